Context: an optimization exercise on an open-source flow, tuned for small area, a short achievable clock period and few clock cycles per item. The choices shown serve that exercise and are no tape-out recipe.
RTL that was checked went through simulation tests only; none was proved equivalent to the original.
Order is by start time. A run may have started before the one above it ended, and the first run may already hold edits.
The series may have gaps, and a smaller design here may also do less where the tests do not look.
Function not checked in runs 5 and 6: the RTL went through the layout flow alone.

`design/flow/run.sh`:
```
#!/bin/bash
# synth_recipe.tcl (not shown) runs the flow's synth.tcl, then flattens the netlist and writes it again
# the make line also repeats each setting of config.mk as NAME=value (left out here)
make -C /OpenROAD-flow-scripts/flow DESIGN_CONFIG=/design/flow/config.mk WORK_HOME=/design/flow/orfs CLKGATE_MAP_FILE= SYNTH_SCRIPT=/design/flow/synth_recipe.tcl finish
```
`design/flow/config.mk`:
```
export PLATFORM = sky130hd
export DESIGN_NAME = pow_stream
export DESIGN_NICKNAME = pow_stream
export VERILOG_FILES = /design/flow/design.v
export SDC_FILE = /design/flow/constraint.sdc
export NUM_CORES = 4
export LEC_CHECK = 0
export CAP_MARGIN = 20
export CORE_MARGIN = 2
export CORE_UTILIZATION = 40
export SLEW_MARGIN = 20
```
`design/flow/constraint.sdc`:
```
create_clock -name core_clock -period 9.5 [get_ports {clk}]
set_input_delay 1.9000 -clock core_clock [delete_from_list [all_inputs] [get_ports {clk}]]
set_output_delay 1.9000 -clock core_clock [all_outputs]
set_load 0.01 [all_outputs]
```
`design/flow/design.v`:
```
module pow_stream #(
  parameter int DATA_W = 32,
  parameter int EXP_W  = 3,
  parameter int ID_W   = 1
) (
  input  logic              clk,
  input  logic              aresetn,
  input  logic              s_tvalid,
  output logic              s_tready,
  input  logic [DATA_W-1:0] s_tdata,
  input  logic [EXP_W-1:0]  s_texp,
  input  logic [ID_W-1:0]   s_tid,
  input  logic              s_tlast,
  output logic              m_tvalid,
  input  logic              m_tready,
  output logic [DATA_W-1:0] m_tdata,
  output logic [ID_W-1:0]   m_tid,
  output logic              m_tlast,
  output logic              m_tovf
);
  localparam int N = (1 << EXP_W) - 1;
  logic              r_v    [N];
  logic [DATA_W-1:0] r_acc  [N];
  logic [DATA_W-1:0] r_base [N];
  logic [EXP_W-1:0]  r_exp  [N];
  logic [ID_W-1:0]   r_id   [N];
  logic              r_last [N];
  logic [N-1:0]      w_en;
  logic [DATA_W-1:0] w_acc_nxt [N];
  logic              r_ovf     [N];
  logic              w_ovf_nxt [N];
  logic [2*DATA_W-1:0] w_prod;
  always_comb begin
    w_en = '0;
    w_en[N-1] = ~r_v[N-1] | m_tready;
    for (int k = N - 2; k >= 0; k--) begin
      w_en[k] = ~r_v[k] | w_en[k+1];
    end
  end
  always_comb begin
    w_prod = '0;
    for (int k = 0; k < N; k++) begin
      w_acc_nxt[k] = '0;
      w_ovf_nxt[k] = 1'b0;
    end
    w_acc_nxt[0] = (s_texp != '0) ? s_tdata : DATA_W'(1);
    for (int k = 1; k < N; k++) begin
      w_prod = {{DATA_W{1'b0}}, r_acc[k-1]} * {{DATA_W{1'b0}}, r_base[k-1]};
      if (r_exp[k-1] >= EXP_W'(k + 1)) begin
        w_acc_nxt[k] = w_prod[DATA_W-1:0];
        w_ovf_nxt[k] = r_ovf[k-1] | (|w_prod[2*DATA_W-1:DATA_W]);
      end else begin
        w_acc_nxt[k] = r_acc[k-1];
        w_ovf_nxt[k] = r_ovf[k-1];
      end
    end
  end
  always_ff @(posedge clk or negedge aresetn) begin
    if (!aresetn) begin
      for (int k = 0; k < N; k++) begin
        r_v[k]    <= 1'b0;
        r_acc[k]  <= '0;
        r_base[k] <= '0;
        r_exp[k]  <= '0;
        r_id[k]   <= '0;
        r_last[k] <= 1'b0;
        r_ovf[k]  <= 1'b0;
      end
    end else begin
      if (w_en[0]) begin
        r_v[0]    <= s_tvalid;
        r_acc[0]  <= w_acc_nxt[0];
        r_base[0] <= s_tdata;
        r_exp[0]  <= s_texp;
        r_id[0]   <= s_tid;
        r_last[0] <= s_tlast;
        r_ovf[0]  <= 1'b0;
      end
      for (int k = 1; k < N; k++) begin
        if (w_en[k]) begin
          r_v[k]    <= r_v[k-1];
          r_acc[k]  <= w_acc_nxt[k];
          r_base[k] <= r_base[k-1];
          r_exp[k]  <= r_exp[k-1];
          r_id[k]   <= r_id[k-1];
          r_last[k] <= r_last[k-1];
          r_ovf[k]  <= w_ovf_nxt[k];
        end
      end
    end
  end
  assign s_tready = aresetn & w_en[0];
  assign m_tvalid = r_v[N-1];
  assign m_tdata  = r_acc[N-1];
  assign m_tid    = r_id[N-1];
  assign m_tlast  = r_last[N-1];
  assign m_tovf   = r_ovf[N-1];
endmodule
```
==> results of run 1 <==
critical path: stages (launching register included):
cell and delay [ns]:
dfrtp_1 0.90, buf_4 0.28, nand2_1 0.08, fa_1 0.55, fa_1 0.48, fa_1 0.59
fa_1 0.45, fa_1 0.59, fa_1 0.43, fa_1 0.50, fa_1 0.54, inv_1 0.05
ha_1 0.50, nand2_1 0.15, o21ai_0 0.58, a211oi_1 0.14, a221o_1 0.38, nor4_1 0.28
and4_1 0.24, o2111a_1 0.20, nand4_1 0.12, nor4_1 0.27, nand4_1 0.15, a2111oi_0 0.49
a31oi_1 0.15
worst paths after layout:
path	depth (start not counted)	from	endpoint
setup / recovery	24	r_acc[3][25]$_DFFE_PN0P_	r_ovf[4]$_DFFE_PN0P_
hold reg to reg	2	r_id[3]$_DFFE_PN0P_	r_id[4]$_DFFE_PN0P_
hold / removal	2	r_id[3]$_DFFE_PN0P_	r_id[4]$_DFFE_PN0P_
max in group asynchronous	4	aresetn	r_acc[5][6]$_DFFE_PN0P_
setup reg to reg	24	r_acc[3][25]$_DFFE_PN0P_	r_ovf[4]$_DFFE_PN0P_
min in group asynchronous	1	aresetn	r_acc[1][13]$_DFFE_PN0P_
final cells by class:
type / count / area share
antenna: 5 / 0.0000539
clock buffer: 90 / 0.00898
clock inverter: 41 / 0.00237
inverter: 4674 / 0.0755
multi-input combinational: 17600 / 0.793
sequential: 461 / 0.0499
tap: 7234 / 0.0390
timing repair buffer: 870 / 0.0309
logic make-up after synthesis:
kind of cell,Yosys count,share of synthesized area
simple gates,8494,0.195
fa+ha+maj,6954,0.582
buf+inv,6146,0.106
compound gates,1771,0.0495
flops,461,0.0527
xor+xnor,256,0.0102
mux,96,0.00444
cells in the mapped netlist, types with 13 or more instances:
| library cell | count |
|---|---|
| a2111oi_0 | 16 |
| a211o_1 | 20 |
| a211oi_1 | 46 |
| a21boi_0 | 19 |
| a21o_1 | 130 |
| a21oi_1 | 623 |
| a221oi_1 | 13 |
| a31oi_1 | 68 |
| and2_1 | 3765 |
| and3_1 | 49 |
| and4_1 | 16 |
| buf_1 | 15 |
| buf_2 | 18 |
| clkbuf_1 | 1438 |
| dfrtp_1 | 461 |
| fa_1 | 5376 |
| ha_1 | 1578 |
| inv_1 | 4674 |
| mux2i_1 | 87 |
| nand2_1 | 3682 |
| nand2b_1 | 39 |
| nand3_1 | 146 |
| nand4_1 | 130 |
| nor2_1 | 412 |
| nor2b_1 | 25 |
| nor3_1 | 85 |
| nor4_1 | 38 |
| o2111ai_1 | 19 |
| o211ai_1 | 44 |
| o21a_1 | 69 |
| o21ai_0 | 436 |
| o21ai_1 | 18 |
| o21bai_1 | 63 |
| o221ai_1 | 13 |
| o22ai_1 | 15 |
| o31a_1 | 16 |
| o31ai_1 | 22 |
| or2_2 | 18 |
| or3_1 | 30 |
| or4_1 | 14 |
| xnor2_1 | 156 |
| xor2_1 | 100 |
stage by stage:
stage          utilization  hold slack [ns]  cells  setup slack (ns)  TNS [ns]
2_1_floorplan            -            0.439  24200              1.33         0
3_3_place_gp         0.421            0.450  30800            -0.386    -0.386
3_5_place_dp         0.421            0.457  30800            -0.400    -0.400
4_1_cts              0.426            0.405  30900            0.0405         0
5_1_grt              0.426            0.444  30900           0.00259         0
6_report             0.426            0.430  30900             0.273         0
cell usage in the layout, fill, tap and decap left out, types with 16 or more instances in the layout:
master              n
ha_1             1578
fa_1             5376
a21oi_1           622
or2_2              18
o31a_1             16
nand4_1           130
nand2_1          3677
buf_12             35
a31oi_1            68
clkdlybuf4s50_1    76
a21o_1            130
dfrtp_2            53
o21a_1             69
mux2i_1            86
nor2_1            411
o31ai_1            22
nand2b_1           39
inv_1            4674
a211oi_1           46
o2111ai_1          19
o21ai_1            17
xor2_1            100
dfrtp_1           408
clkbuf_16          77
a211o_1            20
nand3_1           144
xnor2_1           156
a21boi_0           19
o211ai_1           44
o21ai_0           436
and3_1             48
nor2b_1            24
and4_1             16
or3_1              30
o21bai_1           63
nor4_1             37
nor3_1             84
buf_4             757
and2_1           3762
layer usage:
metal / GRT usage / vias up
met5: 0 / -
met4: 0.0668 / 14
met3: 0.0336 / 961
met2: 0.410 / 4785
met1: 0.335 / 85500
li1: - / 70500
flip-flops by register name, indices dropped and copies added, names as in the netlist:
register,cells
r_acc,224
r_base,192
r_exp,18
r_id,7
r_last,7
r_ovf,6
r_v,7
timing repair:
| item | in CTS | in global routing |
|---|---|---|
| setup buffers | 1 | 0 |
| resized for setup | 0 | 51 |
| hold buffers | 0 | 0 |
| hold endpoints to repair | 0 | 0 |
| pin swaps | 1 | 0 |
| endpoints found under the setup margin | 1 | 6 |
==> flow_summary.json, run 1 <==
{
  "cp-start-kind": "flip-flop",
  "die_w_um": 744,
  "status": "finished clean",
  "ys_seq_elements": 461,
  "arrival_ns": 9.95,
  "grt_pass1_vias": 178000,
  "drt_iter0_markers": 10300,
  "grt_pass1_wl_mm": 1060,
  "ff2ff_setup_slack_ns": 0.27,
  "dp_hpwl_mm": 557,
  "finalWirelength_mm": 663,
  "final_layout_size_suffix_gt1_frac": 0.0445,
  "clock_path_buffers": 4,
  "min_period_ns": 9.23,
  "slew_viol_final": 0,
  "ios": 78,
  "synth_top_area_frac": 0.492,
  "route.detailed.drc": 0,
  "critPathCaptureType": "flip-flop",
  "crit_type": "reg -> reg",
  "dieArea_mm2": 0.553,
  "syn_inst": 24200,
  "fp.dieH_um": 744,
  "highest_layer": "met5",
  "setup_viol": 0,
  "fillCellCount": 53700,
  "seq_area_mm2": 0.0116,
  "port_buffers": 77,
  "async_flop_share": 1.00,
  "rsz0062_at_grt": "false",
  "h-tree-depth": 3,
  "dr.pass1.iters": 6,
  "finClkSkew_ns": 0.117,
  "max-slew-margin-rel": 0.195,
  "dr_total_vias": 162000,
  "wl_per_cell_um": 21.4,
  "path_clk_slew_ns": 0.07,
  "hold_path_class": "reg -> reg",
  "cp_max_fo": 13,
  "antenna_found_initial": 21,
  "cts_buffers": 76,
  "synth_warnings": 10,
  "area_delta_synth_final_pct": 6.16,
  "place.gp.congestion": 0.937,
  "via_per_inst": 5.23,
  "multiInputGateArea_mm2": 0.184,
  "yosysUniqueCellTypes": 88,
  "finalCritPeriodShare": 0.971,
  "worst_slew_pin_slew_ns": 1.21,
  "grt_max_degree": 113,
  "synthTopCellsByArea": "fa_1, and2_1, ha_1, inv_1, nand2_1",
  "max_freq_ghz": 0.108,
  "core.rowCount": 271,
  "nets": 30600,
  "numClockSinks": 461,
  "syn-mean-instance-area_um2": 9.05,
  "start_util": 0.402,
  "synth_edf_count": 0,
  "fin_area_mm2": 0.232,
  "wl_met1_mm": 287,
  "cts_tree": "built",
  "synth_ff_type": "dfrtp_1",
  "met2WireLength_mm": 315,
  "cts-root-buf": "clkbuf_16",
  "antenna_left": 0,
  "grt_overflow": 0,
  "required_ns": 10.22,
  "dr_wl_met3_mm": 40.5,
  "insertion_delay_ns": 0.89,
  "seq_area_frac_synth": 0.0527,
  "grt_usage": 0.245,
  "synth_top_area_cell": "fa_1",
  "synth_area_mm2": 0.219,
  "hold_violations": 0,
  "coreArea_mm2": 0.545,
  "dpl_cell_area_mm2": 0.230,
  "drv_cap": 0
}
Testbench counts, summed over its fixed seeds: cycles 8,056, items 8,000.
Power of run 1 is not shown: default switching activity piles up to over one toggle a cycle in this logic, so the estimate is an artifact.
## Run 2: large edit since run 1, in outline
design/flow/design.v: 98 -> 1507 lines; modules unchanged: 0
  pow_stream: edited, 98 -> 140 lines
  pw_mul: new, 939 lines, shown in part
  pw_sq: new, 428 lines, not shown
==> module pow_stream as of run 2 <==
module pow_stream #(
  parameter int DATA_W = 32,
  parameter int EXP_W  = 3,
  parameter int ID_W   = 1
) (
  input  logic              clk,
  input  logic              aresetn,
  input  logic              s_tvalid,
  output logic              s_tready,
  input  logic [DATA_W-1:0] s_tdata,
  input  logic [EXP_W-1:0]  s_texp,
  input  logic [ID_W-1:0]   s_tid,
  input  logic              s_tlast,
  output logic              m_tvalid,
  input  logic              m_tready,
  output logic [DATA_W-1:0] m_tdata,
  output logic [ID_W-1:0]   m_tid,
  output logic              m_tlast,
  output logic              m_tovf
);
  logic r_rdy;
  logic              r0_v;
  logic [31:0]       r0_x;
  logic [2:0]        r0_e;
  logic [ID_W-1:0]   r0_id;
  logic              r0_last;
  logic              r1_v;
  logic [31:0]       r1_x, r1_x2;
  logic [2:0]        r1_e;
  logic [ID_W-1:0]   r1_id;
  logic              r1_last, r1_ovf;
  logic              r2_v;
  logic [31:0]       r2_hi, r2_lo;
  logic              r2_mul;
  logic [ID_W-1:0]   r2_id;
  logic              r2_last, r2_ovf;
  logic              o_v, k_v;
  logic [31:0]       o_d, k_d;
  logic [ID_W-1:0]   o_id, k_id;
  logic              o_last, k_last, o_ovf, k_ovf;
  logic ovf0;
  always_comb begin
    case (r0_e)
      3'd2:    ovf0 = |r0_x[31:16];
      3'd3:    ovf0 = r0_x >= 32'd1626;
      3'd4:    ovf0 = |r0_x[31:8];
      3'd5:    ovf0 = r0_x >= 32'd85;
      3'd6:    ovf0 = r0_x >= 32'd41;
      3'd7:    ovf0 = r0_x >= 32'd24;
      default: ovf0 = 1'b0;
    endcase
  end
  logic [31:0] sq1, x3, x4, lo2, res;
  logic [31:0] sq1_s, sq1_c, x3_s, x3_c, x4_s, x4_c, p_s, p_c;
  pw_sq  u_sq1 (.a(r0_x), .s(sq1_s), .c(sq1_c));
  pw_mul u_x3  (.a(r1_x2), .b(r1_x), .s(x3_s), .c(x3_c));
  pw_sq  u_x4  (.a(r1_x2), .s(x4_s), .c(x4_c));
  pw_mul u_p   (.a(r2_hi), .b(r2_lo), .s(p_s), .c(p_c));
  assign sq1 = sq1_s + sq1_c;
  assign x3  = x3_s + x3_c;
  assign x4  = x4_s + x4_c;
  always_comb begin
    case (r1_e[1:0])
      2'd0: lo2 = 32'd1;
      2'd1: lo2 = r1_x;
      2'd2: lo2 = r1_x2;
      default: lo2 = x3;
    endcase
  end
  assign res = r2_mul ? (p_s + p_c) : r2_lo;
  always_ff @(posedge clk or negedge aresetn) begin
    if (!aresetn) begin
      r0_v <= 1'b0;
      r1_v <= 1'b0;
      r2_v <= 1'b0;
    end else if (r_rdy) begin
      r0_v <= s_tvalid;
      r1_v <= r0_v;
      r2_v <= r1_v;
    end
  end
  always_ff @(posedge clk) begin
    if (r_rdy) begin
      r0_x    <= s_tdata;
      r0_e    <= s_texp;
      r0_id   <= s_tid;
      r0_last <= s_tlast;
      r1_x    <= r0_x;
      r1_x2   <= sq1;
      r1_e    <= r0_e;
      r1_id   <= r0_id;
      r1_last <= r0_last;
      r1_ovf  <= ovf0;
      r2_hi   <= x4;
      r2_lo   <= lo2;
      r2_mul  <= r1_e[2];
      r2_id   <= r1_id;
      r2_last <= r1_last;
      r2_ovf  <= r1_ovf;
    end
  end
  logic o_en;
  assign o_en = ~o_v | m_tready;
  always_ff @(posedge clk or negedge aresetn) begin
    if (!aresetn) begin
      o_v   <= 1'b0;
      k_v   <= 1'b0;
      r_rdy <= 1'b0;
    end else begin
      if (r_rdy) begin
        if (o_en) o_v <= r2_v;
        else if (r2_v) k_v <= 1'b1;
        r_rdy <= o_en | ~r2_v;
      end else begin
        if (o_en) begin
          o_v <= k_v;
          k_v <= 1'b0;
          r_rdy <= 1'b1;
        end
      end
    end
  end
  always_ff @(posedge clk) begin
    if (r_rdy) begin
      if (o_en) begin
        o_d <= res; o_id <= r2_id; o_last <= r2_last; o_ovf <= r2_ovf;
      end else begin
        k_d <= res; k_id <= r2_id; k_last <= r2_last; k_ovf <= r2_ovf;
      end
    end else if (o_en) begin
      o_d <= k_d; o_id <= k_id; o_last <= k_last; o_ovf <= k_ovf;
    end
  end
  assign s_tready = r_rdy;
  assign m_tvalid = o_v;
  assign m_tdata  = o_d;
  assign m_tid    = o_id;
  assign m_tlast  = o_last;
  assign m_tovf   = o_ovf;
endmodule
==> module pw_mul as of run 2, first 30 of 939 lines <==
module pw_mul (
  input  logic [31:0] a,
  input  logic [31:0] b,
  output logic [31:0] s,
  output logic [31:0] c
);
  wire m0 = (a[0] & b[28]) ^ (a[10] & b[18]);
  wire m1 = (a[0] & b[28]) & (a[10] & b[18]);
  wire m2 = (a[0] & b[29]) ^ (a[10] & b[19]) ^ (a[11] & b[18]);
  wire m3 = ((a[0] & b[29]) & (a[10] & b[19])) | ((a[11] & b[18]) & ((a[0] & b[29]) ^ (a[10] & b[19])));
  wire m4 = (a[12] & b[17]) ^ (a[13] & b[16]);
  wire m5 = (a[12] & b[17]) & (a[13] & b[16]);
  wire m6 = (a[0] & b[30]) ^ (a[10] & b[20]) ^ (a[11] & b[19]);
  wire m7 = ((a[0] & b[30]) & (a[10] & b[20])) | ((a[11] & b[19]) & ((a[0] & b[30]) ^ (a[10] & b[20])));
  wire m8 = (a[12] & b[18]) ^ (a[13] & b[17]) ^ (a[14] & b[16]);
  wire m9 = ((a[12] & b[18]) & (a[13] & b[17])) | ((a[14] & b[16]) & ((a[12] & b[18]) ^ (a[13] & b[17])));
  wire m10 = (a[15] & b[15]) ^ (a[16] & b[14]);
  wire m11 = (a[15] & b[15]) & (a[16] & b[14]);
  wire m12 = (a[0] & b[31]) ^ (a[10] & b[21]) ^ (a[11] & b[20]);
  wire m13 = ((a[0] & b[31]) & (a[10] & b[21])) | ((a[11] & b[20]) & ((a[0] & b[31]) ^ (a[10] & b[21])));
  wire m14 = (a[12] & b[19]) ^ (a[13] & b[18]) ^ (a[14] & b[17]);
  wire m15 = ((a[12] & b[19]) & (a[13] & b[18])) | ((a[14] & b[17]) & ((a[12] & b[19]) ^ (a[13] & b[18])));
  wire m16 = (a[15] & b[16]) ^ (a[16] & b[15]) ^ (a[17] & b[14]);
  wire m17 = ((a[15] & b[16]) & (a[16] & b[15])) | ((a[17] & b[14]) & ((a[15] & b[16]) ^ (a[16] & b[15])));
  wire m18 = (a[18] & b[13]) ^ (a[19] & b[12]);
  wire m19 = (a[18] & b[13]) & (a[19] & b[12]);
  wire m20 = (a[0] & b[19]) ^ (a[10] & b[9]);
  wire m21 = (a[0] & b[19]) & (a[10] & b[9]);
  wire m22 = (a[0] & b[20]) ^ (a[10] & b[10]) ^ (a[11] & b[9]);
  wire m23 = ((a[0] & b[20]) & (a[10] & b[10])) | ((a[11] & b[9]) & ((a[0] & b[20]) ^ (a[10] & b[10])));
==> flow_summary.json, run 2 <==
{
  "hold_violations": 0,
  "die_w_um": 361,
  "fp.dieH_um": 361,
  "start_util": 0.402,
  "status": "finished clean",
  "async_flop_share": 0.0243,
  "final_layout_size_suffix_gt1_frac": 0.0462,
  "layout.cells.non_filler": 6855,
  "cp_max_fo": 28,
  "path_clk_slew_ns": 0.06,
  "via_per_inst": 5.17,
  "final_cell_mix": "inv_1, fa_1, and2_1",
  "yosysUniqueCellTypes": 69,
  "area_delta_synth_final_pct": 7.19,
  "max-slew-margin-rel": 0.181,
  "clock_path_buffers": 3,
  "ios": 78,
  "finalCritPeriodShare": 0.751,
  "final_common_cell": "inv_1",
  "synth_common_cells": "inv_1, fa_1, and2_1, nand2_1, ha_1",
  "synth_top_area_cell": "fa_1",
  "insertion_delay_ns": 0.60,
  "required_ns": 9.82,
  "placedCellCount": 6790,
  "hold_buffers": 0,
  "cts_resized": 0,
  "grt_pass1_vias": 39400,
  "slew_viol_final": 0,
  "dr.pass1.iters": 7,
  "synth_edf_count": 241,
  "post_cts_buffers": 0,
  "rsz0062_at_grt": "false",
  "yosysMostFrequentCell": "inv_1",
  "antenna_left": 0,
  "worst_slew_pin_slew_ns": 1.23,
  "cts-root-buf": "clkbuf_16",
  "grt_pass1_wl_mm": 238,
  "core.rowCount": 131,
  "max_freq_ghz": 0.140,
  "seq_area_frac_synth": 0.145,
  "crit_type": "reg -> reg",
  "dp_hpwl_mm": 112,
  "antenna_found_initial": 6,
  "dpl_cell_area_mm2": 0.0536,
  "syn-mean-instance-area_um2": 9.75,
  "grt_usage": 0.240,
  "synth_area_mm2": 0.0511,
  "cts_buffers": 35,
  "setup_ws_ns": 2.37,
  "grt_overflow": 0,
  "tns_ns": 0,
  "syn_inst": 5237,
  "fin_area_mm2": 0.0547,
  "drv_cap": 0,
  "synth_ff_type": "edfxtp_1",
  "numClockSinks": 247,
  "synthTopCellsByArea": "fa_1, edfxtp_1, and2_1, inv_1, ha_1",
  "h-tree-depth": 2,
  "cp-start-kind": "flip-flop",
  "place.gp.congestion": 0.897,
  "synth_warnings": 1,
  "dp_slack_ns": 2.43,
  "route.detailed.drc": 0,
  "ys_seq_elements": 247,
  "critPathCaptureType": "flip-flop",
  "wl_per_cell_um": 22.2,
  "dieArea_mm2": 0.131,
  "setup_viol": 0,
  "drt_iter0_markers": 2209,
  "port_buffers": 77,
  "finalWirelength_mm": 152,
  "grt_max_degree": 158,
  "hold_path_class": "reg -> reg",
  "cts_tree": "built",
  "min_period_ns": 7.13,
  "nets": 6547,
  "coreArea_mm2": 0.127,
  "synth_top_area_frac": 0.409,
  "arrival_ns": 7.45,
  "finClkSkew_ns": 0.0303,
  "dr_total_vias": 35400
}
## run 2: changes by cell type in the layout (fill, tap and decap cells not counted), moves of 403 or more
cell / before / now
a21oi_1: 622 / 86
inv_1: 4674 / 1079
nand2_1: 3677 / 586
buf_4: 757 / 81
fa_1: 5376 / 1043
and2_1: 3762 / 880
ha_1: 1578 / 298
dfrtp_1: 408 / 5
## run 2: critical path: stages, from the launching register on
cell	delay [ns]
edfxtp_1	1.14
and2_1	0.27
fa_1	0.44
fa_1	0.49
inv_1	0.05
fa_1	0.54
inv_1	0.05
fa_1	0.38
fa_1	0.49
inv_1	0.05
fa_1	0.47
inv_1	0.04
ha_1	0.35
a21o_1	0.21
a21o_1	0.19
a2111oi_0	0.54
nor3_1	0.13
a221oi_2	0.25
a211oi_2	0.11
xnor2_1	0.13
mux2_4	0.27
mux2_4	0.25
## run 2: area by class of cell
cell class | count | area, um2
antenna | 1 | 2.50
clock buffer | 42 | 943
clock inverter | 22 | 238
fill | 12300 | 72400
inverter | 1079 | 4050
multi-input combinational | 3642 | 38600
sequential | 247 | 7390
tap | 1662 | 2080
timing repair buffer | 160 | 1420
## run 2: path summary, 6_finish.rpt
kind	cells past startpoint	end	startpoint	slack, ns
worst min register to register	0	r2_mul$_DFFE_PP_	r1_e[2]$_DFFE_PP_	0.42
worst max register to register	21	o_d[31]$_DFFE_PP_	r2_lo[3]$_DFFE_PP_	2.37
worst max-delay path	21	o_d[31]$_DFFE_PP_	r2_lo[3]$_DFFE_PP_	2.37
min in group asynchronous	1	o_v$_DFFE_PN0P_	aresetn	1.56
max in group asynchronous	1	r_rdy$_DFF_PN0_	aresetn	7.69
worst min-delay path	0	r2_mul$_DFFE_PP_	r1_e[2]$_DFFE_PP_	0.42
## run 2: layer usage
metal,track usage,up-vias,part of all wire
li1,-,15500,-
met1,0.299,18300,0.40
met2,0.418,1243,0.49
met3,0.0344,364,0.061
met4,0.0991,6,0.047
met5,0,-,0.00020
## run 2: cells by family after synthesis
kind of cell	synth area share
AOI/OAI and AO/OA	0.0440
xor gates and xnor gates	0.0468
adders and majority gates	0.482
buffers and inverters	0.0992
DFF	0.145
muxes	0.0158
and+or+nand+nor	0.168
## run 2: stage by stage
step,hold WS [ns],util
after floorplan,0.400,-
after global placement,0.406,0.421
after detailed placement,0.407,0.421
after CTS,0.423,0.430
after global routing,0.426,0.430
final,0.420,0.430
Testbench counts for the RTL of run 2, summed over its fixed seeds: cycles 8,040, items 8,000.
Power of run 2 is left out for the same reason.
==> run 3, diff against run 2 <==
--- a/design/flow/config.mk
+++ b/design/flow/config.mk
@@ -8,4 +8,5 @@
 export CAP_MARGIN = 20
 export CORE_MARGIN = 2
 export CORE_UTILIZATION = 40
+export SETUP_SLACK_MARGIN = 3
 export SLEW_MARGIN = 20
==> flow_summary.json, run 3 <==
{
  "status": "finished clean",
  "cpPeakStageDelay_ns": 0.65,
  "highest_layer": "met5",
  "dr_wl_met3_mm": 10.4,
  "dp_hpwl_mm": 112,
  "cts_tree": "built",
  "synth_ff_type": "edfxtp_1",
  "cp.buffers_inverters": 2,
  "path_clk_slew_ns": 0.06,
  "yosysMostFrequentCell": "inv_1",
  "antenna_left": 0,
  "wl_per_cell_um": 22.5,
  "cp_max_fo": 8,
  "cp-endpoint": "o_d[31]$_DFFE_PP_",
  "wl_met1_mm": 61.1,
  "nets": 6703,
  "timing.rr.start": "r2_hi[24]$_DFFE_PP_",
  "synth_edf_count": 241,
  "max_freq_ghz": 0.157,
  "coreArea_mm2": 0.127,
  "final_layout_size_suffix_gt1_frac": 0.0793,
  "yosysUniqueCellTypes": 69,
  "route.detailed.drc": 0,
  "grt_overflow": 0,
  "crit_start": "r2_hi[24]$_DFFE_PP_",
  "required_ns": 9.82,
  "cts_buffers": 35,
  "ys_seq_elements": 247,
  "clock_path_buffers": 3,
  "arrival_ns": 6.68,
  "critPathCaptureType": "flip-flop",
  "crit_type": "reg -> reg",
  "finalWirelength_mm": 158,
  "final_cell_mix": "inv_1, fa_1, and2_1",
  "cpMaxStageDelayCell": "fa_1",
  "seq_area_frac_synth": 0.145,
  "dr_total_vias": 36400,
  "dr.pass1.iters": 5,
  "synth_warnings": 1,
  "rsz0062_at_grt": "true",
  "reg2reg_to": "o_d[31]$_DFFE_PP_",
  "synthTopCellsByArea": "fa_1, edfxtp_1, and2_1, inv_1, ha_1",
  "async_flop_share": 0.0243,
  "synth_common_cells": "inv_1, fa_1, and2_1, nand2_1, ha_1",
  "met2WireLength_mm": 76.8,
  "ff2ff_setup_slack_ns": 3.14,
  "insertion_delay_ns": 0.59,
  "area_delta_synth_final_pct": 10.6,
  "tns_ns": 0,
  "synth_top_area_cell": "fa_1",
  "h-tree-depth": 2,
  "hold_buffers": 0,
  "synth_area_mm2": 0.0511,
  "grt_pass1_vias": 40100,
  "grt_pass1_wl_mm": 244,
  "grt_max_degree": 158,
  "max-slew-margin-rel": 0.197,
  "cts-root-buf": "clkbuf_16",
  "drt_iter0_markers": 2598,
  "cp-start-kind": "flip-flop",
  "ios": 78,
  "cp_common_cell": "fa_1",
  "die_w_um": 361,
  "fillCellCount": 12100,
  "core.rowCount": 131,
  "min_period_ns": 6.36,
  "cp_cell_sequence": "and2_1 -> fa_1 -> inv_1 -> fa_1 -> fa_1 -> fa_1 -> fa_1 -> fa_1 -> inv_1 -> fa_1 -> xor2_1 -> xnor2_1 -> xnor2_1 -> xnor2_1 -> xnor2_1 -> xnor3_2 -> xnor2_1 -> mux2_4 -> mux2_4",
  "fp.dieH_um": 361,
  "port_buffers": 77,
  "syn_inst": 5237,
  "worst_slew_pin_slew_ns": 1.21,
  "slew_viol_final": 0,
  "syn-mean-instance-area_um2": 9.75,
  "path_delay_family": "adder cells",
  "grt_usage": 0.248,
  "synth_top_area_frac": 0.409,
  "drv_cap": 0,
  "r2r_cells": 19,
  "numClockSinks": 247,
  "antenna_found_initial": 6,
  "setup_viol": 0,
  "finClkSkew_ns": 0.0277,
  "finalCritPeriodShare": 0.669,
  "place.gp.congestion": 0.897,
  "hold_path_class": "reg -> reg",
  "cp.depth": 19,
  "via_per_inst": 5.20,
  "start_util": 0.402,
  "hold_violations": 0,
  "final_common_cell": "inv_1",
  "dieArea_mm2": 0.131
}
-- run 3: cell counts after synthesis --
Identical to the previous run, type by type.
-- run 3: layout make-up --
class | instances | area, um2 | share of cell area
clock inverters | 22 | 238 | 0.00421
clock buffers | 42 | 943 | 0.0167
flip-flops and latches | 247 | 7390 | 0.131
multi-input cells | 3642 | 38900 | 0.688
well taps | 1662 | 2080 | 0.0368
diodes | 1 | 2.50 | 0.0000443
inverters | 1079 | 4050 | 0.0717
repair buffers | 316 | 2890 | 0.0512
-- run 3: logic make-up (layout without fill, tap and decap cells) --
| family | Yosys count | after routing | synth area share |
|---|---|---|---|
| simple gates | 1631 | 1631 | 0.168 |
| buf+inv | 1348 | 1459 | 0.0992 |
| fa+ha+maj | 1341 | 1341 | 0.482 |
| compound gates | 330 | 330 | 0.0440 |
| xor+xnor | 269 | 269 | 0.0468 |
| flops | 247 | 247 | 0.145 |
| mux | 71 | 71 | 0.0158 |
| other cells | 0 | 1 | 0 |
-- run 3: how the worst min path moves through the flow --
stage / start / to / cells past startpoint
global route: r1_e[2]$_DFFE_PP_ / r2_mul$_DFFE_PP_ / 0
CTS: r0_id$_DFFE_PP_ / r1_id$_DFFE_PP_ / 0
detailed placement: r1_last$_DFFE_PP_ / r2_last$_DFFE_PP_ / 0
floorplan: r0_id$_DFFE_PP_ / r1_id$_DFFE_PP_ / 0
finish: r0_id$_DFFE_PP_ / r1_id$_DFFE_PP_ / 0
global placement: r1_e[2]$_DFFE_PP_ / r2_mul$_DFFE_PP_ / 0
-- run 3: metrics by stage --
step / cells / hold slack, ns / utilization / area (um2) / setup WS (ns)
after CTS: 6964 / 0.423 / 0.438 / 55800 / 2.96
after floorplan: 5237 / 0.400 / - / 51100 / 3.08
after detailed placement: 6790 / 0.407 / 0.421 / 53600 / 2.43
after global routing: 7010 / 0.426 / 0.444 / 56500 / 2.91
after global placement: 6790 / 0.406 / 0.421 / 53600 / 2.49
final: 7011 / 0.419 / 0.444 / 56500 / 3.14
-- run 3: repair_timing --
action                     CTS  global route
cloned                       0             1
setup endpoints to repair   26            22
setup buffers              110            45
gates resized for setup      7            57
pin swaps                    0            22
-- run 3: per-layer routing --
layer,global-route usage,vias to the layer above
met3,0.0369,447
met5,0,-
li1,-,15800
met4,0.120,4
met1,0.304,18700
met2,0.427,1448
Power of run 3 is left out for the same reason.
==> run 4, diff against run 3 <==
--- a/design/flow/config.mk
+++ b/design/flow/config.mk
@@ -8,5 +8,5 @@
 export CAP_MARGIN = 20
 export CORE_MARGIN = 2
 export CORE_UTILIZATION = 40
-export SETUP_SLACK_MARGIN = 3
+export SETUP_SLACK_MARGIN = 5
 export SLEW_MARGIN = 20
==> flow_summary.json, run 4 <==
{
  "rsz0062_at_grt": "true",
  "layout.cells.non_filler": 7259,
  "drv_cap": 0,
  "clock_path_buffers": 3,
  "required_ns": 9.88,
  "reg2reg_to": "o_d[31]$_DFFE_PP_",
  "synth_area_mm2": 0.0511,
  "min_period_ns": 6.26,
  "grt_pass1_vias": 41200,
  "ff2ff_setup_slack_ns": 3.24,
  "seq_area_frac_synth": 0.145,
  "h-tree-depth": 1,
  "final_layout_size_suffix_gt1_frac": 0.204,
  "area_delta_synth_final_pct": 21.9,
  "wl_per_cell_um": 23.2,
  "drt_iter0_markers": 2568,
  "synth_comb_area_leader": "adder cells",
  "crit_type": "reg -> reg",
  "fp.dieH_um": 361,
  "cp_max_fo": 21,
  "synth_top_area_cell": "fa_1",
  "dr_total_vias": 38100,
  "via_per_inst": 5.25,
  "grt_overflow": 0,
  "holdPathEnd": "r2_mul$_DFFE_PP_",
  "final_cell_mix": "inv_1, fa_1, and2_1",
  "slew_viol_final": 0,
  "dr.pass1.iters": 5,
  "grt_max_degree": 64,
  "fillCellCount": 11500,
  "core.rowCount": 131,
  "insertion_delay_ns": 0.65,
  "die_w_um": 361,
  "finalWirelength_mm": 169,
  "syn_inst": 5237,
  "syn-mean-instance-area_um2": 9.75,
  "antenna_left": 0,
  "yosysUniqueCellTypes": 69,
  "yosysMostFrequentCell": "inv_1",
  "synth_warnings": 1,
  "tns_ns": 0,
  "synth_ff_type": "edfxtp_1",
  "cp-start-kind": "flip-flop",
  "yosys.area_share.adder": 0.482,
  "synthTopCellsByArea": "fa_1, edfxtp_1, and2_1, inv_1, ha_1",
  "place.gp.congestion": 0.897,
  "route.detailed.drc": 0,
  "grt_pass1_wl_mm": 254,
  "status": "finished clean",
  "holdPathStages": 0,
  "hold_violations": 0,
  "setup_viol": 0,
  "dp_slack_ns": 2.72,
  "final_common_cell": "inv_1",
  "cts-root-buf": "clkbuf_16",
  "synth_compound_area_frac": 0.0440,
  "r2r_cells": 22,
  "coreArea_mm2": 0.127,
  "setup_ws_ns": 3.24,
  "ios": 78,
  "path_clk_slew_ns": 0.06,
  "min_from": "r1_e[2]$_DFFE_PP_",
  "synth_top_area_frac": 0.409,
  "synth_mux_area_frac": 0.0158,
  "synth-simple-area-share": 0.168,
  "max-slew-margin-rel": 0.161,
  "start_util": 0.402,
  "placedCellCount": 6787,
  "dp_hpwl_mm": 111,
  "antenna_found_initial": 8,
  "hold_path_class": "reg -> reg",
  "numClockSinks": 247,
  "timing.rr.start": "r2_hi[11]$_DFFE_PP_",
  "finClkSkew_ns": 0.0415,
  "port_buffers": 77,
  "nets": 6951,
  "synth_xor_area_frac": 0.0468,
  "synth_common_cells": "inv_1, fa_1, and2_1, nand2_1, ha_1",
  "critPathCaptureType": "flip-flop",
  "finalCritPeriodShare": 0.659,
  "cts_tree": "built",
  "synth_edf_count": 241,
  "arrival_ns": 6.64,
  "max_freq_ghz": 0.160,
  "cts_buffers": 31,
  "worst_slew_pin_slew_ns": 1.25,
  "ys_seq_elements": 247,
  "dieArea_mm2": 0.131,
  "grt_usage": 0.259,
  "async_flop_share": 0.0243
}
[run 4: how the worst max path moves through the flow]
stage / end / startpoint / cells past startpoint / slack (ns)
after floorplan: o_d[31]$_DFFE_PP_ / r2_hi[0]$_DFFE_PP_ / 22 / 3.50
after global placement: o_d[31]$_DFFE_PP_ / r2_lo[3]$_DFFE_PP_ / 21 / 2.81
after detailed placement: o_d[31]$_DFFE_PP_ / r2_lo[3]$_DFFE_PP_ / 21 / 2.72
after CTS: o_d[31]$_DFFE_PP_ / r2_lo[13]$_DFFE_PP_ / 23 / 3.31
after global routing: o_d[31]$_DFFE_PP_ / r2_lo[5]$_DFFE_PP_ / 23 / 3.06
final: o_d[31]$_DFFE_PP_ / r2_hi[11]$_DFFE_PP_ / 22 / 3.24
[run 4: cell type report]
cell class              instances  area [um2]  area share
diodes                          5        12.5    0.000201
repair buffers                568        6210      0.0997
inverters                    1079        4060      0.0652
clock inverters                23         199     0.00320
clock buffers                  33         783      0.0126
flip-flops and latches        247        7390       0.119
well taps                    1662        2080      0.0334
multi-input cells            3642       41500       0.667
[run 4: cells by family (layout without fill, tap and decap cells)]
family,after synthesis,count (layout)
flip-flops,247,247
buffers and inverters,1348,1703
AO/OA/AOI/OAI,330,330
adder cells (fa/ha/maj),1341,1341
other,0,5
AND/OR/NAND/NOR,1631,1631
multiplexers,71,71
XOR/XNOR,269,269
[run 4: per-layer routing]
layer	vias up	track usage	routed length (um)
li1	16300	-	-
met1	19700	0.320	64700
met2	1601	0.447	82000
met3	527	0.0306	10600
met4	4	0.130	11200
met5	-	0	33
[run 4: per-stage QoR]
stage	hold WS [ns]	util	area (um2)
6_report	0.419	0.490	62300
4_1_cts	0.422	0.475	60400
3_5_place_dp	0.408	0.427	54300
3_3_place_gp	0.404	0.427	54300
2_1_floorplan	0.400	-	52400
5_1_grt	0.428	0.489	62300
[run 4: worst max-delay path: stages (launching register included)]
cell and delay [ns]:
edfxtp_1 0.37, buf_6 0.20, and2_1 0.20, fa_2 0.40, fa_1 0.53, inv_1 0.05
fa_1 0.48, inv_1 0.05, fa_1 0.49, inv_2 0.04, fa_2 0.36, fa_2 0.44
fa_1 0.54, inv_2 0.05, ha_4 0.29, and3_4 0.21, nand2_4 0.09, nor3_4 0.19
a221oi_2 0.09, a211oi_2 0.32, xnor2_2 0.09, mux2_4 0.26, mux2_4 0.25
[run 4: what timing repair did]
action,CTS,global route
setup endpoints to repair,100,102
gates resized for setup,439,266
pin swaps,196,193
cloned,15,6
setup buffers,313,77
hold buffers,0,0
Power of run 4 is left out for the same reason.
==> run 5: too many edits to list; what changed since run 4 <==
design/flow/design.v: 1507 -> 4039 lines; modules unchanged: 0
  pow_stream: edited, 140 -> 4002 lines, shown in part
  pw_fa: new, 9 lines
  pw_ha: new, 8 lines
  pw_benc: new, 10 lines
  pw_bpp: new, 10 lines
  removed: pw_mul, pw_sq
==> module pow_stream, changes in run 5, first 52 of 4075 lines <==
@@ -18,65 +18,3939 @@
   output logic              m_tlast,
   output logic              m_tovf
 );
-  logic r_rdy;
-  logic              r0_v;
-  logic [31:0]       r0_x;
-  logic [2:0]        r0_e;
-  logic [ID_W-1:0]   r0_id;
-  logic              r0_last;
-  logic              r1_v;
-  logic [31:0]       r1_x, r1_x2;
-  logic [2:0]        r1_e;
-  logic [ID_W-1:0]   r1_id;
-  logic              r1_last, r1_ovf;
-  logic              r2_v;
-  logic [31:0]       r2_hi, r2_lo;
-  logic              r2_mul;
-  logic [ID_W-1:0]   r2_id;
-  logic              r2_last, r2_ovf;
-  logic              o_v, k_v;
-  logic [31:0]       o_d, k_d;
-  logic [ID_W-1:0]   o_id, k_id;
-  logic              o_last, k_last, o_ovf, k_ovf;
-  logic ovf0;
+  logic r_rdy;   
+  logic            r0_v, r1_v, r2_v, r3_v, r4_v, r5_v;
+  logic [31:0]     r0_x, r1_x;
+  logic [2:0]      r0_e, r1_e;
+  logic [ID_W-1:0] r0_id, r1_id, r2_id, r3_id, r4_id, r5_id;
+  logic            r0_last, r1_last, r2_last, r3_last, r4_last, r5_last;
+  logic            r1_ovf, r2_ovf, r3_ovf, r4_ovf, r5_ovf;
+  logic [31:0]     r2_a, r2_b, r2_h;
+  logic [31:0]     r4_hi, r4_lo;
+  logic [59:0] r1_q;
+  logic [62:0] r3_lo;
+  logic [59:0] r3_hi;
+  logic [62:0] r5_p;
+  logic [31:0] q_sq, lo4, hi4, res;
+  logic        ovf1;
   always_comb begin
     case (r0_e)
-      3'd2:    ovf0 = |r0_x[31:16];
-      3'd3:    ovf0 = r0_x >= 32'd1626;
-      3'd4:    ovf0 = |r0_x[31:8];
-      3'd5:    ovf0 = r0_x >= 32'd85;
-      3'd6:    ovf0 = r0_x >= 32'd41;
-      3'd7:    ovf0 = r0_x >= 32'd24;
-      default: ovf0 = 1'b0;
+      3'd2:    ovf1 = |r0_x[31:16];
+      3'd3:    ovf1 = (|r0_x[31:11]) | (r0_x[10:0] >= 11'd1626);
+      3'd4:    ovf1 = |r0_x[31:8];
==> module pw_fa as of run 5 <==
module pw_fa (
  input  logic a,
  input  logic b,
  input  logic c,
  output logic s,
  output logic co
);
  assign {co, s} = a + b + c;
endmodule
==> module pw_ha as of run 5 <==
module pw_ha (
  input  logic a,
  input  logic b,
  output logic s,
  output logic co
);
  assign {co, s} = a + b;
endmodule
==> module pw_benc as of run 5 <==
module pw_benc (
  input  logic b1,
  input  logic b0,
  input  logic bm,
  output logic one,
  output logic two
);
  assign one = b0 ^ bm;
  assign two = (b1 & ~b0 & ~bm) | (~b1 & b0 & bm);
endmodule
==> module pw_bpp as of run 5 <==
module pw_bpp (
  input  logic a1,
  input  logic a0,
  input  logic one,
  input  logic two,
  input  logic neg,
  output logic p
);
  assign p = ((one & a1) | (two & a0)) ^ neg;
endmodule
--- a/design/flow/config.mk
+++ b/design/flow/config.mk
@@ -10,3 +10,5 @@
 export CORE_UTILIZATION = 40
 export SETUP_SLACK_MARGIN = 5
 export SLEW_MARGIN = 20
+export SYNTH_HIERARCHICAL = 1
+export SYNTH_MINIMUM_KEEP_SIZE = 0
==> flow_summary.json, run 5 <==
{
  "max_freq_ghz": 0.192,
  "required_ns": 7.60,
  "syn-mean-instance-area_um2": 13.0,
  "route.detailed.drc": 0,
  "port_buffers": 77,
  "finalWirelength_mm": 150,
  "synth_area_mm2": 0.0545,
  "seq_area_frac_synth": 0.269,
  "min_period_ns": 5.20,
  "final_cell_mix": "fa_1, and2_1, xnor2_1",
  "hold_path_class": "reg -> reg",
  "synthTopCellsByArea": "fa_1, edfxtp_1, a22oi_2, xnor2_1, and2_1",
  "start_util": 0.403,
  "path_clk_slew_ns": 0.06,
  "grt_pass1_wl_mm": 233,
  "grt_max_degree": 164,
  "core.rowCount": 135,
  "max-slew-margin-rel": 0.260,
  "h-tree-depth": 2,
  "tns_ns": 0,
  "final_layout_size_suffix_gt1_frac": 0.296,
  "largest_reg_flops": 63,
  "synth_edf_count": 482,
  "synth_top_area_cell": "fa_1",
  "ys_seq_elements": 489,
  "antenna_left": 0,
  "die_w_um": 373,
  "cpMaxStageDelayCell": "edfxtp_1",
  "cp-start-kind": "flip-flop",
  "ios": 78,
  "numClockSinks": 489,
  "cts_buffers": 60,
  "drv_cap": 0,
  "hold_buffers": 0,
  "cts_tree": "built",
  "final_common_cell": "fa_1",
  "hold_violations": 0,
  "async_flop_share": 0.0143,
  "top_register": "r3_lo",
  "grt_usage": 0.213,
  "dr_total_vias": 36100,
  "top_regs": "r3_lo: 63 flops, r5_p: 62 flops, r3_hi: 58 flops",
  "coreArea_mm2": 0.135,
  "synth_ff_type": "edfxtp_1",
  "cpPeakStageDelay_ns": 0.41,
  "dp_hpwl_mm": 98.6,
  "insertion_delay_ns": 0.68,
  "area_delta_synth_final_pct": 21.3,
  "finClkSkew_ns": 0.0254,
  "grt_overflow": 0,
  "grt_pass1_vias": 38700,
  "slew_viol_final": 0,
  "finalCritPeriodShare": 0.547,
  "yosysUniqueCellTypes": 79,
  "rsz0062_at_grt": "true",
  "yosysMostFrequentCell": "fa_1",
  "via_per_inst": 5.50,
  "synth_common_cells": "fa_1, xnor2_1, and2_1, a22oi_2, edfxtp_1",
  "worst_slew_pin_slew_ns": 1.11,
  "crit_type": "reg -> out",
  "drt_iter0_markers": 2168,
  "synth_top_area_frac": 0.289,
  "antenna_found_initial": 0,
  "cp_max_fo": 8,
  "dr.pass1.iters": 5,
  "critPathCaptureType": "output pin",
  "place.gp.congestion": 0.849,
  "fp.dieH_um": 373,
  "wl_per_cell_um": 22.9,
  "nets": 5787,
  "status": "finished clean",
  "clock_path_buffers": 3,
  "dieArea_mm2": 0.139,
  "cp_cell_sequence": "ha_4 -> buf_4 -> nand4_1 -> o211ai_1 -> a31oi_2 -> nand2b_1 -> a211o_1 -> and2_4 -> a311o_1 -> buf_2",
  "cts-root-buf": "clkbuf_16",
  "synth_warnings": 7,
  "syn_inst": 4179,
  "setup_viol": 0,
  "arrival_ns": 3.30
}
[run 5: what timing repair did]
item / CTS / global route
setup buffers: 172 / 112
setup endpoints to repair: 112 / 68
cloned: 28 / 11
pin swaps: 74 / 76
gates resized for setup: 335 / 129
[run 5: worst max-delay path, delay by kind of cell (launching register included)]
family                   cells  cell delay [ns]
AO/OA/AOI/OAI                4             1.04
adder cells (fa/ha/maj)      1             0.30
buffers and inverters        2             0.30
flip-flops                   1             0.41
AND/OR/NAND/NOR              3             0.57
[run 5: cell type report]
cell class	count	area (um2)
repair buffers	490	5320
clock inverters	42	659
fillers	11800	69200
well taps	1781	2230
inverters	33	124
clock buffers	69	1540
multi-input cells	3654	41600
diodes	1	2.50
flip-flops and latches	489	14600
[run 5: final timing paths]
kind	end	from	cells after the start	slack [ns]
worst max register to register	r3_lo[55]$_DFFE_PN_	r2_b[3]$_SDFFCE_PN0N_	11	4.84
worst max-delay path	m_tdata[28]	r5_p[27]$_DFFE_PN_	10	4.30
worst min register to register	r1_id$_DFFE_PN_	r0_id$_DFFE_PN_	0	0.42
min in group asynchronous	r0_v$_DFFE_PN0N_	aresetn	1	1.47
max in group asynchronous	r3_v$_DFFE_PN0N_	aresetn	1	7.79
worst min-delay path	r1_id$_DFFE_PN_	r0_id$_DFFE_PN_	0	0.42
[run 5: cell families after synthesis]
group | count (synthesis) | share of synthesized area
AO/OA/AOI/OAI | 912 | 0.171
XOR/XNOR | 676 | 0.109
adder cells (fa/ha/maj) | 1018 | 0.342
buffers and inverters | 145 | 0.0106
flip-flops | 489 | 0.269
multiplexers | 9 | 0.00175
other | 2 | 0.000138
AND/OR/NAND/NOR | 928 | 0.0968
[run 5: modules after synthesis, one instance, submodules excluded]
module | cell area [um2] | flops+latches
pw_bpp | 21.3 | 0
pw_benc | 31.3 | 0
pw_fa | 20.0 | 0
pow_stream | 25400 | 489
pw_ha | 12.5 | 0
[run 5: routing by layer]
layer | up-vias | share of wire | GRT usage
met3 | 195 | 0.043 | 0.0226
met5 | - | 0 | 0
met4 | 0 | 0.026 | 0.0574
met2 | 960 | 0.50 | 0.368
li1 | 16000 | - | -
met1 | 18900 | 0.43 | 0.285
[run 5: metrics by stage]
step           area (um2)  instances  hold slack, ns  setup slack [ns]   util
2_1_floorplan       55300       4282           0.400              2.68      -
3_3_place_gp        58700       6124           0.402              3.62  0.434
3_5_place_dp        58800       6124           0.405              3.61  0.434
4_1_cts             64200       6435           0.421              4.27  0.475
5_1_grt             66100       6558           0.428              4.18  0.488
6_report            66100       6559           0.420              4.30  0.488
Power of run 5 is left out for the same reason.
==> run 6: too many edits to list; what changed since run 5 <==
design/flow/design.v: 4039 -> 4100 lines; modules unchanged: 4
  pow_stream: edited, 4002 -> 4037 lines, shown in part
  pw_bencm0: new, 13 lines
  pw_bencm: new, 13 lines
==> module pow_stream, changes in run 6, first 74 of 3299 lines <==
@@ -25,13 +25,14 @@
   logic [ID_W-1:0] r0_id, r1_id, r2_id, r3_id, r4_id, r5_id;
   logic            r0_last, r1_last, r2_last, r3_last, r4_last, r5_last;
   logic            r1_ovf, r2_ovf, r3_ovf, r4_ovf, r5_ovf;
-  logic [31:0]     r2_a, r2_b, r2_h;
+  logic [31:0]     r2_q, r2_b;
+  logic [2:1]      r2_e, r3_e;
   logic [31:0]     r4_hi, r4_lo;
   logic [59:0] r1_q;
   logic [62:0] r3_lo;
   logic [59:0] r3_hi;
   logic [62:0] r5_p;
-  logic [31:0] q_sq, lo4, hi4, res;
+  logic [31:0] q_sq, lo4, sq4, res;
   logic        ovf1;
   always_comb begin
     case (r0_e)
@@ -466,7 +467,7 @@
   logic s1_420;
   logic s3l_one_421;
   logic s3l_two_422;
-  logic s3l_pp_423;
+  logic s3l_neg_423;
   logic s3l_pp_424;
   logic s3l_pp_425;
   logic s3l_pp_426;
@@ -498,10 +499,10 @@
   logic s3l_pp_452;
   logic s3l_pp_453;
   logic s3l_pp_454;
-  logic s3l_one_455;
-  logic s3l_two_456;
-  logic s3l_pp_457;
-  logic s3l_pp_458;
+  logic s3l_pp_455;
+  logic s3l_one_456;
+  logic s3l_two_457;
+  logic s3l_neg_458;
   logic s3l_pp_459;
   logic s3l_pp_460;
   logic s3l_pp_461;
@@ -530,11 +531,11 @@
   logic s3l_pp_484;
   logic s3l_pp_485;
   logic s3l_pp_486;
-  logic s3l_one_487;
-  logic s3l_two_488;
-  logic s3l_pp_489;
-  logic s3l_pp_490;
-  logic s3l_pp_491;
+  logic s3l_pp_487;
+  logic s3l_pp_488;
+  logic s3l_one_489;
+  logic s3l_two_490;
+  logic s3l_neg_491;
   logic s3l_pp_492;
   logic s3l_pp_493;
   logic s3l_pp_494;
@@ -560,12 +561,12 @@
   logic s3l_pp_514;
   logic s3l_pp_515;
   logic s3l_pp_516;
-  logic s3l_one_517;
-  logic s3l_two_518;
+  logic s3l_pp_517;
+  logic s3l_pp_518;
   logic s3l_pp_519;
-  logic s3l_pp_520;
-  logic s3l_pp_521;
-  logic s3l_pp_522;
+  logic s3l_one_520;
+  logic s3l_two_521;
+  logic s3l_neg_522;
   logic s3l_pp_523;
==> module pw_bencm0 as of run 6 <==
module pw_bencm0 (
  input  logic m,
  input  logic b1,
  input  logic b0,
  input  logic bm,
  output logic one,
  output logic two,
  output logic neg
);
  assign one = m ? (b0 ^ bm) : 1'b1;
  assign two = m & ((b1 & ~b0 & ~bm) | (~b1 & b0 & bm));
  assign neg = m & b1;
endmodule
==> module pw_bencm as of run 6 <==
module pw_bencm (
  input  logic m,
  input  logic b1,
  input  logic b0,
  input  logic bm,
  output logic one,
  output logic two,
  output logic neg
);
  assign one = m & (b0 ^ bm);
  assign two = m & ((b1 & ~b0 & ~bm) | (~b1 & b0 & bm));
  assign neg = m & b1;
endmodule
==> flow_summary.json, run 6 <==
{
  "min_period_ns": 4.79,
  "fp.dieH_um": 371,
  "async_flop_share": 0.0161,
  "placedCellCount": 6012,
  "insertion_delay_ns": 0.70,
  "max-slew-margin-rel": -0.580,
  "route.detailed.drc": 0,
  "grt_pass1_wl_mm": 234,
  "hold_violations": 0,
  "finalWirelength_mm": 151,
  "ios": 78,
  "dieArea_mm2": 0.138,
  "hold_buffers": 0,
  "finish.utilization": 0.482,
  "dr_total_vias": 35100,
  "ys_seq_elements": 498,
  "whs_ns": 0.407,
  "slew_viol_final": 34,
  "coreArea_mm2": 0.134,
  "reg2reg_to": "r3_lo[55]$_DFFE_PN_",
  "grt_max_degree": 156,
  "grt_overflow": 0,
  "finClkSkew_ns": 0.0423,
  "synth_top_area_cell": "fa_1",
  "drv_cap": 0,
  "tns_ns": 0,
  "synth_edf_count": 490,
  "nets": 5598,
  "max_freq_ghz": 0.209,
  "crit_start": "r2_e[1]$_DFFE_PN_",
  "clock_path_buffers": 3,
  "core.rowCount": 134,
  "hold_path_class": "reg -> reg",
  "so_faults": "max-slew violations",
  "largest_reg_flops": 63,
  "via_per_inst": 5.52,
  "final_common_cell": "fa_1",
  "top_register": "r3_lo",
  "cp-start-kind": "flip-flop",
  "syn_inst": 4069,
  "antenna_left": 0,
  "rsz0062_at_grt": "true",
  "numClockSinks": 498,
  "ff2ff_setup_slack_ns": 4.71,
  "required_ns": 9.90,
  "final_cell_mix": "fa_1, xnor2_1, a22oi_2",
  "h-tree-depth": 2,
  "area_delta_synth_final_pct": 19.7,
  "place.gp.congestion": 0.869,
  "status": "complete, but fails checks",
  "final_layout_size_suffix_gt1_frac": 0.265,
  "r2r_cells": 15,
  "dp_hpwl_mm": 96.7,
  "wl_per_cell_um": 23.8,
  "synth_top_area_frac": 0.292,
  "dr.pass1.iters": 6,
  "drt_iter0_markers": 2209,
  "cp-endpoint": "r3_lo[55]$_DFFE_PN_",
  "top_regs": "r3_lo: 63 flops, r5_p: 62 flops, r3_hi: 58 flops",
  "path_clk_slew_ns": 0.07,
  "start_util": 0.403,
  "antenna_found_initial": 2,
  "finalCritPeriodShare": 0.504,
  "port_buffers": 77,
  "cts_tree": "built",
  "synth_warnings": 7,
  "synth_common_cells": "fa_1, xnor2_1, a22oi_2, and2_1, edfxtp_1",
  "synth_ff_type": "edfxtp_1",
  "synth_area_mm2": 0.0539,
  "critPathCaptureType": "flip-flop",
  "syn-mean-instance-area_um2": 13.2,
  "yosysMostFrequentCell": "fa_1",
  "layout.cells.non_filler": 6359,
  "cp_max_fo": 6,
  "crit_type": "reg -> reg",
  "setup_viol": 0,
  "die_w_um": 371,
  "grt_pass1_vias": 38200,
  "worst_slew_pin_slew_ns": 2.37,
  "yosysUniqueCellTypes": 74,
  "cts_buffers": 60,
  "timing.rr.start": "r2_e[1]$_DFFE_PN_",
  "min_from": "r5_p[0]$_DFFE_PN_",
  "synthTopCellsByArea": "fa_1, edfxtp_1, a22oi_2, xnor2_1, and2_1",
  "cts-root-buf": "clkbuf_16",
  "seq_area_frac_synth": 0.277,
  "arrival_ns": 5.19,
  "grt_usage": 0.222
}
[run 6: changes by cell type in the layout (fill, tap and decap cells not counted), sizes merged, moves of 18 or more]
cell and delta:
buf -97, and2 -27, clkdlybuf4s50 +27, conb -25
nand2b -25, inv +21, o21ai -18
[run 6: cell type report]
| cell class | count | area (um2) |
|---|---|---|
| Tap cell | 1768 | 2210 |
| Timing Repair Buffer | 419 | 5050 |
| Fill cell | 11700 | 69200 |
| Antenna cell | 2 | 5.00 |
| Multi-Input combinational cell | 3501 | 39900 |
| Inverter | 58 | 233 |
| Clock buffer | 66 | 1550 |
| Sequential cell | 498 | 14900 |
| Timing Repair inverter | 1 | 7.51 |
| Clock inverter | 46 | 572 |
[run 6: how the worst min path moves through the flow]
stage	endpoint	cells past startpoint
after global routing	o_d[0]$_DFFE_PN_	0
after floorplan	o_d[0]$_DFFE_PN_	0
after detailed placement	r2_e[1]$_DFFE_PN_	0
final	o_d[0]$_DFFE_PN_	0
after CTS	o_d[0]$_DFFE_PN_	0
after global placement	r2_e[1]$_DFFE_PN_	0
[run 6: stage by stage]
step / instance area [um2] / worst slack, ns
floorplan: 54600 / 3.48
CTS: 63700 / 4.71
global route: 64500 / 4.61
finish: 64500 / 4.71
detailed placement: 58200 / 3.57
global placement: 58200 / 3.62
[run 6: metal layers]
metal | global-route usage | share of wire | vias to the layer above
met4 | 0.0828 | 0.038 | 0
met5 | 0 | 0 | -
met2 | 0.369 | 0.48 | 1079
li1 | - | - | 15400
met1 | 0.291 | 0.43 | 18300
met3 | 0.0348 | 0.053 | 274
[run 6: modules after synthesis, one instance, submodules excluded]
module	copies in the design	flops+latches	cell area (um2)
pw_ha	116	0	12.5
pw_bencm0	1	0	42.5
pw_bpp	512	0	21.3
pw_bencm	15	0	38.8
pw_fa	784	0	20.0
pow_stream	1	498	24700
pw_benc	16	0	31.3
[run 6: logic make-up after synthesis]
group,Yosys count,share of synthesized area
and+or+nand+nor,849,0.0904
adders and majority gates,1018,0.346
other,2,0.000139
AOI/OAI and AO/OA,860,0.163
buffers and inverters,152,0.0107
DFF,498,0.277
xor gates and xnor gates,684,0.111
muxes,6,0.00123
[run 6: timing repair]
item / 4_1_cts / 5_1_grt
cloned: 40 / 3
setup buffers: 152 / 38
setup endpoints to repair: 88 / 50
resized for setup: 224 / 69
hold endpoints to repair: 0 / 0
pin swaps: 82 / 39
[run 6: critical path, stage by stage, from the launching register on]
cell	delay [ns]
edfxtp_1	0.39
buf_6	0.16
buf_6	0.12
buf_16	0.13
nand4b_1	0.13
o31ai_4	0.10
buf_12	0.14
buf_4	0.16
a22oi_2	0.18
xnor2_1	0.11
ha_1	0.37
fa_1	0.52
fa_2	0.56
fa_2	0.44
fa_2	0.55
fa_2	0.44
Power of run 6 is left out for the same reason.
==> run 7: too many edits to list; what changed since run 6 <==
design/flow/design.v: 4100 -> 4068 lines; modules unchanged: 4
  pow_stream: edited, 4037 -> 4031 lines, shown in part
  removed: pw_bencm0, pw_bencm
==> module pow_stream, changes in run 7, first 74 of 3324 lines <==
@@ -25,14 +25,13 @@
   logic [ID_W-1:0] r0_id, r1_id, r2_id, r3_id, r4_id, r5_id;
   logic            r0_last, r1_last, r2_last, r3_last, r4_last, r5_last;
   logic            r1_ovf, r2_ovf, r3_ovf, r4_ovf, r5_ovf;
-  logic [31:0]     r2_q, r2_b;
-  logic [2:1]      r2_e, r3_e;
+  logic [31:0]     r2_a, r2_b, r2_h;
   logic [31:0]     r4_hi, r4_lo;
   logic [59:0] r1_q;
   logic [62:0] r3_lo;
   logic [59:0] r3_hi;
   logic [62:0] r5_p;
-  logic [31:0] q_sq, lo4, sq4, res;
+  logic [31:0] q_sq, lo4, hi4, res;
   logic        ovf1;
   always_comb begin
     case (r0_e)
@@ -467,7 +466,7 @@
   logic s1_420;
   logic s3l_one_421;
   logic s3l_two_422;
-  logic s3l_neg_423;
+  logic s3l_pp_423;
   logic s3l_pp_424;
   logic s3l_pp_425;
   logic s3l_pp_426;
@@ -499,10 +498,10 @@
   logic s3l_pp_452;
   logic s3l_pp_453;
   logic s3l_pp_454;
-  logic s3l_pp_455;
-  logic s3l_one_456;
-  logic s3l_two_457;
-  logic s3l_neg_458;
+  logic s3l_one_455;
+  logic s3l_two_456;
+  logic s3l_pp_457;
+  logic s3l_pp_458;
   logic s3l_pp_459;
   logic s3l_pp_460;
   logic s3l_pp_461;
@@ -531,11 +530,11 @@
   logic s3l_pp_484;
   logic s3l_pp_485;
   logic s3l_pp_486;
-  logic s3l_pp_487;
-  logic s3l_pp_488;
-  logic s3l_one_489;
-  logic s3l_two_490;
-  logic s3l_neg_491;
+  logic s3l_one_487;
+  logic s3l_two_488;
+  logic s3l_pp_489;
+  logic s3l_pp_490;
+  logic s3l_pp_491;
   logic s3l_pp_492;
   logic s3l_pp_493;
   logic s3l_pp_494;
@@ -561,12 +560,12 @@
   logic s3l_pp_514;
   logic s3l_pp_515;
   logic s3l_pp_516;
-  logic s3l_pp_517;
-  logic s3l_pp_518;
+  logic s3l_one_517;
+  logic s3l_two_518;
   logic s3l_pp_519;
-  logic s3l_one_520;
-  logic s3l_two_521;
-  logic s3l_neg_522;
+  logic s3l_pp_520;
+  logic s3l_pp_521;
+  logic s3l_pp_522;
   logic s3l_pp_523;
--- a/design/flow/config.mk
+++ b/design/flow/config.mk
@@ -7,7 +7,9 @@
 export LEC_CHECK = 0
 export CAP_MARGIN = 20
 export CORE_MARGIN = 2
-export CORE_UTILIZATION = 40
+export CORE_UTILIZATION = 60
+export CTS_BUF_LIST = sky130_fd_sc_hd__clkbuf_8
+export CTS_CLUSTER_SIZE = 40
 export SETUP_SLACK_MARGIN = 5
 export SLEW_MARGIN = 20
 export SYNTH_HIERARCHICAL = 1
==> flow_summary.json, run 7 <==
{
  "path_clk_slew_ns": 0.06,
  "antenna_left": 0,
  "status": "finished clean",
  "synth_area_mm2": 0.0571,
  "crit_type": "reg -> reg",
  "port_buffers": 77,
  "coreArea_mm2": 0.0947,
  "synth_top_area_frac": 0.290,
  "fillCellCount": 6670,
  "arrival_ns": 5.25,
  "ff2ff_setup_slack_ns": 4.78,
  "slew_viol_final": 0,
  "synthTopCellsByArea": "edfxtp_1, fa_1, a22oi_2, xnor2_1, and2_1",
  "reg2reg_to": "r3_lo[59]$_DFFE_PP_",
  "max-slew-margin-rel": 0.269,
  "synth_edf_count": 552,
  "dr.pass1.iters": 6,
  "async_flop_share": 0.0160,
  "die_w_um": 313,
  "seq_area_frac_synth": 0.294,
  "synth_top_area_cell": "edfxtp_1",
  "core.rowCount": 113,
  "cts_tree": "built",
  "seq_area_mm2": 0.0168,
  "via_per_inst": 6.06,
  "required_ns": 10.03,
  "setup_ws_ns": 4.78,
  "drt_iter0_markers": 2615,
  "largest_reg_flops": 63,
  "hold_path_class": "reg -> reg",
  "hold_violations": 0,
  "dr_total_vias": 37400,
  "finClkSkew_ns": 0.0495,
  "fp.dieH_um": 313,
  "final_layout_size_suffix_gt1_frac": 0.271,
  "final_common_cell": "fa_1",
  "min_period_ns": 4.72,
  "tns_ns": 0,
  "grt_max_degree": 132,
  "wl_per_cell_um": 24.8,
  "holdPathEnd": "r3_id$_DFFE_PP_",
  "r2r_cells": 11,
  "grt_pass1_vias": 40100,
  "yosysMostFrequentCell": "fa_1",
  "h-tree-depth": 3,
  "insertion_delay_ns": 0.80,
  "cts-root-buf": "clkbuf_8",
  "antenna_found_initial": 5,
  "clock_path_buffers": 3,
  "synth_ff_type": "edfxtp_1",
  "dpl_cell_area_mm2": 0.0608,
  "cp_max_fo": 14,
  "synth_common_cells": "fa_1, xnor2_1, edfxtp_1, and2_1, a22oi_2",
  "fin_area_mm2": 0.0670,
  "setup_viol": 0,
  "numClockSinks": 561,
  "finalWirelength_mm": 153,
  "synth_warnings": 7,
  "syn-mean-instance-area_um2": 13.3,
  "max_freq_ghz": 0.212,
  "grt_usage": 0.319,
  "yosysUniqueCellTypes": 88,
  "dp_slack_ns": 3.57,
  "grt_pass1_wl_mm": 238,
  "min_from": "r2_id$_DFFE_PP_",
  "worst_slew_pin_slew_ns": 1.10,
  "place.gp.congestion": 0.897,
  "finalCritPeriodShare": 0.496,
  "dieArea_mm2": 0.0977,
  "timing.rr.start": "r2_b[3]$_SDFFCE_PN0P_",
  "nets": 5877,
  "rsz0062_at_grt": "true",
  "route.detailed.drc": 0,
  "syn_inst": 4312,
  "dp_hpwl_mm": 104,
  "hold_buffers": 0,
  "drv_cap": 0,
  "cts_buffers": 102,
  "holdPathStages": 0,
  "grt_overflow": 0,
  "critPathCaptureType": "flip-flop",
  "start_util": 0.603,
  "ios": 78,
  "cp-start-kind": "flip-flop",
  "final_cell_mix": "fa_1, edfxtp_1, xnor2_1",
  "multiInputGateArea_mm2": 0.0415,
  "area_delta_synth_final_pct": 17.2,
  "top_regs": "r3_lo: 63 flops, r5_p: 62 flops, r1_q: 60 flops",
  "top_register": "r3_lo",
  "ys_seq_elements": 561
}
## run 7: per-stage QoR
stage / hold WS [ns] / std cells / util
floorplan: 0.400 / 4415 / -
global placement: 0.402 / 5741 / 0.642
detailed placement: 0.405 / 5742 / 0.642
CTS: 0.417 / 6112 / 0.699
global route: 0.424 / 6164 / 0.707
finish: 0.413 / 6164 / 0.707
## run 7: layer usage
metal  GRT usage  routed length (um)  up-vias
met1       0.399               60200    19300
met4       0.141                7050        4
met3      0.0490                8510      368
met2       0.550               77300     1270
li1            -                   -    16400
met5           0                  27        -
## run 7: worst max path at each step
stage                            from             endpoint  slack (ns)
2_1_floorplan   r2_b[1]$_SDFFCE_PN0P_  r3_lo[55]$_DFFE_PP_        2.68
3_3_place_gp       r4_hi[7]$_DFFE_PP_   r5_p[55]$_DFFE_PP_        3.68
3_5_place_dp       r4_hi[7]$_DFFE_PP_   r5_p[57]$_DFFE_PP_        3.57
4_1_cts        r2_b[13]$_SDFFCE_PN0P_  r3_lo[61]$_DFFE_PP_        4.86
5_1_grt         r2_b[3]$_SDFFCE_PN0P_  r3_lo[59]$_DFFE_PP_        4.75
6_report        r2_b[3]$_SDFFCE_PN0P_  r3_lo[59]$_DFFE_PP_        4.78
## run 7: worst max-delay path, stage by stage, from the launching register on
cell	delay (ns)
edfxtp_1	0.44
buf_12	0.18
xor2_4	0.20
buf_12	0.19
a22oi_2	0.11
xnor2_1	0.33
fa_2	0.53
fa_2	0.50
fa_2	0.55
fa_2	0.45
fa_2	0.55
fa_2	0.42
## run 7: layout make-up
class	count	area share
Clock inverter	82	0.00979
Multi-Input combinational cell	3692	0.619
Clock buffer	102	0.0210
Timing Repair Buffer	427	0.0734
Antenna cell	1	0.0000374
Sequential cell	561	0.251
Inverter	34	0.00191
Tap cell	1265	0.0236
## run 7: kinds of logic after synthesis
group | after synthesis | synth area share
flip-flops | 561 | 0.294
AND/OR/NAND/NOR | 923 | 0.0918
multiplexers | 38 | 0.00731
XOR/XNOR | 679 | 0.104
AO/OA/AOI/OAI | 928 | 0.165
other | 1 | 0.0000656
adder cells (fa/ha/maj) | 1018 | 0.326
buffers and inverters | 164 | 0.0111
## run 7: per-module statistics from Yosys (local to each module, per instance)
| module | cell area (um2) | flip-flops and latches |
|---|---|---|
| pw_fa | 20.0 | 0 |
| pw_bpp | 21.3 | 0 |
| pow_stream | 28100 | 561 |
| pw_benc | 31.3 | 0 |
| pw_ha | 12.5 | 0 |
## run 7: timing repair
action,4_1_cts,5_1_grt
resized for setup,192,61
pin swaps,68,53
setup buffers,154,50
gates cloned,32,0
endpoints found under the setup margin,79,42
Testbench counts for the RTL of run 7, summed over its fixed seeds: cycles 8,064, items 8,000.
Power of run 7 is left out for the same reason.
==> run 8, diff against run 7 <==
--- a/design/flow/config.mk
+++ b/design/flow/config.mk
@@ -7,9 +7,7 @@
 export LEC_CHECK = 0
 export CAP_MARGIN = 20
 export CORE_MARGIN = 2
-export CORE_UTILIZATION = 60
-export CTS_BUF_LIST = sky130_fd_sc_hd__clkbuf_8
-export CTS_CLUSTER_SIZE = 40
+export CORE_UTILIZATION = 40
 export SETUP_SLACK_MARGIN = 5
 export SLEW_MARGIN = 20
 export SYNTH_HIERARCHICAL = 1
==> flow_summary.json, run 8 <==
{
  "status": "finished clean",
  "min_from": "r0_id$_DFFE_PP_",
  "holdPathStages": 0,
  "insertion_delay_ns": 0.67,
  "grt_overflow": 0,
  "multiInputGateArea_mm2": 0.0415,
  "synth_common_cells": "fa_1, xnor2_1, edfxtp_1, and2_1, a22oi_2",
  "largest_reg_flops": 63,
  "finalWirelength_mm": 151,
  "nets": 5810,
  "drv_cap": 0,
  "required_ns": 9.92,
  "tns_ns": 0,
  "coreArea_mm2": 0.142,
  "dp_hpwl_mm": 102,
  "synth_top_area_cell": "edfxtp_1",
  "final_cell_mix": "fa_1, edfxtp_1, xnor2_1",
  "synth_edf_count": 552,
  "arrival_ns": 5.03,
  "setup_viol": 0,
  "r2r_cells": 11,
  "whs_ns": 0.417,
  "grt_pass1_wl_mm": 239,
  "core.rowCount": 138,
  "clock_path_buffers": 3,
  "top_register": "r3_lo",
  "max_freq_ghz": 0.217,
  "antenna_found_initial": 0,
  "synth_warnings": 7,
  "area_delta_synth_final_pct": 18.7,
  "yosysUniqueCellTypes": 88,
  "ys_seq_elements": 561,
  "cp-start-kind": "flip-flop",
  "crit_type": "reg -> reg",
  "syn-mean-instance-area_um2": 13.3,
  "finClkSkew_ns": 0.0326,
  "grt_max_degree": 171,
  "dp_slack_ns": 3.99,
  "rsz0062_at_grt": "true",
  "final_layout_size_suffix_gt1_frac": 0.262,
  "synth_area_mm2": 0.0571,
  "min_period_ns": 4.60,
  "slew_viol_final": 0,
  "cts_buffers": 73,
  "fp.dieH_um": 382,
  "final_common_cell": "fa_1",
  "hold_path_class": "reg -> reg",
  "cts-root-buf": "clkbuf_16",
  "fillCellCount": 12500,
  "path_clk_slew_ns": 0.07,
  "h-tree-depth": 3,
  "grt_usage": 0.210,
  "max-slew-margin-rel": 0.277,
  "ff2ff_setup_slack_ns": 4.90,
  "yosysMostFrequentCell": "fa_1",
  "synthTopCellsByArea": "edfxtp_1, fa_1, a22oi_2, xnor2_1, and2_1",
  "drt_iter0_markers": 1901,
  "critPathCaptureType": "flip-flop",
  "wl_per_cell_um": 22.6,
  "setup_ws_ns": 4.90,
  "reg2reg_to": "r3_lo[53]$_DFFE_PP_",
  "seq_area_frac_synth": 0.294,
  "route.detailed.drc": 0,
  "antenna_left": 0,
  "top_regs": "r3_lo: 63 flops, r5_p: 62 flops, r1_q: 60 flops",
  "cts_tree": "built",
  "via_per_inst": 5.41,
  "synth_ff_type": "edfxtp_1",
  "holdPathEnd": "r1_id$_DFFE_PP_",
  "place.gp.congestion": 0.866,
  "ios": 78,
  "port_buffers": 77,
  "cp_max_fo": 5,
  "crit_start": "r2_b[0]$_SDFFCE_PN1P_",
  "hold_buffers": 0,
  "grt_pass1_vias": 39900,
  "dieArea_mm2": 0.146,
  "start_util": 0.404,
  "dr_total_vias": 36300,
  "die_w_um": 382,
  "seq_area_mm2": 0.0168,
  "synth_top_area_frac": 0.290,
  "finalCritPeriodShare": 0.485,
  "timing.rr.start": "r2_b[0]$_SDFFCE_PN1P_",
  "async_flop_share": 0.0160,
  "numClockSinks": 561,
  "dr.pass1.iters": 5,
  "worst_slew_pin_slew_ns": 1.08,
  "hold_violations": 0,
  "syn_inst": 4312
}
-- run 8: cell counts after synthesis --
No cell type changed its count.
-- run 8: repair_timing --
action	CTS	global route
gates resized for setup	177	62
pin swaps	53	34
setup endpoints to repair	72	39
cloned	33	0
setup buffers	160	12
-- run 8: cells by family after synthesis --
logic type | share of synthesized area
compound gates | 0.165
flops | 0.294
other cells | 0.0000656
xor+xnor | 0.104
buf+inv | 0.0111
simple gates | 0.0918
mux | 0.00731
fa+ha+maj | 0.326
-- run 8: how the worst max path moves through the flow --
stage                          endpoint  slack (ns)
finish              r3_lo[53]$_DFFE_PP_        4.90
global route        r3_lo[57]$_DFFE_PP_        4.81
CTS                 r3_lo[61]$_DFFE_PP_        4.90
detailed placement  r3_lo[61]$_DFFE_PP_        3.99
global placement    r3_lo[61]$_DFFE_PP_        3.99
floorplan           r3_lo[55]$_DFFE_PP_        2.68
-- run 8: worst max-delay path, cell delays in order, from the launching register on --
cell,delay [ns]
edfxtp_1,0.51
nand2b_4,0.20
o22ai_4,0.20
buf_6,0.17
a22oi_2,0.08
xnor2_2,0.17
fa_1,0.58
fa_1,0.46
fa_2,0.55
fa_1,0.44
fa_2,0.57
fa_2,0.43
-- run 8: cell type report --
type,instances,share of cell area
clock inverter,45,0.00704
tap,1890,0.0349
multi-input combinational,3691,0.611
timing repair buffer,390,0.0681
clock buffer,86,0.0290
sequential,561,0.248
inverter,34,0.00188
antenna,2,0.0000738
-- run 8: per-module statistics from Yosys (local to each module, per instance) --
| module | flip-flops and latches | cell area, um2 | copies in the design |
|---|---|---|---|
| pw_benc | 0 | 31.3 | 32 |
| pow_stream | 561 | 28100 | 1 |
| pw_fa | 0 | 20.0 | 784 |
| pw_ha | 0 | 12.5 | 116 |
| pw_bpp | 0 | 21.3 | 512 |
-- run 8: layer usage --
layer  global-route usage  vias up  share of wire
li1                     -    16300              -
met1                0.273    19000           0.43
met2                0.365      790           0.50
met3               0.0258      237          0.038
met4               0.0682        0          0.031
met5                    0        -              0
-- run 8: through the flow --
| step | instance area (um2) | utilization | instances |
|---|---|---|---|
| global placement | 61600 | 0.435 | 6359 |
| finish | 67800 | 0.479 | 6699 |
| CTS | 67300 | 0.475 | 6683 |
| floorplan | 57900 | - | 4415 |
| global route | 67800 | 0.479 | 6697 |
| detailed placement | 61600 | 0.435 | 6359 |
Power of run 8 is left out for the same reason.
--- run 9: outline of the changes from run 8 ---
design/flow/design.v: 4068 -> 3872 lines; modules unchanged: 3
  pow_stream: edited, 4031 -> 3845 lines, shown in part
  removed: pw_benc
==> module pow_stream, changes in run 9, first 74 of 3506 lines <==
@@ -25,13 +25,14 @@
   logic [ID_W-1:0] r0_id, r1_id, r2_id, r3_id, r4_id, r5_id;
   logic            r0_last, r1_last, r2_last, r3_last, r4_last, r5_last;
   logic            r1_ovf, r2_ovf, r3_ovf, r4_ovf, r5_ovf;
-  logic [31:0]     r2_a, r2_b, r2_h;
+  logic [31:0]     r2_q, r2_b;
+  logic [2:1]      r2_e, r3_e;
   logic [31:0]     r4_hi, r4_lo;
   logic [59:0] r1_q;
-  logic [62:0] r3_lo;
-  logic [59:0] r3_hi;
-  logic [62:0] r5_p;
-  logic [31:0] q_sq, lo4, hi4, res;
+  logic [61:0] r3_lo;
+  logic [55:0] r3_hi;
+  logic [59:0] r5_p;
+  logic [31:0] q_sq, lo4, sq4, res;
   logic        ovf1;
   always_comb begin
     case (r0_e)
@@ -500,7 +501,7 @@
   logic s3l_pp_454;
   logic s3l_one_455;
   logic s3l_two_456;
-  logic s3l_pp_457;
+  logic s3l_neg_457;
   logic s3l_pp_458;
   logic s3l_pp_459;
   logic s3l_pp_460;
@@ -530,10 +531,10 @@
   logic s3l_pp_484;
   logic s3l_pp_485;
   logic s3l_pp_486;
-  logic s3l_one_487;
-  logic s3l_two_488;
-  logic s3l_pp_489;
-  logic s3l_pp_490;
+  logic s3l_pp_487;
+  logic s3l_one_488;
+  logic s3l_two_489;
+  logic s3l_neg_490;
   logic s3l_pp_491;
   logic s3l_pp_492;
   logic s3l_pp_493;
@@ -560,11 +561,11 @@
   logic s3l_pp_514;
   logic s3l_pp_515;
   logic s3l_pp_516;
-  logic s3l_one_517;
-  logic s3l_two_518;
-  logic s3l_pp_519;
-  logic s3l_pp_520;
-  logic s3l_pp_521;
+  logic s3l_pp_517;
+  logic s3l_pp_518;
+  logic s3l_one_519;
+  logic s3l_two_520;
+  logic s3l_neg_521;
   logic s3l_pp_522;
   logic s3l_pp_523;
   logic s3l_pp_524;
@@ -588,12 +589,12 @@
   logic s3l_pp_542;
   logic s3l_pp_543;
   logic s3l_pp_544;
-  logic s3l_one_545;
-  logic s3l_two_546;
+  logic s3l_pp_545;
+  logic s3l_pp_546;
   logic s3l_pp_547;
-  logic s3l_pp_548;
-  logic s3l_pp_549;
-  logic s3l_pp_550;
+  logic s3l_one_548;
==> flow_summary.json, run 9 <==
{
  "required_ns": 9.88,
  "synth_compound_area_frac": 0.149,
  "dp_hpwl_mm": 87.9,
  "grt_pass1_wl_mm": 218,
  "nets": 5256,
  "rsz0062_at_grt": "true",
  "synth_comb_area_leader": "adder cells",
  "tns_ns": 0,
  "largest_reg_flops": 62,
  "dieArea_mm2": 0.130,
  "finalWirelength_mm": 142,
  "via_per_inst": 5.54,
  "finish.utilization": 0.475,
  "synth-simple-area-share": 0.108,
  "synth_xor_area_frac": 0.0979,
  "finClkSkew_ns": 0.0273,
  "hold_violations": 0,
  "core.rowCount": 130,
  "min_from": "r2_ovf$_DFFE_PN_",
  "grt_overflow": 0,
  "path_clk_slew_ns": 0.06,
  "timing.rr.start": "r2_q[10]$_DFFE_PN_",
  "dpl_cell_area_mm2": 0.0545,
  "grt_usage": 0.218,
  "synth_common_cells": "fa_1, and2_1, xnor2_1, edfxtp_1, a22oi_2",
  "slew_viol_final": 0,
  "synth_top_area_frac": 0.288,
  "die_w_um": 361,
  "top_regs": "r3_lo: 62 flops, r1_q: 60 flops, r5_p: 60 flops",
  "reg2reg_to": "r3_lo[56]$_DFFE_PN_",
  "seq_area_frac_synth": 0.289,
  "cp_max_fo": 10,
  "grt_max_degree": 86,
  "start_util": 0.404,
  "yosysUniqueCellTypes": 73,
  "ys_seq_elements": 492,
  "worst_slew_pin_slew_ns": 1.20,
  "crit_start": "r2_q[10]$_DFFE_PN_",
  "synth_ff_type": "edfxtp_1",
  "n_antenna_cell": 0,
  "final_common_cell": "fa_1",
  "cts_buffers": 60,
  "drt_iter0_markers": 2355,
  "place.gp.congestion": 0.843,
  "antenna_left": 0,
  "critPathCaptureType": "flip-flop",
  "finalCritPeriodShare": 0.501,
  "wl_per_cell_um": 23.8,
  "fp.dieH_um": 361,
  "route.detailed.drc": 0,
  "status": "finished clean",
  "hold_buffers": 0,
  "syn-mean-instance-area_um2": 13.0,
  "yosys.area_share.adder": 0.344,
  "async_flop_share": 0.0163,
  "synth_mux_area_frac": 0.000786,
  "crit_type": "reg -> reg",
  "cts_tree": "built",
  "r2r_cells": 12,
  "fin_area_mm2": 0.0599,
  "synth_top_area_cell": "fa_1",
  "setup_viol": 0,
  "area_delta_synth_final_pct": 17.6,
  "max_freq_ghz": 0.210,
  "final_cell_mix": "fa_1, and2_1, edfxtp_1",
  "grt_pass1_vias": 35900,
  "yosysMostFrequentCell": "fa_1",
  "holdPathEnd": "r3_ovf$_DFFE_PN_",
  "coreArea_mm2": 0.126,
  "synth_area_mm2": 0.0509,
  "synth_warnings": 7,
  "synth_edf_count": 484,
  "insertion_delay_ns": 0.66,
  "antenna_found_initial": 0,
  "dr.pass1.iters": 5,
  "clock_path_buffers": 3,
  "numClockSinks": 492,
  "drv_cap": 0,
  "arrival_ns": 5.14,
  "ios": 78,
  "synthTopCellsByArea": "fa_1, edfxtp_1, a22oi_2, xnor2_1, and2_1",
  "cts-root-buf": "clkbuf_16",
  "syn_inst": 3926,
  "h-tree-depth": 2,
  "hold_path_class": "reg -> reg",
  "port_buffers": 77,
  "holdPathStages": 0,
  "top_register": "r3_lo",
  "final_layout_size_suffix_gt1_frac": 0.235,
  "min_period_ns": 4.76,
  "ff2ff_setup_slack_ns": 4.74,
  "dr_total_vias": 33000,
  "max-slew-margin-rel": 0.198,
  "cp-start-kind": "flip-flop"
}
-- run 9: worst max-delay path: stages (launching register included) --
cell	delay, ns
edfxtp_1	0.42
buf_12	0.17
ha_4	0.26
and2_4	0.15
buf_12	0.13
a22oi_2	0.09
xnor2_2	0.19
fa_1	0.52
fa_1	0.54
fa_2	0.56
fa_1	0.44
fa_2	0.56
fa_2	0.42
-- run 9: layer usage --
metal / up-vias / global-route usage / routed length [um]
li1: 14500 / - / -
met1: 17000 / 0.270 / 57700
met2: 1091 / 0.376 / 69500
met3: 337 / 0.0304 / 7370
met4: 0 / 0.104 / 7130
met5: - / 0 / 0
-- run 9: how the worst max path moves through the flow --
stage | to | slack [ns] | depth (start not counted)
after floorplan | r5_p[58]$_DFFE_PN_ | 3.94 | 9
after global placement | s_tready | 2.86 | 5
after detailed placement | s_tready | 2.87 | 5
after CTS | r3_lo[56]$_DFFE_PN_ | 4.69 | 12
after global routing | r3_lo[56]$_DFFE_PN_ | 4.64 | 12
final | r3_lo[56]$_DFFE_PN_ | 4.74 | 12
-- run 9: cell families (layout without fill, tap and decap cells) --
family / Yosys count / in the layout
other: 1 / 1
and+or+nand+nor: 982 / 984
buffers and inverters: 140 / 514
AOI/OAI and AO/OA: 776 / 776
DFF: 492 / 492
adders and majority gates: 962 / 962
xor gates and xnor gates: 569 / 569
muxes: 4 / 4
-- run 9: Yosys stat by module (local to each module, per instance) --
| module | flip-flops and latches | cell area (um2) | copies in the design | cells inside |
|---|---|---|---|---|
| pw_ha | 0 | 12.5 | 112 | 1 |
| pw_bpp | 0 | 21.3 | 421 | 2 |
| pw_fa | 0 | 20.0 | 730 | 1 |
| pow_stream | 492 | 25900 | 1 | 2242 |
-- run 9: area by class of cell --
cell class	count	area [um2]
fillers	11200	66000
clock inverters	38	343
clock buffers	73	1590
well taps	1650	2060
repair buffers	377	4450
multi-input cells	3296	36500
flip-flops and latches	492	14700
repair inverters	4	65.1
inverters	22	109
-- run 9: through the flow --
step / cells / hold WS [ns] / setup slack (ns)
after floorplan: 3926 / 0.400 / 3.94
after global placement: 5650 / 0.401 / 2.86
after detailed placement: 5650 / 0.405 / 2.87
after CTS: 5917 / 0.413 / 4.69
after global routing: 5952 / 0.425 / 4.64
final: 5952 / 0.412 / 4.74
-- run 9: repair_timing --
| action | CTS | global route |
|---|---|---|
| pin swaps | 59 | 74 |
| setup buffers | 124 | 33 |
| setup endpoints to repair | 278 | 132 |
| gates cloned | 32 | 2 |
| resized for setup | 201 | 75 |
Testbench counts for the RTL of run 9, summed over its fixed seeds: cycles 8,064, items 8,000.
Power of run 9 is left out for the same reason.
## Run 10: large edit since run 9, in outline
design/flow/design.v: 3872 -> 5321 lines; modules unchanged: 3
  pow_stream: edited, 3845 -> 5294 lines, shown in part
==> module pow_stream, changes in run 10, first 78 of 6372 lines <==
@@ -25,14 +25,108 @@
   logic [ID_W-1:0] r0_id, r1_id, r2_id, r3_id, r4_id, r5_id;
   logic            r0_last, r1_last, r2_last, r3_last, r4_last, r5_last;
   logic            r1_ovf, r2_ovf, r3_ovf, r4_ovf, r5_ovf;
-  logic [31:0]     r2_q, r2_b;
+  logic [31:0]     r2_q;
   logic [2:1]      r2_e, r3_e;
-  logic [31:0]     r4_hi, r4_lo;
+  logic [31:0]     r4_lo;
   logic [59:0] r1_q;
-  logic [61:0] r3_lo;
+  logic [62:0] r3_lo;
   logic [55:0] r3_hi;
   logic [59:0] r5_p;
-  logic [31:0] q_sq, lo4, sq4, res;
+  logic r2_b_one0;
+  logic r2_b_two0;
+  logic r2_b_neg0;
+  logic r2_b_one1;
+  logic r2_b_two1;
+  logic r2_b_neg1;
+  logic r2_b_one2;
+  logic r2_b_two2;
+  logic r2_b_neg2;
+  logic r2_b_one3;
+  logic r2_b_two3;
+  logic r2_b_neg3;
+  logic r2_b_one4;
+  logic r2_b_two4;
+  logic r2_b_neg4;
+  logic r2_b_one5;
+  logic r2_b_two5;
+  logic r2_b_neg5;
+  logic r2_b_one6;
+  logic r2_b_two6;
+  logic r2_b_neg6;
+  logic r2_b_one7;
+  logic r2_b_two7;
+  logic r2_b_neg7;
+  logic r2_b_one8;
+  logic r2_b_two8;
+  logic r2_b_neg8;
+  logic r2_b_one9;
+  logic r2_b_two9;
+  logic r2_b_neg9;
+  logic r2_b_one10;
+  logic r2_b_two10;
+  logic r2_b_neg10;
+  logic r2_b_one11;
+  logic r2_b_two11;
+  logic r2_b_neg11;
+  logic r2_b_one12;
+  logic r2_b_two12;
+  logic r2_b_neg12;
+  logic r2_b_one13;
+  logic r2_b_two13;
+  logic r2_b_neg13;
+  logic r2_b_one14;
+  logic r2_b_two14;
+  logic r2_b_neg14;
+  logic r2_b_one15;
+  logic r2_b_two15;
+  logic r2_b_neg15;
+  logic r4_h_one0;
+  logic r4_h_one2;
+  logic r4_h_two2;
+  logic r4_h_neg2;
+  logic r4_h_one3;
+  logic r4_h_two3;
+  logic r4_h_neg3;
+  logic r4_h_one4;
+  logic r4_h_two4;
+  logic r4_h_neg4;
+  logic r4_h_one5;
+  logic r4_h_two5;
+  logic r4_h_neg5;
+  logic r4_h_one6;
+  logic r4_h_two6;
==> flow_summary.json, run 10 <==
{
  "status": "finished clean",
  "cp_max_fo": 14,
  "grt_overflow": 0,
  "place.gp.congestion": 0.794,
  "synth_compound_area_frac": 0.126,
  "numClockSinks": 523,
  "cpPeakStageDelay_ns": 0.56,
  "synth_edf_count": 515,
  "synth_xor_area_frac": 0.0977,
  "port_buffers": 77,
  "dp_hpwl_mm": 84.9,
  "synth_common_cells": "fa_1, and2_1, xnor2_1, edfxtp_1, a22oi_2",
  "n_antenna_cell": 0,
  "grt_pass1_wl_mm": 199,
  "dr.pass1.iters": 5,
  "cts-root-buf": "clkbuf_16",
  "cts_buffers": 66,
  "max_freq_ghz": 0.223,
  "synth_mux_area_frac": 0.00110,
  "grt_usage": 0.196,
  "dr_total_vias": 30200,
  "yosys.area_share.adder": 0.363,
  "finClkSkew_ns": 0.0274,
  "area_delta_synth_final_pct": 12.3,
  "worst_slew_pin_slew_ns": 1.13,
  "grt_max_degree": 125,
  "finish.utilization": 0.451,
  "cp_cell_sequence": "buf_12 -> and2_2 -> a22oi_2 -> xnor2_2 -> fa_2 -> fa_1 -> fa_2 -> fa_2 -> fa_2 -> fa_2",
  "slew_viol_final": 0,
  "antenna_left": 0,
  "tns_ns": 0,
  "synth_area_mm2": 0.0510,
  "wl_per_cell_um": 22.3,
  "synthTopCellsByArea": "fa_1, edfxtp_1, a22oi_2, xnor2_1, and2_1",
  "clock_path_buffers": 3,
  "coreArea_mm2": 0.127,
  "syn_inst": 3684,
  "ys_seq_elements": 523,
  "setup_viol": 0,
  "cpMaxStageDelayCell": "fa_2",
  "start_util": 0.402,
  "hold_path_class": "reg -> reg",
  "placedCellCount": 5429,
  "via_per_inst": 5.38,
  "h-tree-depth": 3,
  "hold_violations": 0,
  "insertion_delay_ns": 0.64,
  "synth-simple-area-share": 0.0918,
  "syn-mean-instance-area_um2": 13.9,
  "arrival_ns": 4.87,
  "grt_pass1_vias": 33700,
  "finalCritPeriodShare": 0.472,
  "top_regs": "r3_lo: 63 flops, r5_p: 60 flops, r1_q: 57 flops",
  "critPathCaptureType": "flip-flop",
  "largest_reg_flops": 63,
  "final_common_cell": "fa_1",
  "required_ns": 9.88,
  "dieArea_mm2": 0.130,
  "crit_type": "reg -> reg",
  "synth_top_area_frac": 0.308,
  "drt_iter0_markers": 1677,
  "path_delay_family": "adder cells",
  "hold_buffers": 0,
  "route.detailed.drc": 0,
  "cp_common_cell": "fa_2",
  "min_period_ns": 4.49,
  "core.rowCount": 131,
  "antenna_found_initial": 0,
  "final_cell_mix": "fa_1, and2_1, edfxtp_1",
  "rsz0062_at_grt": "true",
  "finalWirelength_mm": 125,
  "nets": 4954,
  "seq_area_frac_synth": 0.307,
  "max-slew-margin-rel": 0.245,
  "synth_comb_area_leader": "adder cells",
  "yosysMostFrequentCell": "fa_1",
  "synth_ff_type": "edfxtp_1",
  "fp.dieH_um": 361,
  "synth_warnings": 7,
  "ios": 78,
  "layout.cells.non_filler": 5616,
  "cp-start-kind": "flip-flop",
  "die_w_um": 361,
  "top_register": "r3_lo",
  "final_layout_size_suffix_gt1_frac": 0.199,
  "drv_cap": 0,
  "cp.buffers_inverters": 1,
  "synth_top_area_cell": "fa_1",
  "yosysUniqueCellTypes": 57,
  "async_flop_share": 0.0153,
  "path_clk_slew_ns": 0.05,
  "cts_tree": "built"
}
run 10: cell count changes after synthesis, sizes merged, moves of 12 or more:
cell / change
a21o: -27
a21boi: +12
a21oi: -61
inv: +69
clkbuf: -25
nand2: -73
and2: -61
o21ai: -55
nor2: -37
edfxtp: +31
fa: +54
run 10: logic make-up (layout without fill, tap and decap cells):
logic type / after synthesis / in the layout
DFF: 523 / 523
AOI/OAI and AO/OA: 596 / 596
muxes: 5 / 5
xor gates and xnor gates: 569 / 569
other: 1 / 1
and+or+nand+nor: 799 / 800
adders and majority gates: 1007 / 1007
buffers and inverters: 184 / 453
run 10: worst register-to-register path, stage by stage, from the launching register on:
cell	delay, ns
edfxtp_1	0.43
buf_12	0.18
and2_2	0.23
a22oi_2	0.18
xnor2_2	0.16
fa_2	0.52
fa_1	0.54
fa_2	0.56
fa_2	0.44
fa_2	0.55
fa_2	0.44
run 10: area by class of cell:
type / count / area, um2
timing repair buffer: 247 / 2250
tap: 1662 / 2080
sequential: 523 / 15700
multi-input combinational: 2978 / 34900
clock buffer: 74 / 1720
inverter: 90 / 338
clock inverter: 42 / 387
fill: 11500 / 69700
run 10: what timing repair did:
action / in CTS / in global routing
setup endpoints to repair: 161 / 145
cloned: 1 / 0
gates resized for setup: 38 / 27
setup buffers: 39 / 30
pin swaps: 8 / 3
run 10: routing by layer:
metal | up-vias | routed length [um] | GRT usage
met5 | - | 0 | 0
met4 | 0 | 3300 | 0.0568
met3 | 202 | 5380 | 0.0283
met2 | 746 | 63600 | 0.346
met1 | 16000 | 53000 | 0.250
li1 | 13300 | - | -
run 10: Yosys stat by module (local to each module, per instance):
module      flip-flops and latches  cell area [um2]  times used  cells inside
pow_stream                     523            26100           1          2000
pw_bpp                           0             21.3         421             2
pw_fa                            0             20.0         730             1
pw_ha                            0             12.5         112             1
run 10: final timing paths:
kind                       slack, ns               from  cells past startpoint                  end
setup / recovery                5.01  r2_e[1]$_DFFE_PN_                     10  r3_lo[53]$_DFFE_PN_
hold / removal                  0.42  r0_last$_DFFE_PN_                      0    r1_last$_DFFE_PN_
setup reg to reg                5.01  r2_e[1]$_DFFE_PN_                     10  r3_lo[53]$_DFFE_PN_
hold reg to reg                 0.42  r0_last$_DFFE_PN_                      0    r1_last$_DFFE_PN_
max in group asynchronous       7.71            aresetn                      1     r1_v$_DFFE_PN0N_
min in group asynchronous       1.53            aresetn                      1     r3_v$_DFFE_PN0N_
run 10: metrics by stage:
step | instance area (um2) | worst slack (ns) | hold WS, ns
floorplan | 51200 | 3.94 | 0.400
global placement | 54400 | 4.03 | 0.400
detailed placement | 54400 | 4.00 | 0.405
CTS | 56900 | 4.89 | 0.418
global route | 57300 | 4.92 | 0.424
finish | 57300 | 5.01 | 0.418
Testbench counts for the RTL of run 10, summed over its fixed seeds: cycles 8,064, items 8,000.
Power of run 10 is left out for the same reason.
==> run 11, diff against run 10 <==
--- a/design/flow/config.mk
+++ b/design/flow/config.mk
@@ -8,6 +8,7 @@
 export CAP_MARGIN = 20
 export CORE_MARGIN = 2
 export CORE_UTILIZATION = 40
+export CTS_BUF_LIST = sky130_fd_sc_hd__clkbuf_8 sky130_fd_sc_hd__clkbuf_4
 export SETUP_SLACK_MARGIN = 5
 export SLEW_MARGIN = 20
 export SYNTH_HIERARCHICAL = 1
==> flow_summary.json, run 11 <==
{
  "min_period_ns": 4.53,
  "max_freq_ghz": 0.221,
  "drv_cap": 0,
  "whs_ns": 0.412,
  "ff2ff_setup_slack_ns": 4.97,
  "holdPathEnd": "o_d[0]$_DFFE_PN_",
  "slew_viol_final": 0,
  "dp_hpwl_mm": 84.9,
  "die_w_um": 361,
  "rsz0062_at_grt": "true",
  "largest_reg_flops": 63,
  "dpl_cell_area_mm2": 0.0544,
  "crit_type": "reg -> reg",
  "cts_tree": "built",
  "critPathCaptureType": "flip-flop",
  "dp_slack_ns": 4.00,
  "syn-mean-instance-area_um2": 13.9,
  "synth_warnings": 7,
  "syn_inst": 3684,
  "r2r_cells": 11,
  "area_delta_synth_final_pct": 12.0,
  "hold_violations": 0,
  "grt_pass1_wl_mm": 200,
  "h-tree-depth": 3,
  "grt_usage": 0.197,
  "yosysMostFrequentCell": "fa_1",
  "synth_top_area_cell": "fa_1",
  "drt_iter0_markers": 1737,
  "setup_viol": 0,
  "grt_overflow": 0,
  "grt_max_degree": 125,
  "setup_ws_ns": 4.97,
  "hold_buffers": 0,
  "synth_top_area_frac": 0.308,
  "required_ns": 10.07,
  "nets": 4985,
  "arrival_ns": 5.10,
  "fp.dieH_um": 361,
  "seq_area_frac_synth": 0.307,
  "ios": 78,
  "synth_area_mm2": 0.0510,
  "async_flop_share": 0.0153,
  "route.detailed.drc": 0,
  "grt_pass1_vias": 34100,
  "cp-start-kind": "flip-flop",
  "dieArea_mm2": 0.130,
  "reg2reg_to": "r3_lo[53]$_DFFE_PN_",
  "max-slew-margin-rel": 0.256,
  "synth_ff_type": "edfxtp_1",
  "finalWirelength_mm": 126,
  "clock_path_buffers": 3,
  "dr_wl_met3_mm": 5.05,
  "highest_layer": "met4",
  "synthTopCellsByArea": "fa_1, edfxtp_1, a22oi_2, xnor2_1, and2_1",
  "worst_slew_pin_slew_ns": 1.12,
  "antenna_left": 0,
  "hold_path_class": "reg -> reg",
  "place.gp.congestion": 0.794,
  "cts_buffers": 94,
  "synth_common_cells": "fa_1, and2_1, xnor2_1, edfxtp_1, a22oi_2",
  "antenna_found_initial": 2,
  "top_regs": "r3_lo: 63 flops, r5_p: 60 flops, r1_q: 57 flops",
  "holdPathStages": 0,
  "fin_area_mm2": 0.0572,
  "wl_met1_mm": 53.2,
  "cp_max_fo": 12,
  "port_buffers": 77,
  "path_clk_slew_ns": 0.07,
  "min_from": "r5_p[0]$_DFFE_PN_",
  "synth_edf_count": 515,
  "final_common_cell": "fa_1",
  "tns_ns": 0,
  "top_register": "r3_lo",
  "via_per_inst": 5.34,
  "wl_per_cell_um": 22.2,
  "yosysUniqueCellTypes": 57,
  "finClkSkew_ns": 0.0506,
  "dr.pass1.iters": 7,
  "met2WireLength_mm": 64.1,
  "dr_total_vias": 30300,
  "finalCritPeriodShare": 0.477,
  "final_cell_mix": "fa_1, and2_1, edfxtp_1",
  "status": "finished clean",
  "insertion_delay_ns": 0.82,
  "ys_seq_elements": 523,
  "start_util": 0.402,
  "numClockSinks": 523,
  "cts-root-buf": "clkbuf_8",
  "timing.rr.start": "r2_e[1]$_DFFE_PN_",
  "final_layout_size_suffix_gt1_frac": 0.211,
  "coreArea_mm2": 0.127,
  "core.rowCount": 131
}
## run 11: final cells by class
cell class	count	area, um2
Sequential cell	523	15700
Inverter	90	338
Multi-Input combinational cell	2978	34900
Fill cell	11500	69900
Clock inverter	43	422
Timing Repair Buffer	250	2220
Clock buffer	127	1550
Tap cell	1662	2080
Antenna cell	5	12.5
## run 11: per-stage QoR
| stage | util | std cells |
|---|---|---|
| after floorplan | - | 3684 |
| after global placement | 0.428 | 5429 |
| after detailed placement | 0.428 | 5429 |
| after CTS | 0.447 | 5641 |
| after global routing | 0.450 | 5678 |
| final | 0.450 | 5678 |
## run 11: per-module statistics from Yosys (local to each module, per instance)
| module | copies in the design | cell area (um2) | cells |
|---|---|---|---|
| pow_stream | 1 | 26100 | 2000 |
| pw_bpp | 421 | 21.3 | 2 |
| pw_fa | 730 | 20.0 | 1 |
| pw_ha | 112 | 12.5 | 1 |
## run 11: worst max-delay path by stage
stage                           start                   to  slack, ns  depth (start not counted)
floorplan                    m_tready             s_tready       3.94                          3
global placement             m_tready  r4_h_one2$_DFFE_PN_       4.03                          5
detailed placement           m_tready    o_d[14]$_DFFE_PN_       4.00                          5
CTS                 r2_e[1]$_DFFE_PN_  r3_lo[53]$_DFFE_PN_       4.95                         11
global route        r2_e[1]$_DFFE_PN_  r3_lo[53]$_DFFE_PN_       4.90                         11
finish              r2_e[1]$_DFFE_PN_  r3_lo[53]$_DFFE_PN_       4.97                         11
## run 11: worst max-delay path: stages (launching register included)
cell and delay (ns):
edfxtp_1 0.43, buf_12 0.17, buf_4 0.14, and2_4 0.16, a22oi_2 0.19, xnor2_2 0.15, fa_2 0.52, fa_1 0.52
fa_2 0.56, fa_2 0.44, fa_2 0.55, fa_2 0.44
## run 11: metal layers
metal  vias to the layer above  GRT usage
li1                      13400          -
met1                     16000      0.249
met2                       741      0.348
met3                       227     0.0293
met4                         0     0.0619
met5                         -          0
## run 11: repair_timing
item                                    CTS  global route
resized for setup                        35            26
pin swaps                                 9            11
endpoints found under the setup margin   98            81
setup buffers                            40            31
gates cloned                              2             0
## run 11: cells by family (layout without fill, tap and decap cells)
group / Yosys count / after routing / share of synthesized area
other: 1 / 6 / 0.0000735
buffers and inverters: 184 / 510 / 0.0135
DFF: 523 / 523 / 0.307
AOI/OAI and AO/OA: 596 / 596 / 0.126
muxes: 5 / 5 / 0.00110
xor gates and xnor gates: 569 / 569 / 0.0977
and+or+nand+nor: 799 / 800 / 0.0918
adders and majority gates: 1007 / 1007 / 0.363
Power of run 11 is left out for the same reason.
==> run 12: too many edits to list; what changed since run 11 <==
design/flow/design.v: 5321 -> 5273 lines; modules unchanged: 3
  pow_stream: edited, 5294 -> 5246 lines, shown in part
==> module pow_stream, changes in run 12, first 88 of 5147 lines <==
@@ -28,10 +28,13 @@
   logic [31:0]     r2_q;
   logic [2:1]      r2_e, r3_e;
   logic [31:0]     r4_lo;
-  logic [59:0] r1_q;
-  logic [62:0] r3_lo;
+  logic [8:0] r1_ql;
+  logic [47:0] r1_q;
+  logic [8:0] r3_lol;
+  logic [47:0] r3_lo;
   logic [55:0] r3_hi;
-  logic [59:0] r5_p;
+  logic [8:0] r5_pl;
+  logic [47:0] r5_p;
   logic r2_b_one0;
   logic r2_b_two0;
   logic r2_b_neg0;
@@ -559,44 +562,44 @@
   logic s1_418;
   logic s1_419;
   logic s1_420;
-  logic s2_g_421;
-  logic s2_t_422;
-  logic s2_g_423;
-  logic s2_t_424;
-  logic s2_g_425;
-  logic s2_t_426;
-  logic s2_g_427;
-  logic s2_t_428;
-  logic s2_g_429;
-  logic s2_t_430;
-  logic s2_g_431;
-  logic s2_t_432;
-  logic s2_g_433;
-  logic s2_t_434;
-  logic s2_g_435;
-  logic s2_t_436;
-  logic s2_g_437;
-  logic s2_t_438;
-  logic s2_g_439;
-  logic s2_t_440;
-  logic s2_g_441;
-  logic s2_t_442;
-  logic s2_g_443;
-  logic s2_t_444;
-  logic s2_g_445;
-  logic s2_t_446;
-  logic s2_g_447;
-  logic s2_t_448;
-  logic s2_g_449;
-  logic s2_t_450;
-  logic s2_g_451;
-  logic s2_t_452;
-  logic s2_g_453;
-  logic s2_t_454;
-  logic s2_g_455;
-  logic s2_t_456;
-  logic s2_g_457;
-  logic s2_t_458;
+  logic s1lo_g_421;
+  logic s1lo_t_422;
+  logic s1lo_g_423;
+  logic s1lo_t_424;
+  logic s1lo_g_425;
+  logic s1lo_t_426;
+  logic s1lo_g_427;
+  logic s1lo_t_428;
+  logic s1lo_g_429;
+  logic s1lo_t_430;
+  logic s1lo_g_431;
+  logic s1lo_t_432;
+  logic s1lo_g_433;
+  logic s1lo_t_434;
+  logic s1lo_g_435;
+  logic s1lo_t_436;
+  logic s1lo_G_437;
+  logic s1lo_P_438;
+  logic s1lo_G_439;
+  logic s1lo_P_440;
+  logic s1lo_G_441;
+  logic s1lo_P_442;
+  logic s1lo_G_443;
+  logic s1lo_P_444;
+  logic s1lo_G_445;
+  logic s1lo_P_446;
+  logic s1lo_G_447;
+  logic s1lo_P_448;
+  logic s1lo_G_449;
--- a/design/flow/config.mk
+++ b/design/flow/config.mk
@@ -8,7 +8,6 @@
 export CAP_MARGIN = 20
 export CORE_MARGIN = 2
 export CORE_UTILIZATION = 40
-export CTS_BUF_LIST = sky130_fd_sc_hd__clkbuf_8 sky130_fd_sc_hd__clkbuf_4
 export SETUP_SLACK_MARGIN = 5
 export SLEW_MARGIN = 20
 export SYNTH_HIERARCHICAL = 1
==> flow_summary.json, run 12 <==
{
  "hold_path_class": "reg -> reg",
  "drt_iter0_markers": 1854,
  "fillCellCount": 11300,
  "dieArea_mm2": 0.129,
  "wl_per_cell_um": 22.0,
  "finalWirelength_mm": 121,
  "cts-root-buf": "clkbuf_16",
  "cpPeakStageDelay_ns": 0.21,
  "seq_area_mm2": 0.0153,
  "top_usage_layer": "met2",
  "critPathCaptureType": "output pin",
  "final_cell_mix": "fa_1, and2_1, xnor2_1",
  "cpMaxStageDelayCell": "clkdlybuf4s15_1",
  "route.detailed.drc": 0,
  "grt_pass1_wl_mm": 193,
  "multiInputGateArea_mm2": 0.0345,
  "cp-start-kind": "input port",
  "crit_type": "in -> out",
  "status": "finished clean",
  "path_clk_slew_ns": 0.06,
  "largest_reg_flops": 56,
  "max_freq_ghz": 0.225,
  "syn-mean-instance-area_um2": 13.9,
  "grt_max_degree": 142,
  "dpl_cell_area_mm2": 0.0538,
  "final_common_cell": "fa_1",
  "path_delay_family": "buffers and inverters",
  "grt_pass1_vias": 32900,
  "drv_cap": 0,
  "met2_usage": 0.326,
  "finish.utilization": 0.449,
  "synthTopCellsByArea": "fa_1, edfxtp_1, a22oi_2, xnor2_1, and2_1",
  "seq_area_frac_synth": 0.304,
  "clock_path_buffers": 3,
  "syn_inst": 3644,
  "hold_violations": 0,
  "core.rowCount": 130,
  "fin_area_mm2": 0.0563,
  "cp.buffers_inverters": 2,
  "worst_slew_pin_slew_ns": 1.22,
  "dp_hpwl_mm": 82.4,
  "whs_ns": 0.407,
  "synth_warnings": 7,
  "h-tree-depth": 3,
  "synth_top_area_cell": "fa_1",
  "fp.dieH_um": 359,
  "cts_tree": "built",
  "arrival_ns": 2.54,
  "slew_viol_final": 0,
  "dr_total_vias": 29500,
  "setup_viol": 0,
  "nets": 4856,
  "finalCritPeriodShare": 0.467,
  "antenna_left": 0,
  "rsz0062_at_grt": "false",
  "yosysUniqueCellTypes": 56,
  "met1_usage": 0.253,
  "synth_edf_count": 504,
  "synth_top_area_frac": 0.313,
  "dr.pass1.iters": 6,
  "yosysMostFrequentCell": "fa_1",
  "via_per_inst": 5.34,
  "ys_seq_elements": 512,
  "tns_ns": 0,
  "port_buffers": 77,
  "max-slew-margin-rel": 0.185,
  "ios": 78,
  "async_flop_share": 0.0156,
  "synth_area_mm2": 0.0505,
  "start_util": 0.403,
  "grt_usage": 0.192,
  "coreArea_mm2": 0.125,
  "grt_overflow": 0,
  "cts_buffers": 66,
  "met3_usage": 0.0311,
  "cp_cell_sequence": "clkdlybuf4s15_1 -> nand2b_4 -> and2_1 -> buf_2",
  "area_delta_synth_final_pct": 11.4,
  "synth_common_cells": "fa_1, and2_1, xnor2_1, edfxtp_1, a22oi_2",
  "cp_max_fo": 2,
  "finClkSkew_ns": 0.0345,
  "numClockSinks": 512,
  "insertion_delay_ns": 0.67,
  "die_w_um": 359,
  "min_period_ns": 4.44,
  "required_ns": 7.60,
  "final_layout_size_suffix_gt1_frac": 0.177,
  "place.gp.congestion": 0.821,
  "top_register": "r3_hi",
  "antenna_found_initial": 1,
  "synth_ff_type": "edfxtp_1"
}
-- run 12: cell types whose count changed in the layout (fill, tap and decap cells not counted), moves of 13 or more --
cell       before  now
clkbuf_4       32    0
and2_1        531  549
clkbuf_8       95    2
inv_1          90  110
nor2_1         41   20
buf_4         152  103
clkbuf_16       0   67
fa_2           40    1
fa_1          746  788
o21ai_0        31   18
clkbuf_1        0   16
-- run 12: path summary, 6_finish.rpt --
| check | start | to | slack, ns | cells past startpoint |
|---|---|---|---|---|
| worst max register to register | r2_q[16]$_DFFE_PN_ | r3_lo[44]$_DFFE_PN_ | 5.10 | 9 |
| max in group asynchronous | aresetn | o_v$_DFFE_PN0N_ | 7.73 | 1 |
| worst min-delay path | r1_ql[5]$_DFFE_PN_ | r2_q[5]$_DFFE_PN_ | 0.41 | 0 |
| worst min register to register | r1_ql[5]$_DFFE_PN_ | r2_q[5]$_DFFE_PN_ | 0.41 | 0 |
| min in group asynchronous | aresetn | r_ok$_DFF_PN0_ | 1.51 | 1 |
| worst max-delay path | m_tready | s_tready | 5.06 | 4 |
-- run 12: modules after synthesis, one instance, submodules excluded --
module	copies in the design	flops+latches
pw_ha	112	0
pow_stream	1	512
pw_bpp	421	0
pw_fa	730	0
-- run 12: layout make-up --
cell class              instances  area share
diodes                          1   0.0000445
clock buffers                  85      0.0313
repair buffers                191      0.0305
well taps                    1650      0.0367
inverters                     110     0.00734
flip-flops and latches        512       0.272
clock inverters                34     0.00918
multi-input cells            2931       0.612
-- run 12: logic make-up (layout without fill, tap and decap cells) --
kind of cell	after synthesis	count (layout)	synth area share
xor+xnor	565	565	0.0979
flops	512	512	0.304
other cells	1	2	0.0000742
compound gates	575	575	0.126
simple gates	781	782	0.0909
mux	5	5	0.00111
fa+ha+maj	1003	1003	0.366
buf+inv	202	420	0.0150
-- run 12: what timing repair did --
action                     CTS  global route
gates cloned                 1             0
gates resized for setup     17             8
hold endpoints to repair     0             0
setup endpoints to repair  105            85
setup buffers                6             6
hold buffers                 0             0
-- run 12: stage by stage --
stage,setup slack [ns],instances
2_1_floorplan,3.97,3644
3_3_place_gp,3.94,5377
3_5_place_dp,3.85,5380
4_1_cts,5.00,5506
5_1_grt,5.01,5513
6_report,5.06,5514
-- run 12: layer usage --
| layer | up-vias | share of wire |
|---|---|---|
| met4 | 2 | 0.028 |
| li1 | 13000 | - |
| met3 | 207 | 0.044 |
| met2 | 726 | 0.49 |
| met5 | - | 0.00011 |
| met1 | 15600 | 0.44 |
Testbench counts for the RTL of run 12, summed over its fixed seeds: cycles 8,064, items 8,000.
Power of run 12 is left out for the same reason.
==> run 13, diff against run 12 <==
--- a/design/flow/config.mk
+++ b/design/flow/config.mk
@@ -8,6 +8,8 @@
 export CAP_MARGIN = 20
 export CORE_MARGIN = 2
 export CORE_UTILIZATION = 40
+export CTS_CLUSTER_DIAMETER = 80
+export CTS_CLUSTER_SIZE = 28
 export SETUP_SLACK_MARGIN = 5
 export SLEW_MARGIN = 20
 export SYNTH_HIERARCHICAL = 1
==> flow_summary.json, run 13 <==
{
  "core.rowCount": 130,
  "coreArea_mm2": 0.125,
  "dp_hpwl_mm": 82.4,
  "crit_type": "reg -> reg",
  "dr.pass1.iters": 5,
  "syn-mean-instance-area_um2": 13.9,
  "reg2reg_to": "r3_lo[44]$_DFFE_PN_",
  "fillCellCount": 11400,
  "min_period_ns": 4.44,
  "wl_per_cell_um": 22.0,
  "finalWirelength_mm": 120,
  "final_common_cell": "fa_1",
  "cpPeakStageDelay_ns": 0.78,
  "numClockSinks": 512,
  "grt_pass1_wl_mm": 192,
  "synth-simple-area-share": 0.0909,
  "antenna_found_initial": 0,
  "rsz0062_at_grt": "false",
  "synthTopCellsByArea": "fa_1, edfxtp_1, a22oi_2, xnor2_1, and2_1",
  "route.detailed.drc": 0,
  "synth_compound_area_frac": 0.126,
  "via_per_inst": 5.33,
  "cp_max_fo": 15,
  "path_clk_slew_ns": 0.08,
  "nets": 4825,
  "met3_usage": 0.0218,
  "critPathCaptureType": "flip-flop",
  "required_ns": 9.87,
  "tns_ns": 0,
  "drv_cap": 0,
  "ff2ff_setup_slack_ns": 5.06,
  "largest_reg_flops": 56,
  "synth_area_mm2": 0.0505,
  "grt_usage": 0.189,
  "final_layout_size_suffix_gt1_frac": 0.171,
  "met1_usage": 0.252,
  "dieArea_mm2": 0.129,
  "synth_common_cells": "fa_1, and2_1, xnor2_1, edfxtp_1, a22oi_2",
  "drt_iter0_markers": 1766,
  "antenna_left": 0,
  "status": "finished clean",
  "arrival_ns": 4.81,
  "hold_buffers": 0,
  "start_util": 0.403,
  "setup_viol": 0,
  "hold_path_class": "reg -> reg",
  "min_from": "r3_lol[0]$_DFFE_PN_",
  "cp.buffers_inverters": 0,
  "clock_path_buffers": 3,
  "holdPathEnd": "r4_lo[0]$_DFFE_PN_",
  "h-tree-depth": 2,
  "seq_area_frac_synth": 0.304,
  "place.gp.congestion": 0.821,
  "finClkSkew_ns": 0.0542,
  "top_register": "r3_hi",
  "cp_common_cell": "fa_1",
  "ys_seq_elements": 512,
  "synth_ff_type": "edfxtp_1",
  "ios": 78,
  "synth_comb_area_leader": "adder cells",
  "cts_tree": "built",
  "synth_edf_count": 504,
  "max-slew-margin-rel": 0.204,
  "cts_buffers": 40,
  "insertion_delay_ns": 0.64,
  "syn_inst": 3644,
  "met2_usage": 0.325,
  "async_flop_share": 0.0156,
  "worst_slew_pin_slew_ns": 1.19,
  "slew_viol_final": 0,
  "yosysUniqueCellTypes": 56,
  "grt_overflow": 0,
  "grt_max_degree": 142,
  "dr_total_vias": 29100,
  "cts-root-buf": "clkbuf_16",
  "top_usage_layer": "met2",
  "cp_cell_sequence": "and2_4 -> a22oi_2 -> xnor2_1 -> ha_1 -> fa_1 -> fa_1 -> fa_1 -> fa_1 -> fa_1",
  "holdPathStages": 0,
  "hold_violations": 0,
  "grt_pass1_vias": 32600,
  "r2r_cells": 9,
  "yosysMostFrequentCell": "fa_1",
  "cp.depth": 9,
  "yosys.area_share.adder": 0.366,
  "fp.dieH_um": 359,
  "synth_top_area_frac": 0.313,
  "die_w_um": 359,
  "path_delay_family": "adder cells",
  "port_buffers": 77,
  "finalCritPeriodShare": 0.467,
  "timing.rr.start": "r2_q[17]$_DFFE_PN_",
  "synth_xor_area_frac": 0.0979,
  "synth_mux_area_frac": 0.00111,
  "cpMaxStageDelayCell": "edfxtp_1",
  "synth_warnings": 7,
  "area_delta_synth_final_pct": 9.72,
  "cp-start-kind": "flip-flop",
  "final_cell_mix": "fa_1, and2_1, xnor2_1",
  "synth_top_area_cell": "fa_1",
  "max_freq_ghz": 0.225
}
==> run 13: cell counts after synthesis <==
No cell type changed its count.
==> run 13: area by class of cell <==
type / count / area (um2) / area share
Antenna cell: 1 / 2.50 / 0.0000451
Clock inverter: 32 / 444 / 0.00801
Clock buffer: 41 / 1030 / 0.0185
Timing Repair Buffer: 186 / 1680 / 0.0303
Tap cell: 1650 / 2060 / 0.0372
Sequential cell: 512 / 15300 / 0.277
Multi-Input combinational cell: 2931 / 34500 / 0.622
Inverter: 110 / 413 / 0.00745
==> run 13: per-module statistics from Yosys, one instance, submodules excluded <==
module	flops+latches	cells inside
pw_ha	0	1
pw_fa	0	1
pow_stream	512	1960
pw_bpp	0	2
==> run 13: per-layer routing <==
| layer | share of wire | routed length [um] | vias up |
|---|---|---|---|
| met5 | 0 | 0 | - |
| li1 | - | - | 12900 |
| met4 | 0.028 | 3350 | 0 |
| met1 | 0.44 | 52900 | 15400 |
| met2 | 0.49 | 59300 | 637 |
| met3 | 0.039 | 4690 | 193 |
==> run 13: timing repair <==
| action | CTS | global route |
|---|---|---|
| setup endpoints to repair | 108 | 85 |
| setup buffers | 5 | 2 |
| gates resized for setup | 18 | 10 |
| pin swaps | 0 | 0 |
| hold endpoints to repair | 0 | 0 |
| cloned | 1 | 0 |
==> run 13: through the flow <==
stage | utilization | hold slack (ns) | worst slack, ns | instances | area (um2)
2_1_floorplan | - | 0.400 | 3.97 | 3644 | 50600
3_3_place_gp | 0.429 | 0.401 | 3.94 | 5377 | 53800
3_5_place_dp | 0.429 | 0.405 | 3.85 | 5380 | 53800
4_1_cts | 0.442 | 0.384 | 4.98 | 5459 | 55400
5_1_grt | 0.442 | 0.419 | 5.01 | 5462 | 55400
6_report | 0.442 | 0.394 | 5.06 | 5463 | 55400
==> run 13: kinds of logic (layout without fill, tap and decap cells) <==
| family | Yosys count | count (layout) |
|---|---|---|
| flops | 512 | 512 |
| buf+inv | 202 | 369 |
| compound gates | 575 | 575 |
| fa+ha+maj | 1003 | 1003 |
| xor+xnor | 565 | 565 |
| simple gates | 781 | 782 |
| other cells | 1 | 2 |
| mux | 5 | 5 |
==> run 13: how the worst max path moves through the flow <==
| stage | startpoint | end | slack [ns] |
|---|---|---|---|
| floorplan | m_tready | s_tready | 3.97 |
| global placement | m_tready | r1_q[10]$_DFFE_PN_ | 3.94 |
| detailed placement | m_tready | r1_q[11]$_DFFE_PN_ | 3.85 |
| CTS | m_tready | s_tready | 4.98 |
| global route | r2_q[17]$_DFFE_PN_ | r3_lo[44]$_DFFE_PN_ | 5.01 |
| finish | r2_q[17]$_DFFE_PN_ | r3_lo[44]$_DFFE_PN_ | 5.06 |
==> run 13: worst reg2reg max path: stages, from the launching register on <==
cell	delay (ns)
edfxtp_1	0.78
and2_4	0.45
a22oi_2	0.15
xnor2_1	0.15
ha_1	0.33
fa_1	0.49
fa_1	0.52
fa_1	0.40
fa_1	0.51
fa_1	0.42
Power of run 13 is left out for the same reason.
==> run 14, diff against run 13 <==
--- a/design/flow/config.mk
+++ b/design/flow/config.mk
@@ -8,9 +8,10 @@
 export CAP_MARGIN = 20
 export CORE_MARGIN = 2
 export CORE_UTILIZATION = 40
-export CTS_CLUSTER_DIAMETER = 80
-export CTS_CLUSTER_SIZE = 28
+export CTS_CLUSTER_DIAMETER = 100
+export CTS_CLUSTER_SIZE = 20
 export SETUP_SLACK_MARGIN = 5
 export SLEW_MARGIN = 20
 export SYNTH_HIERARCHICAL = 1
 export SYNTH_MINIMUM_KEEP_SIZE = 0
+export TNS_END_PERCENT = 5
==> flow_summary.json, run 14 <==
{
  "required_ns": 7.60,
  "highest_layer": "met4",
  "cts-root-buf": "clkbuf_16",
  "synth_common_cells": "fa_1, and2_1, xnor2_1, edfxtp_1, a22oi_2",
  "synth_top_area_frac": 0.313,
  "synth_warnings": 7,
  "critPathCaptureType": "output pin",
  "clock_path_buffers": 3,
  "place.gp.congestion": 0.806,
  "syn-mean-instance-area_um2": 13.9,
  "drv_cap": 0,
  "hold_path_class": "reg -> reg",
  "min_period_ns": 4.59,
  "rsz0062_at_grt": "true",
  "h-tree-depth": 2,
  "insertion_delay_ns": 0.63,
  "ys_seq_elements": 512,
  "grt_usage": 0.190,
  "finalCritPeriodShare": 0.483,
  "synth_top_area_cell": "fa_1",
  "wl_met1_mm": 53.9,
  "hold_buffers": 0,
  "worst_slew_pin_slew_ns": 1.22,
  "dp_hpwl_mm": 82.5,
  "cp-start-kind": "input port",
  "via_per_inst": 5.34,
  "seq_area_frac_synth": 0.304,
  "tns_ns": 0,
  "async_flop_share": 0.0156,
  "cts_buffers": 39,
  "synth_edf_count": 504,
  "top_register": "r3_hi",
  "core.rowCount": 130,
  "dr.pass1.iters": 5,
  "final_common_cell": "fa_1",
  "synth_area_mm2": 0.0505,
  "final_cell_mix": "fa_1, and2_1, xnor2_1",
  "max-slew-margin-rel": 0.186,
  "finish.utilization": 0.441,
  "cp_max_fo": 3,
  "dr_total_vias": 29200,
  "crit_type": "in -> out",
  "route.detailed.drc": 0,
  "port_buffers": 77,
  "wl_per_cell_um": 22.1,
  "largest_reg_flops": 56,
  "hold_violations": 0,
  "synthTopCellsByArea": "fa_1, edfxtp_1, a22oi_2, xnor2_1, and2_1",
  "area_delta_synth_final_pct": 9.50,
  "yosysMostFrequentCell": "fa_1",
  "status": "finished clean",
  "coreArea_mm2": 0.125,
  "synth_ff_type": "edfxtp_1",
  "finClkSkew_ns": 0.0414,
  "slew_viol_final": 0,
  "dp_slack_ns": 3.75,
  "grt_max_degree": 93,
  "setup_viol": 0,
  "fp.dieH_um": 359,
  "grt_pass1_vias": 33100,
  "antenna_left": 0,
  "die_w_um": 359,
  "start_util": 0.403,
  "met2WireLength_mm": 59.4,
  "finalWirelength_mm": 121,
  "syn_inst": 3644,
  "nets": 4832,
  "fillCellCount": 11400,
  "path_clk_slew_ns": 0.08,
  "dieArea_mm2": 0.129,
  "drt_iter0_markers": 1720,
  "antenna_found_initial": 0,
  "setup_ws_ns": 4.91,
  "max_freq_ghz": 0.218,
  "arrival_ns": 2.69,
  "dr_wl_met3_mm": 4.60,
  "yosysUniqueCellTypes": 56,
  "numClockSinks": 512,
  "ios": 78,
  "final_layout_size_suffix_gt1_frac": 0.169,
  "grt_overflow": 0,
  "grt_pass1_wl_mm": 193,
  "cts_tree": "built"
}
-- run 14: cell counts after synthesis --
No cell type changed its count.
-- run 14: per-module statistics from Yosys, one instance, submodules excluded --
module      area (um2)  copies in the design  cells inside  flops+latches
pow_stream       25600                     1          1960            512
pw_ha             12.5                   112             1              0
pw_bpp            21.3                   421             2              0
pw_fa             20.0                   730             1              0
-- run 14: path summary, 6_finish.rpt --
path,end,startpoint,slack [ns],depth (start not counted)
worst max-delay path,s_tready,m_tready,4.91,4
worst min-delay path,r3_last$_DFFE_PN_,r2_last$_DFFE_PN_,0.42,0
worst max register to register,r3_lo[46]$_DFFE_PN_,r2_q[18]$_DFFE_PN_,4.99,9
worst min register to register,r3_last$_DFFE_PN_,r2_last$_DFFE_PN_,0.42,0
max in group asynchronous,r5_v$_DFFE_PN0N_,aresetn,7.66,1
min in group asynchronous,r_ok$_DFF_PN0_,aresetn,1.56,1
-- run 14: worst max-delay path, stage by stage --
cell             delay, ns
clkdlybuf4s15_2       0.22
nand2b_4              0.16
and2_1                0.13
dlygate4sd2_1         0.27
-- run 14: what timing repair did --
item	CTS	global route
setup buffers	4	6
endpoints found under the hold margin	0	0
setup endpoints to repair	194	160
pin swaps	0	0
gates resized for setup	12	14
cloned	2	0
-- run 14: stage by stage --
step | hold WS (ns) | instance area [um2] | std cells
floorplan | 0.400 | 50500 | 3644
global placement | 0.400 | 53800 | 5382
global route | 0.419 | 55300 | 5465
detailed placement | 0.405 | 53800 | 5384
CTS | 0.417 | 55200 | 5458
finish | 0.418 | 55300 | 5466
-- run 14: logic make-up (layout without fill, tap and decap cells) --
logic type,count (synthesis),count (layout),synth area share
AO/OA/AOI/OAI,575,575,0.126
XOR/XNOR,565,565,0.0979
adder cells (fa/ha/maj),1003,1003,0.366
buffers and inverters,202,371,0.0150
flip-flops,512,512,0.304
multiplexers,5,5,0.00111
other,1,2,0.0000742
AND/OR/NAND/NOR,781,783,0.0909
-- run 14: area by class of cell --
class	count	area, um2	area share
clock buffers	49	1060	0.0191
well taps	1650	2060	0.0373
diodes	1	2.50	0.0000452
multi-input cells	2932	34500	0.623
inverters	110	413	0.00746
repair buffers	193	1720	0.0310
flip-flops and latches	512	15300	0.277
clock inverters	19	260	0.00470
-- run 14: metal layers --
layer / vias up / track usage
met5: - / 0
met4: 0 / 0.0537
met3: 183 / 0.0208
met2: 644 / 0.327
met1: 15500 / 0.255
li1: 12900 / -
Power of run 14 is left out for the same reason.
==> run 15, diff against run 14 <==
--- a/design/flow/config.mk
+++ b/design/flow/config.mk
@@ -14,4 +14,3 @@
 export SLEW_MARGIN = 20
 export SYNTH_HIERARCHICAL = 1
 export SYNTH_MINIMUM_KEEP_SIZE = 0
-export TNS_END_PERCENT = 5
==> flow_summary.json, run 15 <==
{
  "status": "finished clean",
  "start_util": 0.403,
  "setup_viol": 0,
  "nets": 4825,
  "min_period_ns": 4.43,
  "dr_total_vias": 29200,
  "yosysMostFrequentCell": "fa_1",
  "grt_usage": 0.189,
  "whs_ns": 0.423,
  "finalWirelength_mm": 120,
  "arrival_ns": 2.53,
  "final_layout_size_suffix_gt1_frac": 0.168,
  "async_flop_share": 0.0156,
  "path_clk_slew_ns": 0.08,
  "max_freq_ghz": 0.226,
  "worst_slew_pin_slew_ns": 1.19,
  "cp-start-kind": "input port",
  "yosysUniqueCellTypes": 56,
  "finClkSkew_ns": 0.0390,
  "grt_pass1_wl_mm": 192,
  "synth_ff_type": "edfxtp_1",
  "max-slew-margin-rel": 0.205,
  "numClockSinks": 512,
  "multiInputGateArea_mm2": 0.0345,
  "antenna_found_initial": 1,
  "crit_type": "in -> out",
  "ios": 78,
  "top_register": "r3_hi",
  "dr.pass1.iters": 5,
  "place.gp.congestion": 0.821,
  "synthTopCellsByArea": "fa_1, edfxtp_1, a22oi_2, xnor2_1, and2_1",
  "final_common_cell": "fa_1",
  "hold_violations": 0,
  "hold_buffers": 0,
  "slew_viol_final": 0,
  "synth_area_mm2": 0.0505,
  "drv_cap": 0,
  "synth_top_area_cell": "fa_1",
  "finish.utilization": 0.441,
  "drt_iter0_markers": 1792,
  "wl_per_cell_um": 22.0,
  "required_ns": 7.60,
  "port_buffers": 77,
  "synth_warnings": 7,
  "antenna_left": 0,
  "dpl_cell_area_mm2": 0.0538,
  "cp_max_fo": 2,
  "die_w_um": 359,
  "synth_top_area_frac": 0.313,
  "hold_path_class": "reg -> reg",
  "seq_area_mm2": 0.0153,
  "area_delta_synth_final_pct": 9.38,
  "via_per_inst": 5.34,
  "coreArea_mm2": 0.125,
  "core.rowCount": 130,
  "ys_seq_elements": 512,
  "h-tree-depth": 2,
  "critPathCaptureType": "output pin",
  "clock_path_buffers": 3,
  "tns_ns": 0,
  "route.detailed.drc": 0,
  "grt_max_degree": 142,
  "largest_reg_flops": 56,
  "fin_area_mm2": 0.0553,
  "syn_inst": 3644,
  "insertion_delay_ns": 0.63,
  "cts_tree": "built",
  "final_cell_mix": "fa_1, and2_1, xnor2_1",
  "seq_area_frac_synth": 0.304,
  "finalCritPeriodShare": 0.466,
  "n_antenna_cell": 0,
  "fillCellCount": 11400,
  "syn-mean-instance-area_um2": 13.9,
  "rsz0062_at_grt": "false",
  "grt_overflow": 0,
  "fp.dieH_um": 359,
  "dp_hpwl_mm": 82.4,
  "cts-root-buf": "clkbuf_16",
  "dieArea_mm2": 0.129,
  "synth_edf_count": 504,
  "cts_buffers": 39,
  "synth_common_cells": "fa_1, and2_1, xnor2_1, edfxtp_1, a22oi_2",
  "grt_pass1_vias": 32700
}
-- run 15: worst max-delay path: stages --
cell and delay (ns):
clkdlybuf4s15_2 0.21, nand2b_4 0.16, and2_1 0.14, clkbuf_2 0.12
-- run 15: cell families (layout without fill, tap and decap cells) --
| group | count (synthesis) | count (layout) | share of synthesized area |
|---|---|---|---|
| xor gates and xnor gates | 565 | 565 | 0.0979 |
| DFF | 512 | 512 | 0.304 |
| and+or+nand+nor | 781 | 782 | 0.0909 |
| other | 1 | 1 | 0.0000742 |
| AOI/OAI and AO/OA | 575 | 575 | 0.126 |
| muxes | 5 | 5 | 0.00111 |
| buffers and inverters | 202 | 365 | 0.0150 |
| adders and majority gates | 1003 | 1003 | 0.366 |
-- run 15: metal layers --
metal | wire length, um | track usage | vias to the layer above
li1 | - | - | 12900
met1 | 53200 | 0.254 | 15500
met2 | 59400 | 0.326 | 642
met3 | 4620 | 0.0218 | 176
met4 | 2970 | 0.0506 | 2
met5 | 13 | 0 | -
-- run 15: timing repair --
| action | CTS | global route |
|---|---|---|
| resized for setup | 17 | 10 |
| setup buffers | 6 | 2 |
| pin swaps | 0 | 0 |
| cloned | 1 | 0 |
| setup endpoints to repair | 107 | 82 |
| hold endpoints to repair | 0 | 0 |
-- run 15: path summary, 6_finish.rpt --
kind	startpoint	end	slack [ns]	depth (start not counted)
worst max-delay path	m_tready	s_tready	5.07	4
worst min-delay path	r1_id$_DFFE_PN_	r2_id$_DFFE_PN_	0.42	0
worst max register to register	r2_q[21]$_DFFE_PN_	r3_lo[46]$_DFFE_PN_	5.08	9
worst min register to register	r1_id$_DFFE_PN_	r2_id$_DFFE_PN_	0.42	0
max in group asynchronous	aresetn	r1_v$_DFFE_PN0N_	7.69	1
min in group asynchronous	aresetn	r_ok$_DFF_PN0_	1.54	1
-- run 15: per-module statistics from Yosys (local to each module, per instance) --
module	cells	area, um2	times used
pow_stream	1960	25600	1
pw_bpp	2	21.3	421
pw_fa	1	20.0	730
pw_ha	1	12.5	112
-- run 15: through the flow --
stage,worst slack (ns),instances
2_1_floorplan,3.97,3644
3_3_place_gp,3.94,5377
3_5_place_dp,3.85,5380
4_1_cts,4.91,5455
5_1_grt,5.00,5458
6_report,5.07,5458
-- run 15: area by class of cell --
class	instances	share of cell area
timing repair buffer	187	0.0305
clock inverter	20	0.00473
sequential	512	0.278
tap	1650	0.0374
clock buffer	48	0.0187
inverter	110	0.00747
multi-input combinational	2931	0.624
Power of run 15 is left out for the same reason.
==> run 16, diff against run 15 <==
--- a/design/flow/config.mk
+++ b/design/flow/config.mk
@@ -7,9 +7,10 @@
 export LEC_CHECK = 0
 export CAP_MARGIN = 20
 export CORE_MARGIN = 2
-export CORE_UTILIZATION = 40
+export CORE_UTILIZATION = 50
 export CTS_CLUSTER_DIAMETER = 100
 export CTS_CLUSTER_SIZE = 20
+export PLACE_DENSITY = 0.7
 export SETUP_SLACK_MARGIN = 5
 export SLEW_MARGIN = 20
 export SYNTH_HIERARCHICAL = 1
==> flow_summary.json, run 16 <==
{
  "finalWirelength_mm": 115,
  "h-tree-depth": 2,
  "cts_tree": "built",
  "cpPeakStageDelay_ns": 1.16,
  "die_w_um": 322,
  "antenna_left": 0,
  "cp_common_cell": "fa_1",
  "fp.dieH_um": 322,
  "ios": 78,
  "antenna_found_initial": 0,
  "grt_usage": 0.231,
  "grt_max_degree": 159,
  "final_cell_mix": "fa_1, and2_1, xnor2_1",
  "finalCritPeriodShare": 0.469,
  "cp_cell_sequence": "a22oi_2 -> xnor2_1 -> ha_1 -> fa_1 -> fa_1 -> fa_2 -> fa_1 -> fa_1",
  "via_per_inst": 5.77,
  "place.gp.congestion": 0.862,
  "final_common_cell": "fa_1",
  "yosysUniqueCellTypes": 56,
  "dieArea_mm2": 0.104,
  "tns_ns": 0,
  "max_freq_ghz": 0.224,
  "met2WireLength_mm": 57.5,
  "synth_ff_type": "edfxtp_1",
  "ys_seq_elements": 512,
  "drv_cap": 0,
  "cp.buffers_inverters": 0,
  "path_clk_slew_ns": 0.08,
  "arrival_ns": 4.80,
  "cts-root-buf": "clkbuf_16",
  "start_util": 0.504,
  "hold_violations": 0,
  "setup_viol": 0,
  "synth_common_cells": "fa_1, and2_1, xnor2_1, edfxtp_1, a22oi_2",
  "wl_per_cell_um": 22.6,
  "nets": 4828,
  "numClockSinks": 512,
  "core.rowCount": 116,
  "synth_area_mm2": 0.0505,
  "synth_top_area_frac": 0.313,
  "cpMaxStageDelayCell": "edfxtp_1",
  "highest_layer": "met4",
  "seq_area_frac_synth": 0.304,
  "critPathCaptureType": "flip-flop",
  "slew_viol_final": 0,
  "max-slew-margin-rel": 0.185,
  "async_flop_share": 0.0156,
  "placedCellCount": 5028,
  "dr_wl_met3_mm": 5.18,
  "cp-start-kind": "flip-flop",
  "grt_pass1_wl_mm": 186,
  "min_period_ns": 4.46,
  "coreArea_mm2": 0.100,
  "final_layout_size_suffix_gt1_frac": 0.168,
  "drt_iter0_markers": 1963,
  "worst_slew_pin_slew_ns": 1.22,
  "synthTopCellsByArea": "fa_1, edfxtp_1, a22oi_2, xnor2_1, and2_1",
  "synth_edf_count": 504,
  "synth_top_area_cell": "fa_1",
  "yosysMostFrequentCell": "fa_1",
  "whs_ns": 0.422,
  "syn_inst": 3644,
  "status": "finished clean",
  "layout.cells.non_filler": 5105,
  "dp_hpwl_mm": 78.6,
  "dr_total_vias": 29500,
  "path_delay_family": "adder cells",
  "required_ns": 9.85,
  "area_delta_synth_final_pct": 8.36,
  "crit_type": "reg -> reg",
  "insertion_delay_ns": 0.61,
  "route.detailed.drc": 0,
  "n_antenna_cell": 0,
  "port_buffers": 77,
  "rsz0062_at_grt": "false",
  "hold_path_class": "reg -> reg",
  "dr.pass1.iters": 7,
  "synth_warnings": 7,
  "wl_met1_mm": 48.6,
  "finClkSkew_ns": 0.0290,
  "cp_max_fo": 15,
  "largest_reg_flops": 56,
  "grt_pass1_vias": 32900,
  "clock_path_buffers": 3,
  "grt_overflow": 0,
  "top_register": "r3_hi",
  "cts_buffers": 37,
  "syn-mean-instance-area_um2": 13.9
}
## run 16: changes by cell type in the layout (fill, tap and decap cells not counted), moves of 3 or more
| cell | delta |
|---|---|
| buf_6 | +7 |
| clkinv_8 | -4 |
| inv_8 | +4 |
| inv_6 | -3 |
## run 16: cell type report
cell class | count | area [um2]
multi-input cells | 2931 | 34500
inverters | 110 | 413
clock inverters | 15 | 190
flip-flops and latches | 512 | 15300
well taps | 1298 | 1620
repair buffers | 192 | 1700
clock buffers | 47 | 1010
fillers | 8368 | 45400
## run 16: stage by stage
step,util,worst slack (ns),area (um2)
2_1_floorplan,-,3.97,50600
3_3_place_gp,0.533,4.09,53400
3_5_place_dp,0.533,4.04,53400
4_1_cts,0.546,4.91,54600
5_1_grt,0.547,5.00,54700
6_report,0.547,5.04,54700
## run 16: what timing repair did
action / 4_1_cts / 5_1_grt
endpoints found under the hold margin: 0 / 0
endpoints found under the setup margin: 258 / 175
gates resized for setup: 16 / 19
hold buffers: 0 / 0
gates cloned: 1 / 0
pin swaps: 0 / 1
setup buffers: 9 / 4
## run 16: metal layers
layer / vias to the layer above / global-route usage
li1: 12900 / -
met5: - / 0
met1: 15500 / 0.299
met3: 222 / 0.0233
met4: 0 / 0.0863
met2: 841 / 0.401
## run 16: cells by family (layout without fill, tap and decap cells)
group | Yosys count | after routing | share of synthesized area
buf+inv | 202 | 364 | 0.0150
fa+ha+maj | 1003 | 1003 | 0.366
xor+xnor | 565 | 565 | 0.0979
compound gates | 575 | 575 | 0.126
mux | 5 | 5 | 0.00111
other cells | 1 | 1 | 0.0000742
flops | 512 | 512 | 0.304
simple gates | 781 | 782 | 0.0909
## run 16: Yosys stat by module (local to each module, per instance)
module      flops+latches  cells inside  cell area (um2)
pw_bpp                  0             2             21.3
pow_stream            512          1960            25600
pw_fa                   0             1             20.0
pw_ha                   0             1             12.5
## run 16: path summary, 6_finish.rpt
check | cells after the start | end | slack [ns] | startpoint
setup / recovery | 8 | r3_lo[46]$_DFFE_PN_ | 5.04 | r2_b_one8$_DFFE_PN_
hold / removal | 0 | o_id$_DFFE_PN_ | 0.42 | r5_id$_DFFE_PN_
setup reg to reg | 8 | r3_lo[46]$_DFFE_PN_ | 5.04 | r2_b_one8$_DFFE_PN_
hold reg to reg | 0 | o_id$_DFFE_PN_ | 0.42 | r5_id$_DFFE_PN_
max in group asynchronous | 1 | r1_v$_DFFE_PN0N_ | 7.69 | aresetn
min in group asynchronous | 1 | r_ok$_DFF_PN0_ | 1.56 | aresetn
Power of run 16 is left out for the same reason.
==> run 17, diff against run 16 <==
--- a/design/flow/config.mk
+++ b/design/flow/config.mk
@@ -7,10 +7,10 @@
 export LEC_CHECK = 0
 export CAP_MARGIN = 20
 export CORE_MARGIN = 2
-export CORE_UTILIZATION = 50
+export CORE_UTILIZATION = 40
 export CTS_CLUSTER_DIAMETER = 100
 export CTS_CLUSTER_SIZE = 20
-export PLACE_DENSITY = 0.7
+export GPL_ROUTABILITY_DRIVEN = 0
 export SETUP_SLACK_MARGIN = 5
 export SLEW_MARGIN = 20
 export SYNTH_HIERARCHICAL = 1
==> flow_summary.json, run 17 <==
{
  "status": "finished clean",
  "yosysUniqueCellTypes": 56,
  "min_from": "r1_id$_DFFE_PN_",
  "cts_tree": "built",
  "largest_reg_flops": 56,
  "drt_iter0_markers": 1792,
  "arrival_ns": 2.53,
  "met2WireLength_mm": 59.4,
  "dr_total_vias": 29200,
  "finalWirelength_mm": 120,
  "h-tree-depth": 2,
  "dr.pass1.iters": 5,
  "syn-mean-instance-area_um2": 13.9,
  "dp_hpwl_mm": 82.4,
  "worst_slew_pin_slew_ns": 1.19,
  "finalCritPeriodShare": 0.466,
  "ff2ff_setup_slack_ns": 5.08,
  "fp.dieH_um": 359,
  "grt_usage": 0.189,
  "tns_ns": 0,
  "rsz0062_at_grt": "false",
  "critPathCaptureType": "output pin",
  "insertion_delay_ns": 0.63,
  "synth_top_area_cell": "fa_1",
  "final_common_cell": "fa_1",
  "wl_met1_mm": 53.2,
  "cp-start-kind": "input port",
  "cts_buffers": 39,
  "grt_pass1_vias": 32700,
  "grt_overflow": 0,
  "r2r_cells": 9,
  "crit_type": "in -> out",
  "synthTopCellsByArea": "fa_1, edfxtp_1, a22oi_2, xnor2_1, and2_1",
  "async_flop_share": 0.0156,
  "synth_compound_area_frac": 0.126,
  "top_register": "r3_hi",
  "finClkSkew_ns": 0.0390,
  "seq_area_frac_synth": 0.304,
  "synth-simple-area-share": 0.0909,
  "ys_seq_elements": 512,
  "cts-root-buf": "clkbuf_16",
  "area_delta_synth_final_pct": 9.38,
  "n_antenna_cell": 0,
  "max-slew-margin-rel": 0.205,
  "synth_edf_count": 504,
  "grt_pass1_wl_mm": 192,
  "multiInputGateArea_mm2": 0.0345,
  "path_clk_slew_ns": 0.08,
  "wl_per_cell_um": 22.0,
  "synth_common_cells": "fa_1, and2_1, xnor2_1, edfxtp_1, a22oi_2",
  "final_cell_mix": "fa_1, and2_1, xnor2_1",
  "numClockSinks": 512,
  "synth_warnings": 7,
  "seq_area_mm2": 0.0153,
  "ios": 78,
  "antenna_found_initial": 1,
  "reg2reg_to": "r3_lo[46]$_DFFE_PN_",
  "synth_xor_area_frac": 0.0979,
  "dr_wl_met3_mm": 4.62,
  "yosys.area_share.adder": 0.366,
  "clock_path_buffers": 3,
  "nets": 4825,
  "coreArea_mm2": 0.125,
  "start_util": 0.403,
  "holdPathStages": 0,
  "cp_max_fo": 2,
  "max_freq_ghz": 0.226,
  "drv_cap": 0,
  "dieArea_mm2": 0.129,
  "route.detailed.drc": 0,
  "setup_viol": 0,
  "slew_viol_final": 0,
  "synth_comb_area_leader": "adder cells",
  "hold_path_class": "reg -> reg",
  "fillCellCount": 11400,
  "die_w_um": 359,
  "via_per_inst": 5.34,
  "synth_top_area_frac": 0.313,
  "core.rowCount": 130,
  "antenna_left": 0,
  "highest_layer": "met5",
  "grt_max_degree": 142,
  "syn_inst": 3644,
  "required_ns": 7.60,
  "final_layout_size_suffix_gt1_frac": 0.168,
  "hold_violations": 0,
  "min_period_ns": 4.43,
  "synth_mux_area_frac": 0.00111,
  "yosysMostFrequentCell": "fa_1",
  "holdPathEnd": "r2_id$_DFFE_PN_",
  "synth_area_mm2": 0.0505,
  "synth_ff_type": "edfxtp_1",
  "port_buffers": 77,
  "timing.rr.start": "r2_q[21]$_DFFE_PN_"
}
==> run 17: cell counts after synthesis <==
No cell type changed its count.
==> run 17: per-stage QoR <==
stage	cells	cell area [um2]	hold WS, ns	setup WS, ns	util
after floorplan	3644	50600	0.400	3.97	-
after detailed placement	5380	53800	0.405	3.85	0.429
after global placement	5377	53800	0.401	3.94	0.429
after CTS	5455	55200	0.421	4.91	0.440
final	5458	55300	0.423	5.07	0.441
after global routing	5458	55300	0.430	5.00	0.441
==> run 17: cell type report <==
| type | instances | area share |
|---|---|---|
| Multi-Input combinational cell | 2931 | 0.624 |
| Sequential cell | 512 | 0.278 |
| Tap cell | 1650 | 0.0374 |
| Timing Repair Buffer | 187 | 0.0305 |
| Clock buffer | 48 | 0.0187 |
| Inverter | 110 | 0.00747 |
| Clock inverter | 20 | 0.00473 |
==> run 17: Yosys stat by module (local to each module, per instance) <==
module      cell area, um2  copies in the design  flip-flops and latches
pow_stream           25600                     1                     512
pw_fa                 20.0                   730                       0
pw_ha                 12.5                   112                       0
pw_bpp                21.3                   421                       0
==> run 17: cell families after synthesis <==
| kind of cell | Yosys count |
|---|---|
| buffers and inverters | 202 |
| XOR/XNOR | 565 |
| flip-flops | 512 |
| adder cells (fa/ha/maj) | 1003 |
| AND/OR/NAND/NOR | 781 |
| multiplexers | 5 |
| AO/OA/AOI/OAI | 575 |
| other | 1 |
==> run 17: worst max-delay path by stage <==
stage / from / end
after floorplan: m_tready / s_tready
after global placement: m_tready / r1_q[10]$_DFFE_PN_
after detailed placement: m_tready / r1_q[11]$_DFFE_PN_
after CTS: m_tready / s_tready
after global routing: r2_q[4]$_DFFE_PN_ / r3_lo[42]$_DFFE_PN_
final: m_tready / s_tready
==> run 17: what timing repair did <==
action | 4_1_cts | 5_1_grt
hold buffers | 0 | 0
pin swaps | 0 | 0
cloned | 1 | 0
setup buffers | 6 | 2
setup endpoints to repair | 107 | 82
gates resized for setup | 17 | 10
==> run 17: routing by layer <==
layer / global-route usage / vias up
met5: 0 / -
met4: 0.0506 / 2
met3: 0.0218 / 176
met2: 0.326 / 642
met1: 0.254 / 15500
li1: - / 12900
==> run 17: worst max-delay path, stage by stage <==
cell and delay [ns]:
clkdlybuf4s15_2 0.21, nand2b_4 0.16, and2_1 0.14, clkbuf_2 0.12
Power of run 17 is left out for the same reason.
==> run 18, diff against run 17 <==
--- a/design/flow/config.mk
+++ b/design/flow/config.mk
@@ -10,8 +10,7 @@
 export CORE_UTILIZATION = 40
 export CTS_CLUSTER_DIAMETER = 100
 export CTS_CLUSTER_SIZE = 20
-export GPL_ROUTABILITY_DRIVEN = 0
-export SETUP_SLACK_MARGIN = 5
+export SETUP_SLACK_MARGIN = 0
 export SLEW_MARGIN = 20
 export SYNTH_HIERARCHICAL = 1
 export SYNTH_MINIMUM_KEEP_SIZE = 0
==> flow_summary.json, run 18 <==
{
  "cp_cell_sequence": "clkdlybuf4s50_1 -> nand2b_4 -> and2_1 -> clkdlybuf4s50_1",
  "synth_edf_count": 504,
  "antenna_left": 0,
  "r2r_cells": 9,
  "cts_resized": 0,
  "drv_cap": 0,
  "arrival_ns": 3.56,
  "numClockSinks": 512,
  "synth_ff_type": "edfxtp_1",
  "start_util": 0.403,
  "hold_violations": 0,
  "timing.rr.start": "r2_e[1]$_DFFE_PN_",
  "h-tree-depth": 2,
  "async_flop_share": 0.0156,
  "largest_reg_flops": 56,
  "syn-mean-instance-area_um2": 13.9,
  "coreArea_mm2": 0.125,
  "place.gp.congestion": 0.824,
  "max_freq_ghz": 0.183,
  "fp.dieH_um": 359,
  "antenna_found_initial": 0,
  "wl_per_cell_um": 21.9,
  "cts_buffers": 35,
  "ios": 78,
  "holdPathStages": 0,
  "synth_warnings": 7,
  "holdPathEnd": "r2_q[7]$_DFFE_PN_",
  "route.detailed.drc": 0,
  "cts-root-buf": "clkbuf_16",
  "cp_common_cell": "clkdlybuf4s50_1",
  "post_cts_buffers": 0,
  "cts_tree": "built",
  "cp_max_fo": 44,
  "cpMaxStageDelayCell": "clkdlybuf4s50_1",
  "core.rowCount": 130,
  "min_period_ns": 5.46,
  "grt_pass1_vias": 32600,
  "drt_iter0_markers": 1662,
  "max-slew-margin-rel": 0.208,
  "insertion_delay_ns": 0.62,
  "cpPeakStageDelay_ns": 0.52,
  "clock_path_buffers": 3,
  "rsz0062_at_grt": "false",
  "yosysMostFrequentCell": "fa_1",
  "grt_overflow": 0,
  "final_cell_mix": "fa_1, and2_1, xnor2_1",
  "dp_hpwl_mm": 82.0,
  "area_delta_synth_final_pct": 8.69,
  "synthTopCellsByArea": "fa_1, edfxtp_1, a22oi_2, xnor2_1, and2_1",
  "n_antenna_cell": 0,
  "slew_viol_final": 0,
  "via_per_inst": 5.31,
  "grt_pass1_wl_mm": 191,
  "min_from": "r1_ql[7]$_DFFE_PN_",
  "grt_max_degree": 81,
  "ys_seq_elements": 512,
  "finish.utilization": 0.438,
  "status": "finished clean",
  "port_buffers": 77,
  "critPathCaptureType": "output pin",
  "setup_viol": 0,
  "final_common_cell": "fa_1",
  "tns_ns": 0,
  "top_register": "r3_hi",
  "dieArea_mm2": 0.129,
  "required_ns": 7.60,
  "ff2ff_setup_slack_ns": 4.48,
  "synth_top_area_cell": "fa_1",
  "die_w_um": 359,
  "dr_total_vias": 28900,
  "dr.pass1.iters": 5,
  "grt_usage": 0.188,
  "hold_buffers": 0,
  "finClkSkew_ns": 0.0407,
  "hold_path_class": "reg -> reg",
  "path_clk_slew_ns": 0.08,
  "finalCritPeriodShare": 0.575,
  "crit_type": "in -> out",
  "crit_start": "m_tready",
  "synth_common_cells": "fa_1, and2_1, xnor2_1, edfxtp_1, a22oi_2",
  "reg2reg_to": "r3_lo[46]$_DFFE_PN_",
  "worst_slew_pin_slew_ns": 1.19,
  "yosysUniqueCellTypes": 56,
  "finalWirelength_mm": 119,
  "synth_area_mm2": 0.0505,
  "path_delay_family": "buffers and inverters",
  "nets": 4813,
  "cp.buffers_inverters": 2,
  "final_layout_size_suffix_gt1_frac": 0.160,
  "synth_top_area_frac": 0.313,
  "cp-start-kind": "input port",
  "seq_area_frac_synth": 0.304,
  "syn_inst": 3644
}
-- run 18: cell counts after synthesis --
Identical to the previous run, type by type.
-- run 18: cell type report --
type                       instances  area [um2]
tap                             1650        2060
timing repair buffer             180        1560
clock buffer                      45         935
inverter                         110         413
clock inverter                    17         165
sequential                       512       15300
multi-input combinational       2930       34400
fill                           11400       70500
-- run 18: per-module statistics from Yosys, one instance, submodules excluded --
module,cells,cell area [um2],times used,flops+latches
pow_stream,1960,25600,1,512
pw_bpp,2,21.3,421,0
pw_fa,1,20.0,730,0
pw_ha,1,12.5,112,0
-- run 18: cells by family after synthesis --
logic type | share of synthesized area
other | 0.0000742
buffers and inverters | 0.0150
xor gates and xnor gates | 0.0979
and+or+nand+nor | 0.0909
adders and majority gates | 0.366
AOI/OAI and AO/OA | 0.126
muxes | 0.00111
DFF | 0.304
-- run 18: how the worst max path moves through the flow --
stage,cells past startpoint,endpoint,slack (ns)
floorplan,3,s_tready,1.53
global placement,5,r0_x[18]$_DFFE_PN_,3.79
detailed placement,5,r0_x[18]$_DFFE_PN_,3.71
CTS,4,s_tready,4.02
global route,4,s_tready,3.91
finish,4,s_tready,4.04
-- run 18: routing by layer --
metal  part of all wire  global-route usage
met5                  0                   0
met4              0.029              0.0602
met3              0.041              0.0196
met2               0.49               0.324
met1               0.44               0.250
-- run 18: worst register-to-register path, stage by stage (launching register included) --
cell      delay, ns
edfxtp_1       0.82
and2_1         0.87
a22oi_2        0.11
xnor2_1        0.20
fa_1           0.42
fa_1           0.59
fa_1           0.45
fa_1           0.40
fa_1           0.50
fa_1           0.41
-- run 18: per-stage QoR --
step	hold WS [ns]	worst slack [ns]	std cells	cell area, um2
global placement	0.401	3.79	5381	53800
CTS	0.410	4.02	5443	54900
finish	0.415	4.04	5444	54900
global route	0.423	3.91	5444	54900
detailed placement	0.405	3.71	5381	53800
floorplan	0.400	1.53	3644	50500
Power of run 18 is left out for the same reason.
==> run 19, diff against run 18 <==
==> design/flow/config.mk (replaced) <==
export PLATFORM = sky130hd
export DESIGN_NAME = pow_stream
export DESIGN_NICKNAME = pow_stream
export VERILOG_FILES = /design/flow/design.v
export SDC_FILE = /design/flow/constraint.sdc
export NUM_CORES = 4
export LEC_CHECK = 0
export CAP_MARGIN = 5
export CORE_MARGIN = 2
export CORE_UTILIZATION = 40
export CTS_CLUSTER_DIAMETER = 100
export CTS_CLUSTER_SIZE = 20
export SETUP_SLACK_MARGIN = 5
export SLEW_MARGIN = 5
export SYNTH_HIERARCHICAL = 1
export SYNTH_MINIMUM_KEEP_SIZE = 0
==> flow_summary.json, run 19 <==
{
  "status": "finished clean",
  "placedCellCount": 5377,
  "start_util": 0.403,
  "h-tree-depth": 2,
  "clock_path_buffers": 3,
  "cp_max_fo": 2,
  "grt_max_degree": 142,
  "cp_cell_sequence": "clkdlybuf4s15_1 -> nand2b_4 -> and2_1 -> clkbuf_2",
  "largest_reg_flops": 56,
  "drt_iter0_markers": 1655,
  "cp-start-kind": "input port",
  "ys_seq_elements": 512,
  "drv_cap": 0,
  "synth_top_area_frac": 0.313,
  "insertion_delay_ns": 0.63,
  "core.rowCount": 130,
  "max-slew-margin-rel": 0.170,
  "synth_edf_count": 504,
  "synth_top_area_cell": "fa_1",
  "seq_area_frac_synth": 0.304,
  "synth_area_mm2": 0.0505,
  "route.detailed.drc": 0,
  "synth_warnings": 7,
  "hold_violations": 0,
  "dp_hpwl_mm": 82.0,
  "syn_inst": 3644,
  "ios": 78,
  "cpPeakStageDelay_ns": 0.21,
  "dr_total_vias": 29200,
  "die_w_um": 359,
  "arrival_ns": 2.54,
  "dr.pass1.iters": 5,
  "coreArea_mm2": 0.125,
  "path_delay_family": "buffers and inverters",
  "async_flop_share": 0.0156,
  "required_ns": 7.60,
  "met2_usage": 0.325,
  "critPathCaptureType": "output pin",
  "finalWirelength_mm": 120,
  "grt_overflow": 0,
  "finalCritPeriodShare": 0.467,
  "hold_buffers": 0,
  "met1_usage": 0.252,
  "grt_pass1_wl_mm": 192,
  "antenna_left": 0,
  "grt_pass1_vias": 32800,
  "setup_viol": 0,
  "met3_usage": 0.0193,
  "hold_path_class": "reg -> reg",
  "port_buffers": 77,
  "min_period_ns": 4.44,
  "top_register": "r3_hi",
  "finClkSkew_ns": 0.0397,
  "worst_slew_pin_slew_ns": 1.25,
  "fp.dieH_um": 359,
  "cpMaxStageDelayCell": "clkdlybuf4s15_1",
  "final_cell_mix": "fa_1, and2_1, xnor2_1",
  "cts_buffers": 40,
  "wl_per_cell_um": 21.9,
  "area_delta_synth_final_pct": 9.56,
  "n_antenna_cell": 0,
  "rsz0062_at_grt": "false",
  "antenna_found_initial": 1,
  "ff2ff_setup_slack_ns": 5.07,
  "layout.cells.non_filler": 5470,
  "yosysMostFrequentCell": "fa_1",
  "place.gp.congestion": 0.821,
  "cp.buffers_inverters": 2,
  "yosysUniqueCellTypes": 56,
  "via_per_inst": 5.33,
  "cts_tree": "built",
  "max_freq_ghz": 0.225,
  "synth_common_cells": "fa_1, and2_1, xnor2_1, edfxtp_1, a22oi_2",
  "path_clk_slew_ns": 0.07,
  "tns_ns": 0,
  "synth_ff_type": "edfxtp_1",
  "cts-root-buf": "clkbuf_16",
  "min_from": "r2_e[2]$_DFFE_PN_",
  "reg2reg_to": "r3_lo[46]$_DFFE_PN_",
  "grt_usage": 0.189,
  "synthTopCellsByArea": "fa_1, edfxtp_1, a22oi_2, xnor2_1, and2_1",
  "final_common_cell": "fa_1",
  "final_layout_size_suffix_gt1_frac": 0.170,
  "slew_viol_final": 0,
  "holdPathEnd": "r3_e[2]$_DFFE_PN_",
  "nets": 4835,
  "r2r_cells": 8,
  "holdPathStages": 0,
  "timing.rr.start": "r2_b_two8$_DFFE_PN_",
  "dieArea_mm2": 0.129,
  "syn-mean-instance-area_um2": 13.9,
  "crit_type": "in -> out",
  "numClockSinks": 512,
  "top_usage_layer": "met2"
}
-- run 19: cells by family after synthesis --
| group | after synthesis | share of synthesized area |
|---|---|---|
| AND/OR/NAND/NOR | 781 | 0.0909 |
| flip-flops | 512 | 0.304 |
| XOR/XNOR | 565 | 0.0979 |
| AO/OA/AOI/OAI | 575 | 0.126 |
| multiplexers | 5 | 0.00111 |
| adder cells (fa/ha/maj) | 1003 | 0.366 |
| buffers and inverters | 202 | 0.0150 |
| other | 1 | 0.0000742 |
-- run 19: area by class of cell --
class                           count  area (um2)
Sequential cell                   512       15300
Timing Repair Buffer              196        1760
Clock inverter                     22         251
Fill cell                       11400       70100
Inverter                          110         413
Tap cell                         1650        2060
Multi-Input combinational cell   2931       34500
Clock buffer                       49        1060
-- run 19: per-stage QoR --
step	hold slack [ns]	util	setup WS [ns]	instance area (um2)
floorplan	0.400	-	3.97	50600
global placement	0.401	0.429	3.94	53800
detailed placement	0.405	0.429	3.87	53800
CTS	0.422	0.440	4.85	55200
global route	0.425	0.441	5.01	55400
finish	0.421	0.441	5.06	55400
-- run 19: how the worst max path moves through the flow --
| stage | slack (ns) | cells past startpoint | to | start |
|---|---|---|---|---|
| floorplan | 3.97 | 3 | s_tready | m_tready |
| global placement | 3.94 | 5 | r1_q[10]$_DFFE_PN_ | m_tready |
| detailed placement | 3.87 | 5 | r1_q[11]$_DFFE_PN_ | m_tready |
| CTS | 4.85 | 4 | s_tready | m_tready |
| global route | 5.01 | 8 | r3_lo[46]$_DFFE_PN_ | r2_b_two8$_DFFE_PN_ |
| finish | 5.06 | 4 | s_tready | m_tready |
-- run 19: per-module statistics from Yosys (local to each module, per instance) --
module      flops+latches  cell area [um2]  cells inside  times used
pow_stream            512            25600          1960           1
pw_bpp                  0             21.3             2         421
pw_fa                   0             20.0             1         730
pw_ha                   0             12.5             1         112
-- run 19: worst reg2reg max path, cell delays in order (launching register included) --
cell and delay, ns:
edfxtp_1 1.17, a22oi_2 0.12, xnor2_1 0.18, ha_1 0.37
fa_1 0.51, fa_1 0.53, fa_2 0.36, fa_1 0.50
fa_1 0.41
-- run 19: repair_timing --
item,in CTS,in global routing
setup buffers,5,16
endpoints found under the setup margin,107,85
cloned,1,0
gates resized for setup,15,17
-- run 19: metal layers --
layer  vias to the layer above  routed length, um
li1                      12900                  -
met1                     15500              53200
met2                       616              59500
met3                       164               4190
met4                         2               3180
met5                         -                 12
Power of run 19 is left out for the same reason.
==> run 20, diff against run 19 <==
--- a/design/flow/config.mk
+++ b/design/flow/config.mk
@@ -8,8 +8,9 @@
 export CAP_MARGIN = 5
 export CORE_MARGIN = 2
 export CORE_UTILIZATION = 40
-export CTS_CLUSTER_DIAMETER = 100
-export CTS_CLUSTER_SIZE = 20
+export CTS_CLUSTER_DIAMETER = 80
+export CTS_CLUSTER_SIZE = 16
+export PLACE_DENSITY = 0.6
 export SETUP_SLACK_MARGIN = 5
 export SLEW_MARGIN = 5
 export SYNTH_HIERARCHICAL = 1
==> flow_summary.json, run 20 <==
{
  "status": "finished clean",
  "h-tree-depth": 2,
  "max-slew-margin-rel": 0.168,
  "final_common_cell": "fa_1",
  "port_buffers": 77,
  "dr.pass1.iters": 7,
  "area_delta_synth_final_pct": 9.91,
  "hold_violations": 0,
  "start_util": 0.403,
  "required_ns": 9.88,
  "rsz0062_at_grt": "false",
  "synthTopCellsByArea": "fa_1, edfxtp_1, a22oi_2, xnor2_1, and2_1",
  "placedCellCount": 5377,
  "min_from": "r0_id$_DFFE_PN_",
  "grt_usage": 0.189,
  "dp_slack_ns": 3.87,
  "grt_pass1_wl_mm": 192,
  "insertion_delay_ns": 0.65,
  "via_per_inst": 5.31,
  "n_antenna_cell": 0,
  "tns_ns": 0,
  "path_clk_slew_ns": 0.07,
  "dieArea_mm2": 0.129,
  "antenna_found_initial": 1,
  "wl_per_cell_um": 21.9,
  "synth_area_mm2": 0.0505,
  "hold_path_class": "reg -> reg",
  "setup_ws_ns": 5.08,
  "min_period_ns": 4.42,
  "dp_hpwl_mm": 82.0,
  "coreArea_mm2": 0.125,
  "seq_area_frac_synth": 0.304,
  "clock_path_buffers": 3,
  "crit_type": "reg -> reg",
  "ys_seq_elements": 512,
  "r2r_cells": 9,
  "ff2ff_setup_slack_ns": 5.08,
  "setup_viol": 0,
  "largest_reg_flops": 56,
  "dr_total_vias": 29100,
  "async_flop_share": 0.0156,
  "max_freq_ghz": 0.226,
  "whs_ns": 0.419,
  "top_register": "r3_hi",
  "finClkSkew_ns": 0.0319,
  "reg2reg_to": "r3_lo[44]$_DFFE_PN_",
  "holdPathEnd": "r1_id$_DFFE_PN_",
  "yosysUniqueCellTypes": 56,
  "syn-mean-instance-area_um2": 13.9,
  "core.rowCount": 130,
  "final_layout_size_suffix_gt1_frac": 0.172,
  "route.detailed.drc": 0,
  "antenna_left": 0,
  "synth_edf_count": 504,
  "worst_slew_pin_slew_ns": 1.25,
  "synth_top_area_cell": "fa_1",
  "synth_warnings": 7,
  "cts-root-buf": "clkbuf_16",
  "holdPathStages": 0,
  "cp_max_fo": 15,
  "place.gp.congestion": 0.821,
  "final_cell_mix": "fa_1, and2_1, xnor2_1",
  "cp-start-kind": "flip-flop",
  "fp.dieH_um": 359,
  "ios": 78,
  "synth_ff_type": "edfxtp_1",
  "grt_max_degree": 142,
  "numClockSinks": 512,
  "drv_cap": 0,
  "critPathCaptureType": "flip-flop",
  "drt_iter0_markers": 1652,
  "synth_top_area_frac": 0.313,
  "finalCritPeriodShare": 0.466,
  "cts_buffers": 48,
  "nets": 4838,
  "yosysMostFrequentCell": "fa_1",
  "synth_common_cells": "fa_1, and2_1, xnor2_1, edfxtp_1, a22oi_2",
  "fillCellCount": 11400,
  "timing.rr.start": "r2_q[17]$_DFFE_PN_",
  "syn_inst": 3644,
  "slew_viol_final": 0,
  "grt_pass1_vias": 32900,
  "die_w_um": 359,
  "grt_overflow": 0,
  "layout.cells.non_filler": 5477,
  "cts_tree": "built",
  "finalWirelength_mm": 120,
  "arrival_ns": 4.81
}
run 20: cell types whose count changed in the layout (fill, tap and decap cells not counted), sizes merged:
cell           delta
clkbuf            +9
buf               -5
clkinv            +2
bufinv            +1
clkdlybuf4s15     -1
inv               +1
run 20: Yosys stat by module, one instance, submodules excluded:
module      cells  flops+latches  times used
pw_fa           1              0         730
pw_ha           1              0         112
pw_bpp          2              0         421
pow_stream   1960            512           1
run 20: logic make-up after synthesis:
group	count (synthesis)	share of synthesized area
buffers and inverters	202	0.0150
and+or+nand+nor	781	0.0909
AOI/OAI and AO/OA	575	0.126
xor gates and xnor gates	565	0.0979
muxes	5	0.00111
adders and majority gates	1003	0.366
other	1	0.0000742
DFF	512	0.304
run 20: repair_timing:
action / CTS / global route
hold buffers: 0 / 0
setup endpoints to repair: 106 / 85
cloned: 1 / 0
setup buffers: 5 / 11
gates resized for setup: 14 / 17
run 20: how the worst max path moves through the flow:
stage                        from  cells after the start                   to  slack [ns]
4_1_cts                  m_tready                      4             s_tready        4.85
3_5_place_dp             m_tready                      5   r1_q[11]$_DFFE_PN_        3.87
5_1_grt         r2_q[6]$_DFFE_PN_                     10  r3_lo[42]$_DFFE_PN_        5.01
2_1_floorplan            m_tready                      3             s_tready        3.97
3_3_place_gp             m_tready                      5   r1_q[10]$_DFFE_PN_        3.94
6_report       r2_q[17]$_DFFE_PN_                      9  r3_lo[44]$_DFFE_PN_        5.08
run 20: critical path, stage by stage, from the launching register on:
cell      delay (ns)
edfxtp_1        0.78
and2_4          0.45
a22oi_2         0.13
xnor2_1         0.15
ha_1            0.33
fa_1            0.49
fa_1            0.53
fa_1            0.40
fa_1            0.51
fa_1            0.40
run 20: through the flow:
| stage | area, um2 | utilization |
|---|---|---|
| 6_report | 55500 | 0.443 |
| 5_1_grt | 55500 | 0.443 |
| 4_1_cts | 55400 | 0.442 |
| 3_5_place_dp | 53800 | 0.429 |
| 3_3_place_gp | 53800 | 0.429 |
| 2_1_floorplan | 50600 | - |
run 20: area by class of cell:
| class | count | area [um2] | area share |
|---|---|---|---|
| Multi-Input combinational cell | 2931 | 34500 | 0.621 |
| Clock buffer | 57 | 1230 | 0.0222 |
| Tap cell | 1650 | 2060 | 0.0372 |
| Timing Repair Buffer | 191 | 1710 | 0.0308 |
| Sequential cell | 512 | 15300 | 0.276 |
| Inverter | 110 | 413 | 0.00744 |
| Clock inverter | 26 | 298 | 0.00536 |
run 20: metal layers:
metal | GRT usage | share of wire | vias to the layer above
met5 | 0 | 0.00010 | -
met4 | 0.0587 | 0.028 | 2
met3 | 0.0210 | 0.037 | 171
met2 | 0.326 | 0.50 | 624
met1 | 0.249 | 0.44 | 15400
li1 | - | - | 12900
Power of run 20 is left out for the same reason.
==> run 21, diff against run 20 <==
--- a/design/flow/config.mk
+++ b/design/flow/config.mk
@@ -8,9 +8,9 @@
 export CAP_MARGIN = 5
 export CORE_MARGIN = 2
 export CORE_UTILIZATION = 40
-export CTS_CLUSTER_DIAMETER = 80
-export CTS_CLUSTER_SIZE = 16
-export PLACE_DENSITY = 0.6
+export CTS_CLUSTER_DIAMETER = 100
+export CTS_CLUSTER_SIZE = 20
+export PLACE_DENSITY = 0.75
 export SETUP_SLACK_MARGIN = 5
 export SLEW_MARGIN = 5
 export SYNTH_HIERARCHICAL = 1
==> flow_summary.json, run 21 <==
{
  "holdPathStages": 0,
  "n_antenna_cell": 0,
  "required_ns": 9.83,
  "seq_area_frac_synth": 0.304,
  "grt_pass1_vias": 33500,
  "synth_edf_count": 504,
  "finalWirelength_mm": 117,
  "reg2reg_to": "r3_lo[44]$_DFFE_PN_",
  "max_freq_ghz": 0.223,
  "min_from": "r5_pl[1]$_DFFE_PN_",
  "hold_path_class": "reg -> reg",
  "arrival_ns": 4.81,
  "dieArea_mm2": 0.129,
  "tns_ns": 0,
  "h-tree-depth": 2,
  "fillCellCount": 11200,
  "die_w_um": 359,
  "grt_pass1_wl_mm": 188,
  "largest_reg_flops": 56,
  "crit_type": "reg -> reg",
  "wl_per_cell_um": 21.5,
  "numClockSinks": 512,
  "drt_iter0_markers": 1955,
  "setup_viol": 0,
  "synth_area_mm2": 0.0505,
  "final_layout_size_suffix_gt1_frac": 0.166,
  "syn_inst": 3644,
  "cts_tree": "built",
  "antenna_left": 0,
  "synth_common_cells": "fa_1, and2_1, xnor2_1, edfxtp_1, a22oi_2",
  "dp_hpwl_mm": 80.2,
  "critPathCaptureType": "flip-flop",
  "core.rowCount": 130,
  "dr_total_vias": 29900,
  "finClkSkew_ns": 0.0281,
  "synth_top_area_frac": 0.313,
  "yosysMostFrequentCell": "fa_1",
  "ios": 78,
  "timing.rr.start": "r2_b_one7$_DFFE_PN_",
  "cp_max_fo": 17,
  "holdPathEnd": "o_d[1]$_DFFE_PN_",
  "slew_viol_final": 0,
  "route.detailed.drc": 0,
  "dr.pass1.iters": 7,
  "antenna_found_initial": 0,
  "drv_cap": 0,
  "start_util": 0.403,
  "clock_path_buffers": 3,
  "synthTopCellsByArea": "fa_1, edfxtp_1, a22oi_2, xnor2_1, and2_1",
  "synth_ff_type": "edfxtp_1",
  "synth_mux_area_frac": 0.00111,
  "synth_warnings": 7,
  "worst_slew_pin_slew_ns": 1.33,
  "via_per_inst": 5.50,
  "rsz0062_at_grt": "true",
  "synth_comb_area_leader": "adder cells",
  "yosysUniqueCellTypes": 56,
  "synth_top_area_cell": "fa_1",
  "async_flop_share": 0.0156,
  "insertion_delay_ns": 0.59,
  "synth-simple-area-share": 0.0909,
  "grt_max_degree": 150,
  "synth_xor_area_frac": 0.0979,
  "syn-mean-instance-area_um2": 13.9,
  "whs_ns": 0.418,
  "final_cell_mix": "fa_1, and2_1, xnor2_1",
  "ff2ff_setup_slack_ns": 5.02,
  "min_period_ns": 4.48,
  "port_buffers": 77,
  "grt_overflow": 0,
  "max-slew-margin-rel": 0.115,
  "finalCritPeriodShare": 0.472,
  "cp-start-kind": "flip-flop",
  "fp.dieH_um": 359,
  "ys_seq_elements": 512,
  "cts-root-buf": "clkbuf_16",
  "nets": 4824,
  "synth_compound_area_frac": 0.126,
  "path_clk_slew_ns": 0.08,
  "coreArea_mm2": 0.125,
  "r2r_cells": 8,
  "grt_usage": 0.182,
  "area_delta_synth_final_pct": 8.94,
  "place.gp.congestion": 0.856,
  "cts_buffers": 35,
  "top_register": "r3_hi",
  "yosys.area_share.adder": 0.366,
  "final_common_cell": "fa_1",
  "hold_violations": 0,
  "status": "finished clean"
}
[run 21: timing repair]
action,CTS,global route
resized for setup,16,11
setup buffers,14,8
endpoints found under the setup margin,148,10
hold buffers,0,0
gates cloned,2,0
pin swaps,0,0
[run 21: cells by family after synthesis]
| group | after synthesis |
|---|---|
| mux | 5 |
| buf+inv | 202 |
| other cells | 1 |
| fa+ha+maj | 1003 |
| flops | 512 |
| xor+xnor | 565 |
| simple gates | 781 |
| compound gates | 575 |
[run 21: area by class of cell]
class                      count  area (um2)  area share
multi-input combinational   2932       34500       0.626
sequential                   512       15300       0.279
tap                         1650        2060      0.0375
timing repair buffer         189        1670      0.0304
clock buffer                  42         923      0.0168
inverter                     110         413     0.00750
clock inverter                11         150     0.00273
[run 21: per-layer routing]
layer  global-route usage  vias to the layer above  part of all wire
met5                    0                        -                 0
met2                0.319                     1074              0.51
met1                0.230                    15700              0.41
met4               0.0627                        0             0.030
met3               0.0258                      247             0.057
li1                     -                    12900                 -
[run 21: worst max-delay path, stage by stage (launching register included)]
cell and delay (ns):
edfxtp_1 1.21, a22oi_2 0.20, xnor2_1 0.17, ha_1 0.31, fa_1 0.49, fa_1 0.52, fa_1 0.40, fa_1 0.52
fa_1 0.41
[run 21: stage by stage]
| step | cells | instance area (um2) | worst slack, ns | utilization |
|---|---|---|---|---|
| 2_1_floorplan | 3644 | 50600 | 3.97 | - |
| 4_1_cts | 5438 | 54900 | 5.01 | 0.438 |
| 3_5_place_dp | 5369 | 53700 | 3.75 | 0.428 |
| 5_1_grt | 5446 | 55000 | 4.95 | 0.439 |
| 3_3_place_gp | 5369 | 53700 | 3.74 | 0.428 |
| 6_report | 5446 | 55000 | 5.02 | 0.439 |
[run 21: worst max-delay path by stage]
stage                                   start                   to  slack (ns)
final                     r2_b_one7$_DFFE_PN_  r3_lo[44]$_DFFE_PN_        5.02
after global routing      r2_b_one7$_DFFE_PN_  r3_lo[44]$_DFFE_PN_        4.95
after CTS                  r2_q[16]$_DFFE_PN_  r3_lo[42]$_DFFE_PN_        5.01
after detailed placement             m_tready             s_tready        3.75
after global placement               m_tready             s_tready        3.74
after floorplan                      m_tready             s_tready        3.97
[run 21: Yosys stat by module (local to each module, per instance)]
module | flip-flops and latches | cell area [um2] | copies in the design | cells
pow_stream | 512 | 25600 | 1 | 1960
pw_bpp | 0 | 21.3 | 421 | 2
pw_fa | 0 | 20.0 | 730 | 1
pw_ha | 0 | 12.5 | 112 | 1
Power of run 21 is left out for the same reason.

## re-timing with driven ports
The flow's constraints put no driver on any port. The routed layouts listed below were extracted and timed again, unchanged, in two steps. Step 1 (the two cells are an assumption about what drives the block):
set clk [get_ports {clk}]
set_driving_cell -lib_cell sky130_fd_sc_hd__clkbuf_16 $clk
set_driving_cell -lib_cell sky130_fd_sc_hd__buf_2 [delete_from_list [all_inputs] $clk]
Step 2 adds t to the input delays and takes it off the output delays; t is the mean of the earliest and latest rising clock arrival at the registers after step 1. Input paths then give back, and output paths get back, about the clock's delay inside the block. Three values: ideal ports, drivers, drivers and shift; two values: the first two.
run	t (ns)	slack for setup (ns)	worst register clock-pin slew, ns	pins driven straight from the clock port
run 1	0.944	0.273 / 0.273 / 0.273	0.08 / 0.08	1
run 2	0.644	2.369 / 2.369 / 2.369	0.07 / 0.07	1
run 3	0.636	3.144 / 3.144 / 3.144	0.07 / 0.07	1
run 4	0.690	3.236 / 3.236 / 3.236	0.08 / 0.08	1
run 5	0.744	4.300 / 4.230 / 4.844	0.07 / 0.07	1
run 6	0.760	4.713 / 4.713 / 4.713	0.07 / 0.07	1
run 7	0.843	4.784 / 4.784 / 4.784	0.08 / 0.08	1
run 8	0.732	4.896 / 4.896 / 4.896	0.07 / 0.07	1
run 9	0.720	4.736 / 4.736 / 4.549	0.07 / 0.07	1
run 10	0.699	5.013 / 4.999 / 4.632	0.07 / 0.07	1
run 11	0.862	4.966 / 4.966 / 4.520	0.07 / 0.07	1
run 12	0.726	5.061 / 5.038 / 4.556	0.07 / 0.07	1
run 13	0.685	5.059 / 5.056 / 4.588	0.11 / 0.11	1
run 14	0.686	4.909 / 4.888 / 4.538	0.09 / 0.09	1
run 15	0.681	5.070 / 5.048 / 4.598	0.09 / 0.09	1
run 16	0.664	5.044 / 5.044 / 4.630	0.09 / 0.09	1
run 17	0.681	5.070 / 5.048 / 4.598	0.09 / 0.09	1
run 18	0.671	4.041 / 4.013 / 3.782	0.09 / 0.09	1
run 19	0.684	5.060 / 5.038 / 4.662	0.09 / 0.09	1
run 20	0.710	5.076 / 5.076 / 4.779	0.08 / 0.08	1
run 21	0.648	5.020 / 5.020 / 4.968	0.09 / 0.09	1
For run 12, which loses most, drivers alone change the setup slack by -0.023 ns; drivers and shift together by -0.505 ns.
